Context: an optimization exercise on an open-source flow, tuned for small area, a short achievable clock period and few clock cycles per item. The choices shown serve that exercise and are no tape-out recipe. RTL that was checked went through simulation tests only; none was proved equivalent to the original. Order is by start time. A run may have started before the one above it ended, and the first run may already hold edits. The series may have gaps, and a smaller design here may also do less where the tests do not look. Function not checked in runs 2 to 5: the RTL went through the layout flow alone. Power is estimated from default activity; no workload was simulated.

==> flow/design.v <==
`default_nettype none
package cpu_pkg;
   localparam int DATA_W        = 16;   
   localparam int REG_ADDR_W    = 4;    
   localparam int NUM_REGS      = 16;
   localparam int INSTR_CREDITS = 4;    
   localparam int OPC_W         = 4;    
   localparam int IMM_W         = 8;
   localparam int ALU_OP_W      = 3;
   localparam int SHAMT_W       = 4;    
   localparam logic [OPC_W-1:0] OP_RTYPE = 4'b0000;   
   localparam logic [OPC_W-1:0] OP_ANDI  = 4'b0001;
   localparam logic [OPC_W-1:0] OP_ORI   = 4'b0010;
   localparam logic [OPC_W-1:0] OP_XORI  = 4'b0011;
   localparam logic [OPC_W-1:0] OP_ADDI  = 4'b0101;
   localparam logic [OPC_W-1:0] OP_SUBI  = 4'b1001;
   localparam logic [OPC_W-1:0] OP_SHIFT = 4'b1000;   
   localparam logic [OPC_W-1:0] OP_MOVI  = 4'b1101;
   localparam logic [OPC_W-1:0] OP_LUI   = 4'b1111;
   localparam logic [OPC_W-1:0] FN_AND    = 4'b0001;
   localparam logic [OPC_W-1:0] FN_OR     = 4'b0010;
   localparam logic [OPC_W-1:0] FN_XOR    = 4'b0011;
   localparam logic [OPC_W-1:0] FN_ADD    = 4'b0101;
   localparam logic [OPC_W-1:0] FN_SUB    = 4'b1001;
   localparam logic [OPC_W-1:0] FN_MOV    = 4'b1101;
   localparam logic [OPC_W-1:0] FN_LSH    = 4'b0100;   
   localparam logic [OPC_W-1:0] FN_LSHI_L = 4'b0000;
   localparam logic [OPC_W-1:0] FN_LSHI_R = 4'b0001;
   localparam logic [ALU_OP_W-1:0] ALU_ADD    = 3'd0;
   localparam logic [ALU_OP_W-1:0] ALU_SUB    = 3'd1;
   localparam logic [ALU_OP_W-1:0] ALU_AND    = 3'd2;
   localparam logic [ALU_OP_W-1:0] ALU_OR     = 3'd3;
   localparam logic [ALU_OP_W-1:0] ALU_XOR    = 3'd4;
   localparam logic [ALU_OP_W-1:0] ALU_PASS_B = 3'd5;   
   localparam logic [ALU_OP_W-1:0] ALU_SHIFT  = 3'd6;
   typedef union packed
   {
      struct packed
      {
         logic [OPC_W-1:0]      op;
         logic [REG_ADDR_W-1:0] rdest;
         logic [OPC_W-1:0]      op_ex;
         logic [REG_ADDR_W-1:0] rsrc;
      } rr;                                 
      struct packed
      {
         logic [OPC_W-1:0]      op;
         logic [REG_ADDR_W-1:0] rdest;
         logic [IMM_W-1:0]      imm;
      } ri;                                 
   } instr_u;
endpackage
`default_nettype wire
`timescale 1ns/1ps
`default_nettype none
module instr_queue
(
   input  wire         CLK,
   input  wire         rst,
   input  wire         in_valid,        
   input  wire  [15:0] in_instr,
   output logic        q_valid,         
   output logic [15:0] q_instr,
   output logic        credit_return    
);
   logic [15:0] mem [0:3];              
   logic [1:0]  wr_ptr;
   logic [1:0]  rd_ptr;
   logic [2:0]  count;                  
   assign q_valid = (count != 3'd0);    
   assign q_instr = mem[rd_ptr];
   always_ff @(posedge CLK)
   begin
      if (in_valid)
         mem[wr_ptr] <= in_instr;
   end
   always_ff @(posedge CLK)
   begin
      if (!rst)
      begin
         wr_ptr        <= 2'd0;
         rd_ptr        <= 2'd0;
         count         <= 3'd0;
         credit_return <= 1'b0;
      end
      else
      begin
         if (in_valid)
            wr_ptr <= wr_ptr + 2'd1;    
         if (q_valid)
            rd_ptr <= rd_ptr + 2'd1;
         count         <= count + {2'b00, in_valid} - {2'b00, q_valid};
         credit_return <= q_valid;      
      end
   end
endmodule
`default_nettype wire
`timescale 1ns/1ps
`default_nettype none
import cpu_pkg::*;
module instr_decode
(
   input  wire                   CLK,
   input  wire                   rst,
   input  wire                   q_valid,      
   input  wire  [DATA_W-1:0]     q_instr,
   output logic [REG_ADDR_W-1:0] rd_addr_a,    
   output logic [REG_ADDR_W-1:0] rd_addr_b,    
   input  wire  [DATA_W-1:0]     rd_data_a,
   input  wire  [DATA_W-1:0]     rd_data_b,
   input  wire  [DATA_W-1:0]     wb_data,      
   output logic                  ex_valid,
   output logic [ALU_OP_W-1:0]   ex_op,
   output logic [DATA_W-1:0]     ex_a,
   output logic [DATA_W-1:0]     ex_b,
   output logic [REG_ADDR_W-1:0] ex_dest
);
   cpu_pkg::instr_u     iw;
   logic [DATA_W-1:0]   imm_sext;              
   logic [DATA_W-1:0]   imm_zext;              
   logic [DATA_W-1:0]   imm_high;              
   logic [DATA_W-1:0]   src_a;
   logic [DATA_W-1:0]   src_b;
   logic                dec_ok;                
   logic [ALU_OP_W-1:0] dec_op;
   logic [DATA_W-1:0]   dec_b;
   assign iw        = q_instr;
   assign rd_addr_a = iw.rr.rdest;
   assign rd_addr_b = iw.rr.rsrc;
   assign imm_sext = {{(DATA_W-IMM_W){iw.ri.imm[IMM_W-1]}}, iw.ri.imm};
   assign imm_zext = {{(DATA_W-IMM_W){1'b0}}, iw.ri.imm};
   assign imm_high = {iw.ri.imm, {(DATA_W-IMM_W){1'b0}}};   
   assign src_a = (ex_valid && ex_dest == iw.rr.rdest) ? wb_data : rd_data_a;
   assign src_b = (ex_valid && ex_dest == iw.rr.rsrc)  ? wb_data : rd_data_b;
   always_comb
   begin
      dec_ok = 1'b1;
      dec_op = ALU_ADD;
      dec_b  = src_b;
      case (iw.rr.op)
         OP_RTYPE:
         begin
            case (iw.rr.op_ex)
               FN_ADD:  dec_op = ALU_ADD;
               FN_SUB:  dec_op = ALU_SUB;
               FN_AND:  dec_op = ALU_AND;
               FN_OR:   dec_op = ALU_OR;
               FN_XOR:  dec_op = ALU_XOR;
               FN_MOV:  dec_op = ALU_PASS_B;
               default: dec_ok = 1'b0;         
            endcase
         end
         OP_ADDI:
         begin
            dec_op = ALU_ADD;
            dec_b  = imm_sext;
         end
         OP_SUBI:
         begin
            dec_op = ALU_SUB;
            dec_b  = imm_sext;
         end
         OP_ANDI:
         begin
            dec_op = ALU_AND;
            dec_b  = imm_zext;
         end
         OP_ORI:
         begin
            dec_op = ALU_OR;
            dec_b  = imm_zext;
         end
         OP_XORI:
         begin
            dec_op = ALU_XOR;
            dec_b  = imm_zext;
         end
         OP_SHIFT:
         begin
            dec_op = ALU_SHIFT;
            case (iw.rr.op_ex)
               FN_LSH:    dec_b = src_b;       
               FN_LSHI_L: dec_b = imm_sext;    
               FN_LSHI_R: dec_b = imm_sext;
               default:   dec_ok = 1'b0;
            endcase
         end
         OP_MOVI:
         begin
            dec_op = ALU_PASS_B;
            dec_b  = imm_zext;
         end
         OP_LUI:
         begin
            dec_op = ALU_PASS_B;
            dec_b  = imm_high;
         end
         default: dec_ok = 1'b0;
      endcase
   end
   always_ff @(posedge CLK)
   begin
      if (!rst)
         ex_valid <= 1'b0;
      else
         ex_valid <= q_valid && dec_ok;      
   end
   always_ff @(posedge CLK)
   begin
      if (q_valid)
      begin
         ex_op   <= dec_op;
         ex_a    <= src_a;                   
         ex_b    <= dec_b;
         ex_dest <= iw.rr.rdest;
      end
   end
endmodule
`default_nettype wire
`timescale 1ns/1ps
`default_nettype none
import cpu_pkg::*;
module alu_execute
(
   input  wire                   ex_valid,
   input  wire  [ALU_OP_W-1:0]   ex_op,
   input  wire  [DATA_W-1:0]     ex_a,        
   input  wire  [DATA_W-1:0]     ex_b,        
   input  wire  [REG_ADDR_W-1:0] ex_dest,
   output logic                  wb_valid,
   output logic [REG_ADDR_W-1:0] wb_dest,
   output logic [DATA_W-1:0]     wb_data      
);
   logic [SHAMT_W-1:0] shamt;
   logic               shift_right;
   logic [DATA_W-1:0]  stage [0:SHAMT_W];     
   logic [DATA_W-1:0]  shift_out;
   assign shamt       = ex_b[SHAMT_W-1:0];
   assign shift_right = ex_b[SHAMT_W];        
   always_comb
   begin
      stage[0] = ex_a;
      for (int i = 0; i < SHAMT_W; i++)
      begin
         if (!shamt[i])
            stage[i+1] = stage[i];
         else if (shift_right)
            stage[i+1] = stage[i] >> (1 << i);
         else
            stage[i+1] = stage[i] << (1 << i);
      end
   end
   assign shift_out = stage[SHAMT_W];
   always_comb
   begin
      case (ex_op)
         ALU_ADD:    wb_data = ex_a + ex_b;    
         ALU_SUB:    wb_data = ex_a - ex_b;
         ALU_AND:    wb_data = ex_a & ex_b;
         ALU_OR:     wb_data = ex_a | ex_b;
         ALU_XOR:    wb_data = ex_a ^ ex_b;
         ALU_PASS_B: wb_data = ex_b;           
         ALU_SHIFT:  wb_data = shift_out;
         default:    wb_data = '0;             
      endcase
   end
   assign wb_valid = ex_valid;
   assign wb_dest  = ex_dest;
endmodule
`default_nettype wire
`timescale 1ns/1ps
`default_nettype none
import cpu_pkg::*;
module writeback_regfile
(
   input  wire                   CLK,
   input  wire                   rst,
   input  wire  [REG_ADDR_W-1:0] rd_addr_a,
   input  wire  [REG_ADDR_W-1:0] rd_addr_b,
   output logic [DATA_W-1:0]     rd_data_a,     
   output logic [DATA_W-1:0]     rd_data_b,
   input  wire                   wb_valid,
   input  wire  [REG_ADDR_W-1:0] wb_dest,
   input  wire  [DATA_W-1:0]     wb_data,
   output logic                  result_valid,
   output logic [REG_ADDR_W-1:0] result_reg,
   output logic [DATA_W-1:0]     result
);
   logic [DATA_W-1:0] regs [0:NUM_REGS-1];
   assign rd_data_a = regs[rd_addr_a];
   assign rd_data_b = regs[rd_addr_b];
   always_ff @(posedge CLK)
   begin
      if (!rst)
      begin
         for (int i = 0; i < NUM_REGS; i++)
            regs[i] <= '0;                      
         result_valid <= 1'b0;
      end
      else
      begin
         if (wb_valid)
            regs[wb_dest] <= wb_data;
         result_valid <= wb_valid;
      end
   end
   always_ff @(posedge CLK)
   begin
      if (wb_valid)
      begin
         result_reg <= wb_dest;
         result     <= wb_data;
      end
   end
endmodule
`default_nettype wire
`timescale 1ns/1ps
`default_nettype none
import cpu_pkg::*;
module cpu_top
(
   input  wire                   CLK,
   input  wire                   rst,
   input  wire                   in_valid,        
   input  wire  [DATA_W-1:0]     in_instr,
   output logic                  credit_return,
   output logic                  result_valid,    
   output logic [REG_ADDR_W-1:0] result_reg,
   output logic [DATA_W-1:0]     result
);
   logic                  q_valid;
   logic [DATA_W-1:0]     q_instr;
   logic [REG_ADDR_W-1:0] rd_addr_a;
   logic [REG_ADDR_W-1:0] rd_addr_b;
   logic [DATA_W-1:0]     rd_data_a;
   logic [DATA_W-1:0]     rd_data_b;
   logic                  ex_valid;
   logic [ALU_OP_W-1:0]   ex_op;
   logic [DATA_W-1:0]     ex_a;
   logic [DATA_W-1:0]     ex_b;
   logic [REG_ADDR_W-1:0] ex_dest;
   logic                  wb_valid;
   logic [REG_ADDR_W-1:0] wb_dest;
   logic [DATA_W-1:0]     wb_data;
   instr_queue u_queue
   (
      .CLK           (CLK),
      .rst           (rst),
      .in_valid      (in_valid),
      .in_instr      (in_instr),
      .q_valid       (q_valid),
      .q_instr       (q_instr),
      .credit_return (credit_return)
   );
   instr_decode u_decode
   (
      .CLK       (CLK),
      .rst       (rst),
      .q_valid   (q_valid),
      .q_instr   (q_instr),
      .rd_addr_a (rd_addr_a),
      .rd_addr_b (rd_addr_b),
      .rd_data_a (rd_data_a),
      .rd_data_b (rd_data_b),
      .wb_data   (wb_data),         
      .ex_valid  (ex_valid),
      .ex_op     (ex_op),
      .ex_a      (ex_a),
      .ex_b      (ex_b),
      .ex_dest   (ex_dest)
   );
   alu_execute u_execute
   (
      .ex_valid (ex_valid),
      .ex_op    (ex_op),
      .ex_a     (ex_a),
      .ex_b     (ex_b),
      .ex_dest  (ex_dest),
      .wb_valid (wb_valid),
      .wb_dest  (wb_dest),
      .wb_data  (wb_data)
   );
   writeback_regfile u_regfile
   (
      .CLK          (CLK),
      .rst          (rst),
      .rd_addr_a    (rd_addr_a),
      .rd_addr_b    (rd_addr_b),
      .rd_data_a    (rd_data_a),
      .rd_data_b    (rd_data_b),
      .wb_valid     (wb_valid),
      .wb_dest      (wb_dest),
      .wb_data      (wb_data),
      .result_valid (result_valid),
      .result_reg   (result_reg),
      .result       (result)
   );
endmodule
`default_nettype wire
==> flow/run.sh <==
#!/bin/bash
# synth_recipe.tcl (not shown) runs the flow's synth.tcl, then flattens the netlist and writes it again
# the make line also repeats each setting of config.mk as NAME=value (left out here)
make -C /OpenROAD-flow-scripts/flow DESIGN_CONFIG=/design/flow/config.mk WORK_HOME=/design/flow/orfs CLKGATE_MAP_FILE= SYNTH_SCRIPT=/design/flow/synth_recipe.tcl finish
==> flow/config.mk <==
export PLATFORM = sky130hd
export DESIGN_NAME = cpu_top
export DESIGN_NICKNAME = cpu_top
export VERILOG_FILES = /design/flow/design.v
export SDC_FILE = /design/flow/constraint.sdc
export NUM_CORES = 4
export LEC_CHECK = 0
export CAP_MARGIN = 20
export CORE_MARGIN = 2
export CORE_UTILIZATION = 40
export SLEW_MARGIN = 20
==> flow/constraint.sdc <==
create_clock -name core_clock -period 4.0 [get_ports {CLK}]
set_input_delay 0.8000 -clock core_clock [delete_from_list [all_inputs] [get_ports {CLK}]]
set_output_delay 0.8000 -clock core_clock [all_outputs]
set_load 0.01 [all_outputs]
==> results.cfg, run 1 <==
[logic_synthesis]
synthAdderAreaFrac_pct = 3.19
synth-edff-count = 379
synth_compound_gate_area_share_pct = 10.9
dominant_combinational_cell_family_by_area_after_synthesis = multiplexers
synth.ff_latch_count = 391
post-synth-top-area-fraction_pct = 50.7
simple_gate_share_of_the_synthesized_area_pct = 11.3
synth_ff_type = edfxtp_1
synth_async_sr_flop_share_pct = 0
synth_top_cells_by_area = edfxtp_1 (51%), mux4_2 (12%), nor2_1 (5.3%), mux2i_1 (4.1%), ha_1 (3.0%)
synthesis.instances = 1825
syn_area_cell_um2 = 12.3
synth_mux_area_share_pct = 17.3
mappedNetlistArea_um2 = 22500
yosysSeqAreaShare_pct = 51.7
synth.net_count = 1900
synthesized_area_fraction_occupied_by_xor_and_xnor_cells_pct = 1.36
yosysWarningCount = 5
synth_area_leader_cell = edfxtp_1
synthDistinctLibCells = 81

[clocking]
cts.root.buffer_cell = clkbuf_16
cts_tree = done
cts-buffers-inserted = 41
htree_num_levels = 2
clk_transition_reported_paths_ns = 0.06
clk-insertion-delay-late_ns = 0.57
cts-hold-fix-buffers = 0
clock_sink_count = 391
clock_path_buffers = 3

[global_routing]
grt.overflow.total = 0
grt_first_pass_wirelength_um = 99100
grt_max_degree = 66
first_global_vias = 15600
antenna_found_initial = 0
groute.usage.overall_pct = 22.8

[sta]
slew_viol_final = 0
tightestPinTransition_ns = 1.10
final.period_utilization_pct = 93.9
slew-limit-headroom_pct = 26.6
setup_total_negative_slack_ns = 0
timing.final.ws_setup_ns = 0.243
min_tclk_post_route_ns = 3.76
grt_setup_unrepaired = no
final.setup_skew_ns = 0.0152
max_clock_freq_mhz = 266
hold_viol = 0
setup_viol = 0

[drt]
route.top_layer_used = met4
vias_per_cell = 5.93
drt_iter0_markers = 1629
detail_route.wirelength.met1_um = 27900
wirelength_um = 64900
met3_length_um = 4570
postRouteAntennaNets = 0
avgRoutedWirePerCell_um = 24.5
vias_post_dr = 15700
detail_route.drc_violations = 0
drt-pass1-iter-count = 7
met2RoutedLength_um = 30400

[cells_and_area]
post_route_cells_drive_above_1_share_pct = 17.5
nNetsFinal = 1942
finish.instance_area_um2 = 25200
layout.filler_cells = 5018
flip_flop_count_of_the_largest_register_after_layout = 256
antenna_cells_inserted = 0
stdcell_count = 2644
syn2layout_area_growth_pct = 12.3

[worst_setup_path]
worstPathMaxFanout = 19
cp-end-kind = register
critical_path_class = reg -> reg
kind_of_launch_point_of_the_worst_setup_path = register
worst-endpoint-required_ns = 4.30
regToRegSetupSlack_ns = 0.24
crit_arrival_ns = 4.05

[placed_design]
dp_hpwl_um = 44400
port-buffer-count = 40
routabilityCongestion = 0.944
post_dp_cell_area_um2 = 23900
dpl_worst_slack_ns = 0.252
placed_cells = 2572

[floorplanning]
die_width_um = 241
initial_core_util_pct = 40.6
die_area_um2 = 58100
fp.dieH_um = 241
boundaryPins = 41
core-area_um2 = 55300
number_of_cell_rows = 86

[flow_run]
maxCapViolations = 0

[worst_hold_path]
path_type_of_the_worst_min_delay_path = reg -> reg

[status]
result_of_the_run = no timing/DRC/antenna violations
worst max-delay path, stage by stage, from the launching register on:
cell      delay [ns]
edfxtp_1        0.44
nor4_4          0.42
a41o_1          0.30
nand2_1         0.08
xnor2_1         0.13
ha_1            0.38
a21oi_1         0.22
o21ai_0         0.14
or4_1           0.40
nor3_1          0.22
nor4_1          0.11
a211oi_2        0.22
buf_4           0.29
o221ai_1        0.14
placed cells by master, fill, tap and decap left out, types with 10 or more instances in the layout:
cell type	synthesis	final
o21ai_0	38	38
ha_1	54	53
clkbuf_16	0	41
a211oi_1	57	57
buf_4	6	91
nand2b_1	17	17
mux2_2	15	15
dfxtp_1	12	12
clkinv_1	3	13
nor2b_1	34	34
clkdlybuf4s50_1	0	40
nand2_1	105	105
o21a_1	12	12
a21oi_1	84	84
mux2i_1	91	91
nand3_1	13	13
xnor2_1	27	27
inv_1	61	61
nor2_1	320	319
o22ai_1	19	19
and2_1	15	15
mux4_2	123	119
o211ai_1	21	21
edfxtp_1	379	379
nor3_1	25	25
a32o_1	10	10
worst paths after layout:
path                               endpoint  cells after the start                           start
min          u_queue.wr_ptr[1]$_SDFFE_PN0P_                      2  u_queue.wr_ptr[1]$_SDFFE_PN0P_
max reg2reg     u_decode.ex_b[15]$_DFFE_PN_                     13      u_decode.ex_b[4]$_DFFE_PN_
max             u_decode.ex_b[15]$_DFFE_PN_                     13      u_decode.ex_b[4]$_DFFE_PN_
min reg2reg  u_queue.wr_ptr[1]$_SDFFE_PN0P_                      2  u_queue.wr_ptr[1]$_SDFFE_PN0P_
cell usage after synthesis (7+ instances only):
cell / count
a211o_1: 8
a211oi_1: 57
a211oi_2: 7
a21oi_1: 84
a31oi_1: 7
a32o_1: 10
and2_1: 15
buf_1: 7
buf_2: 48
buf_6: 15
clkbuf_1: 62
dfxtp_1: 12
edfxtp_1: 379
ha_1: 54
inv_1: 61
mux2_2: 15
mux2i_1: 91
mux4_2: 123
nand2_1: 105
nand2b_1: 17
nand3_1: 13
nor2_1: 320
nor2b_1: 34
nor3_1: 25
o211ai_1: 21
o21a_1: 12
o21ai_0: 38
o221ai_1: 8
o22ai_1: 19
xnor2_1: 27
xor2_1: 8
through the flow:
step	util, %	hold WS [ns]
2_1_floorplan	-	0.424
3_5_place_dp	43.2	0.555
6_report	45.6	0.556
3_3_place_gp	43.2	0.545
4_1_cts	45.6	0.565
5_1_grt	45.6	0.602
cell type report:
type | count | area (um^2) | share of cell area [%]
clock buffers | 46 | 1040 | 4.14
clock inverters | 26 | 251 | 0.997
inverters | 64 | 240 | 0.952
multi-input cells | 1232 | 9930 | 39.4
flip-flops and latches | 391 | 11600 | 46.1
well taps | 748 | 936 | 3.71
repair buffers | 137 | 1200 | 4.77
repair_timing:
action                     in CTS  in global routing
resized for setup               0                  4
setup endpoints to repair       0                 22
hold endpoints to repair        0                  0
setup buffers                   0                  0
cell families after synthesis:
group,count (synthesis)
muxes,231
DFF,391
adders and majority gates,56
buffers and inverters,202
and+or+nand+nor,567
AOI/OAI and AO/OA,343
xor gates and xnor gates,35
metal layers:
| layer | up-vias | track usage (%) |
|---|---|---|
| met5 | - | 0 |
| met4 | 0 | 7.76 |
| met1 | 7950 | 32.4 |
| met3 | 104 | 2.72 |
| li1 | 6989 | - |
| met2 | 623 | 36.5 |
Testbench counts, summed over its fixed seeds: cycles 24,024, items 24,000.
Power of run 1 is not shown: the default activity estimate is doubtful for this run.
==> run 2: changes to the inputs <==
==> flow/design.v (replaced) <==
`default_nettype none
package cpu_pkg;
   localparam int DATA_W     = 16;
   localparam int REG_ADDR_W = 4;
   localparam int NUM_REGS   = 16;
endpackage
`default_nettype wire
`timescale 1ns/1ps
`default_nettype none
module cpu_top
(
   input  wire         CLK,
   input  wire         rst,
   input  wire         in_valid,
   input  wire  [15:0] in_instr,
   output logic        credit_return,
   output logic        result_valid,
   output logic [3:0]  result_reg,
   output logic [15:0] result
);
   logic [3:0]  op, rd, fx, rs;
   logic [7:0]  imm;
   assign op  = in_instr[15:12];
   assign rd  = in_instr[11:8];
   assign fx  = in_instr[7:4];
   assign rs  = in_instr[3:0];
   assign imm = in_instr[7:0];
   logic d_ok, d_arith, d_sub, d_and, d_or, d_xor, d_pass, d_shift, d_use_rs;
   logic [15:0] d_imm;
   always_comb
   begin
      d_ok     = 1'b1;
      d_arith  = 1'b0;
      d_sub    = 1'b0;
      d_and    = 1'b0;
      d_or     = 1'b0;
      d_xor    = 1'b0;
      d_pass   = 1'b0;
      d_shift  = 1'b0;
      d_use_rs = 1'b0;
      d_imm    = {{8{imm[7]}}, imm};
      case (op)
         4'h0:
         begin
            d_use_rs = 1'b1;
            case (fx)
               4'h5: d_arith = 1'b1;
               4'h9: begin d_arith = 1'b1; d_sub = 1'b1; end
               4'h1: d_and  = 1'b1;
               4'h2: d_or   = 1'b1;
               4'h3: d_xor  = 1'b1;
               4'hd: d_pass = 1'b1;
               default: d_ok = 1'b0;
            endcase
         end
         4'h5: d_arith = 1'b1;
         4'h9: begin d_arith = 1'b1; d_sub = 1'b1; end
         4'h1: begin d_and  = 1'b1; d_imm = {8'h00, imm}; end
         4'h2: begin d_or   = 1'b1; d_imm = {8'h00, imm}; end
         4'h3: begin d_xor  = 1'b1; d_imm = {8'h00, imm}; end
         4'hd: begin d_pass = 1'b1; d_imm = {8'h00, imm}; end
         4'hf: begin d_pass = 1'b1; d_imm = {imm, 8'h00}; end
         4'h8:
         begin
            d_shift = 1'b1;
            case (fx)
               4'h4: d_use_rs = 1'b1;
               4'h0, 4'h1: ;
               default: d_ok = 1'b0;
            endcase
         end
         default: d_ok = 1'b0;
      endcase
   end
   logic        e_valid;
   logic        e_arith, e_sub, e_and, e_or, e_xor, e_pass, e_shift;
   logic [3:0]  e_dest;
   logic [15:0] e_a, e_b;
   logic [15:0] alu;
   logic [15:0] regs [0:15];
   logic [15:0] written;               
   logic        fwd_a, fwd_b;
   logic [15:0] rd_a, rd_b;
   assign fwd_a = e_valid && (e_dest == rd);
   assign fwd_b = e_valid && (e_dest == rs);
   always_comb
   begin
      rd_a = '0;
      rd_b = '0;
      for (int i = 0; i < 16; i++)
      begin
         rd_a = rd_a | ({16{written[i] && rd == i}} & regs[i]);
         rd_b = rd_b | ({16{written[i] && rs == i}} & regs[i]);
      end
   end
   always_ff @(posedge CLK)
   begin
      if (!rst)
      begin
         credit_return <= 1'b0;
         e_valid       <= 1'b0;
      end
      else
      begin
         credit_return <= in_valid;
         e_valid       <= in_valid && d_ok;
      end
   end
   always_ff @(posedge CLK)
   begin
      e_arith <= d_arith;
      e_sub   <= d_sub;
      e_and   <= d_and;
      e_or    <= d_or;
      e_xor   <= d_xor;
      e_pass  <= d_pass;
      e_shift <= d_shift;
      e_dest  <= rd;
      e_a     <= fwd_a ? alu : rd_a;
      e_b     <= d_use_rs ? (fwd_b ? alu : rd_b) : d_imm;
   end
   logic [15:0] sum, shl, shr, sh;
   assign sum = e_a + (e_b ^ {16{e_sub}}) + {15'd0, e_sub};
   assign shl = e_a << e_b[3:0];
   assign shr = e_a >> e_b[3:0];
   assign sh  = e_b[4] ? shr : shl;
   assign alu = ({16{e_arith}} & sum)
              | ({16{e_and}}   & (e_a & e_b))
              | ({16{e_or}}    & (e_a | e_b))
              | ({16{e_xor}}   & (e_a ^ e_b))
              | ({16{e_pass}}  & e_b)
              | ({16{e_shift}} & sh);
   always_ff @(posedge CLK)
   begin
      if (!rst)
      begin
         written      <= '0;
         result_valid <= 1'b0;
      end
      else
      begin
         if (e_valid)
            written[e_dest] <= 1'b1;
         result_valid <= e_valid;
      end
   end
   always_ff @(posedge CLK)
   begin
      if (e_valid)
         regs[e_dest] <= alu;
   end
   always_ff @(posedge CLK)
   begin
      result_reg <= e_dest;
      result     <= alu;
   end
endmodule
`default_nettype wire
==> run 2 against run 1 <==
Compared with the run above: via count down 3.8%; register-to-register slack gained 0.27 ns; setup slack improved by 0.078 ns; final cell count decreased by 15%; die area down 21%; design area is 18% lower; synthesized cell count shrank 15%; highest routed layer is now met5; global-route usage grew 7.7 points.
==> results.cfg, run 2 <==
[status]
result_of_the_run = no timing/DRC/antenna violations

[sta]
min_tclk_post_route_ns = 3.68
setup_viol = 0
slew-limit-headroom_pct = 22.3
slew_viol_final = 0
tightestPinTransition_ns = 1.17
hold_viol = 0
final.setup_skew_ns = 0.0249
final.period_utilization_pct = 92.0
setup_total_negative_slack_ns = 0
timing.final.ws_setup_ns = 0.322
grt_setup_unrepaired = no
max_clock_freq_mhz = 272

[cells_and_area]
layout.filler_cells = 4026
mostFrequentLayoutCells = edfxtp_1 (256), a22oi_1 (207), nand2_1 (114)
area_taken_by_multi_input_logic_gates_um2 = 7750
syn2layout_area_growth_pct = 16.1
antenna_cells_inserted = 0
layout.core_utilization_pct = 46.8
stdcell_count = 2248
register_area_um2 = 9330
flip_flop_count_of_the_largest_register_after_layout = 256
post_route_cells_drive_above_1_share_pct = 13.2
nNetsFinal = 1699
most_common_cell_after_layout_fill_and_taps_aside = edfxtp_1

[worst_setup_path]
crit_arrival_ns = 4.05
worstPathMaxFanout = 17
critical_path_class = in -> reg
kind_of_launch_point_of_the_worst_setup_path = input pin
cells_traversed_along_the_worst_timing_path = clkdlybuf4s50_1 -> and3b_1 -> buf_4 -> a22oi_1 -> nand3_1 -> o31ai_1 -> o21ai_0
regToRegSetupSlack_ns = 0.51
critical_path.max_stage_delay_ns = 0.86
crit_path_top_delay_cell = clkdlybuf4s50_1
worst-endpoint-required_ns = 4.37
cp-end-kind = register

[global_routing]
busiest_layer = met2
grt_util_met3_pct = 8.70
grt_max_degree = 47
gr-usage-met2_pct = 47.4
grt_first_pass_wirelength_um = 102000
grt.overflow.total = 0
groute.usage.overall_pct = 30.5
antenna_found_initial = 2
first_global_vias = 14500
grt.met1_usage_pct = 38.4

[drt]
vias_post_dr = 15100
avgRoutedWirePerCell_um = 31.9
wirelength_um = 71700
drt_iter0_markers = 2471
drt-pass1-iter-count = 9
postRouteAntennaNets = 0
detail_route.drc_violations = 0
vias_per_cell = 6.71

[power_and_ir_drop]
powerDensity_nw_per_um2 = 397
p_leak_uw = 0.00780
overall_power_uw = 8170
swShare_pct = 23.5
p_int_uw = 6250
vdd_drop_max_v = 0.000350
share_seq_of_total_power_pct = 48.3
power_frac_comb_pct = 8.0
switching_power_uw = 1920
p_clk_share_pct = 43.7

[clocking]
clk_transition_reported_paths_ns = 0.06
cts.root.buffer_cell = clkbuf_16
cts_repair_resize_count = 0
clk-insertion-delay-late_ns = 0.54
cts-buffers-inserted = 38
clock_path_buffers = 3
cts-hold-fix-buffers = 0
cts_tree = done
postCtsSetupRepairBufs = 0
clock_sink_count = 338
htree_num_levels = 2

[flow_run]
maxCapViolations = 0

[placed_design]
placed_cells = 2179
port-buffer-count = 40
dpl_worst_slack_ns = -0.0486
dp_hpwl_um = 49200
routabilityCongestion = 0.993

[logic_synthesis]
synth-edff-count = 256
synth_ff_type = edfxtp_1
synth_area_leader_cell = edfxtp_1
yosysWarningCount = 1
post-synth-top-area-fraction_pct = 43.4
mappedNetlistArea_um2 = 17700
synth_top_cells_by_area = edfxtp_1 (43%), dfxtp_1 (9.3%), a22oi_1 (8.8%), ha_1 (3.7%), nand2_1 (2.4%)
synthDistinctLibCells = 79
synthesis.instances = 1555
syn_area_cell_um2 = 11.4
dominant_cell_by_count_in_the_synthesized_netlist = edfxtp_1
yosysSeqAreaShare_pct = 52.7
synth.net_count = 1627
synth_async_sr_flop_share_pct = 0
synth.ff_latch_count = 338
synth_top_cells_by_count = edfxtp_1 (256), a22oi_1 (207), nand2_1 (114)

[floorplanning]
number_of_cell_rows = 77
fp.dieH_um = 214
die_width_um = 214
boundaryPins = 41
core-area_um2 = 43900
initial_core_util_pct = 40.3
die_area_um2 = 46000

[worst_hold_path]
path_type_of_the_worst_min_delay_path = reg -> reg
run 2: final cells by class:
cell class / count / area share, %
clock inverters: 17 / 0.931
multi-input cells: 1047 / 37.7
flip-flops and latches: 338 / 45.4
inverters: 53 / 0.967
repair buffers: 149 / 6.23
well taps: 592 / 3.60
clock buffers: 52 / 5.24
run 2: cells by family after synthesis:
kind of cell / synth area share, %
compound gates: 19.3
simple gates: 13.1
flops: 52.7
buf+inv: 3.97
mux: 5.66
fa+ha+maj: 3.79
xor+xnor: 1.53
run 2: metal layers:
layer  up-vias  part of all wire (%)
met3       282                    12
met2      1179                    45
met1      7340                    37
met4         4                   6.5
li1       6269                     -
met5         -                 0.036
run 2: path summary, 6_finish.rpt:
check | startpoint | cells after the start | to
hold reg to reg | written[14]$_SDFFE_PN0P_ | 1 | written[14]$_SDFFE_PN0P_
setup reg to reg | e_b[0]$_DFF_P_ | 9 | regs[11][10]$_DFFE_PP_
hold / removal | written[14]$_SDFFE_PN0P_ | 1 | written[14]$_SDFFE_PN0P_
setup / recovery | in_instr[1] | 7 | e_b[11]$_DFF_P_
run 2: stage by stage:
step	hold WS, ns	cell area [um^2]
2_1_floorplan	0.361	17700
3_3_place_gp	0.467	19300
3_5_place_dp	0.472	19300
4_1_cts	0.489	20600
5_1_grt	0.512	20600
6_report	0.500	20600
run 2: power by group through the flow:
stage | Sequential [uW] | Combinational [uW] | Clock [uW]
final | 3950 | 650 | 3570
after global routing | 3950 | 695 | 3770
after CTS | 3940 | 637 | 3610
after detailed placement | 4020 | 635 | 0
after global placement | 4020 | 629 | 0
after floorplan | 3990 | 375 | 0
run 2: worst max-delay path, delay by kind of cell:
family,cells,cell delay [ns]
AOI/OAI and AO/OA,3,1.26
buffers and inverters,2,1.20
and+or+nand+nor,2,0.77
==> run 3: changes to the inputs <==
--- a/flow/design.v
+++ b/flow/design.v
@@ -120,7 +120,9 @@
       e_b     <= d_use_rs ? (fwd_b ? alu : rd_b) : d_imm;
    end
    logic [15:0] sum, shl, shr, sh;
-   assign sum = e_a + (e_b ^ {16{e_sub}}) + {15'd0, e_sub};
+   logic [16:0] sum_x;
+   assign sum_x = {e_a, 1'b1} + {e_b ^ {16{e_sub}}, e_sub};
+   assign sum   = sum_x[16:1];
    assign shl = e_a << e_b[3:0];
    assign shr = e_a >> e_b[3:0];
    assign sh  = e_b[4] ? shr : shl;
--- a/flow/config.mk
+++ b/flow/config.mk
@@ -8,4 +8,6 @@
 export CAP_MARGIN = 20
 export CORE_MARGIN = 2
 export CORE_UTILIZATION = 40
+export SETUP_SLACK_MARGIN = 1.8
 export SLEW_MARGIN = 20
+export TNS_END_PERCENT = 100
==> run 3 against run 2 <==
Compared with the run above: still clean; final cell count increased by 0.93%; first-iteration DRC count increased by 17%; sequential share of layout area is 3.5 points lower; global-route usage rose by 1.5 points; clock skew is 0.0091 ns higher; register-to-register slack gained 0.63 ns; setup slack better by 0.82 ns; non-clock buffer count is 59 higher; synthesized cell count fell by 2.1%; design area up 8.8%; clock-buffer cell count shrank 6; wire length increased by 2.1%; critical path type is now reg -> reg; critical endpoint is now regs[1][14]$_DFFE_PP_.
==> results.cfg, run 3 <==
[cells_and_area]
layout.core_utilization_pct = 52.0
most_common_cell_after_layout_fill_and_taps_aside = edfxtp_1
nNetsFinal = 1727
layout.filler_cells = 3701
post_route_cells_drive_above_1_share_pct = 28.2
syn2layout_area_growth_pct = 28.2
flip_flop_count_of_the_largest_register_after_layout = 256
mostFrequentLayoutCells = edfxtp_1 (256), a22oi_1 (149), buf_4 (107)
stdcell_count = 2269

[logic_synthesis]
yosysSeqAreaShare_pct = 53.4
dominant_cell_by_count_in_the_synthesized_netlist = edfxtp_1
post-synth-top-area-fraction_pct = 44.0
synth.ff_latch_count = 338
synthesis.instances = 1522
synth_top_cells_by_area = edfxtp_1 (44%), dfxtp_1 (9.4%), a22oi_1 (6.4%), ha_1 (3.8%), mux4_2 (3.2%)
yosysWarningCount = 1
mappedNetlistArea_um2 = 17500
synth_async_sr_flop_share_pct = 0
syn_area_cell_um2 = 11.5
synth_area_leader_cell = edfxtp_1
synth.net_count = 1594
synth_ff_type = edfxtp_1
synthDistinctLibCells = 86
synth_top_cells_by_count = edfxtp_1 (256), a22oi_1 (150), clkbuf_1 (105)
synth-edff-count = 256

[floorplanning]
initial_core_util_pct = 40.5
die_width_um = 213
die_area_um2 = 45300
boundaryPins = 41
fp.dieH_um = 213
core-area_um2 = 43100
number_of_cell_rows = 76

[worst_hold_path]
worst_hold_path.endpoint = e_dest[2]$_DFF_P_
hold_path.startpoint = in_instr[10]
holdPathStages = 1
path_type_of_the_worst_min_delay_path = in -> reg

[clocking]
clock_sink_count = 338
cts-buffers-inserted = 37
cts_tree = done
clk-insertion-delay-late_ns = 0.58
clk_transition_reported_paths_ns = 0.06
cts-hold-fix-buffers = 0
htree_num_levels = 2
clock_path_buffers = 3
cts.root.buffer_cell = clkbuf_16

[global_routing]
grt.overflow.total = 0
grt_first_pass_wirelength_um = 104000
antenna_found_initial = 1
grt_max_degree = 38
groute.usage.overall_pct = 32.0
first_global_vias = 14700

[worst_setup_path]
reg2reg_to = regs[1][14]$_DFFE_PP_
cells_traversed_along_the_worst_timing_path = buf_6 -> xor2_2 -> ha_4 -> a211oi_2 -> o21a_2 -> nor3_4 -> o41ai_4 -> mux2_4 -> or2_4 -> buf_16
regToRegSetupSlack_ns = 1.14
crit_path_top_delay_cell = dfxtp_4
crit_arrival_ns = 3.20
cp-end-kind = register
critical_path.max_stage_delay_ns = 0.43
critical-path-top-delay-family = compound AO/OA/AOI/OAI gates
worst-endpoint-required_ns = 4.34
crit_path_start = e_sub$_DFF_P_
worstPathMaxFanout = 8
timing.rr.start = e_sub$_DFF_P_
kind_of_launch_point_of_the_worst_setup_path = register
critical_path_class = reg -> reg
buffers_plus_inverters_on_the_worst_setup_path = 2
r2r_cells = 10

[power_and_ir_drop]
p_leak_uw = 0.00809
overall_power_uw = 8590
powerDensity_nw_per_um2 = 384
vdd_drop_max_v = 0.000394

[status]
result_of_the_run = no timing/DRC/antenna violations

[sta]
grt_setup_unrepaired = yes
min_tclk_post_route_ns = 2.86
setup_viol = 0
final.period_utilization_pct = 71.5
tightestPinTransition_ns = 0.881
slew_viol_final = 0
timing.final.ws_setup_ns = 1.14
hold_viol = 0
slew-limit-headroom_pct = 41.2
max_clock_freq_mhz = 350
final.setup_skew_ns = 0.0341

[drt]
drt-pass1-iter-count = 6
vias_per_cell = 6.82
drt_iter0_markers = 2900
avgRoutedWirePerCell_um = 32.3
wirelength_um = 73300
postRouteAntennaNets = 0
vias_post_dr = 15500
detail_route.drc_violations = 0

[placed_design]
placed_cells = 2104
routabilityCongestion = 1.01
dpl_worst_slack_ns = 0.0275
dp_hpwl_um = 46400
port-buffer-count = 40

[flow_run]
maxCapViolations = 0
run 3: cell count changes after synthesis, sizes merged, moves of 13 or more:
cell,previous run,this run
a2111oi,14,1
a22oi,207,151
nand2,114,88
and3,66,40
nor2,60,74
buf,32,18
a221oi,19,64
nand3,44,60
clkbuf,85,105
a22o,18,57
and2,22,8
run 3: layer usage:
layer / share of wire (%) / routed length, um / up-vias / track usage [%]
met2: 44 / 31900 / 1380 / 48.8
met4: 6.5 / 4790 / 0 / 17.3
li1: - / - / 6284 / -
met5: 0 / 0 / - / 0
met3: 12 / 9160 / 347 / 8.47
met1: 37 / 27400 / 7473 / 41.7
run 3: worst max path at each step:
| stage | to | slack (ns) | depth (start not counted) |
|---|---|---|---|
| after detailed placement | e_b[12]$_DFF_P_ | 0.03 | 8 |
| after global routing | regs[1][14]$_DFFE_PP_ | 1.09 | 10 |
| final | regs[1][14]$_DFFE_PP_ | 1.14 | 10 |
| after CTS | regs[1][14]$_DFFE_PP_ | 1.06 | 9 |
| after floorplan | e_a[14]$_DFF_P_ | 0.98 | 13 |
| after global placement | e_b[12]$_DFF_P_ | -0.02 | 8 |
run 3: cells by family (layout without fill, tap and decap cells):
family / count (synthesis) / in the layout / share of synthesized area (%)
AO/OA/AOI/OAI: 481 / 481 / 20.8
adder cells (fa/ha/maj): 53 / 53 / 3.80
other: 0 / 2 / 0
multiplexers: 55 / 55 / 5.12
flip-flops: 338 / 338 / 53.4
AND/OR/NAND/NOR: 383 / 387 / 11.0
buffers and inverters: 177 / 333 / 4.15
XOR/XNOR: 35 / 35 / 1.76
run 3: report_power, final:
| group | leakage (uW) | switching, uW | internal, uW |
|---|---|---|---|
| registers | 0.00301 | 77.8 | 3880 |
| logic | 0.00445 | 567 | 430 |
| clock network | 0.000629 | 1460 | 2170 |
| total | 0.00809 | 2110 | 6480 |
run 3: timing repair:
action                                 in CTS  in global routing
setup buffers                              54                 31
setup endpoints to repair                 403                330
pin swaps                                  40                 39
resized for setup                         228                 91
endpoints found under the hold margin       0                  0
gates cloned                               11                  1
run 3: per-stage QoR:
| step | hold slack (ns) | TNS, ns | area (um^2) |
|---|---|---|---|
| floorplan | 0.329 | 0 | 17900 |
| global placement | 0.495 | -0.0160 | 19000 |
| detailed placement | 0.498 | 0 | 19000 |
| CTS | 0.505 | 0 | 21700 |
| global route | 0.486 | 0 | 22400 |
| finish | 0.490 | 0 | 22400 |
run 3: final cells by class:
type / instances / area [um^2] / share of cell area [%]
clock buffers: 46 / 1030 / 4.60
diodes: 2 / 5.00 / 0.0224
inverters: 54 / 253 / 1.13
well taps: 585 / 732 / 3.27
repair buffers: 208 / 2150 / 9.60
repair inverters: 5 / 61.3 / 0.274
clock inverters: 20 / 264 / 1.18
multi-input cells: 1011 / 8530 / 38.1
flip-flops and latches: 338 / 9370 / 41.8
run 3: worst register-to-register path, cell delays in order (launching register included):
cell and delay, ns:
dfxtp_4 0.43, buf_6 0.13, xor2_2 0.17, ha_4 0.23, a211oi_2 0.21, o21a_2 0.22, nor3_4 0.08, o41ai_4 0.34
mux2_4 0.36, or2_4 0.30, buf_16 0.16
==> run 4: changes to the inputs <==
--- a/flow/config.mk
+++ b/flow/config.mk
@@ -8,6 +8,6 @@
 export CAP_MARGIN = 20
 export CORE_MARGIN = 2
 export CORE_UTILIZATION = 40
-export SETUP_SLACK_MARGIN = 1.8
+export SETUP_SLACK_MARGIN = 2.4
 export SLEW_MARGIN = 20
 export TNS_END_PERCENT = 100
==> run 4 against run 3 <==
Compared with the run above: synthesized cell count did not move; core utilization is 2.3 points higher; non-clock buffer count is 54 higher; final cell count is 2.6% higher; critical path depth is 3 higher; clock-buffer cell count increased by 3; design area increased by 4.4%; sequential power about the same; first-iteration DRC count grew 0.24%.
==> results.cfg, run 4 <==
[power_and_ir_drop]
powerDensity_nw_per_um2 = 368
p_clk_share_pct = 41.6
share_seq_of_total_power_pct = 46.1
switching_power_uw = 2140
swShare_pct = 24.9
p_leak_uw = 0.00845
p_int_uw = 6460
power_frac_comb_pct = 12.3
vdd_drop_max_v = 0.000365

[floorplanning]
die_width_um = 213
core-area_um2 = 43100
die_area_um2 = 45300
boundaryPins = 41
initial_core_util_pct = 40.5
number_of_cell_rows = 76
fp.dieH_um = 213

[logic_synthesis]
yosysWarningCount = 1
syn_area_cell_um2 = 11.5
synth_top_cells_by_area = edfxtp_1 (44%), dfxtp_1 (9.4%), a22oi_1 (6.4%), ha_1 (3.8%), mux4_2 (3.2%)
mappedNetlistArea_um2 = 17500
synth_top_cells_by_count = edfxtp_1 (256), a22oi_1 (150), clkbuf_1 (105)
dominant_cell_by_count_in_the_synthesized_netlist = edfxtp_1
synthDistinctLibCells = 86
synth_area_leader_cell = edfxtp_1
synth.ff_latch_count = 338
post-synth-top-area-fraction_pct = 44.0
yosysSeqAreaShare_pct = 53.4
synth.net_count = 1594
synth-edff-count = 256
synthesis.instances = 1522
synth_async_sr_flop_share_pct = 0
synth_ff_type = edfxtp_1

[clocking]
cts_tree = done
cts.root.buffer_cell = clkbuf_16
cts-buffers-inserted = 37
clock_path_buffers = 3
htree_num_levels = 2
clk-insertion-delay-late_ns = 0.56
clk_transition_reported_paths_ns = 0.07
clock_sink_count = 338
cts-hold-fix-buffers = 0

[worst_hold_path]
path_type_of_the_worst_min_delay_path = reg -> reg

[sta]
min_tclk_post_route_ns = 2.97
slew-limit-headroom_pct = 39.1
max_clock_freq_mhz = 337
grt_setup_unrepaired = yes
final.setup_skew_ns = 0.0183
timing.final.ws_setup_ns = 1.03
whs_ns = 0.482
hold_viol = 0
setup_viol = 0
tightestPinTransition_ns = 0.913
slew_viol_final = 0
final.period_utilization_pct = 74.2

[cells_and_area]
layout.filler_cells = 3560
area_taken_by_multi_input_logic_gates_um2 = 8800
post_route_cells_drive_above_1_share_pct = 33.8
syn2layout_area_growth_pct = 33.8
flip_flop_count_of_the_largest_register_after_layout = 256
register_area_um2 = 9380
most_common_cell_after_layout_fill_and_taps_aside = edfxtp_1
mostFrequentLayoutCells = edfxtp_1 (256), a22oi_1 (149), buf_4 (118)
nNetsFinal = 1784
stdcell_count = 2327

[worst_setup_path]
critical-path-top-delay-family = compound AO/OA/AOI/OAI gates
crit_arrival_ns = 3.45
worst_path_most_repeated_cell = buf_4
crit_path_top_delay_cell = mux2i_1
worstPathMaxFanout = 5
buffers_plus_inverters_on_the_worst_setup_path = 4
cp-end-kind = register
worst-endpoint-required_ns = 4.48
critical_path.max_stage_delay_ns = 0.39
kind_of_launch_point_of_the_worst_setup_path = register
cells_traversed_along_the_worst_timing_path = buf_4 -> buf_4 -> xor2_1 -> ha_2 -> a21o_1 -> a22oi_2 -> buf_4 -> a211oi_1 -> mux2i_1 -> a21oi_2 -> buf_4 -> and3_1 -> o21ai_1
critical_path_class = reg -> reg

[placed_design]
dpl_worst_slack_ns = -0.0321
port-buffer-count = 40
dp_hpwl_um = 45700
routabilityCongestion = 0.974
placed_cells = 2100

[drt]
wirelength_um = 75700
avgRoutedWirePerCell_um = 32.5
vias_post_dr = 15800
postRouteAntennaNets = 0
drt-pass1-iter-count = 10
detail_route.drc_violations = 0
drt_iter0_markers = 2907
vias_per_cell = 6.78

[global_routing]
antenna_found_initial = 1
grt_first_pass_wirelength_um = 105000
grt.overflow.total = 0
groute.usage.overall_pct = 32.5
first_global_vias = 15000
grt_max_degree = 39

[status]
result_of_the_run = no timing/DRC/antenna violations

[flow_run]
maxCapViolations = 0
run 4: cell count changes in the layout (fill, tap and decap cells not counted), sizes merged, moves of 2 or more:
cell and change:
and3 +2, buf +80, clkbuf +3, clkdlybuf4s15 -3, clkdlybuf4s50 -6, dlygate4sd2 -15
run 4: worst reg2reg max path, delay by kind of cell, from the launching register on:
| kind | cells | cell delay (ns) |
|---|---|---|
| compound gates | 5 | 0.79 |
| xor+xnor | 1 | 0.16 |
| fa+ha+maj | 1 | 0.37 |
| buf+inv | 4 | 0.62 |
| flops | 1 | 0.38 |
| mux | 1 | 0.39 |
| simple gates | 1 | 0.19 |
run 4: final cells by class:
cell class	count	area share, %
Sequential cell	338	40.1
Multi-Input combinational cell	1014	37.6
Timing Repair Buffer	262	12.3
Clock buffer	49	4.47
Tap cell	585	3.13
Inverter	54	1.14
Clock inverter	19	0.974
Timing Repair inverter	5	0.171
Antenna cell	1	0.0107
run 4: power groups by stage:
stage	Clock [uW]	Combinational [uW]	Sequential (uW)
after global routing	3750	1110	3960
after detailed placement	0	689	4030
after floorplan	0	454	4000
after global placement	0	681	4030
final	3570	1060	3960
after CTS	3600	932	3950
run 4: what timing repair did:
item / in CTS / in global routing
endpoints found under the setup margin: 603 / 558
pin swaps: 66 / 53
gates cloned: 10 / 6
gates resized for setup: 397 / 76
setup buffers: 114 / 28
run 4: logic make-up (layout without fill, tap and decap cells):
group                    after synthesis  count (layout)  share of synthesized area (%)
AND/OR/NAND/NOR                      383             390                           11.0
XOR/XNOR                              35              35                           1.76
other                                  0               1                              0
adder cells (fa/ha/maj)               53              53                           3.80
flip-flops                           338             338                           53.4
buffers and inverters                177             389                           4.15
multiplexers                          55              55                           5.12
AO/OA/AOI/OAI                        481             481                           20.8
run 4: routing by layer:
layer,GRT usage [%],vias up,part of all wire (%)
met5,0,-,0.024
met4,19.6,2,6.8
met3,7.46,342,12
met2,49.7,1313,44
met1,42.2,7709,37
li1,-,6408,-
run 4: worst paths after layout:
| check | slack [ns] | depth (start not counted) | endpoint | from |
|---|---|---|---|---|
| worst max-delay path | 1.03 | 13 | e_b[11]$_DFF_P_ | e_sub$_DFF_P_ |
| worst min-delay path | 0.48 | 0 | result_reg[0]$_DFF_P_ | e_dest[0]$_DFF_P_ |
| worst max register to register | 1.03 | 13 | e_b[11]$_DFF_P_ | e_sub$_DFF_P_ |
| worst min register to register | 0.48 | 0 | result_reg[0]$_DFF_P_ | e_dest[0]$_DFF_P_ |
run 4: stage by stage:
| stage | power, uW | utilization [%] | TNS [ns] | cell area, um^2 |
|---|---|---|---|---|
| detailed placement | 4720 | 44.2 | -0.0321 | 19000 |
| global placement | 4710 | 44.2 | -0.00676 | 19000 |
| finish | 8590 | 54.3 | 0 | 23400 |
| global route | 8830 | 54.2 | 0 | 23400 |
| floorplan | 4450 | - | 0 | 18100 |
| CTS | 8490 | 52.7 | 0 | 22700 |
==> run 5: changes to the inputs <==
--- a/flow/design.v
+++ b/flow/design.v
@@ -75,24 +75,32 @@
    logic        e_valid;
    logic        e_arith, e_sub, e_and, e_or, e_xor, e_pass, e_shift;
    logic [3:0]  e_dest;
-   logic [15:0] e_a, e_b;
-   logic [15:0] alu;
+   logic [15:0] e_a;
+   logic [15:0] e_b;                   
+   logic [15:0] sum, alu_rest, alu;
    logic [15:0] regs [0:15];
    logic [15:0] written;               
-   logic        fwd_a, fwd_b;
-   logic [15:0] rd_a, rd_b;
-   assign fwd_a = e_valid && (e_dest == rd);
-   assign fwd_b = e_valid && (e_dest == rs);
+   logic        fwd_ea, fwd_eb, fwd_wa, fwd_wb;
+   logic [15:0] rf_a, rf_b, rd_a, rd_b, b_other;
+   logic [15:0] sub_mask;
+   assign fwd_ea = e_valid && (e_dest == rd);
+   assign fwd_eb = e_valid && (e_dest == rs);
+   assign fwd_wa = result_valid && (result_reg == rd);
+   assign fwd_wb = result_valid && (result_reg == rs);
    always_comb
    begin
-      rd_a = '0;
-      rd_b = '0;
+      rf_a = '0;
+      rf_b = '0;
       for (int i = 0; i < 16; i++)
       begin
-         rd_a = rd_a | ({16{written[i] && rd == i}} & regs[i]);
-         rd_b = rd_b | ({16{written[i] && rs == i}} & regs[i]);
+         rf_a = rf_a | ({16{written[i] && rd == i}} & regs[i]);
+         rf_b = rf_b | ({16{written[i] && rs == i}} & regs[i]);
       end
    end
+   assign rd_a     = fwd_wa ? result : rf_a;
+   assign rd_b     = fwd_wb ? result : rf_b;
+   assign sub_mask = {16{d_sub}};
+   assign b_other  = (d_use_rs ? rd_b : d_imm) ^ sub_mask;
    always_ff @(posedge CLK)
    begin
       if (!rst)
@@ -116,22 +124,22 @@
       e_pass  <= d_pass;
       e_shift <= d_shift;
       e_dest  <= rd;
-      e_a     <= fwd_a ? alu : rd_a;
-      e_b     <= d_use_rs ? (fwd_b ? alu : rd_b) : d_imm;
+      e_a     <= fwd_ea ? alu : rd_a;
+      e_b     <= (d_use_rs && fwd_eb) ? (alu ^ sub_mask) : b_other;
    end
-   logic [15:0] sum, shl, shr, sh;
    logic [16:0] sum_x;
-   assign sum_x = {e_a, 1'b1} + {e_b ^ {16{e_sub}}, e_sub};
+   logic [15:0] shl, shr, sh;
+   assign sum_x = {e_a, 1'b1} + {e_b, e_sub};
    assign sum   = sum_x[16:1];
-   assign shl = e_a << e_b[3:0];
-   assign shr = e_a >> e_b[3:0];
-   assign sh  = e_b[4] ? shr : shl;
-   assign alu = ({16{e_arith}} & sum)
-              | ({16{e_and}}   & (e_a & e_b))
-              | ({16{e_or}}    & (e_a | e_b))
-              | ({16{e_xor}}   & (e_a ^ e_b))
-              | ({16{e_pass}}  & e_b)
-              | ({16{e_shift}} & sh);
+   assign shl   = e_a << e_b[3:0];
+   assign shr   = e_a >> e_b[3:0];
+   assign sh    = e_b[4] ? shr : shl;
+   assign alu_rest = ({16{e_and}}   & (e_a & e_b))
+                   | ({16{e_or}}    & (e_a | e_b))
+                   | ({16{e_xor}}   & (e_a ^ e_b))
+                   | ({16{e_pass}}  & e_b)
+                   | ({16{e_shift}} & sh);
+   assign alu      = ({16{e_arith}} & sum) | alu_rest;
    always_ff @(posedge CLK)
    begin
       if (!rst)
@@ -141,15 +149,15 @@
       end
       else
       begin
-         if (e_valid)
-            written[e_dest] <= 1'b1;
+         if (result_valid)
+            written[result_reg] <= 1'b1;
          result_valid <= e_valid;
       end
    end
    always_ff @(posedge CLK)
    begin
-      if (e_valid)
-         regs[e_dest] <= alu;
+      if (result_valid)
+         regs[result_reg] <= result;
    end
    always_ff @(posedge CLK)
    begin
--- a/flow/config.mk
+++ b/flow/config.mk
@@ -5,9 +5,10 @@
 export SDC_FILE = /design/flow/constraint.sdc
 export NUM_CORES = 4
 export LEC_CHECK = 0
+export ABC_AREA = 1
 export CAP_MARGIN = 20
 export CORE_MARGIN = 2
 export CORE_UTILIZATION = 40
-export SETUP_SLACK_MARGIN = 2.4
+export SETUP_SLACK_MARGIN = 2.0
 export SLEW_MARGIN = 20
 export TNS_END_PERCENT = 100
==> run 5 against run 4 <==
Compared with the run above: still clean on timing, DRC and antenna; largest cell class unchanged; clock power is 3% higher; critical path type unchanged; die area is 7.9% higher; register-to-register slack improved by 0.90 ns.
==> results.cfg, run 5 <==
[worst_setup_path]
cells_traversed_along_the_worst_timing_path = buf_4 -> xor2_2 -> nor2_2 -> nand3_4 -> buf_12 -> buf_4 -> nand3b_1 -> o21ai_2 -> nand2_1 -> nand2_1 -> nand2_1 -> nand2_1
crit_path_top_delay_cell = dfxtp_4
kind_of_launch_point_of_the_worst_setup_path = register
cp-end-kind = register
worst_path_most_repeated_cell = nand2_1
worstPathMaxFanout = 8
crit_arrival_ns = 2.51
critical_path.max_stage_delay_ns = 0.34
critical_path_class = reg -> reg
worst-endpoint-required_ns = 4.44

[sta]
slew_viol_final = 0
min_tclk_post_route_ns = 2.07
setup_viol = 0
hold_viol = 0
slew-limit-headroom_pct = 46.9
max_clock_freq_mhz = 484
tightestPinTransition_ns = 0.795
final.setup_skew_ns = 0.0310
grt_setup_unrepaired = yes
setup_total_negative_slack_ns = 0
final.period_utilization_pct = 51.7
whs_ns = 0.392
timing.final.ws_setup_ns = 1.93

[global_routing]
grt.met1_usage_pct = 43.7
busiest_layer = met2
first_global_vias = 17600
grt.overflow.total = 0
antenna_found_initial = 3
gr-usage-met2_pct = 52.8
grt_max_degree = 31
grt_util_met3_pct = 7.02
groute.usage.overall_pct = 33.9
grt_first_pass_wirelength_um = 121000

[drt]
drt_iter0_markers = 2632
drt-pass1-iter-count = 8
postRouteAntennaNets = 0
avgRoutedWirePerCell_um = 27.2
wirelength_um = 85400
detail_route.drc_violations = 0
vias_post_dr = 18700
vias_per_cell = 5.98

[power_and_ir_drop]
p_leak_uw = 0.0100
vdd_drop_max_v = 0.000350
powerDensity_nw_per_um2 = 357

[clocking]
clk_transition_reported_paths_ns = 0.06
cts_tree = done
cts-buffers-inserted = 39
clk-insertion-delay-late_ns = 0.58
clock_path_buffers = 3
cts.root.buffer_cell = clkbuf_16
htree_num_levels = 2
clock_sink_count = 338

[worst_hold_path]
path_type_of_the_worst_min_delay_path = reg -> reg

[cells_and_area]
post_route_cells_drive_above_1_share_pct = 24.6
nNetsFinal = 2557
finish.instance_area_um2 = 24200
layout.core_utilization_pct = 52.0
most_common_cell_after_layout_fill_and_taps_aside = nand2_1
mostFrequentLayoutCells = nand2_1 (697), edfxtp_1 (256), nand3_1 (203)
flip_flop_count_of_the_largest_register_after_layout = 256
antenna_cells_inserted = 0
syn2layout_area_growth_pct = 28.3

[logic_synthesis]
syn_area_cell_um2 = 8.17
mappedNetlistArea_um2 = 18900
yosysWarningCount = 1
post-synth-top-area-fraction_pct = 40.7
yosysSeqAreaShare_pct = 49.4
synth_ff_type = edfxtp_1
synth-edff-count = 256
synthesis.instances = 2308
synth.ff_latch_count = 338
synth_top_cells_by_area = edfxtp_1 (41%), nand2_1 (14%), dfxtp_1 (8.7%), nand3_1 (6.3%), inv_1 (4.3%)
synthDistinctLibCells = 54
synth.net_count = 2366
synth_area_leader_cell = edfxtp_1
synth_async_sr_flop_share_pct = 0
dominant_cell_by_count_in_the_synthesized_netlist = nand2_1
synth_top_cells_by_count = nand2_1 (727), edfxtp_1 (256), nand3_1 (238)

[placed_design]
port-buffer-count = 40
dp_hpwl_um = 56600
post_dp_cell_area_um2 = 20200
dpl_worst_slack_ns = 0.497
routabilityCongestion = 0.994

[floorplanning]
core-area_um2 = 46600
die_area_um2 = 48900
initial_core_util_pct = 40.5
fp.dieH_um = 221
die_width_um = 221
boundaryPins = 41
number_of_cell_rows = 79

[status]
result_of_the_run = no timing/DRC/antenna violations

[flow_run]
maxCapViolations = 0
-- run 5: cell types whose count changed in the layout (fill, tap and decap cells not counted), sizes merged, moves of 57 or more --
cell   previous run  this run
nand2            93       736
inv              57       240
nand4            17        74
o21ai            43       120
a22oi           151        21
nand3            60       254
nor2             74       208
-- run 5: area by class of cell --
cell class	instances	area, um^2
inverters	245	1060
repair inverters	2	17.5
repair buffers	227	2340
well taps	607	759
multi-input cells	1646	9270
fillers	4327	22400
clock buffers	51	1080
clock inverters	20	224
flip-flops and latches	338	9450
-- run 5: report_power, final --
part           internal [uW]  switching [uW]
clock network           2180            1500
registers               3870            68.3
logic                    361             668
total                   6410            2240
-- run 5: per-stage QoR --
stage	cells	power (uW)
finish	3136	8650
global route	3136	8900
CTS	3108	8600
detailed placement	2944	4780
global placement	2944	4780
floorplan	2308	4460
-- run 5: worst paths after layout --
check                          endpoint  cells past startpoint                  start  slack, ns
hold reg to reg   result_reg[3]$_DFF_P_                      0      e_dest[3]$_DFF_P_       0.39
setup / recovery         e_b[7]$_DFF_P_                     12  result_reg[2]$_DFF_P_       1.93
hold / removal    result_reg[3]$_DFF_P_                      0      e_dest[3]$_DFF_P_       0.39
setup reg to reg         e_b[7]$_DFF_P_                     12  result_reg[2]$_DFF_P_       1.93
-- run 5: kinds of logic (layout without fill, tap and decap cells) --
| family | Yosys count | in the layout | share of synthesized area, % |
|---|---|---|---|
| adders and majority gates | 39 | 39 | 2.63 |
| buffers and inverters | 324 | 545 | 7.37 |
| xor gates and xnor gates | 4 | 4 | 0.226 |
| and+or+nand+nor | 1302 | 1302 | 30.6 |
| AOI/OAI and AO/OA | 301 | 301 | 9.75 |
| DFF | 338 | 338 | 49.4 |
-- run 5: metal layers --
layer | routed length (um) | vias up
met5 | 21 | -
met3 | 9120 | 326
li1 | - | 8228
met1 | 32500 | 8899
met2 | 37600 | 1290
met4 | 6130 | 4
-- run 5: what timing repair did --
action,in CTS,in global routing
setup buffers,90,26
resized for setup,401,172
pin swaps,49,55
gates cloned,3,2
hold buffers,0,0
endpoints found under the setup margin,186,48
-- run 5: critical path: cells and delay by family, from the launching register on --
family          cells  cell delay, ns
flops               1            0.34
compound gates      1            0.09
buf+inv             3            0.56
xor+xnor            1            0.18
simple gates        7            0.75
==> run 6: changes to the inputs <==
--- a/flow/design.v
+++ b/flow/design.v
@@ -131,9 +131,15 @@
    logic [15:0] shl, shr, sh;
    assign sum_x = {e_a, 1'b1} + {e_b, e_sub};
    assign sum   = sum_x[16:1];
-   assign shl   = e_a << e_b[3:0];
-   assign shr   = e_a >> e_b[3:0];
-   assign sh    = e_b[4] ? shr : shl;
+   logic [15:0] a_rev, sl, sl_rev;
+   always_comb
+      for (int i = 0; i < 16; i++)
+         a_rev[i] = e_a[15 - i];
+   assign sl = (e_b[4] ? a_rev : e_a) << e_b[3:0];
+   always_comb
+      for (int i = 0; i < 16; i++)
+         sl_rev[i] = sl[15 - i];
+   assign sh = e_b[4] ? sl_rev : sl;
    assign alu_rest = ({16{e_and}}   & (e_a & e_b))
                    | ({16{e_or}}    & (e_a | e_b))
                    | ({16{e_xor}}   & (e_a ^ e_b))
--- a/flow/config.mk
+++ b/flow/config.mk
@@ -8,7 +8,7 @@
 export ABC_AREA = 1
 export CAP_MARGIN = 20
 export CORE_MARGIN = 2
-export CORE_UTILIZATION = 40
+export CORE_UTILIZATION = 55
 export SETUP_SLACK_MARGIN = 2.0
 export SLEW_MARGIN = 20
 export TNS_END_PERCENT = 100
==> run 6 against run 5 <==
Compared with the run above: clock skew decreased by 0.0056 ns; synthesized area decreased by 6.6%; critical path type is now in -> reg; maximum frequency increased by 1.2%; critical path depth increased by 1; design area decreased by 6.4%.
==> results.cfg, run 6 <==
[worst_setup_path]
worst_path_most_repeated_cell = nand2_1
worst-endpoint-required_ns = 4.42
crit_arrival_ns = 2.46
worstPathMaxFanout = 9
cp-end-kind = register
crit_path_top_delay_cell = o21ai_2
kind_of_launch_point_of_the_worst_setup_path = input pin
critical_path_class = in -> reg
cells_traversed_along_the_worst_timing_path = buf_12 -> nand2_8 -> nor2_1 -> nand2_2 -> inv_2 -> nand2_1 -> nand2_1 -> nor2_1 -> nand3_1 -> o21ai_2 -> nand3_2 -> nand3_1 -> nand2_1
critical_path.max_stage_delay_ns = 0.27

[power_and_ir_drop]
swShare_pct = 25.3
switching_power_uw = 2060
vdd_drop_max_v = 0.000481
powerDensity_nw_per_um2 = 360
p_clk_share_pct = 40.1
power_frac_comb_pct = 11.5
overall_power_uw = 8150
p_leak_uw = 0.00893
p_int_uw = 6090
share_seq_of_total_power_pct = 48.4

[drt]
vias_post_dr = 18000
drt-pass1-iter-count = 8
detail_route.wirelength.met1_um = 26800
route.top_layer_used = met5
met3_length_um = 11000
wirelength_um = 75700
avgRoutedWirePerCell_um = 27.9
drt_iter0_markers = 3353
met2RoutedLength_um = 31700
vias_per_cell = 6.63
detail_route.drc_violations = 0
postRouteAntennaNets = 0

[placed_design]
placed_cells = 2522
dp_hpwl_um = 48000
dpl_worst_slack_ns = 0.549
routabilityCongestion = 1.06
port-buffer-count = 40

[global_routing]
grt.overflow.total = 0
grt_max_degree = 28
first_global_vias = 16600
grt_first_pass_wirelength_um = 108000
antenna_found_initial = 1
groute.usage.overall_pct = 44.6

[cells_and_area]
most_common_cell_after_layout_fill_and_taps_aside = nand2_1
area_taken_by_multi_input_logic_gates_um2 = 8420
stdcell_count = 2708
flip_flop_count_of_the_largest_register_after_layout = 256
register_area_um2 = 9440
layout.filler_cells = 2437
antenna_cells_inserted = 0
nNetsFinal = 2338
syn2layout_area_growth_pct = 28.5
mostFrequentLayoutCells = nand2_1 (505), edfxtp_1 (256), inv_1 (180)
post_route_cells_drive_above_1_share_pct = 25.6

[clocking]
cts_tree = done
clk-insertion-delay-late_ns = 0.54
htree_num_levels = 2
cts.root.buffer_cell = clkbuf_16
clock_path_buffers = 3
clk_transition_reported_paths_ns = 0.06
clock_sink_count = 338
cts-hold-fix-buffers = 0
cts-buffers-inserted = 36

[floorplanning]
boundaryPins = 41
die_width_um = 183
number_of_cell_rows = 65
initial_core_util_pct = 55.9
core-area_um2 = 31600
die_area_um2 = 33500
fp.dieH_um = 183

[worst_hold_path]
path_type_of_the_worst_min_delay_path = reg -> reg

[logic_synthesis]
synth_async_sr_flop_share_pct = 0
post-synth-top-area-fraction_pct = 43.6
synth_area_leader_cell = edfxtp_1
synthDistinctLibCells = 46
synth_top_cells_by_count = nand2_1 (552), edfxtp_1 (256), nand3_1 (219)
synth_top_cells_by_area = edfxtp_1 (44%), nand2_1 (12%), dfxtp_1 (9.3%), nand3_1 (6.2%), inv_1 (4.6%)
dominant_cell_by_count_in_the_synthesized_netlist = nand2_1
mappedNetlistArea_um2 = 17600
synth.ff_latch_count = 338
synthesis.instances = 2077
syn_area_cell_um2 = 8.49
synth.net_count = 2134
yosysWarningCount = 1
synth_ff_type = edfxtp_1
yosysSeqAreaShare_pct = 52.9
synth-edff-count = 256

[sta]
grt_setup_unrepaired = yes
tightestPinTransition_ns = 0.744
slew_viol_final = 0
final.period_utilization_pct = 51.1
final.setup_skew_ns = 0.0254
slew-limit-headroom_pct = 50.3
setup_total_negative_slack_ns = 0
max_clock_freq_mhz = 490
min_tclk_post_route_ns = 2.04
timing.final.ws_setup_ns = 1.96
hold_viol = 0
setup_viol = 0

[flow_run]
maxCapViolations = 0

[status]
result_of_the_run = no timing/DRC/antenna violations
==> run 6: changes by cell type in the layout (fill, tap and decap cells not counted), moves of 20 or more <==
| cell | change |
|---|---|
| nand3_1 | -31 |
| nand4_1 | -20 |
| o21ai_0 | +21 |
| buf_4 | +26 |
| o22ai_1 | +25 |
| nand2_1 | -192 |
==> run 6: metal layers <==
layer  track usage, %  vias to the layer above
met2             65.8                     1613
met3             13.8                      425
met5                0                        -
met1             57.3                     8319
li1                 -                     7604
met4             28.6                        2
==> run 6: what timing repair did <==
action	CTS	global route
resized for setup	337	213
setup buffers	88	31
setup endpoints to repair	109	83
pin swaps	46	89
endpoints found under the hold margin	0	0
gates cloned	2	2
==> run 6: cells by family after synthesis <==
family,after synthesis,synth area share [%]
simple gates,1046,25.5
flops,338,52.9
buf+inv,294,6.61
compound gates,356,12.0
fa+ha+maj,38,2.74
xor+xnor,5,0.248
==> run 6: layout make-up <==
type	count	share of cell area, %
Multi-Input combinational cell	1445	37.2
Sequential cell	338	41.7
Tap cell	402	2.22
Timing Repair Buffer	224	9.06
Clock buffer	49	4.41
Timing Repair inverter	1	0.0387
Clock inverter	14	0.597
Inverter	235	4.80
==> run 6: worst paths after layout <==
path	from	end	slack [ns]	cells past startpoint
worst max-delay path	in_instr[3]	e_b[11]$_DFF_P_	1.96	13
worst min-delay path	e_dest[3]$_DFF_P_	result_reg[3]$_DFF_P_	0.39	0
worst max register to register	e_b[0]$_DFF_P_	e_a[12]$_DFF_P_	1.99	13
worst min register to register	e_dest[3]$_DFF_P_	result_reg[3]$_DFF_P_	0.39	0
==> run 6: critical path: cells and delay by family <==
family                 cells  cell delay [ns]
AO/OA/AOI/OAI              1             0.27
buffers and inverters      2             0.33
AND/OR/NAND/NOR           10             1.04
==> run 6: power groups by stage <==
stage                     sequential (uW)  combinational (uW)  clock [uW]
after floorplan                      4040                 391           0
after global placement               4050                 637           0
after detailed placement             4050                 645           0
after CTS                            3940                 827        3250
after global routing                 3940                 999        3400
final                                3940                 940        3270
==> run 6: stage by stage <==
| step | area [um^2] | util [%] | hold slack (ns) |
|---|---|---|---|
| after floorplan | 18000 | - | 0.364 |
| after global placement | 19000 | 60.3 | 0.392 |
| after detailed placement | 19000 | 60.3 | 0.392 |
| after CTS | 21800 | 69.0 | 0.390 |
| after global routing | 22600 | 71.8 | 0.399 |
| final | 22600 | 71.8 | 0.393 |
Testbench counts for the RTL of run 6, summed over its fixed seeds: cycles 24,016, items 24,000.
==> run 7: changes to the inputs <==
--- a/flow/design.v
+++ b/flow/design.v
@@ -73,7 +73,7 @@
       endcase
    end
    logic        e_valid;
-   logic        e_arith, e_sub, e_and, e_or, e_xor, e_pass, e_shift;
+   logic        e_arith, e_sub, e_kg, e_kp, e_pass, e_shift;
    logic [3:0]  e_dest;
    logic [15:0] e_a;
    logic [15:0] e_b;                   
@@ -118,9 +118,8 @@
    begin
       e_arith <= d_arith;
       e_sub   <= d_sub;
-      e_and   <= d_and;
-      e_or    <= d_or;
-      e_xor   <= d_xor;
+      e_kg    <= d_and | d_or;   
+      e_kp    <= d_xor | d_or;
       e_pass  <= d_pass;
       e_shift <= d_shift;
       e_dest  <= rd;
@@ -140,9 +139,8 @@
       for (int i = 0; i < 16; i++)
          sl_rev[i] = sl[15 - i];
    assign sh = e_b[4] ? sl_rev : sl;
-   assign alu_rest = ({16{e_and}}   & (e_a & e_b))
-                   | ({16{e_or}}    & (e_a | e_b))
-                   | ({16{e_xor}}   & (e_a ^ e_b))
+   assign alu_rest = ({16{e_kg}}    & (e_a & e_b))
+                   | ({16{e_kp}}    & (e_a ^ e_b))
                    | ({16{e_pass}}  & e_b)
                    | ({16{e_shift}} & sh);
    assign alu      = ({16{e_arith}} & sum) | alu_rest;
--- a/flow/config.mk
+++ b/flow/config.mk
@@ -9,6 +9,7 @@
 export CAP_MARGIN = 20
 export CORE_MARGIN = 2
 export CORE_UTILIZATION = 55
+export CTS_BUF_LIST = sky130_fd_sc_hd__clkbuf_8
 export SETUP_SLACK_MARGIN = 2.0
 export SLEW_MARGIN = 20
 export TNS_END_PERCENT = 100
==> run 7 against run 6 <==
Compared with the run above: clock skew grew 0.00090 ns; final cell count is essentially flat; hold slack lost 0.020 ns; synthesized area shrank 0.76%; design area shrank 0.40%; wire length grew 2.5%; core utilization shrank 0.10 points; setup slack lost 0.037 ns; clock power shrank 16%.
==> results.cfg, run 7 <==
[status]
result_of_the_run = no timing/DRC/antenna violations

[power_and_ir_drop]
swShare_pct = 27.7
power_frac_comb_pct = 12.7
switching_power_uw = 2110
share_seq_of_total_power_pct = 51.5
p_leak_uw = 0.00922
powerDensity_nw_per_um2 = 339
p_int_uw = 5520
p_clk_share_pct = 35.9
vdd_drop_max_v = 0.000463

[cells_and_area]
mostFrequentLayoutCells = nand2_1 (468), edfxtp_1 (256), inv_1 (182)
antenna_cells_inserted = 0
syn2layout_area_growth_pct = 28.9
flip_flop_count_of_the_largest_register_after_layout = 256
post_route_cells_drive_above_1_share_pct = 29.0
layout.core_utilization_pct = 71.7
layout.filler_cells = 2406
nNetsFinal = 2314
most_common_cell_after_layout_fill_and_taps_aside = nand2_1

[logic_synthesis]
synth_ff_type = edfxtp_1
synth-edff-count = 256
post-synth-top-area-fraction_pct = 43.9
synth_async_sr_flop_share_pct = 0
synthesis.instances = 2044
synth_area_leader_cell = edfxtp_1
mappedNetlistArea_um2 = 17500
synth_top_cells_by_count = nand2_1 (518), edfxtp_1 (256), nand3_1 (245)
synth_top_cells_by_area = edfxtp_1 (44%), nand2_1 (11%), dfxtp_1 (9.3%), nand3_1 (7.0%), inv_1 (4.2%)
synth.ff_latch_count = 337
synth.net_count = 2085
yosysWarningCount = 1
yosysSeqAreaShare_pct = 53.2
synthDistinctLibCells = 53
syn_area_cell_um2 = 8.56
dominant_cell_by_count_in_the_synthesized_netlist = nand2_1

[drt]
drt_iter0_markers = 3059
avgRoutedWirePerCell_um = 28.6
postRouteAntennaNets = 0
detail_route.drc_violations = 0
vias_per_cell = 6.66
wirelength_um = 77600
vias_post_dr = 18100
drt-pass1-iter-count = 8

[sta]
min_tclk_post_route_ns = 2.08
max_clock_freq_mhz = 481
setup_total_negative_slack_ns = 0
timing.final.ws_setup_ns = 1.92
grt_setup_unrepaired = yes
tightestPinTransition_ns = 0.817
final.setup_skew_ns = 0.0263
slew_viol_final = 0
final.period_utilization_pct = 52.0
hold_viol = 0
slew-limit-headroom_pct = 45.4
setup_viol = 0
whs_ns = 0.372

[clocking]
clk-insertion-delay-late_ns = 0.67
cts_tree = done
clk_transition_reported_paths_ns = 0.06
cts-buffers-inserted = 55
clock_sink_count = 337
htree_num_levels = 2
cts.root.buffer_cell = clkbuf_8
clock_path_buffers = 3

[worst_setup_path]
crit_path_top_delay_cell = nand4_1
cp-end-kind = register
crit_arrival_ns = 2.63
crit_path_start = in_instr[9]
worstPathMaxFanout = 12
kind_of_launch_point_of_the_worst_setup_path = input pin
cells_traversed_along_the_worst_timing_path = clkbuf_4 -> inv_1 -> nor2_2 -> nand3_1 -> buf_4 -> inv_1 -> buf_6 -> a221oi_2 -> nand4_1 -> nand3_1 -> nand2_1
worst-endpoint-required_ns = 4.55
critical_path.max_stage_delay_ns = 0.35
critical_path_class = in -> reg
timing.rr.start = e_b[4]$_DFF_P_

[placed_design]
routabilityCongestion = 1.04
dp_hpwl_um = 49300
port-buffer-count = 40
dpl_worst_slack_ns = 0.441

[floorplanning]
die_area_um2 = 33200
fp.dieH_um = 182
boundaryPins = 41
core-area_um2 = 31500
die_width_um = 182
number_of_cell_rows = 65
initial_core_util_pct = 55.6

[global_routing]
antenna_found_initial = 0
grt.overflow.total = 0
grt_max_degree = 27
groute.usage.overall_pct = 45.3
first_global_vias = 16300
grt_first_pass_wirelength_um = 108000

[worst_hold_path]
hold_path.startpoint = in_instr[8]
path_type_of_the_worst_min_delay_path = in -> reg

[flow_run]
maxCapViolations = 0
run 7: path summary, 6_finish.rpt:
check                                             end  slack [ns]  cells past startpoint
worst max-delay path                   e_a[9]$_DFF_P_        1.92                     11
worst min-delay path                e_dest[0]$_DFF_P_        0.37                      1
worst max register to register        e_b[12]$_DFF_P_        1.98                     12
worst min register to register  result_reg[1]$_DFF_P_        0.38                      0
run 7: per-stage QoR:
stage          std cells  total power, uW  cell area (um^2)
6_report            2710             7640             22600
3_5_place_dp        2506             4650             18800
3_3_place_gp        2506             4640             18800
2_1_floorplan       2044             4370             17600
4_1_cts             2677             7450             21200
5_1_grt             2710             7830             22600
run 7: worst max-delay path, delay by kind of cell:
kind | cells | cell delay [ns]
AOI/OAI and AO/OA | 1 | 0.29
buffers and inverters | 5 | 0.70
and+or+nand+nor | 5 | 0.82
run 7: power by group through the flow:
stage | sequential (uW) | clock, uW | combinational, uW
finish | 3930 | 2740 | 968
global placement | 4010 | 0 | 626
detailed placement | 4010 | 0 | 633
floorplan | 4020 | 0 | 357
CTS | 3920 | 2740 | 792
global route | 3930 | 2880 | 1010
run 7: what timing repair did:
action	CTS	global route
hold buffers	0	0
gates cloned	5	1
endpoints found under the setup margin	122	91
setup buffers	74	32
gates resized for setup	343	268
pin swaps	28	71
run 7: layout make-up:
type / count / area [um^2] / share of cell area (%)
clock inverters: 35 / 159 / 0.704
inverters: 219 / 935 / 4.14
repair buffers: 225 / 2240 / 9.95
well taps: 402 / 503 / 2.23
multi-input cells: 1433 / 8520 / 37.8
clock buffers: 57 / 785 / 3.48
flip-flops and latches: 337 / 9390 / 41.6
repair inverters: 2 / 15.0 / 0.0666
run 7: kinds of logic (layout without fill, tap and decap cells):
kind of cell | Yosys count | after routing | share of synthesized area (%)
and+or+nand+nor | 1055 | 1057 | 26.3
AOI/OAI and AO/OA | 350 | 351 | 12.1
DFF | 337 | 337 | 53.2
buffers and inverters | 277 | 538 | 6.59
adders and majority gates | 22 | 22 | 1.62
xor gates and xnor gates | 3 | 3 | 0.150
run 7: routing by layer:
| layer | routed length, um | up-vias | GRT usage, % | part of all wire, % |
|---|---|---|---|---|
| met5 | 0 | - | 0 | 0 |
| met4 | 6980 | 0 | 32.6 | 9.0 |
| met3 | 11500 | 429 | 14.0 | 15 |
| met2 | 31600 | 1639 | 64.7 | 41 |
| met1 | 27500 | 8400 | 58.6 | 35 |
| li1 | - | 7593 | - | - |
Testbench counts for the RTL of run 7, summed over its fixed seeds: cycles 24,016, items 24,000.
==> run 8: changes to the inputs <==
--- a/flow/design.v
+++ b/flow/design.v
@@ -79,7 +79,6 @@
    logic [15:0] e_b;                   
    logic [15:0] sum, alu_rest, alu;
    logic [15:0] regs [0:15];
-   logic [15:0] written;               
    logic        fwd_ea, fwd_eb, fwd_wa, fwd_wb;
    logic [15:0] rf_a, rf_b, rd_a, rd_b, b_other;
    logic [15:0] sub_mask;
@@ -93,8 +92,8 @@
       rf_b = '0;
       for (int i = 0; i < 16; i++)
       begin
-         rf_a = rf_a | ({16{written[i] && rd == i}} & regs[i]);
-         rf_b = rf_b | ({16{written[i] && rs == i}} & regs[i]);
+         rf_a = rf_a | ({16{rd == i}} & regs[i]);
+         rf_b = rf_b | ({16{rs == i}} & regs[i]);
       end
    end
    assign rd_a     = fwd_wa ? result : rf_a;
@@ -127,7 +126,7 @@
       e_b     <= (d_use_rs && fwd_eb) ? (alu ^ sub_mask) : b_other;
    end
    logic [16:0] sum_x;
-   logic [15:0] shl, shr, sh;
+   logic [15:0] sh;
    assign sum_x = {e_a, 1'b1} + {e_b, e_sub};
    assign sum   = sum_x[16:1];
    logic [15:0] a_rev, sl, sl_rev;
@@ -148,20 +147,24 @@
    begin
       if (!rst)
       begin
-         written      <= '0;
          result_valid <= 1'b0;
       end
       else
       begin
-         if (result_valid)
-            written[result_reg] <= 1'b1;
          result_valid <= e_valid;
       end
    end
+   logic [15:0] wr_data;
+   logic [15:0] wr_en;
+   assign wr_data = result & {16{rst}};
+   always_comb
+      for (int i = 0; i < 16; i++)
+         wr_en[i] = !rst || (result_valid && result_reg == i);
    always_ff @(posedge CLK)
    begin
-      if (result_valid)
-         regs[result_reg] <= result;
+      for (int i = 0; i < 16; i++)
+         if (wr_en[i])
+            regs[i] <= wr_data;
    end
    always_ff @(posedge CLK)
    begin
==> flow/flow/run.sh (new file) <==
#!/bin/bash
# Standard layout, but with a smaller setup margin for the repair after
# global routing: the margin set in config.mk drives synthesis-to-CTS repair,
# GRT_SETUP_MARGIN drives the post-global-route repair.
set -euo pipefail
GRT_SETUP_MARGIN=$(cat flow/grt_margin.txt)
bash standard.sh synth floorplan place cts > stage1_to_cts.log 2>&1
sed -E "s/SETUP_SLACK_MARGIN=[0-9.]+/SETUP_SLACK_MARGIN=${GRT_SETUP_MARGIN}/" standard.sh > standard_grt.sh
bash standard_grt.sh finish > stage2_grt_to_finish.log 2>&1
==> flow/flow/grt_margin.txt (new file) <==
0
==> flow/standard.sh (new file) <==
#!/bin/bash
# synth_recipe.tcl (not shown) runs the flow's synth.tcl, then flattens the netlist and writes it again
# the make line also repeats each setting of config.mk as NAME=value (left out here)
make -C /OpenROAD-flow-scripts/flow DESIGN_CONFIG=/design/flow/config.mk WORK_HOME=/design/flow/orfs CLKGATE_MAP_FILE= SYNTH_SCRIPT=/design/flow/synth_recipe.tcl "${@:-finish}"
removed: flow/run.sh
==> run 8 against run 7 <==
Compared with the run above: combinational power rose by 96%; synthesized area shrank 2.9%; register-to-register slack worse by 0.07 ns; highest routed layer is now met5; maximum frequency is 6.0% lower; power up 21%; design area down 8.1%; sequential power is 8.7% higher.
==> results.cfg, run 8 <==
[drt]
avgRoutedWirePerCell_um = 27.9
drt-pass1-iter-count = 8
detail_route.drc_violations = 0
drt_iter0_markers = 2788
vias_post_dr = 16900
postRouteAntennaNets = 0
vias_per_cell = 6.58
wirelength_um = 71600

[cells_and_area]
mostFrequentLayoutCells = nand2_1 (326), inv_1 (271), edfxtp_1 (256)
most_common_cell_after_layout_fill_and_taps_aside = nand2_1
syn2layout_area_growth_pct = 21.9
nNetsFinal = 2158
finish.instance_area_um2 = 20700
flip_flop_count_of_the_largest_register_after_layout = 256
post_route_cells_drive_above_1_share_pct = 20.7

[power_and_ir_drop]
p_clk_share_pct = 33.4
overall_power_uw = 9260
switching_power_uw = 2920
swShare_pct = 31.5
p_int_uw = 6350
power_frac_comb_pct = 20.5
powerDensity_nw_per_um2 = 447
vdd_drop_max_v = 0.000362
p_leak_uw = 0.00881
share_seq_of_total_power_pct = 46.1

[worst_setup_path]
buffers_plus_inverters_on_the_worst_setup_path = 3
kind_of_launch_point_of_the_worst_setup_path = input pin
crit_arrival_ns = 2.71
critical_path_class = in -> reg
timing.rr.start = result_reg[3]$_DFF_P_
critical-path-top-delay-family = simple AND/OR/NAND/NOR gates
worstPathMaxFanout = 7
critical_path.max_stage_delay_ns = 0.45
worst-endpoint-required_ns = 4.50
cells_traversed_along_the_worst_timing_path = buf_2 -> nand2_1 -> nor2_1 -> inv_1 -> o22ai_1 -> nor2_1 -> nand2_1 -> o22ai_1 -> buf_4 -> o21ai_1
crit_path_top_delay_cell = nor2_1
crit_path_start = in_instr[10]
cp-end-kind = register

[clocking]
clk_transition_reported_paths_ns = 0.06
clock_sink_count = 321
cts_tree = done
htree_num_levels = 2
cts.root.buffer_cell = clkbuf_8
clk-insertion-delay-late_ns = 0.62
cts-hold-fix-buffers = 0
cts-buffers-inserted = 54
clock_path_buffers = 3

[sta]
hold_viol = 0
tightestPinTransition_ns = 1.04
slew-limit-headroom_pct = 30.5
setup_total_negative_slack_ns = 0
setup_viol = 0
final.setup_skew_ns = 0.0361
min_tclk_post_route_ns = 2.21
max_clock_freq_mhz = 452
grt_setup_unrepaired = no
slew_viol_final = 0
final.period_utilization_pct = 55.4

[floorplanning]
boundaryPins = 41
core-area_um2 = 30500
die_width_um = 180
number_of_cell_rows = 64
initial_core_util_pct = 55.7
die_area_um2 = 32300
fp.dieH_um = 180

[global_routing]
grt_max_degree = 33
antenna_found_initial = 4
grt_first_pass_wirelength_um = 104000
groute.usage.overall_pct = 43.5
first_global_vias = 16000
grt.overflow.total = 0

[logic_synthesis]
yosysWarningCount = 2
synthesis.instances = 1962
synth-edff-count = 256
mappedNetlistArea_um2 = 17000
yosysSeqAreaShare_pct = 52.9
synth.ff_latch_count = 321
synth.net_count = 1998
synth_top_cells_by_count = nand2_1 (354), inv_1 (271), edfxtp_1 (256)
syn_area_cell_um2 = 8.66
post-synth-top-area-fraction_pct = 45.2
synth_top_cells_by_area = edfxtp_1 (45%), nand2_1 (7.8%), dfxtp_1 (7.7%), nand3_1 (7.5%), inv_1 (6.0%)
synth_area_leader_cell = edfxtp_1
synth_async_sr_flop_share_pct = 0
synth_ff_type = edfxtp_1
synthDistinctLibCells = 50
dominant_cell_by_count_in_the_synthesized_netlist = nand2_1

[worst_hold_path]
path_type_of_the_worst_min_delay_path = reg -> reg
hold_path.startpoint = e_dest[0]$_DFF_P_

[flow_run]
maxCapViolations = 0

[placed_design]
routabilityCongestion = 1.02
dp_hpwl_um = 46500
post_dp_cell_area_um2 = 18300
port-buffer-count = 40

[status]
result_of_the_run = no timing/DRC/antenna violations
## run 8: changes by cell type after synthesis, sizes merged, moves of 16 or more
cell and change:
nand2 -161, o22ai +89, nand4 -19, inv +69, buf +24, dfxtp -16, o21ai +16, a22oi -21
nor2 -43
## run 8: path summary, 6_finish.rpt
check        cells after the start                     to  slack (ns)
max reg2reg                     11         e_a[0]$_DFF_P_        1.91
min reg2reg                      0  result_reg[0]$_DFF_P_        0.35
min                              0  result_reg[0]$_DFF_P_        0.35
max                             10         e_a[3]$_DFF_P_        1.79
## run 8: final cells by class
| cell class | instances | area, um^2 |
|---|---|---|
| well taps | 396 | 495 |
| fillers | 2506 | 9790 |
| inverters | 284 | 1130 |
| diodes | 4 | 10.0 |
| clock buffers | 66 | 908 |
| multi-input cells | 1276 | 7160 |
| clock inverters | 34 | 245 |
| repair buffers | 185 | 1680 |
| flip-flops and latches | 321 | 9080 |
## run 8: per-layer routing
layer  share of wire [%]  vias to the layer above  GRT usage [%]
met4                 8.7                        4           32.2
met1                  35                     7809           53.6
li1                    -                     7217              -
met5               0.039                        -              0
met2                  43                     1438           64.8
met3                  14                      412           13.1
## run 8: worst register-to-register path, stage by stage (launching register included)
cell	delay (ns)
dfxtp_4	0.36
buf_4	0.15
inv_1	0.09
o21ai_0	0.09
a21oi_1	0.12
nand2_1	0.08
nor2_2	0.26
inv_1	0.15
buf_12	0.20
o22ai_1	0.22
buf_4	0.18
o21ai_0	0.08
## run 8: cell families (layout without fill, tap and decap cells)
kind of cell,count (synthesis),in the layout,synth area share [%]
other cells,0,4,0
fa+ha+maj,17,17,1.30
buf+inv,367,569,9.02
flops,321,321,52.9
simple gates,827,829,21.5
compound gates,424,424,15.0
xor+xnor,6,6,0.309
## run 8: timing repair
| item | CTS | global route |
|---|---|---|
| setup buffers | 65 | 0 |
| resized for setup | 329 | 0 |
| endpoints found under the hold margin | 0 | 0 |
| setup endpoints to repair | 118 | 0 |
## run 8: per-stage QoR
stage	utilization [%]	hold slack (ns)	instances	setup WS, ns
global route	67.9	0.346	2562	1.66
global placement	59.9	0.334	2395	0.525
CTS	67.9	0.350	2562	2.00
detailed placement	59.9	0.360	2395	0.497
floorplan	-	0.331	1962	1.66
finish	67.9	0.349	2566	1.79
## run 8: power groups by stage
stage	combinational [uW]	sequential, uW	clock [uW]
2_1_floorplan	1020	4210	0
3_3_place_gp	1580	4310	0
3_5_place_dp	1590	4320	0
4_1_cts	1820	4250	3110
5_1_grt	2030	4290	3240
6_report	1900	4270	3090
Testbench counts for the RTL of run 8, summed over its fixed seeds: cycles 24,016, items 24,000.
==> run 9: changes to the inputs <==
==> flow/flow/grt_margin.txt (replaced) <==
1.5
==> run 9 against run 8 <==
Compared with the run above: register-to-register slack barely moved; highest routed layer unchanged; largest cell class unchanged; sequential share of layout area unchanged; via count unchanged; final cell count unchanged.
==> results.cfg, run 9 <==
[floorplanning]
number_of_cell_rows = 64
fp.dieH_um = 180
core-area_um2 = 30500
boundaryPins = 41
die_width_um = 180
initial_core_util_pct = 55.7
die_area_um2 = 32300

[global_routing]
grt_first_pass_wirelength_um = 104000
grt_max_degree = 33
grt.overflow.total = 0
groute.usage.overall_pct = 43.5
first_global_vias = 16000
antenna_found_initial = 4

[drt]
postRouteAntennaNets = 0
drt-pass1-iter-count = 8
drt_iter0_markers = 2788
vias_post_dr = 16900
wirelength_um = 71600
avgRoutedWirePerCell_um = 27.9
vias_per_cell = 6.58
detail_route.drc_violations = 0

[power_and_ir_drop]
swShare_pct = 31.5
share_seq_of_total_power_pct = 46.1
p_clk_share_pct = 33.4
powerDensity_nw_per_um2 = 447
p_leak_uw = 0.00881
vdd_drop_max_v = 0.000362
power_frac_comb_pct = 20.5
switching_power_uw = 2920
p_int_uw = 6350

[clocking]
clock_sink_count = 321
clk-insertion-delay-late_ns = 0.62
clock_path_buffers = 3
htree_num_levels = 2
cts-buffers-inserted = 54
cts.root.buffer_cell = clkbuf_8
cts_tree = done
clk_transition_reported_paths_ns = 0.06

[logic_synthesis]
synth_ff_type = edfxtp_1
synthDistinctLibCells = 50
synthAdderAreaFrac_pct = 1.30
dominant_cell_by_count_in_the_synthesized_netlist = nand2_1
syn_area_cell_um2 = 8.66
post-synth-top-area-fraction_pct = 45.2
synth_async_sr_flop_share_pct = 0
mappedNetlistArea_um2 = 17000
synthesized_area_fraction_occupied_by_xor_and_xnor_cells_pct = 0.309
yosysWarningCount = 2
synth-edff-count = 256
synth_compound_gate_area_share_pct = 15.0
synth_mux_area_share_pct = 0
synth_top_cells_by_area = edfxtp_1 (45%), nand2_1 (7.8%), dfxtp_1 (7.7%), nand3_1 (7.5%), inv_1 (6.0%)
synth_top_cells_by_count = nand2_1 (354), inv_1 (271), edfxtp_1 (256)
synthesis.instances = 1962
simple_gate_share_of_the_synthesized_area_pct = 21.5
yosysSeqAreaShare_pct = 52.9
synth.net_count = 1998
synth_area_leader_cell = edfxtp_1
synth.ff_latch_count = 321
dominant_combinational_cell_family_by_area_after_synthesis = simple AND/OR/NAND/NOR gates

[sta]
max_clock_freq_mhz = 452
whs_ns = 0.349
min_tclk_post_route_ns = 2.21
timing.final.ws_setup_ns = 1.79
setup_total_negative_slack_ns = 0
final.setup_skew_ns = 0.0361
slew-limit-headroom_pct = 30.5
hold_viol = 0
tightestPinTransition_ns = 1.04
final.period_utilization_pct = 55.4
setup_viol = 0
grt_setup_unrepaired = no
slew_viol_final = 0

[worst_setup_path]
worstPathMaxFanout = 7
cp-endpoint = e_a[3]$_DFF_P_
cp-end-kind = register
worst-endpoint-required_ns = 4.50
crit_path_start = in_instr[10]
r2r_cells = 11
critical_path_class = in -> reg
reg2reg_to = e_a[0]$_DFF_P_
kind_of_launch_point_of_the_worst_setup_path = input pin
regToRegSetupSlack_ns = 1.91
timing.rr.start = result_reg[3]$_DFF_P_
crit_arrival_ns = 2.71

[status]
result_of_the_run = no timing/DRC/antenna violations

[placed_design]
dp_hpwl_um = 46500
port-buffer-count = 40
dpl_worst_slack_ns = 0.497
routabilityCongestion = 1.02

[cells_and_area]
flip_flop_count_of_the_largest_register_after_layout = 256
syn2layout_area_growth_pct = 21.9
mostFrequentLayoutCells = nand2_1 (326), inv_1 (271), edfxtp_1 (256)
nNetsFinal = 2158
post_route_cells_drive_above_1_share_pct = 20.7
most_common_cell_after_layout_fill_and_taps_aside = nand2_1

[flow_run]
maxCapViolations = 0

[worst_hold_path]
path_type_of_the_worst_min_delay_path = reg -> reg
-- run 9: cell counts after synthesis --
No cell type changed its count.
-- run 9: area by class of cell --
| cell class | instances | area, um^2 |
|---|---|---|
| diodes | 4 | 10.0 |
| clock buffers | 66 | 908 |
| inverters | 284 | 1130 |
| fillers | 2506 | 9790 |
| well taps | 396 | 495 |
| clock inverters | 34 | 245 |
| multi-input cells | 1276 | 7160 |
| repair buffers | 185 | 1680 |
| flip-flops and latches | 321 | 9080 |
-- run 9: worst min path at each step --
| stage | cells past startpoint | start | slack [ns] | endpoint |
|---|---|---|---|---|
| after CTS | 0 | e_dest[0]$_DFF_P_ | 0.35 | result_reg[0]$_DFF_P_ |
| after global placement | 0 | e_dest[0]$_DFF_P_ | 0.33 | result_reg[0]$_DFF_P_ |
| after floorplan | 0 | e_dest[0]$_DFF_P_ | 0.33 | result_reg[0]$_DFF_P_ |
| final | 0 | e_dest[0]$_DFF_P_ | 0.35 | result_reg[0]$_DFF_P_ |
| after detailed placement | 0 | e_dest[0]$_DFF_P_ | 0.36 | result_reg[0]$_DFF_P_ |
| after global routing | 0 | e_dest[0]$_DFF_P_ | 0.35 | result_reg[0]$_DFF_P_ |
-- run 9: what timing repair did --
action | in CTS | in global routing
resized for setup | 329 | 0
setup buffers | 65 | 0
setup endpoints to repair | 118 | 0
endpoints found under the hold margin | 0 | 0
hold buffers | 0 | 0
-- run 9: layer usage --
| layer | up-vias | routed length (um) | global-route usage [%] |
|---|---|---|---|
| met5 | - | 28 | 0 |
| met4 | 4 | 6240 | 32.2 |
| met3 | 412 | 9730 | 13.1 |
| met2 | 1438 | 30600 | 64.8 |
| met1 | 7809 | 25000 | 53.6 |
| li1 | 7217 | - | - |
-- run 9: kinds of logic (layout without fill, tap and decap cells) --
family,Yosys count,in the layout
simple gates,827,829
other cells,0,4
fa+ha+maj,17,17
compound gates,424,424
flops,321,321
buf+inv,367,569
xor+xnor,6,6
-- run 9: power groups by stage --
| stage | combinational, uW | sequential (uW) | clock (uW) |
|---|---|---|---|
| floorplan | 1020 | 4210 | 0 |
| global placement | 1580 | 4310 | 0 |
| detailed placement | 1590 | 4320 | 0 |
| CTS | 1820 | 4250 | 3110 |
| global route | 2030 | 4290 | 3240 |
| finish | 1900 | 4270 | 3090 |
-- run 9: worst max-delay path, cell delays in order --
cell and delay, ns:
buf_2 0.21, nand2_1 0.17, nor2_1 0.45, inv_1 0.34, o22ai_1 0.20, nor2_1 0.08, nand2_1 0.06, o22ai_1 0.07
buf_4 0.16, o21ai_1 0.17
-- run 9: stage by stage --
step / util [%] / std cells / power (uW) / area, um^2
after global routing: 67.9 / 2562 / 9560 / 20700
final: 67.9 / 2566 / 9260 / 20700
after CTS: 67.9 / 2562 / 9180 / 20700
after global placement: 59.9 / 2395 / 5890 / 18300
after floorplan: - / 1962 / 5220 / 17200
after detailed placement: 59.9 / 2395 / 5910 / 18300
==> run 10: changes to the inputs <==
==> flow/run.sh (new file) <==
#!/bin/bash
# synth_recipe.tcl (not shown) runs the flow's synth.tcl, then flattens the netlist and writes it again
# the make line also repeats each setting of config.mk as NAME=value (left out here)
make -C /OpenROAD-flow-scripts/flow DESIGN_CONFIG=/design/flow/config.mk WORK_HOME=/design/flow/orfs CLKGATE_MAP_FILE= SYNTH_SCRIPT=/design/flow/synth_recipe.tcl finish
--- a/flow/config.mk
+++ b/flow/config.mk
@@ -8,7 +8,7 @@
 export ABC_AREA = 1
 export CAP_MARGIN = 20
 export CORE_MARGIN = 2
-export CORE_UTILIZATION = 55
+export CORE_UTILIZATION = 50
 export CTS_BUF_LIST = sky130_fd_sc_hd__clkbuf_8
 export SETUP_SLACK_MARGIN = 2.0
 export SLEW_MARGIN = 20
removed: flow/flow/run.sh
removed: flow/flow/grt_margin.txt
removed: flow/standard.sh
==> run 10 against run 9 <==
Compared with the run above: still clean on timing, DRC and antenna; synthesized cell count stayed put; synthesized area stayed put; non-clock buffer count is 59 higher; hold slack better by 0.0052 ns; design area is 7.7% higher; sequential power hardly changed; clock-buffer cell count is 8 lower; critical path depth is 3 higher; global-route usage is 1.9 points lower; sequential cell count stayed put; clock skew is 0.025 ns higher; die area is 9.8% higher; critical path type unchanged; highest routed layer is now met4.
==> results.cfg, run 10 <==
[logic_synthesis]
synth-edff-count = 256
yosysSeqAreaShare_pct = 52.9
synth.ff_latch_count = 321
synthesis.instances = 1962
synth_top_cells_by_count = nand2_1 (354), inv_1 (271), edfxtp_1 (256)
yosysWarningCount = 2
post-synth-top-area-fraction_pct = 45.2
dominant_cell_by_count_in_the_synthesized_netlist = nand2_1
synth_ff_type = edfxtp_1
syn_area_cell_um2 = 8.66
synth_area_leader_cell = edfxtp_1
synth_async_sr_flop_share_pct = 0
mappedNetlistArea_um2 = 17000
synth.net_count = 1998
synth_top_cells_by_area = edfxtp_1 (45%), nand2_1 (7.8%), dfxtp_1 (7.7%), nand3_1 (7.5%), inv_1 (6.0%)
synthDistinctLibCells = 50

[power_and_ir_drop]
vdd_drop_max_v = 0.000403
powerDensity_nw_per_um2 = 433
p_leak_uw = 0.00939

[placed_design]
routabilityCongestion = 1.06
post_dp_cell_area_um2 = 18400
dp_hpwl_um = 48900
placed_cells = 2452
port-buffer-count = 40

[worst_setup_path]
kind_of_launch_point_of_the_worst_setup_path = input pin
reg2reg_to = e_b[8]$_DFF_P_
worst-endpoint-required_ns = 4.57
worstPathMaxFanout = 8
cp-end-kind = register
critical_path_class = in -> reg
r2r_cells = 13
crit_arrival_ns = 2.65
regToRegSetupSlack_ns = 1.93
timing.rr.start = e_b[4]$_DFF_P_

[floorplanning]
boundaryPins = 41
fp.dieH_um = 188
die_area_um2 = 35500
number_of_cell_rows = 67
die_width_um = 188
core-area_um2 = 33500
initial_core_util_pct = 50.7

[cells_and_area]
stdcell_count = 2679
nNetsFinal = 2222
finish.instance_area_um2 = 22300
most_common_cell_after_layout_fill_and_taps_aside = nand2_1
mostFrequentLayoutCells = nand2_1 (307), inv_1 (264), edfxtp_1 (256)
flip_flop_count_of_the_largest_register_after_layout = 256
post_route_cells_drive_above_1_share_pct = 28.2
syn2layout_area_growth_pct = 31.4

[worst_hold_path]
holdPathStages = 0
worst_hold_path.endpoint = result_reg[0]$_DFF_P_
path_type_of_the_worst_min_delay_path = reg -> reg
hold_path.startpoint = e_dest[0]$_DFF_P_

[sta]
slew-limit-headroom_pct = 46.8
slew_viol_final = 0
final.period_utilization_pct = 52.1
max_clock_freq_mhz = 480
tightestPinTransition_ns = 0.797
setup_viol = 0
final.setup_skew_ns = 0.0616
min_tclk_post_route_ns = 2.08
setup_total_negative_slack_ns = 0
grt_setup_unrepaired = yes
hold_viol = 0

[drt]
avgRoutedWirePerCell_um = 28.6
vias_per_cell = 6.47
drt-pass1-iter-count = 12
vias_post_dr = 17300
drt_iter0_markers = 2763
wirelength_um = 76600
detail_route.drc_violations = 0
postRouteAntennaNets = 0

[global_routing]
first_global_vias = 16200
grt_first_pass_wirelength_um = 107000
grt.overflow.total = 0
groute.usage.overall_pct = 41.6
grt_max_degree = 27
antenna_found_initial = 0

[status]
result_of_the_run = no timing/DRC/antenna violations

[flow_run]
maxCapViolations = 0

[clocking]
htree_num_levels = 2
clock_sink_count = 321
cts_tree = done
cts-buffers-inserted = 54
clock_path_buffers = 3
cts-hold-fix-buffers = 0
clk_transition_reported_paths_ns = 0.06
clk-insertion-delay-late_ns = 0.69
cts.root.buffer_cell = clkbuf_8
run 10: per-layer routing:
layer	vias up	track usage, %	wire length (um)
met5	-	0	0
met4	0	28.4	6850
met3	445	10.7	10100
met2	1451	63.6	32600
met1	8095	52.0	27000
li1	7347	-	-
run 10: worst max-delay path by stage:
stage,cells past startpoint,from,slack [ns],end
after detailed placement,11,in_instr[1],0.51,e_b[10]$_DFF_P_
after floorplan,2,result_reg[1]$_DFF_P_,1.66,regs[2][0]$_DFFE_PP_
after global placement,13,in_instr[1],0.51,e_b[0]$_DFF_P_
final,13,in_instr[0],1.92,e_b[3]$_DFF_P_
after CTS,1,result_reg[0]$_DFF_P_,1.95,result_reg[0]
after global routing,13,e_b[4]$_DFF_P_,1.83,e_b[8]$_DFF_P_
run 10: final cells by class:
| type | instances | area, um^2 |
|---|---|---|
| sequential | 321 | 9080 |
| clock inverter | 42 | 353 |
| inverter | 284 | 1160 |
| timing repair buffer | 244 | 2390 |
| timing repair inverter | 2 | 16.3 |
| clock buffer | 58 | 798 |
| fill | 2726 | 11200 |
| tap | 448 | 561 |
| multi-input combinational | 1279 | 7960 |
| antenna | 1 | 2.50 |
run 10: timing repair:
| action | CTS | global route |
|---|---|---|
| pin swaps | 44 | 61 |
| gates resized for setup | 368 | 208 |
| setup buffers | 79 | 37 |
| endpoints found under the setup margin | 163 | 137 |
| cloned | 7 | 3 |
run 10: metrics by stage:
| step | util (%) | worst slack, ns | hold WS [ns] | total power [uW] |
|---|---|---|---|---|
| 2_1_floorplan | - | 1.66 | 0.331 | 5220 |
| 3_3_place_gp | 54.8 | 0.513 | 0.338 | 5940 |
| 3_5_place_dp | 54.8 | 0.515 | 0.356 | 5940 |
| 4_1_cts | 63.3 | 1.95 | 0.355 | 9340 |
| 5_1_grt | 66.6 | 1.83 | 0.358 | 9970 |
| 6_report | 66.6 | 1.92 | 0.354 | 9670 |
run 10: power by group:
| part | leakage (uW) | switching (uW) | internal [uW] | total [uW] |
|---|---|---|---|---|
| clock network | 0.000649 | 1430 | 1740 | 3170 |
| logic | 0.00555 | 1450 | 774 | 2220 |
| registers | 0.00319 | 253 | 4030 | 4280 |
| total | 0.00939 | 3130 | 6540 | 9670 |
run 10: critical path, cell delays in order:
cell     delay, ns
buf_2         0.19
buf_6         0.17
nor2_4        0.06
buf_12        0.16
buf_6         0.15
nand3_2       0.08
o21ai_0       0.12
nor2_1        0.22
nand3_1       0.13
nor2_2        0.24
o21ai_1       0.09
nand2_1       0.09
xor2_1        0.13
run 10: kinds of logic after synthesis:
logic type,share of synthesized area (%)
simple gates,21.5
compound gates,15.0
buf+inv,9.02
flops,52.9
fa+ha+maj,1.30
xor+xnor,0.309
==> run 11: changes to the inputs <==
--- a/flow/config.mk
+++ b/flow/config.mk
@@ -8,8 +8,7 @@
 export ABC_AREA = 1
 export CAP_MARGIN = 20
 export CORE_MARGIN = 2
-export CORE_UTILIZATION = 50
-export CTS_BUF_LIST = sky130_fd_sc_hd__clkbuf_8
+export CORE_UTILIZATION = 55
 export SETUP_SLACK_MARGIN = 2.0
 export SLEW_MARGIN = 20
 export TNS_END_PERCENT = 100
==> run 11 against run 10 <==
Compared with the run above: still clean on timing, DRC and antenna; register-to-register slack about the same; core utilization increased by 6.9 points; design area increased by 0.47%; final cell count decreased by 3.8%; clock-buffer cell count decreased by 16; maximum frequency about the same; synthesized cell count unchanged; critical path type is now reg -> reg; largest cell class unchanged.
==> results.cfg, run 11 <==
[status]
result_of_the_run = no timing/DRC/antenna violations

[clocking]
cts.root.buffer_cell = clkbuf_16
cts-hold-fix-buffers = 0
htree_num_levels = 2
cts-buffers-inserted = 35
clock_sink_count = 321
clock_path_buffers = 3
clk-insertion-delay-late_ns = 0.54
clk_transition_reported_paths_ns = 0.06
cts_tree = done

[global_routing]
grt.overflow.total = 0
grt_first_pass_wirelength_um = 103000
first_global_vias = 15900
groute.usage.overall_pct = 43.4
antenna_found_initial = 3
grt_max_degree = 33

[flow_run]
maxCapViolations = 0

[logic_synthesis]
post-synth-top-area-fraction_pct = 45.2
mappedNetlistArea_um2 = 17000
syn_area_cell_um2 = 8.66
synth_async_sr_flop_share_pct = 0
synthesis.instances = 1962
synth_top_cells_by_count = nand2_1 (354), inv_1 (271), edfxtp_1 (256)
synth-edff-count = 256
synth_area_leader_cell = edfxtp_1
yosysSeqAreaShare_pct = 52.9
synthDistinctLibCells = 50
yosysWarningCount = 2
synth_ff_type = edfxtp_1
dominant_cell_by_count_in_the_synthesized_netlist = nand2_1
synth.net_count = 1998
synth_top_cells_by_area = edfxtp_1 (45%), nand2_1 (7.8%), dfxtp_1 (7.7%), nand3_1 (7.5%), inv_1 (6.0%)
synth.ff_latch_count = 321

[sta]
hold_viol = 0
slew-limit-headroom_pct = 46.1
final.period_utilization_pct = 52.1
tightestPinTransition_ns = 0.807
slew_viol_final = 0
grt_setup_unrepaired = yes
timing.final.ws_setup_ns = 1.92
min_tclk_post_route_ns = 2.08
max_clock_freq_mhz = 480
setup_total_negative_slack_ns = 0
setup_viol = 0
final.setup_skew_ns = 0.0253

[drt]
postRouteAntennaNets = 0
detail_route.drc_violations = 0
vias_post_dr = 17300
vias_per_cell = 6.72
drt-pass1-iter-count = 10
avgRoutedWirePerCell_um = 29.0
drt_iter0_markers = 3065
wirelength_um = 74700

[power_and_ir_drop]
powerDensity_nw_per_um2 = 434
share_seq_of_total_power_pct = 44.3
p_leak_uw = 0.00926
p_clk_share_pct = 33.3
vdd_drop_max_v = 0.000472
p_int_uw = 6680
power_frac_comb_pct = 22.4
switching_power_uw = 3050
swShare_pct = 31.4

[cells_and_area]
nNetsFinal = 2192
most_common_cell_after_layout_fill_and_taps_aside = nand2_1
antenna_cells_inserted = 0
register_area_um2 = 9080
mostFrequentLayoutCells = nand2_1 (294), edfxtp_1 (256), inv_1 (242)
area_taken_by_multi_input_logic_gates_um2 = 8110
post_route_cells_drive_above_1_share_pct = 29.0
syn2layout_area_growth_pct = 32.0
flip_flop_count_of_the_largest_register_after_layout = 256
layout.filler_cells = 2240

[placed_design]
port-buffer-count = 40
routabilityCongestion = 1.02
dp_hpwl_um = 46500
dpl_worst_slack_ns = 0.497

[worst_setup_path]
worst-endpoint-required_ns = 4.41
cells_traversed_along_the_worst_timing_path = buf_12 -> clkinvlp_4 -> o22ai_2 -> nor2_1 -> nand3_4 -> buf_12 -> o21ai_2 -> o21bai_1 -> buf_4 -> nand2_1 -> nand3_1 -> nand2_1
critical_path_class = reg -> reg
kind_of_launch_point_of_the_worst_setup_path = register
critical-path-top-delay-family = simple AND/OR/NAND/NOR gates
worstPathMaxFanout = 8
critical_path.max_stage_delay_ns = 0.37
crit_arrival_ns = 2.50
cp-end-kind = register
regToRegSetupSlack_ns = 1.92
crit_path_top_delay_cell = dfxtp_4
buffers_plus_inverters_on_the_worst_setup_path = 4

[floorplanning]
initial_core_util_pct = 55.7
boundaryPins = 41
fp.dieH_um = 180
number_of_cell_rows = 64
die_width_um = 180
die_area_um2 = 32300
core-area_um2 = 30500

[worst_hold_path]
path_type_of_the_worst_min_delay_path = reg -> reg
[run 11: cell types whose count changed in the layout (fill, tap and decap cells not counted), moves of 10 or more]
cell             change
buf_2               -14
clkbuf_16           +38
clkbuf_8            -58
clkdlybuf4s15_1     +10
dfxtp_2             +12
inv_1               -22
nand2_1             -13
nand2_2             +14
nand3_1             -22
nand3_2             +22
[run 11: cell type report]
class                      instances  area share [%]
clock inverter                    21            1.02
multi-input combinational       1277            36.2
tap                              396            2.21
sequential                       321            40.5
timing repair buffer             237            10.9
inverter                         284            5.24
clock buffer                      42            4.02
[run 11: power groups by stage]
stage / Combinational, uW / Sequential, uW / Clock [uW]
5_1_grt: 2300 / 4320 / 3370
3_3_place_gp: 1580 / 4310 / 0
3_5_place_dp: 1590 / 4320 / 0
6_report: 2180 / 4310 / 3240
2_1_floorplan: 1020 / 4210 / 0
4_1_cts: 1770 / 4270 / 3230
[run 11: timing repair]
| item | in CTS | in global routing |
|---|---|---|
| endpoints found under the hold margin | 0 | 0 |
| gates resized for setup | 315 | 297 |
| setup buffers | 59 | 53 |
| setup endpoints to repair | 257 | 65 |
| gates cloned | 2 | 6 |
| pin swaps | 35 | 116 |
[run 11: final timing paths]
path | start | end | cells after the start
max | result_reg[1]$_DFF_P_ | e_b[13]$_DFF_P_ | 12
min reg2reg | e_dest[0]$_DFF_P_ | result_reg[0]$_DFF_P_ | 0
min | e_dest[0]$_DFF_P_ | result_reg[0]$_DFF_P_ | 0
max reg2reg | result_reg[1]$_DFF_P_ | e_b[13]$_DFF_P_ | 12
[run 11: cell families (layout without fill, tap and decap cells)]
| family | Yosys count | in the layout | synth area share (%) |
|---|---|---|---|
| compound gates | 424 | 424 | 15.0 |
| simple gates | 827 | 830 | 21.5 |
| flops | 321 | 321 | 52.9 |
| buf+inv | 367 | 584 | 9.02 |
| xor+xnor | 6 | 6 | 0.309 |
| fa+ha+maj | 17 | 17 | 1.30 |
[run 11: worst register-to-register path: cells and delay by family, from the launching register on]
kind | cells | cell delay [ns]
AND/OR/NAND/NOR | 5 | 0.65
buffers and inverters | 4 | 0.62
flip-flops | 1 | 0.37
AO/OA/AOI/OAI | 3 | 0.36
[run 11: metal layers]
layer / part of all wire (%) / GRT usage [%]
met3: 14 / 12.6
met4: 8.9 / 30.5
met2: 43 / 64.8
met1: 34 / 54.4
met5: 0.14 / 0
[run 11: per-stage QoR]
stage	area (um^2)	total power, uW	hold WS, ns	instances	util (%)
6_report	22400	9730	0.356	2578	73.5
5_1_grt	22400	9990	0.352	2578	73.5
4_1_cts	20700	9270	0.352	2519	68.0
3_5_place_dp	18300	5910	0.360	2395	59.9
3_3_place_gp	18300	5890	0.334	2395	59.9
2_1_floorplan	17200	5220	0.331	1962	-
==> run 12: changes to the inputs <==
==> flow/flow/run.sh (new file) <==
#!/bin/bash
# Standard layout, but with a smaller setup margin for the repair after
# global routing: the margin set in config.mk drives synthesis-to-CTS repair,
# GRT_SETUP_MARGIN drives the post-global-route repair.
set -euo pipefail
GRT_SETUP_MARGIN=$(cat flow/grt_margin.txt)
bash standard.sh synth floorplan place cts > stage1_to_cts.log 2>&1
sed -E "s/SETUP_SLACK_MARGIN=[0-9.]+/SETUP_SLACK_MARGIN=${GRT_SETUP_MARGIN}/" standard.sh > standard_grt.sh
bash standard_grt.sh finish > stage2_grt_to_finish.log 2>&1
==> flow/flow/grt_margin.txt (new file) <==
1.85
==> flow/standard.sh (new file) <==
#!/bin/bash
# synth_recipe.tcl (not shown) runs the flow's synth.tcl, then flattens the netlist and writes it again
# the make line also repeats each setting of config.mk as NAME=value (left out here)
make -C /OpenROAD-flow-scripts/flow DESIGN_CONFIG=/design/flow/config.mk WORK_HOME=/design/flow/orfs CLKGATE_MAP_FILE= SYNTH_SCRIPT=/design/flow/synth_recipe.tcl "${@:-finish}"
--- a/flow/config.mk
+++ b/flow/config.mk
@@ -9,6 +9,7 @@
 export CAP_MARGIN = 20
 export CORE_MARGIN = 2
 export CORE_UTILIZATION = 55
+export CTS_BUF_LIST = sky130_fd_sc_hd__clkbuf_8
 export SETUP_SLACK_MARGIN = 2.0
 export SLEW_MARGIN = 20
 export TNS_END_PERCENT = 100
removed: flow/run.sh
==> run 12 against run 11 <==
Compared with the run above: still clean on timing, DRC and antenna; maximum frequency is 3.5% lower; non-clock buffer count is 44 lower; setup slack worse by 0.076 ns; clock skew is 0.021 ns higher; synthesized cell count stayed put; clock power is 4% lower; critical path depth is 1 lower.
==> results.cfg, run 12 <==
[worst_setup_path]
buffers_plus_inverters_on_the_worst_setup_path = 3
cells_traversed_along_the_worst_timing_path = buf_2 -> nand2_1 -> inv_2 -> nand2_2 -> clkinvlp_4 -> nand2_1 -> nand4_1 -> nor3_1 -> nand4_1 -> o21ai_0 -> o21ai_1
crit_arrival_ns = 2.62
critical_path.max_stage_delay_ns = 0.23
worst-endpoint-required_ns = 4.46
cp-end-kind = register
critical_path_class = in -> reg
cp-endpoint = e_a[13]$_DFF_P_
worstSetupPathDepth = 11
timing.rr.start = e_b[0]$_DFF_P_
worstPathMaxFanout = 7
crit_path_top_delay_cell = o21ai_0
regToRegSetupSlack_ns = 1.92
critical-path-top-delay-family = simple AND/OR/NAND/NOR gates
crit_path_start = in_instr[10]
reg2reg_to = e_a[14]$_DFF_P_
kind_of_launch_point_of_the_worst_setup_path = input pin
r2r_cells = 13

[floorplanning]
boundaryPins = 41
initial_core_util_pct = 55.7
die_area_um2 = 32300
die_width_um = 180
fp.dieH_um = 180
number_of_cell_rows = 64
core-area_um2 = 30500

[sta]
max_clock_freq_mhz = 463
tightestPinTransition_ns = 1.04
final.period_utilization_pct = 54.0
final.setup_skew_ns = 0.0462
slew-limit-headroom_pct = 30.4
hold_viol = 0
setup_viol = 0
setup_total_negative_slack_ns = 0
min_tclk_post_route_ns = 2.16
grt_setup_unrepaired = yes
slew_viol_final = 0

[cells_and_area]
finish.instance_area_um2 = 20900
post_route_cells_drive_above_1_share_pct = 22.0
flip_flop_count_of_the_largest_register_after_layout = 256
register_area_um2 = 9080
area_taken_by_multi_input_logic_gates_um2 = 7270
stdcell_count = 2571
layout.filler_cells = 2486
mostFrequentLayoutCells = nand2_1 (322), inv_1 (268), edfxtp_1 (256)
syn2layout_area_growth_pct = 23.0
most_common_cell_after_layout_fill_and_taps_aside = nand2_1
nNetsFinal = 2166

[logic_synthesis]
yosysSeqAreaShare_pct = 52.9
synth_area_leader_cell = edfxtp_1
yosysWarningCount = 2
synth-edff-count = 256
synth_top_cells_by_count = nand2_1 (354), inv_1 (271), edfxtp_1 (256)
synth_ff_type = edfxtp_1
synth.ff_latch_count = 321
synthDistinctLibCells = 50
synth_top_cells_by_area = edfxtp_1 (45%), nand2_1 (7.8%), dfxtp_1 (7.7%), nand3_1 (7.5%), inv_1 (6.0%)
dominant_cell_by_count_in_the_synthesized_netlist = nand2_1
synth.net_count = 1998
mappedNetlistArea_um2 = 17000
syn_area_cell_um2 = 8.66
synth_async_sr_flop_share_pct = 0
synthesis.instances = 1962
post-synth-top-area-fraction_pct = 45.2

[clocking]
cts-buffers-inserted = 54
cts-hold-fix-buffers = 0
clk_transition_reported_paths_ns = 0.06
clk-insertion-delay-late_ns = 0.63
clock_sink_count = 321
cts_tree = done
clock_path_buffers = 3
cts.root.buffer_cell = clkbuf_8
htree_num_levels = 2

[placed_design]
dp_hpwl_um = 46500
routabilityCongestion = 1.02
port-buffer-count = 40
placed_cells = 2395
post_dp_cell_area_um2 = 18300

[power_and_ir_drop]
vdd_drop_max_v = 0.000359
share_seq_of_total_power_pct = 45.8
power_frac_comb_pct = 21.0
p_leak_uw = 0.00886
powerDensity_nw_per_um2 = 446
p_int_uw = 6370
swShare_pct = 31.7
switching_power_uw = 2950
p_clk_share_pct = 33.2

[drt]
wirelength_um = 72200
drt-pass1-iter-count = 8
avgRoutedWirePerCell_um = 28.1
postRouteAntennaNets = 0
detail_route.drc_violations = 0
vias_per_cell = 6.59
vias_post_dr = 17000
drt_iter0_markers = 2926

[flow_run]
maxCapViolations = 0

[global_routing]
antenna_found_initial = 5
grt_first_pass_wirelength_um = 104000
first_global_vias = 16000
grt.overflow.total = 0
groute.usage.overall_pct = 43.5
grt_max_degree = 33

[worst_hold_path]
path_type_of_the_worst_min_delay_path = reg -> reg

[status]
result_of_the_run = no timing/DRC/antenna violations
run 12: cell counts after synthesis:
Identical to the previous run, type by type.
run 12: cell families after synthesis:
group                    count (synthesis)  share of synthesized area [%]
adder cells (fa/ha/maj)                 17                           1.30
flip-flops                             321                           52.9
AO/OA/AOI/OAI                          424                           15.0
buffers and inverters                  367                           9.02
XOR/XNOR                                 6                          0.309
AND/OR/NAND/NOR                        827                           21.5
run 12: power groups by stage:
stage	logic, uW	registers, uW	clock network (uW)
finish	1960	4270	3100
global route	2070	4290	3240
CTS	1820	4250	3110
detailed placement	1590	4320	0
global placement	1580	4310	0
floorplan	1020	4210	0
run 12: layout make-up:
cell class / instances / area share [%]
Antenna cell: 1 / 0.0120
Clock buffer: 66 / 4.35
Clock inverter: 34 / 1.17
Inverter: 284 / 5.43
Multi-Input combinational cell: 1276 / 34.8
Sequential cell: 321 / 43.4
Tap cell: 396 / 2.37
Timing Repair Buffer: 193 / 8.46
run 12: worst min path at each step:
stage                      startpoint               endpoint  slack [ns]  depth (start not counted)
finish              e_dest[0]$_DFF_P_  result_reg[0]$_DFF_P_        0.35                          0
global route        e_dest[0]$_DFF_P_  result_reg[0]$_DFF_P_        0.35                          0
CTS                 e_dest[0]$_DFF_P_  result_reg[0]$_DFF_P_        0.35                          0
detailed placement  e_dest[0]$_DFF_P_  result_reg[0]$_DFF_P_        0.36                          0
global placement    e_dest[0]$_DFF_P_  result_reg[0]$_DFF_P_        0.33                          0
floorplan           e_dest[0]$_DFF_P_  result_reg[0]$_DFF_P_        0.33                          0
run 12: through the flow:
step	util [%]	hold WS [ns]	total power (uW)	setup WS (ns)
3_5_place_dp	59.9	0.360	5910	0.497
4_1_cts	67.9	0.350	9180	2.00
5_1_grt	68.5	0.346	9610	1.82
2_1_floorplan	-	0.331	5220	1.66
6_report	68.5	0.348	9330	1.84
3_3_place_gp	59.9	0.334	5890	0.525
run 12: what timing repair did:
action	4_1_cts	5_1_grt
cloned	2	0
setup endpoints to repair	118	19
pin swaps	33	8
setup buffers	65	8
gates resized for setup	329	34
run 12: per-layer routing:
| metal | wire length [um] | global-route usage [%] |
|---|---|---|
| met5 | 27 | 0 |
| met3 | 10100 | 13.1 |
| met2 | 30600 | 64.8 |
| met1 | 25100 | 53.6 |
| met4 | 6440 | 32.2 |
==> run 13: changes to the inputs <==
==> flow/flow/grt_margin.txt (replaced) <==
1.9
==> run 13 against run 12 <==
Compared with the run above: highest routed layer unchanged; clock skew decreased by 0.0075 ns; synthesized cell count unchanged; final cell count grew 0.27%; register-to-register slack about the same; sequential share of layout area is 0.32 points lower.
==> results.cfg, run 13 <==
[status]
result_of_the_run = no timing/DRC/antenna violations

[drt]
drt_iter0_markers = 2876
vias_per_cell = 6.57
wirelength_um = 72200
vias_post_dr = 16900
avgRoutedWirePerCell_um = 28.0
detail_route.drc_violations = 0
postRouteAntennaNets = 0
drt-pass1-iter-count = 7

[logic_synthesis]
synth.net_count = 1998
synth_top_cells_by_count = nand2_1 (354), inv_1 (271), edfxtp_1 (256)
synth_area_leader_cell = edfxtp_1
synthDistinctLibCells = 50
dominant_combinational_cell_family_by_area_after_synthesis = simple AND/OR/NAND/NOR gates
synth_top_cells_by_area = edfxtp_1 (45%), nand2_1 (7.8%), dfxtp_1 (7.7%), nand3_1 (7.5%), inv_1 (6.0%)
yosysWarningCount = 2
dominant_cell_by_count_in_the_synthesized_netlist = nand2_1
simple_gate_share_of_the_synthesized_area_pct = 21.5
synth-edff-count = 256
syn_area_cell_um2 = 8.66
mappedNetlistArea_um2 = 17000
synth_async_sr_flop_share_pct = 0
synthesis.instances = 1962
post-synth-top-area-fraction_pct = 45.2
yosysSeqAreaShare_pct = 52.9
synth_ff_type = edfxtp_1
synth_compound_gate_area_share_pct = 15.0
synthAdderAreaFrac_pct = 1.30
synth_mux_area_share_pct = 0
synth.ff_latch_count = 321
synthesized_area_fraction_occupied_by_xor_and_xnor_cells_pct = 0.309

[clocking]
htree_num_levels = 2
cts.root.buffer_cell = clkbuf_8
clock_path_buffers = 3
clock_sink_count = 321
cts_tree = done
clk_transition_reported_paths_ns = 0.06
cts-buffers-inserted = 54
clk-insertion-delay-late_ns = 0.62

[cells_and_area]
finish.instance_area_um2 = 21100
post_route_cells_drive_above_1_share_pct = 23.3
most_common_cell_after_layout_fill_and_taps_aside = nand2_1
nNetsFinal = 2173
mostFrequentLayoutCells = nand2_1 (319), inv_1 (265), edfxtp_1 (256)
syn2layout_area_growth_pct = 24.0
flip_flop_count_of_the_largest_register_after_layout = 256

[placed_design]
port-buffer-count = 40
dp_hpwl_um = 46500
post_dp_cell_area_um2 = 18300
routabilityCongestion = 1.02

[global_routing]
grt.overflow.total = 0
grt_max_degree = 33
first_global_vias = 16000
groute.usage.overall_pct = 43.5
antenna_found_initial = 4
grt_first_pass_wirelength_um = 104000

[sta]
final.period_utilization_pct = 52.2
grt_setup_unrepaired = yes
final.setup_skew_ns = 0.0388
max_clock_freq_mhz = 479
min_tclk_post_route_ns = 2.09
hold_viol = 0
tightestPinTransition_ns = 1.04
setup_total_negative_slack_ns = 0
setup_viol = 0
slew_viol_final = 0
slew-limit-headroom_pct = 30.7

[worst_setup_path]
worst_path_most_repeated_cell = nand2_1
crit_arrival_ns = 2.60
kind_of_launch_point_of_the_worst_setup_path = input pin
worst-endpoint-required_ns = 4.51
cells_traversed_along_the_worst_timing_path = buf_2 -> buf_8 -> nor2_4 -> buf_6 -> nand2_4 -> buf_4 -> o22ai_1 -> nor2_1 -> nand2_1 -> nor2_2 -> o21ai_1 -> nand2_1 -> xor2_1
cp-end-kind = register
worstPathMaxFanout = 9
crit_path_top_delay_cell = buf_4
critical_path_class = in -> reg
critical_path.max_stage_delay_ns = 0.30

[floorplanning]
die_width_um = 180
die_area_um2 = 32300
core-area_um2 = 30500
fp.dieH_um = 180
boundaryPins = 41
initial_core_util_pct = 55.7
number_of_cell_rows = 64

[power_and_ir_drop]
p_leak_uw = 0.00893
switching_power_uw = 2970
share_seq_of_total_power_pct = 45.7
power_frac_comb_pct = 21.1
swShare_pct = 31.7
p_clk_share_pct = 33.2
p_int_uw = 6390
vdd_drop_max_v = 0.000360
powerDensity_nw_per_um2 = 444

[flow_run]
maxCapViolations = 0

[worst_hold_path]
path_type_of_the_worst_min_delay_path = reg -> reg
==> run 13: cell types whose count changed in the layout (fill, tap and decap cells not counted), sizes merged <==
cell / before / now
buf: 171 / 176
clkbuf: 67 / 70
clkdlybuf4s15: 15 / 14
clkinvlp: 8 / 9
inv: 286 / 285
==> run 13: final timing paths <==
path                     start               endpoint  slack, ns  depth (start not counted)
max reg2reg    e_a[12]$_DFF_P_        e_b[13]$_DFF_P_       1.93                         11
max                in_instr[2]         e_b[3]$_DFF_P_       1.91                         13
min reg2reg  e_dest[0]$_DFF_P_  result_reg[0]$_DFF_P_       0.35                          0
min          e_dest[0]$_DFF_P_  result_reg[0]$_DFF_P_       0.35                          0
==> run 13: routing by layer <==
metal  vias up  global-route usage [%]  wire (um)
li1       7242                       -          -
met1      7777                    53.6      24700
met2      1451                    64.8      30500
met3       452                    13.1      10200
met4         6                    32.2       6780
met5         -                       0         36
==> run 13: kinds of logic after synthesis <==
group,count (synthesis)
AOI/OAI and AO/OA,424
xor gates and xnor gates,6
adders and majority gates,17
buffers and inverters,367
DFF,321
and+or+nand+nor,827
==> run 13: critical path, delay by kind of cell <==
kind | cells | cell delay (ns)
AOI/OAI and AO/OA | 2 | 0.22
xor gates and xnor gates | 1 | 0.14
buffers and inverters | 4 | 0.74
and+or+nand+nor | 6 | 0.68
==> run 13: final cells by class <==
class | instances | area [um^2]
antenna | 1 | 2.50
clock buffer | 66 | 908
clock inverter | 34 | 245
fill | 2451 | 9440
inverter | 284 | 1140
multi-input combinational | 1276 | 7350
sequential | 321 | 9080
tap | 396 | 495
timing repair buffer | 200 | 1840
==> run 13: power by group through the flow <==
stage | clock, uW | sequential [uW] | combinational [uW]
final | 3100 | 4270 | 1980
after global routing | 3240 | 4290 | 2100
after CTS | 3110 | 4250 | 1820
after detailed placement | 0 | 4320 | 1590
after global placement | 0 | 4310 | 1580
after floorplan | 0 | 4210 | 1020
==> run 13: timing repair <==
| item | 4_1_cts | 5_1_grt |
|---|---|---|
| setup buffers | 65 | 15 |
| gates resized for setup | 329 | 71 |
| setup endpoints to repair | 118 | 28 |
| gates cloned | 2 | 0 |
| pin swaps | 33 | 19 |
| hold buffers | 0 | 0 |
==> run 13: metrics by stage <==
step / total power (uW) / std cells / worst slack [ns] / hold WS, ns / utilization (%)
after detailed placement: 5910 / 2395 / 0.497 / 0.360 / 59.9
after global placement: 5890 / 2395 / 0.525 / 0.334 / 59.9
final: 9350 / 2578 / 1.91 / 0.353 / 69.1
after floorplan: 5220 / 1962 / 1.66 / 0.331 / -
after CTS: 9180 / 2562 / 2.00 / 0.350 / 67.9
after global routing: 9630 / 2577 / 1.82 / 0.346 / 69.0
==> run 14: changes to the inputs <==
==> flow/flow/grt_margin.txt (replaced) <==
1.85
--- a/flow/config.mk
+++ b/flow/config.mk
@@ -9,7 +9,6 @@
 export CAP_MARGIN = 20
 export CORE_MARGIN = 2
 export CORE_UTILIZATION = 55
-export CTS_BUF_LIST = sky130_fd_sc_hd__clkbuf_8
 export SETUP_SLACK_MARGIN = 2.0
 export SLEW_MARGIN = 20
 export TNS_END_PERCENT = 100
==> run 14 against run 13 <==
Compared with the run above: non-clock buffer count fell by 13; synthesized area stayed put; still clean; maximum frequency fell by 2.9%; synthesized cell count stayed put; final cell count is 2.0% lower; hold slack worse by 0.0036 ns; register-to-register slack got worse by 0.03 ns; die area unchanged; combinational power decreased by 5%.
==> results.cfg, run 14 <==
[cells_and_area]
flip_flop_count_of_the_largest_register_after_layout = 256
mostFrequentLayoutCells = nand2_1 (319), edfxtp_1 (256), inv_1 (254)
antenna_cells_inserted = 0
stdcell_count = 2527
most_common_cell_after_layout_fill_and_taps_aside = nand2_1
syn2layout_area_growth_pct = 23.3
layout.core_utilization_pct = 68.7
nNetsFinal = 2141
post_route_cells_drive_above_1_share_pct = 20.6

[clocking]
cts_tree = done
clock_sink_count = 321
clk_transition_reported_paths_ns = 0.06
clock_path_buffers = 3
cts-buffers-inserted = 35
htree_num_levels = 2
cts-hold-fix-buffers = 0
cts.root.buffer_cell = clkbuf_16
clk-insertion-delay-late_ns = 0.53

[logic_synthesis]
yosysSeqAreaShare_pct = 52.9
synth_ff_type = edfxtp_1
yosysWarningCount = 2
dominant_cell_by_count_in_the_synthesized_netlist = nand2_1
synth_area_leader_cell = edfxtp_1
synth.net_count = 1998
synth.ff_latch_count = 321
synth_async_sr_flop_share_pct = 0
post-synth-top-area-fraction_pct = 45.2
syn_area_cell_um2 = 8.66
synth-edff-count = 256
synthesis.instances = 1962
mappedNetlistArea_um2 = 17000
synthDistinctLibCells = 50
synth_top_cells_by_area = edfxtp_1 (45%), nand2_1 (7.8%), dfxtp_1 (7.7%), nand3_1 (7.5%), inv_1 (6.0%)
synth_top_cells_by_count = nand2_1 (354), inv_1 (271), edfxtp_1 (256)

[sta]
setup_total_negative_slack_ns = 0
final.setup_skew_ns = 0.0250
slew-limit-headroom_pct = 31.5
whs_ns = 0.350
min_tclk_post_route_ns = 2.15
setup_viol = 0
hold_viol = 0
tightestPinTransition_ns = 1.02
slew_viol_final = 0
max_clock_freq_mhz = 465
grt_setup_unrepaired = yes
final.period_utilization_pct = 53.8

[worst_setup_path]
cp-end-kind = register
worstPathMaxFanout = 7
crit_arrival_ns = 2.57
worst-endpoint-required_ns = 4.42
critical_path_class = in -> reg
kind_of_launch_point_of_the_worst_setup_path = input pin

[global_routing]
first_global_vias = 15900
groute.usage.overall_pct = 43.4
grt_first_pass_wirelength_um = 103000
grt_max_degree = 33
antenna_found_initial = 4
grt.overflow.total = 0

[flow_run]
maxCapViolations = 0

[drt]
wirelength_um = 71600
avgRoutedWirePerCell_um = 28.4
postRouteAntennaNets = 0
drt-pass1-iter-count = 9
vias_post_dr = 16800
drt_iter0_markers = 3051
vias_per_cell = 6.63
detail_route.drc_violations = 0

[floorplanning]
boundaryPins = 41
fp.dieH_um = 180
number_of_cell_rows = 64
die_area_um2 = 32300
core-area_um2 = 30500
die_width_um = 180
initial_core_util_pct = 55.7

[status]
result_of_the_run = no timing/DRC/antenna violations

[placed_design]
dp_hpwl_um = 46500
routabilityCongestion = 1.02
placed_cells = 2395
port-buffer-count = 40

[power_and_ir_drop]
powerDensity_nw_per_um2 = 450
p_leak_uw = 0.00874
vdd_drop_max_v = 0.000470

[worst_hold_path]
path_type_of_the_worst_min_delay_path = reg -> reg
-- run 14: cell counts after synthesis --
Identical to the previous run, type by type.
-- run 14: path summary, 6_finish.rpt --
check | slack, ns | to | depth (start not counted) | startpoint
worst max-delay path | 1.85 | e_b[9]$_DFF_P_ | 13 | in_instr[0]
worst min-delay path | 0.35 | result_reg[0]$_DFF_P_ | 0 | e_dest[0]$_DFF_P_
worst max register to register | 1.90 | e_b[7]$_DFF_P_ | 12 | e_b[0]$_DFF_P_
worst min register to register | 0.35 | result_reg[0]$_DFF_P_ | 0 | e_dest[0]$_DFF_P_
-- run 14: kinds of logic after synthesis --
| logic type | count (synthesis) | share of synthesized area [%] |
|---|---|---|
| buffers and inverters | 367 | 9.02 |
| XOR/XNOR | 6 | 0.309 |
| adder cells (fa/ha/maj) | 17 | 1.30 |
| flip-flops | 321 | 52.9 |
| AND/OR/NAND/NOR | 827 | 21.5 |
| AO/OA/AOI/OAI | 424 | 15.0 |
-- run 14: what timing repair did --
item	CTS	global route
setup endpoints to repair	257	20
endpoints found under the hold margin	0	0
setup buffers	59	8
pin swaps	35	13
gates cloned	2	0
gates resized for setup	315	37
-- run 14: power by group --
part | switching (uW) | total (uW) | leakage (uW) | internal [uW]
logic | 1260 | 1890 | 0.00500 | 625
clock network | 1360 | 3240 | 0.000551 | 1880
registers | 271 | 4290 | 0.00319 | 4020
total | 2890 | 9420 | 0.00874 | 6530
-- run 14: metrics by stage --
step | total power (uW) | cell area (um^2) | setup WS [ns]
CTS | 9270 | 20700 | 1.94
finish | 9420 | 21000 | 1.85
floorplan | 5220 | 17200 | 1.66
detailed placement | 5910 | 18300 | 0.497
global route | 9690 | 21000 | 1.82
global placement | 5890 | 18300 | 0.525
-- run 14: metal layers --
metal  vias up  part of all wire, %  GRT usage, %
met4         4                  8.8          30.5
met3       411                   14          12.6
met5         -                0.047             0
li1       7160                    -             -
met2      1414                   43          64.8
met1      7776                   35          54.4
-- run 14: worst max-delay path: stages --
cell and delay (ns):
buf_4 0.16, inv_4 0.08, nor2_4 0.04, buf_12 0.15, nand2_2 0.26, buf_4 0.22
o22ai_1 0.08, nor2_1 0.12, nand3_1 0.10, o21ai_2 0.28, nand3_2 0.11, nand3_1 0.10
nand2_1 0.05
-- run 14: final cells by class --
class	instances	area, um^2
fillers	2459	9560
flip-flops and latches	321	9060
multi-input cells	1276	7320
repair buffers	187	1810
inverters	284	1140
clock buffers	42	902
well taps	396	495
clock inverters	21	228
==> run 15: changes to the inputs <==
==> flow/flow/grt_margin.txt (replaced) <==
1.95
--- a/flow/config.mk
+++ b/flow/config.mk
@@ -9,6 +9,7 @@
 export CAP_MARGIN = 20
 export CORE_MARGIN = 2
 export CORE_UTILIZATION = 55
+export CTS_BUF_LIST = sky130_fd_sc_hd__clkbuf_8
 export SETUP_SLACK_MARGIN = 2.0
 export SLEW_MARGIN = 20
 export TNS_END_PERCENT = 100
==> run 15 against run 14 <==
Compared with the run above: synthesized area did not move; design area up 3.1%; non-clock buffer count grew 33; power is 0.80% higher; maximum frequency is 4.3% higher; sequential cell count unchanged; critical path type is now reg -> reg; critical endpoint is now e_b[4]$_DFF_P_; highest routed layer unchanged.
==> results.cfg, run 15 <==
[status]
result_of_the_run = no timing/DRC/antenna violations

[floorplanning]
fp.dieH_um = 180
die_width_um = 180
core-area_um2 = 30500
boundaryPins = 41
die_area_um2 = 32300
initial_core_util_pct = 55.7
number_of_cell_rows = 64

[cells_and_area]
flip_flop_count_of_the_largest_register_after_layout = 256
post_route_cells_drive_above_1_share_pct = 27.1
stdcell_count = 2598
most_common_cell_after_layout_fill_and_taps_aside = nand2_1
mostFrequentLayoutCells = nand2_1 (306), inv_1 (260), edfxtp_1 (256)
nNetsFinal = 2193
finish.instance_area_um2 = 21600
syn2layout_area_growth_pct = 27.1
layout.core_utilization_pct = 70.8

[placed_design]
port-buffer-count = 40
post_dp_cell_area_um2 = 18300
dp_hpwl_um = 46500
placed_cells = 2395
routabilityCongestion = 1.02

[sta]
whs_ns = 0.352
tightestPinTransition_ns = 0.800
grt_setup_unrepaired = yes
slew-limit-headroom_pct = 46.6
slew_viol_final = 0
setup_viol = 0
final.period_utilization_pct = 51.5
hold_viol = 0
max_clock_freq_mhz = 485
final.setup_skew_ns = 0.0411
min_tclk_post_route_ns = 2.06
setup_total_negative_slack_ns = 0

[logic_synthesis]
synth_top_cells_by_count = nand2_1 (354), inv_1 (271), edfxtp_1 (256)
synthDistinctLibCells = 50
post-synth-top-area-fraction_pct = 45.2
synth_async_sr_flop_share_pct = 0
synth-edff-count = 256
dominant_cell_by_count_in_the_synthesized_netlist = nand2_1
syn_area_cell_um2 = 8.66
synth.ff_latch_count = 321
synth_ff_type = edfxtp_1
synth_top_cells_by_area = edfxtp_1 (45%), nand2_1 (7.8%), dfxtp_1 (7.7%), nand3_1 (7.5%), inv_1 (6.0%)
yosysWarningCount = 2
synth_area_leader_cell = edfxtp_1
synthesis.instances = 1962
synth.net_count = 1998
yosysSeqAreaShare_pct = 52.9
mappedNetlistArea_um2 = 17000

[power_and_ir_drop]
p_clk_share_pct = 32.6
powerDensity_nw_per_um2 = 440
vdd_drop_max_v = 0.000361
switching_power_uw = 3040
p_leak_uw = 0.00914
p_int_uw = 6450
share_seq_of_total_power_pct = 45.1
swShare_pct = 32.0
power_frac_comb_pct = 22.3

[global_routing]
grt_max_degree = 33
antenna_found_initial = 5
grt.overflow.total = 0
first_global_vias = 16000
grt_first_pass_wirelength_um = 104000
groute.usage.overall_pct = 43.5

[worst_setup_path]
worst-endpoint-required_ns = 4.50
cp-end-kind = register
critical_path_class = reg -> reg
crit_arrival_ns = 2.56
worstPathMaxFanout = 5
kind_of_launch_point_of_the_worst_setup_path = register

[clocking]
cts_tree = done
clock_path_buffers = 3
clock_sink_count = 321
clk_transition_reported_paths_ns = 0.06
cts-hold-fix-buffers = 0
htree_num_levels = 2
clk-insertion-delay-late_ns = 0.63
cts-buffers-inserted = 54
cts.root.buffer_cell = clkbuf_8

[drt]
avgRoutedWirePerCell_um = 28.2
wirelength_um = 73300
detail_route.drc_violations = 0
postRouteAntennaNets = 0
drt_iter0_markers = 2892
vias_per_cell = 6.61
drt-pass1-iter-count = 10
vias_post_dr = 17200

[flow_run]
maxCapViolations = 0

[worst_hold_path]
path_type_of_the_worst_min_delay_path = reg -> reg
==> run 15: cell counts after synthesis <==
Identical to the previous run, type by type.
==> run 15: critical path, stage by stage (launching register included) <==
cell	delay, ns
dfxtp_4	0.41
buf_12	0.14
clkinvlp_4	0.11
buf_12	0.15
nand3_1	0.10
nand3_1	0.11
nand3_1	0.16
nand3_2	0.11
a21oi_1	0.23
nand2_2	0.15
nand3_1	0.13
nand2_1	0.06
nand2_1	0.05
nand2_1	0.05
==> run 15: stage by stage <==
stage	setup slack, ns	total power [uW]
after floorplan	1.66	5220
after global placement	0.525	5890
after detailed placement	0.497	5910
after CTS	2.00	9180
after global routing	1.87	9780
final	1.94	9490
==> run 15: timing repair <==
item                       4_1_cts  5_1_grt
gates resized for setup        329      174
setup endpoints to repair      118       43
setup buffers                   65       34
pin swaps                       33       58
cloned                           2        1
==> run 15: final timing paths <==
| kind | from | cells after the start | slack, ns | end |
|---|---|---|---|---|
| setup / recovery | e_b[0]$_DFF_P_ | 13 | 1.94 | e_b[4]$_DFF_P_ |
| hold / removal | e_dest[0]$_DFF_P_ | 0 | 0.35 | result_reg[0]$_DFF_P_ |
| setup reg to reg | e_b[0]$_DFF_P_ | 13 | 1.94 | e_b[4]$_DFF_P_ |
| hold reg to reg | e_dest[0]$_DFF_P_ | 0 | 0.35 | result_reg[0]$_DFF_P_ |
==> run 15: layer usage <==
metal	track usage [%]	wire, um
met1	53.6	25000
met2	64.8	30900
met4	32.2	6920
met5	0	94
met3	13.1	10400
==> run 15: area by class of cell <==
cell class | count | area [um^2]
diodes | 1 | 2.50
clock buffers | 66 | 908
clock inverters | 34 | 245
fillers | 2392 | 8920
inverters | 284 | 1150
multi-input cells | 1276 | 7670
flip-flops and latches | 321 | 9090
well taps | 396 | 495
repair buffers | 220 | 2030
==> run 15: logic make-up (layout without fill, tap and decap cells) <==
| group | count (synthesis) | after routing | share of synthesized area, % |
|---|---|---|---|
| AO/OA/AOI/OAI | 424 | 424 | 15.0 |
| XOR/XNOR | 6 | 6 | 0.309 |
| adder cells (fa/ha/maj) | 17 | 17 | 1.30 |
| buffers and inverters | 367 | 604 | 9.02 |
| flip-flops | 321 | 321 | 52.9 |
| other | 0 | 1 | 0 |
| AND/OR/NAND/NOR | 827 | 829 | 21.5 |
==> run 15: power groups by stage <==
stage,Combinational [uW],Clock [uW],Sequential (uW)
after floorplan,1020,0,4210
after global placement,1580,0,4310
after detailed placement,1590,0,4320
after CTS,1820,3110,4250
after global routing,2230,3250,4300
final,2120,3100,4280
==> run 16: changes to the inputs <==
==> flow/flow/grt_margin.txt (replaced) <==
1.9
--- a/flow/config.mk
+++ b/flow/config.mk
@@ -9,7 +9,6 @@
 export CAP_MARGIN = 20
 export CORE_MARGIN = 2
 export CORE_UTILIZATION = 55
-export CTS_BUF_LIST = sky130_fd_sc_hd__clkbuf_8
 export SETUP_SLACK_MARGIN = 2.0
 export SLEW_MARGIN = 20
 export TNS_END_PERCENT = 100
==> run 16 against run 15 <==
Compared with the run above: synthesized cell count is the same; still clean on timing, DRC and antenna; clock power increased by 5%; final cell count decreased by 2.4%; clock skew down 0.015 ns; core utilization is 1.3 points lower; highest routed layer unchanged; global-route usage shrank 0.062 points; first-iteration DRC count up 12%; non-clock buffer count is 26 lower; power is 0.12% lower; setup slack worse by 0.062 ns; clock-buffer cell count decreased by 24; critical path depth is 4 lower.
==> results.cfg, run 16 <==
[sta]
max_clock_freq_mhz = 471
final.period_utilization_pct = 53.1
slew_viol_final = 0
min_tclk_post_route_ns = 2.12
tightestPinTransition_ns = 1.06
setup_total_negative_slack_ns = 0
hold_viol = 0
grt_setup_unrepaired = yes
slew-limit-headroom_pct = 29.1
final.setup_skew_ns = 0.0258
setup_viol = 0

[cells_and_area]
finish.instance_area_um2 = 21200
most_common_cell_after_layout_fill_and_taps_aside = nand2_1
syn2layout_area_growth_pct = 24.8
nNetsFinal = 2148
mostFrequentLayoutCells = nand2_1 (314), edfxtp_1 (256), inv_1 (251)
flip_flop_count_of_the_largest_register_after_layout = 256
post_route_cells_drive_above_1_share_pct = 22.2

[worst_hold_path]
path_type_of_the_worst_min_delay_path = reg -> reg
holdPathStages = 0
worst_hold_path.endpoint = result_reg[0]$_DFF_P_
hold_path.startpoint = e_dest[0]$_DFF_P_

[clocking]
cts-hold-fix-buffers = 0
clock_path_buffers = 3
clk_transition_reported_paths_ns = 0.06
clock_sink_count = 321
cts_tree = done
cts.root.buffer_cell = clkbuf_16
cts-buffers-inserted = 35
htree_num_levels = 2
clk-insertion-delay-late_ns = 0.53

[logic_synthesis]
mappedNetlistArea_um2 = 17000
syn_area_cell_um2 = 8.66
synth_area_leader_cell = edfxtp_1
yosysWarningCount = 2
yosysSeqAreaShare_pct = 52.9
synth_top_cells_by_count = nand2_1 (354), inv_1 (271), edfxtp_1 (256)
synthDistinctLibCells = 50
dominant_cell_by_count_in_the_synthesized_netlist = nand2_1
synth_async_sr_flop_share_pct = 0
synth_top_cells_by_area = edfxtp_1 (45%), nand2_1 (7.8%), dfxtp_1 (7.7%), nand3_1 (7.5%), inv_1 (6.0%)
synth.ff_latch_count = 321
post-synth-top-area-fraction_pct = 45.2
synth_ff_type = edfxtp_1
synthesis.instances = 1962
synth.net_count = 1998
synth-edff-count = 256

[drt]
postRouteAntennaNets = 0
wirelength_um = 72100
vias_post_dr = 17000
drt_iter0_markers = 3252
met3_length_um = 10100
vias_per_cell = 6.71
avgRoutedWirePerCell_um = 28.4
detail_route.drc_violations = 0
detail_route.wirelength.met1_um = 24700
route.top_layer_used = met5
met2RoutedLength_um = 30600
drt-pass1-iter-count = 9

[floorplanning]
die_area_um2 = 32300
number_of_cell_rows = 64
initial_core_util_pct = 55.7
boundaryPins = 41
core-area_um2 = 30500
die_width_um = 180
fp.dieH_um = 180

[worst_setup_path]
worst-endpoint-required_ns = 4.41
critical_path_class = in -> reg
cp-end-kind = register
crit_arrival_ns = 2.53
critical_path.max_stage_delay_ns = 0.33
regToRegSetupSlack_ns = 1.92
timing.rr.start = result_reg[1]$_DFF_P_
kind_of_launch_point_of_the_worst_setup_path = input pin
worstPathMaxFanout = 8
r2r_cells = 4
worst_path_most_repeated_cell = nand2_2
cells_traversed_along_the_worst_timing_path = clkbuf_4 -> nand2_2 -> inv_2 -> nand2_2 -> buf_4 -> o22ai_1 -> nor4_1 -> and3_1 -> o21ai_1
crit_path_top_delay_cell = nor4_1
reg2reg_to = regs[8][15]$_DFFE_PP_

[global_routing]
antenna_found_initial = 4
grt.overflow.total = 0
first_global_vias = 15900
grt_first_pass_wirelength_um = 103000
grt_max_degree = 33
groute.usage.overall_pct = 43.4

[power_and_ir_drop]
switching_power_uw = 2920
powerDensity_nw_per_um2 = 447
p_clk_share_pct = 34.2
p_leak_uw = 0.00884
swShare_pct = 30.8
power_frac_comb_pct = 20.5
share_seq_of_total_power_pct = 45.3
p_int_uw = 6560
vdd_drop_max_v = 0.000470

[placed_design]
post_dp_cell_area_um2 = 18300
routabilityCongestion = 1.02
port-buffer-count = 40
dp_hpwl_um = 46500

[flow_run]
maxCapViolations = 0

[status]
result_of_the_run = no timing/DRC/antenna violations
==> run 16: repair_timing <==
action                                  CTS  global route
endpoints found under the hold margin     0             0
gates cloned                              2             1
gates resized for setup                 315            89
setup buffers                            59            14
pin swaps                                35            37
endpoints found under the setup margin  257            30
==> run 16: worst max-delay path: cells and delay by family <==
family / cells / cell delay (ns)
buffers and inverters: 3 / 0.52
and+or+nand+nor: 4 / 1.00
AOI/OAI and AO/OA: 2 / 0.19
==> run 16: logic make-up after synthesis <==
logic type / Yosys count / synth area share [%]
and+or+nand+nor: 827 / 21.5
AOI/OAI and AO/OA: 424 / 15.0
buffers and inverters: 367 / 9.02
DFF: 321 / 52.9
adders and majority gates: 17 / 1.30
xor gates and xnor gates: 6 / 0.309
==> run 16: through the flow <==
step | utilization [%] | cells | hold slack [ns] | total power (uW) | setup slack, ns
6_report | 69.5 | 2535 | 0.348 | 9480 | 1.88
3_5_place_dp | 59.9 | 2395 | 0.360 | 5910 | 0.497
3_3_place_gp | 59.9 | 2395 | 0.334 | 5890 | 0.525
4_1_cts | 68.0 | 2519 | 0.352 | 9270 | 1.94
2_1_floorplan | - | 1962 | 0.331 | 5220 | 1.66
5_1_grt | 69.5 | 2534 | 0.351 | 9750 | 1.84
==> run 16: final cells by class <==
| class | instances | area [um^2] |
|---|---|---|
| sequential | 321 | 9060 |
| fill | 2406 | 9300 |
| tap | 396 | 495 |
| timing repair buffer | 194 | 1900 |
| clock buffer | 42 | 902 |
| clock inverter | 21 | 228 |
| antenna | 1 | 2.50 |
| multi-input combinational | 1276 | 7470 |
| inverter | 284 | 1150 |
==> run 16: worst max-delay path by stage <==
| stage | start | end | slack [ns] |
|---|---|---|---|
| after floorplan | result_reg[1]$_DFF_P_ | regs[2][0]$_DFFE_PP_ | 1.66 |
| after global placement | in_instr[11] | e_a[5]$_DFF_P_ | 0.52 |
| after detailed placement | in_instr[8] | e_a[5]$_DFF_P_ | 0.50 |
| after CTS | e_b[0]$_DFF_P_ | e_b[7]$_DFF_P_ | 1.94 |
| after global routing | e_b[0]$_DFF_P_ | e_b[13]$_DFF_P_ | 1.84 |
| final | in_instr[10] | e_a[9]$_DFF_P_ | 1.88 |
==> run 16: per-layer routing <==
layer	global-route usage (%)	vias up
li1	-	7189
met2	64.8	1496
met3	12.6	424
met1	54.4	7892
met4	30.5	4
met5	0	-
==> run 16: power by group through the flow <==
| stage | sequential [uW] | clock (uW) | combinational [uW] |
|---|---|---|---|
| 4_1_cts | 4270 | 3230 | 1770 |
| 5_1_grt | 4310 | 3370 | 2070 |
| 6_report | 4300 | 3240 | 1940 |
| 3_3_place_gp | 4310 | 0 | 1580 |
| 2_1_floorplan | 4210 | 0 | 1020 |
| 3_5_place_dp | 4320 | 0 | 1590 |

separate check: timing with driven ports:
The results above use ideal ports. As a check the final layouts listed here were re-extracted and re-timed, cells and wires unchanged. Step 1, drivers: a clkbuf_16 drives CLK and a buf_2 each remaining input, both assumed. Step 2 also shifts input and output timing later by t, the mid clock arrival at the registers, as if the neighbouring blocks saw the same clock. Slacks: no drivers / after step 1 / after step 2; pairs: no drivers / after step 1.
run	shift t [ns]	setup slack, ns	worst setup path after step 2	latest minus earliest clock arrival (ns)	worst slew at a driven data input, ns
run 1	0.614	0.243 / 0.243 / 0.243	register to register	0.016 / 0.016	0.04
run 2	0.585	0.322 / 0.352 / -0.233	input to register	0.025 / 0.024	0.04
run 3	0.619	1.139 / 1.139 / 0.800	input to register	0.035 / 0.035	0.07
run 4	0.608	1.032 / 1.032 / 0.777	input to register	0.018 / 0.018	0.05
run 5	0.622	1.932 / 1.932 / 1.367	input to register	0.032 / 0.032	0.04
run 6	0.581	1.957 / 1.945 / 1.385	input to register	0.028 / 0.028	0.07
run 7	0.703	1.920 / 1.917 / 1.242	input to register	0.028 / 0.028	0.05
run 8	0.648	1.786 / 1.816 / 1.168	input to register	0.046 / 0.046	0.03
run 9	0.648	1.786 / 1.816 / 1.168	input to register	0.046 / 0.046	0.03
run 10	0.711	1.916 / 1.922 / 1.234	input to register	0.061 / 0.062	0.03
run 11	0.576	1.915 / 1.905 / 1.378	input to register	0.030 / 0.030	0.06
run 12	0.651	1.839 / 1.872 / 1.221	input to register	0.055 / 0.056	0.03
run 13	0.653	1.911 / 1.934 / 1.288	input to register	0.048 / 0.048	0.03
run 14	0.576	1.849 / 1.878 / 1.303	input to register	0.028 / 0.027	0.04
run 15	0.653	1.938 / 1.938 / 1.324	input to register	0.053 / 0.052	0.04
run 16	0.577	1.876 / 1.910 / 1.334	input to register	0.031 / 0.031	0.04
Met with ideal ports but missed after step 2: setup timing in run 2. The setup slack of run 10, which loses most, moves by +0.006 ns with the drivers and by -0.682 ns with both steps.
